What follows belongs to an exercise in optimizing a design on an open flow for small area, a short achievable clock period and few clock cycles; a production flow would make more cautious choices.
Where RTL was checked, it was by simulation tests only, not by an equivalence proof against the original.
The runs stand in the order in which they began. Some may have run side by side, so a run need not build on the results above it, and the first need not be the original design.
Some runs may be left out. An edit can pass the tests and still lose a function that they never use.
For runs 2 to 6, 17 to 23 and 25, only the layout was checked, not whether the RTL still works.

--- flow/run.sh ---
#!/bin/bash
# synth_recipe.tcl (not shown) runs the flow's synth.tcl, then flattens the netlist and writes it again
# the make line also repeats each setting of config.mk as NAME=value (left out here)
make -C /OpenROAD-flow-scripts/flow DESIGN_CONFIG=/design/flow/config.mk WORK_HOME=/design/flow/orfs CLKGATE_MAP_FILE= SYNTH_SCRIPT=/design/flow/synth_recipe.tcl finish
--- flow/config.mk ---
export PLATFORM = sky130hd
export DESIGN_NAME = udp_ipv4_header_builder_unit
export DESIGN_NICKNAME = udp_ipv4_header_builder_unit
export VERILOG_FILES = /design/flow/design.v
export SDC_FILE = /design/flow/constraint.sdc
export NUM_CORES = 4
export LEC_CHECK = 0
export CAP_MARGIN = 20
export CORE_MARGIN = 2
export CORE_UTILIZATION = 40
export SLEW_MARGIN = 20
--- flow/constraint.sdc ---
create_clock -name core_clock -period 6.0 [get_ports {clk}]
set_input_delay 1.2000 -clock core_clock [delete_from_list [all_inputs] [get_ports {clk}]]
set_output_delay 1.2000 -clock core_clock [all_outputs]
set_load 0.01 [all_outputs]
--- flow/design.v ---
package udpb_pkg;
  localparam logic [15:0] MAX_PAYLOAD_BYTES = 16'd65507;
  localparam logic [15:0] IP_LEN_OFFSET  = 16'd28;   
  localparam logic [15:0] UDP_LEN_OFFSET = 16'd8;
  localparam logic [7:0]  PROTO_UDP      = 8'd17;
  localparam logic [15:0] IP_VER_TOS     = 16'h4500;
  localparam logic [15:0] IP_FLAGS       = 16'h4000;
  localparam logic [15:0] CKSUM_ALL_ONES = 16'hFFFF;
  localparam logic [17:0] IP_CONST_SUM =
    18'(IP_VER_TOS) + 18'(IP_FLAGS) + 18'(PROTO_UDP);
  localparam int CFG_INDEX_W = 3;
  localparam logic [CFG_INDEX_W-1:0] REG_SOURCE_ADDRESS      = 3'd0;
  localparam logic [CFG_INDEX_W-1:0] REG_DESTINATION_ADDRESS = 3'd1;
  localparam logic [CFG_INDEX_W-1:0] REG_SOURCE_PORT         = 3'd2;
  localparam logic [CFG_INDEX_W-1:0] REG_DESTINATION_PORT    = 3'd3;
  localparam logic [CFG_INDEX_W-1:0] REG_TIME_TO_LIVE        = 3'd4;
  localparam logic [31:0] RST_SOURCE_ADDRESS      = 32'h0606_0600;
  localparam logic [31:0] RST_DESTINATION_ADDRESS = 32'h0;
  localparam logic [15:0] RST_SOURCE_PORT         = 16'd6666;
  localparam logic [15:0] RST_DESTINATION_PORT    = 16'd0;
  localparam logic [7:0]  RST_TIME_TO_LIVE        = 8'd50;
  localparam logic [3:0] W_VER_TOS   = 4'd0;
  localparam logic [3:0] W_TOT_LEN   = 4'd1;
  localparam logic [3:0] W_IDENT     = 4'd2;
  localparam logic [3:0] W_FLAGS     = 4'd3;
  localparam logic [3:0] W_TTL_PROTO = 4'd4;
  localparam logic [3:0] W_HDR_CK    = 4'd5;
  localparam logic [3:0] W_SA_HI     = 4'd6;
  localparam logic [3:0] W_SA_LO     = 4'd7;
  localparam logic [3:0] W_DA_HI     = 4'd8;
  localparam logic [3:0] W_DA_LO     = 4'd9;
  localparam logic [3:0] W_SPORT     = 4'd10;
  localparam logic [3:0] W_DPORT     = 4'd11;
  localparam logic [3:0] W_UDP_LEN   = 4'd12;
  localparam logic [3:0] W_UDP_CK    = 4'd13;
  localparam int JOBQ_DEPTH = 2;
  localparam int JOBQ_AW    = (JOBQ_DEPTH > 1) ? $clog2(JOBQ_DEPTH) : 1;
  typedef struct packed {
    logic [7:0] payload_byte;
    logic       final_byte;
  } item_t;
  typedef struct packed {
    logic [15:0] header_word;
    logic [3:0]  word_index;
    logic        length_error;
    logic        end_of_header;
  } result_t;
  typedef struct packed {
    logic [31:0] source_address;
    logic [31:0] destination_address;
    logic [15:0] source_port;
    logic [15:0] destination_port;
    logic [7:0]  time_to_live;
  } cfg_t;
  typedef struct packed {
    logic [15:0] payload_sum;
    logic [15:0] byte_count;
    logic        overflow;
  } job_t;
  typedef struct packed {
    logic full;
    logic valid;
  } jobq_status_t;
endpackage
import udpb_pkg::*;
module udpb_front
(
  input  logic  clk,
  input  logic  rst,
  input  logic  accept,
  input  udpb_pkg::item_t item,
  output logic  job_push,
  output udpb_pkg::job_t  job
);
  function automatic logic [15:0] oc_add(input logic [15:0] a, input logic [15:0] b);
    logic [16:0] s;
    s = {1'b0, a} + {1'b0, b};
    oc_add = s[15:0] + {15'd0, s[16]};
  endfunction
  logic [15:0] payload_sum;
  logic [15:0] byte_count;
  logic [7:0]  held_high_byte;
  logic        odd_position;
  logic        overflow_seen;
  logic [15:0] pair_word;
  logic [15:0] sum_next;
  logic [15:0] count_next;
  logic        overflow_next;
  assign pair_word     = odd_position ? {held_high_byte, item.payload_byte}
                                      : {item.payload_byte, 8'h00};
  assign sum_next      = oc_add(payload_sum, pair_word);
  assign count_next    = (byte_count < MAX_PAYLOAD_BYTES) ? byte_count + 16'd1
                                                          : byte_count;
  assign overflow_next = overflow_seen | (byte_count >= MAX_PAYLOAD_BYTES);
  assign job_push        = accept & item.final_byte;
  assign job.payload_sum = sum_next;
  assign job.byte_count  = count_next;
  assign job.overflow    = overflow_next;
  always_ff @(posedge clk) begin
    if (rst) begin
      payload_sum    <= '0;
      byte_count     <= '0;
      held_high_byte <= '0;
      odd_position   <= 1'b0;
      overflow_seen  <= 1'b0;
    end else if (accept) begin
      if (item.final_byte) begin
        payload_sum    <= '0;
        byte_count     <= '0;
        held_high_byte <= '0;
        odd_position   <= 1'b0;
        overflow_seen  <= 1'b0;
      end else begin
        byte_count    <= count_next;
        overflow_seen <= overflow_next;
        if (odd_position) begin
          payload_sum    <= sum_next;
          held_high_byte <= '0;
          odd_position   <= 1'b0;
        end else begin
          held_high_byte <= item.payload_byte;
          odd_position   <= 1'b1;
        end
      end
    end
  end
endmodule
import udpb_pkg::*;
module udpb_jobq
(
  input  logic         clk,
  input  logic         rst,
  input  logic         push,
  input  udpb_pkg::job_t         push_job,
  input  logic         pop,
  output udpb_pkg::job_t         head_job,
  output udpb_pkg::jobq_status_t status
);
  localparam int JOB_W = 33;   
  logic [JOB_W-1:0]   entries [JOBQ_DEPTH];
  logic [JOBQ_AW-1:0] wr_ptr;
  logic [JOBQ_AW-1:0] rd_ptr;
  logic [JOBQ_AW:0]   count;
  logic do_push;
  logic do_pop;
  assign status.full  = (count == (JOBQ_AW+1)'(JOBQ_DEPTH));
  assign status.valid = (count != '0);
  assign do_push      = push & ~status.full;
  assign do_pop       = pop & status.valid;
  assign head_job     = entries[rd_ptr];
  function automatic logic [JOBQ_AW-1:0] ptr_inc(input logic [JOBQ_AW-1:0] p);
    ptr_inc = (p == JOBQ_AW'(JOBQ_DEPTH - 1)) ? '0 : p + JOBQ_AW'(1);
  endfunction
  always_ff @(posedge clk) begin
    if (do_push) begin
      entries[wr_ptr] <= push_job;
    end
  end
  always_ff @(posedge clk) begin
    if (rst) begin
      wr_ptr <= '0;
      rd_ptr <= '0;
      count  <= '0;
    end else begin
      if (do_push) begin
        wr_ptr <= ptr_inc(wr_ptr);
      end
      if (do_pop) begin
        rd_ptr <= ptr_inc(rd_ptr);
      end
      unique case ({do_push, do_pop})
        2'b10:   count <= count + (JOBQ_AW+1)'(1);
        2'b01:   count <= count - (JOBQ_AW+1)'(1);
        default: count <= count;
      endcase
    end
  end
endmodule
import udpb_pkg::*;
module udpb_back
(
  input  logic    clk,
  input  logic    rst,
  input  logic    job_valid,
  input  udpb_pkg::job_t    job,
  output logic    job_pop,
  input  udpb_pkg::cfg_t    cfg,
  input  logic    pop,
  output logic    empty,
  output udpb_pkg::result_t result
);
  function automatic logic [15:0] oc_fold(input logic [19:0] x);
    logic [16:0] t;
    t = {1'b0, x[15:0]} + {13'd0, x[19:16]};
    oc_fold = t[15:0] + {15'd0, t[16]};
  endfunction
  logic        active;
  logic [3:0]  idx;
  logic        st1;
  logic        st2;
  logic        st3;
  logic        ck_done;
  logic [15:0] payload_sum;
  logic        overflow;
  logic [15:0] ip_len;
  logic [15:0] udp_len;
  logic [17:0] addr_sum;
  logic [17:0] misc_ip;
  logic [17:0] misc_udp;
  logic [19:0] ip_raw;
  logic [19:0] udp_raw;
  logic [15:0] ip_ck;
  logic [15:0] udp_ck;
  logic        out_valid;
  udpb_pkg::result_t     out_reg;
  logic        can_emit;
  logic        last_word;
  logic        load;
  logic [15:0] word;
  logic [15:0] udp_ck_raw;
  assign can_emit  = active & (~out_valid | pop) & ((idx < W_HDR_CK) | ck_done);
  assign last_word = can_emit & (idx == W_UDP_CK);
  assign load      = job_valid & (~active | last_word);
  assign job_pop   = load;
  assign empty  = ~out_valid;
  assign result = out_reg;
  assign udp_ck_raw = ~oc_fold(udp_raw);
  always_comb begin
    unique case (idx)
      W_VER_TOS:   word = IP_VER_TOS;
      W_TOT_LEN:   word = ip_len;
      W_IDENT:     word = 16'h0000;
      W_FLAGS:     word = IP_FLAGS;
      W_TTL_PROTO: word = {cfg.time_to_live, PROTO_UDP};
      W_HDR_CK:    word = ip_ck;
      W_SA_HI:     word = cfg.source_address[31:16];
      W_SA_LO:     word = cfg.source_address[15:0];
      W_DA_HI:     word = cfg.destination_address[31:16];
      W_DA_LO:     word = cfg.destination_address[15:0];
      W_SPORT:     word = cfg.source_port;
      W_DPORT:     word = cfg.destination_port;
      W_UDP_LEN:   word = udp_len;
      W_UDP_CK:    word = udp_ck;
      default:     word = 16'h0000;
    endcase
  end
  always_ff @(posedge clk) begin
    if (rst) begin
      active    <= 1'b0;
      idx       <= '0;
      st1       <= 1'b0;
      st2       <= 1'b0;
      st3       <= 1'b0;
      ck_done   <= 1'b0;
      out_valid <= 1'b0;
    end else begin
      st1 <= load;
      st2 <= st1;
      st3 <= st2;
      if (load) begin
        ck_done <= 1'b0;
      end else if (st3) begin
        ck_done <= 1'b1;
      end
      if (load) begin
        active <= 1'b1;
        idx    <= W_VER_TOS;
      end else if (last_word) begin
        active <= 1'b0;
      end else if (can_emit) begin
        idx <= idx + 4'd1;
      end
      if (can_emit) begin
        out_valid <= 1'b1;
      end else if (pop) begin
        out_valid <= 1'b0;
      end
    end
  end
  always_ff @(posedge clk) begin
    if (load) begin
      payload_sum <= job.payload_sum;
      overflow    <= job.overflow;
      ip_len      <= job.byte_count + IP_LEN_OFFSET;
      udp_len     <= job.byte_count + UDP_LEN_OFFSET;
    end
    if (st1) begin
      addr_sum <= 18'(cfg.source_address[31:16]) + 18'(cfg.source_address[15:0])
                + 18'(cfg.destination_address[31:16])
                + 18'(cfg.destination_address[15:0]);
      misc_ip  <= 18'(ip_len) + 18'({cfg.time_to_live, 8'h00}) + IP_CONST_SUM;
      misc_udp <= 18'(payload_sum) + 18'(cfg.source_port)
                + 18'(cfg.destination_port) + 18'(PROTO_UDP);
    end
    if (st2) begin
      ip_raw  <= 20'(addr_sum) + 20'(misc_ip);
      udp_raw <= 20'(addr_sum) + 20'(misc_udp) + 20'({udp_len, 1'b0});
    end
    if (st3) begin
      ip_ck  <= ~oc_fold(ip_raw);
      udp_ck <= (udp_ck_raw == 16'h0000) ? CKSUM_ALL_ONES : udp_ck_raw;
    end
    if (can_emit) begin
      out_reg.header_word   <= word;
      out_reg.word_index    <= idx;
      out_reg.length_error  <= overflow;
      out_reg.end_of_header <= (idx == W_UDP_CK);
    end
  end
endmodule
import udpb_pkg::*;
module udp_ipv4_header_builder_unit
(
  input  logic                   clk,
  input  logic                   rst,
  input  logic                   push,
  output logic                   full,
  input  logic [8:0]             item,
  output logic                   empty,
  input  logic                   pop,
  output logic [21:0]            result,
  input  logic                   cfg_write,
  input  logic [2:0]             cfg_index,
  input  logic [31:0]            cfg_data
);
  udpb_pkg::cfg_t         cfg;
  udpb_pkg::jobq_status_t jq_status;
  logic         job_push;
  udpb_pkg::job_t         front_job;
  udpb_pkg::job_t         head_job;
  logic         job_pop;
  logic         accept;
  udpb_pkg::item_t        item_s;
  udpb_pkg::result_t      result_s;
  assign item_s = udpb_pkg::item_t'(item);
  assign result = 22'(result_s);
  assign full   = jq_status.full;
  assign accept = push & ~full;
  always_ff @(posedge clk) begin
    if (rst) begin
      cfg.source_address      <= RST_SOURCE_ADDRESS;
      cfg.destination_address <= RST_DESTINATION_ADDRESS;
      cfg.source_port         <= RST_SOURCE_PORT;
      cfg.destination_port    <= RST_DESTINATION_PORT;
      cfg.time_to_live        <= RST_TIME_TO_LIVE;
    end else if (cfg_write) begin
      unique case (cfg_index)
        REG_SOURCE_ADDRESS:      cfg.source_address      <= cfg_data;
        REG_DESTINATION_ADDRESS: cfg.destination_address <= cfg_data;
        REG_SOURCE_PORT:         cfg.source_port         <= cfg_data[15:0];
        REG_DESTINATION_PORT:    cfg.destination_port    <= cfg_data[15:0];
        REG_TIME_TO_LIVE:        cfg.time_to_live        <= cfg_data[7:0];
        default: ;
      endcase
    end
  end
  udpb_front u_front (
    .clk      (clk),
    .rst      (rst),
    .accept   (accept),
    .item     (item_s),
    .job_push (job_push),
    .job      (front_job)
  );
  udpb_jobq u_jobq (
    .clk      (clk),
    .rst      (rst),
    .push     (job_push),
    .push_job (front_job),
    .pop      (job_pop),
    .head_job (head_job),
    .status   (jq_status)
  );
  udpb_back u_back (
    .clk       (clk),
    .rst       (rst),
    .job_valid (jq_status.valid),
    .job       (head_job),
    .job_pop   (job_pop),
    .cfg       (cfg),
    .pop       (pop),
    .empty     (empty),
    .result    (result_s)
  );
endmodule
==> out/qor.yml, run 1 <==
status: "finished clean"
drive_above_1_share: 0.0634
setup_viol: 0
yosys-top-cells-count: "nand2_1, edfxtp_1, a21oi_1, ha_1, dfxtp_1"
register_area_mm2: 0.0110
drt-wirelength-per-cell_um: 21.8
synthAdderAreaFrac: 0.114
globalRoute.totalOverflow: 0
cts_tree: "built"
rsz0062_at_grt: "false"
async_flop_share: 0
grt_max_degree: 104
vias: 18900
synth_top_cell_by_area: "edfxtp_1"
period_share: 0.845
hp-class: "register to register"
numPortBuffers: 72
critPathLaunch: "u_back.udp_raw[16]"
synth_ff_type: "edfxtp_1"
slew_viol_final: 0
netlist_area_mm2: 0.0246
floorplan.initialDensity: 0.405
yosysMostFrequentCell: "nand2_1"
viasPerCell: 5.64
die_x_um: 252
drcViolationCount: 0
grt_pass1_wl_mm: 110
place_congestion: 0.941
die-area_mm2: 0.0634
fmax_mhz: 197
first_pass_iters: 6
final_antenna_net_count: 0
clkTransAtPathRegs_ns: 0.06
synthXorXnorAreaFrac: 0.0791
clk-insertion-delay-late_ns: 0.61
grt_pass1_vias: 18500
yosys_register_bits: 421
synthMuxAreaShare: 0.0186
rrSetupSlack_ns: 0.93
cp.arrival_ns: 5.47
rr_startpoint: "u_back.udp_raw[16]"
ctsHoldBuffers: 0
synth_nets: 2736
required_ns: 6.40
hpwl_mm: 56.2
period_minus_slack_ns: 5.07
cts-buffers-inserted: 48
first_iter_violations: 1280
largest_register_ffs: 104
synth_cell_types: 81
synthCells: 2479
fin_nets: 2790
io_pins: 73
synth_comb_area_leader: "simple AND/OR/NAND/NOR gates"
multiInputGateArea_mm2: 0.0127
wirelength_mm: 73.2
cts_resized: 0
htreeDepth: 2
hold_path.startpoint: "u_back.overflow"
crit_type: "register to register"
synth_compound_gate_area_share: 0.148
hold_viol_final: 0
syn_to_final_growth_pct: 13.0
synthTopCellsByArea: "edfxtp_1, dfxtp_1, ha_1"
syn_area_per_cell_um2: 9.91
die_h_um: 252
synth-warning-count: 4
skew_ns: 0.0288
tightest_slew_ns: 1.07
fill_cells: 5704
synth_top_cell_area_share: 0.318
max_slew_margin: 0.278
yosysSeqAreaShare: 0.449
cts_root_buf: "clkbuf_16"
crit_path_start_kind: "register"
core_region_area_mm2: 0.0606
synth_edf_count: 260
end_kind: "register"
post-cts-setup-buffer-count: 0
yosys.area_share.simple: 0.157
grtUsageTotal: 0.228
antenna_found_initial: 15
clk_path_buf_depth: 3
cts.sinks: 421
tns_ns: 0
worst-path-max-fanout: 16
cap_violations: 0
core.rowCount: 90
[logic make-up (layout without fill, tap and decap cells)]
| kind of cell | Yosys count | in the layout |
|---|---|---|
| other cells | 0 | 3 |
| simple gates | 810 | 810 |
| buf+inv | 220 | 313 |
| xor+xnor | 220 | 220 |
| fa+ha+maj | 208 | 208 |
| flops | 421 | 421 |
| mux | 42 | 42 |
| compound gates | 558 | 558 |
[critical path, stage by stage (launching register included)]
cell and delay (ns):
edfxtp_1 0.34, ha_1 0.16, inv_1 0.05, fa_1 0.40
nor2b_1 0.21, o21ai_2 0.13, and2_1 0.22, nor3_1 0.37
and4_1 0.32, ha_1 0.19, ha_1 0.27, nand4_1 0.28
nor4_1 0.41, xor2_1 0.14, a2111oi_0 0.59, nand4_2 0.49
o21ai_0 0.30
[cell type report]
type                            count  area share
Multi-Input combinational cell   1838       0.457
Antenna cell                        3    0.000270
Clock buffer                       64      0.0510
Timing Repair Buffer               91      0.0315
Tap cell                          782      0.0352
Inverter                          133      0.0180
Sequential cell                   421       0.397
Clock inverter                     25     0.00946
[per-stage QoR]
stage	hold WS, ns	utilization	instance area, um2	std cells	worst slack [ns]
after floorplan	0.400	-	24600	2479	1.45
after global placement	0.413	0.430	26100	3265	0.551
after detailed placement	0.416	0.430	26100	3265	0.540
after CTS	0.422	0.458	27800	3354	0.909
after global routing	0.440	0.458	27800	3354	0.549
final	0.417	0.458	27800	3357	0.928
[cells in the final DEF (no fill, tap or decap), types with 71 or more instances in the layout]
cell type,instances
a21oi_1,208
clkdlybuf4s50_1,71
dfxtp_1,159
edfxtp_1,260
ha_1,181
inv_1,132
nand2_1,339
nor2_1,137
xnor2_1,133
xor2_1,85
[routing by layer]
layer	track usage	vias to the layer above	wire length [um]
li1	-	9060	-
met1	0.287	9104	30800
met2	0.386	599	34300
met3	0.0497	146	5380
met4	0.0788	22	2560
met5	0	-	125
[path summary, 6_finish.rpt]
path,endpoint,cells past startpoint
hold / removal,u_back.out_reg[1],0
setup / recovery,u_back.udp_ck[15],16
setup reg to reg,u_back.udp_ck[15],16
hold reg to reg,u_back.out_reg[1],0
Testbench counts, summed over its fixed seeds: cycles 52,846.
Power of run 1 is not shown: the default activity estimate is doubtful for this run.
==> run 2: changes to the inputs <==
==> flow/design.v (replaced) <==
package udpb_pkg;
  localparam logic [15:0] IP_VER_TOS = 16'h4500;
  localparam logic [15:0] IP_FLAGS   = 16'h4000;
  localparam logic [7:0]  PROTO_UDP  = 8'd17;
  localparam logic [15:0] LEN_BASE = 16'd28;
  localparam logic [15:0] SUM_BASE = 16'hFFE8;
  localparam logic [31:0] RST_SOURCE_ADDRESS      = 32'h0606_0600;
  localparam logic [31:0] RST_DESTINATION_ADDRESS = 32'h0;
  localparam logic [15:0] RST_SOURCE_PORT         = 16'd6666;
  localparam logic [15:0] RST_DESTINATION_PORT    = 16'd0;
  localparam logic [7:0]  RST_TIME_TO_LIVE        = 8'd50;
endpackage
module udpb_front
(
  input  logic        clk,
  input  logic        rst,
  input  logic        in_v,
  input  logic [7:0]  in_b,
  input  logic        in_last,
  input  logic        take,
  output logic        go,
  output logic        hold,
  output logic [15:0] job_sum,
  output logic [15:0] job_len,
  output logic        job_ovf
);
  function automatic logic [15:0] oc_add(input logic [15:0] a, input logic [15:0] b);
    logic [16:0] s;
    s = {1'b0, a} + {1'b0, b};
    oc_add = s[15:0] + {15'd0, s[16]};
  endfunction
  logic [15:0] acc;
  logic [15:0] cnt;
  logic        odd;
  logic        ovf;
  logic        fresh;   
  logic [15:0] acc_b;
  logic [15:0] cnt_b;
  logic        odd_b;
  logic        ovf_b;
  logic        cnt_sat;
  assign go    = in_v & (~hold | take);
  assign acc_b = fresh ? udpb_pkg::SUM_BASE : acc;
  assign cnt_b = fresh ? udpb_pkg::LEN_BASE : cnt;
  assign odd_b = ~fresh & odd;
  assign ovf_b = ~fresh & ovf;
  assign cnt_sat = &cnt_b;
  always_ff @(posedge clk) begin
    if (go) begin
      acc <= oc_add(acc_b, odd_b ? {8'h00, in_b} : {in_b, 8'h00});
      cnt <= cnt_sat ? cnt_b : cnt_b + 16'd1;
      odd <= ~odd_b;
      ovf <= ovf_b | cnt_sat;
    end
  end
  always_ff @(posedge clk) begin
    if (rst) begin
      fresh <= 1'b1;
      hold  <= 1'b0;
    end else begin
      if (go) begin
        fresh <= in_last;
      end
      hold <= (go & in_last) | (hold & ~take);
    end
  end
  assign job_sum = acc;
  assign job_len = cnt;
  assign job_ovf = ovf;
endmodule
module udpb_back
(
  input  logic        clk,
  input  logic        rst,
  input  logic        cfg_write,
  input  logic [31:0] sa,
  input  logic [31:0] da,
  input  logic [15:0] sp,
  input  logic [15:0] dp,
  input  logic [7:0]  ttl,
  input  logic        hold,
  input  logic [15:0] job_sum,
  input  logic [15:0] job_len,
  input  logic        job_ovf,
  output logic        take,
  input  logic        pop,
  output logic        empty,
  output logic [21:0] result
);
  function automatic logic [15:0] oc_add(input logic [15:0] a, input logic [15:0] b);
    logic [16:0] s;
    s = {1'b0, a} + {1'b0, b};
    oc_add = s[15:0] + {15'd0, s[16]};
  endfunction
  logic        busy;
  logic        pre;
  logic        dirty;
  logic [3:0]  k;
  logic        empty_r;
  logic [15:0] out_word;
  logic [3:0]  out_idx;
  logic        out_lerr;
  logic        out_eoh;
  logic [15:0] blen;
  logic        bovf;
  logic [15:0] acc_ip;
  logic [15:0] acc_udp;
  logic        adv;
  logic        start_pre;
  logic [15:0] word;
  logic [15:0] ip_op;
  logic [15:0] udp_op;
  assign adv       = busy & (pre | empty_r | pop);
  assign take      = hold & ((~busy & ~dirty) | (adv & ~pre & (k == 4'd13)));
  assign start_pre = ~busy & dirty;
  assign empty  = empty_r;
  assign result = {out_word, out_idx, out_lerr, out_eoh};
  always_comb begin
    case (k)
      4'd0:    word = udpb_pkg::IP_VER_TOS;
      4'd1:    word = blen;
      4'd2:    word = 16'h0000;
      4'd3:    word = udpb_pkg::IP_FLAGS;
      4'd4:    word = {ttl, udpb_pkg::PROTO_UDP};
      4'd5:    word = ~acc_ip;
      4'd6:    word = sa[31:16];
      4'd7:    word = sa[15:0];
      4'd8:    word = da[31:16];
      4'd9:    word = da[15:0];
      4'd10:   word = sp;
      4'd11:   word = dp;
      4'd12:   word = blen - 16'd20;
      default: word = (&acc_udp) ? 16'hFFFF : ~acc_udp;
    endcase
  end
  assign ip_op  = (k == 4'd3) ? {ttl, udpb_pkg::PROTO_UDP} : out_word;
  assign udp_op = (k == 4'd2) ? {out_word[14:0], out_word[15]} : out_word;
  always_ff @(posedge clk) begin
    if (rst) begin
      busy    <= 1'b0;
      pre     <= 1'b0;
      dirty   <= 1'b1;
      empty_r <= 1'b1;
    end else begin
      if (take) begin
        busy <= 1'b1;
      end else if (start_pre) begin
        busy <= 1'b1;
        pre  <= 1'b1;
      end else if (adv & (k == (pre ? 4'd10 : 4'd13))) begin
        busy <= 1'b0;
        pre  <= 1'b0;
      end
      if (cfg_write) begin
        dirty <= 1'b1;
      end else if (start_pre) begin
        dirty <= 1'b0;
      end
      if (adv) begin
        empty_r <= pre;
      end else if (pop) begin
        empty_r <= 1'b1;
      end
    end
  end
  always_ff @(posedge clk) begin
    if (take) begin
      k <= 4'd0;
    end else if (start_pre) begin
      k <= 4'd5;
    end else if (adv) begin
      k <= k + 4'd1;
    end
    if (take) begin
      blen    <= job_len;
      bovf    <= job_ovf;
    end
    if (adv) begin
      out_word <= word;
      out_idx  <= k;
      out_lerr <= bovf;
      out_eoh  <= (k == 4'd13);
    end
    if (adv) begin
      case (k)
        4'd1, 4'd2, 4'd3, 4'd4, 4'd7, 4'd8, 4'd9, 4'd10: acc_ip <= oc_add(acc_ip, ip_op);
        4'd5:    acc_ip <= 16'h0000;
        default: ;
      endcase
    end
    if (take) begin
      acc_udp <= job_sum;
    end else if (adv) begin
      case (k)
        4'd2, 4'd7, 4'd8, 4'd9, 4'd10, 4'd11, 4'd12: acc_udp <= oc_add(acc_udp, udp_op);
        default: ;
      endcase
    end
  end
endmodule
module udp_ipv4_header_builder_unit
(
  input  logic                   clk,
  input  logic                   rst,
  input  logic                   push,
  output logic                   full,
  input  logic [8:0]             item,
  output logic                   empty,
  input  logic                   pop,
  output logic [21:0]            result,
  input  logic                   cfg_write,
  input  logic [2:0]             cfg_index,
  input  logic [31:0]            cfg_data
);
  logic [31:0] sa;
  logic [31:0] da;
  logic [15:0] sp;
  logic [15:0] dp;
  logic [7:0]  ttl;
  logic        full_r;
  logic        in_v;
  logic [7:0]  in_b;
  logic        in_last;
  logic        accept;
  logic        go;
  logic        hold;
  logic        take;
  logic [15:0] job_sum;
  logic [15:0] job_len;
  logic        job_ovf;
  assign full   = full_r;
  assign accept = push & ~full_r;
  always_ff @(posedge clk) begin
    if (rst) begin
      sa  <= udpb_pkg::RST_SOURCE_ADDRESS;
      da  <= udpb_pkg::RST_DESTINATION_ADDRESS;
      sp  <= udpb_pkg::RST_SOURCE_PORT;
      dp  <= udpb_pkg::RST_DESTINATION_PORT;
      ttl <= udpb_pkg::RST_TIME_TO_LIVE;
    end else if (cfg_write) begin
      case (cfg_index)
        3'd0: sa  <= cfg_data;
        3'd1: da  <= cfg_data;
        3'd2: sp  <= cfg_data[15:0];
        3'd3: dp  <= cfg_data[15:0];
        3'd4: ttl <= cfg_data[7:0];
        default: ;
      endcase
    end
  end
  always_ff @(posedge clk) begin
    if (rst) begin
      in_v   <= 1'b0;
      full_r <= 1'b0;
    end else begin
      in_v   <= accept | (in_v & ~go);
      full_r <= (accept | (in_v & ~go)) & ((go & in_last) | (hold & ~take));
    end
    if (accept) begin
      in_b    <= item[8:1];
      in_last <= item[0];
    end
  end
  udpb_front u_front (
    .clk     (clk),
    .rst     (rst),
    .in_v    (in_v),
    .in_b    (in_b),
    .in_last (in_last),
    .take    (take),
    .go      (go),
    .hold    (hold),
    .job_sum (job_sum),
    .job_len (job_len),
    .job_ovf (job_ovf)
  );
  udpb_back u_back (
    .clk       (clk),
    .rst       (rst),
    .cfg_write (cfg_write),
    .sa        (sa),
    .da        (da),
    .sp        (sp),
    .dp        (dp),
    .ttl       (ttl),
    .hold      (hold),
    .job_sum   (job_sum),
    .job_len   (job_len),
    .job_ovf   (job_ovf),
    .take      (take),
    .pop       (pop),
    .empty     (empty),
    .result    (result)
  );
endmodule
==> run 2 against run 1 <==
Compared with the run above:
- hold slack improved by 0.033 ns
- cell area fell by 45%
- critical path type unchanged
- clock skew fell by 0.017 ns
- still clean on timing, DRC and antenna
==> out/qor.yml, run 2 <==
status: "finished clean"
wirelength_mm: 39.0  # -47%
hold_path.startpoint: "u_back.bovf"
rsz0062_at_grt: "false"
fin_ws_ns: 0.792  # -0.137 ns
async_flop_share: 0  # unchanged
hp-class: "register to register"
cts-buffers-inserted: 27  # -44%
synth_cell_types: 81  # unchanged
drcViolationCount: 0  # unchanged
crit_type: "register to register"
critPathMaxStageDelay_ns: 0.46  # -0.13 ns
yosys-top-cells-count: "nand2_1, a21oi_1, dfxtp_1, edfxtp_1, nor2_1"
placed_area_mm2: 0.0145  # -44%
synthCells: 1500  # -39%
yosysSeqAreaShare: 0.428  # -0.0211
worst-path-max-fanout: 9  # -7
io_pins: 73  # unchanged
slew_viol_final: 0  # unchanged
netlist_area_mm2: 0.0134  # -45%
cts_tree: "built"
grtUsageTotal: 0.219  # -0.00857
syn_area_per_cell_um2: 8.95  # -9.7%
critPathSlowestCell: "and2_1"
min_to: "u_back.out_lerr"
cts_root_buf: "clkbuf_16"
tns_ns: 0  # unchanged
grt_max_degree: 83  # -20%
htreeDepth: 1  # -1
period_share: 0.868  # +0.0228
first_pass_iters: 5  # -1
antenna_found_initial: 0  # -15
core.rowCount: 67  # -26%
clkTransAtPathRegs_ns: 0.06  # about the same
num_antenna_cells: 0  # -3
final_area_mm2: 0.0154  # -45%
cp.arrival_ns: 5.47  # about the same
max_slew_margin: 0.367  # +0.0888
fmax_mhz: 192  # -2.6%
place_congestion: 0.898  # -4.5%
synth_top_cell_area_share: 0.255  # -0.0629
dp_slack_ns: 0.576  # +0.0363 ns
required_ns: 6.26  # -0.14 ns
fill_cells: 3175  # -44%
synth_edf_count: 114  # -56%
cap_violations: 0  # unchanged
hold_viol_final: 0  # unchanged
rrSetupSlack_ns: 0.79  # -0.14 ns
yosys_register_bits: 230  # -45%
syn_to_final_growth_pct: 14.8
viasPerCell: 5.62  # -0.34%
floorplan.initialDensity: 0.403  # -0.00208
rr_startpoint: "u_back.k[0]"
skew_ns: 0.0115  # -0.0173 ns
synth_ff_type: "dfxtp_1"
vias: 11300  # -41%
crit_path_frequent_cell: "ha_1"
synth_nets: 1614  # -41%
clk-insertion-delay-late_ns: 0.54  # -0.07 ns
core_region_area_mm2: 0.0333  # -45%
drive_above_1_share: 0.0810  # +0.0176
r2r_cells: 22  # +6
holdPathStages: 0  # unchanged
grt_pass1_vias: 10700  # -42%
die-area_mm2: 0.0350  # -45%
synthTopCellsByArea: "edfxtp_1, dfxtp_1, nand2_1"
cts.sinks: 230  # -45%
first_iter_violations: 888  # -31%
numPortBuffers: 72  # unchanged
drt-wirelength-per-cell_um: 19.5  # -11%
hpwl_mm: 27.8  # -51%
period_minus_slack_ns: 5.21  # +0.137 ns
setup_viol: 0  # unchanged
synth_top_cell_by_area: "edfxtp_1"
fin_nets: 1649  # -41%
final_common_cell: "nand2_1"
r2r-end: "u_back.acc_udp[14]"
globalRoute.totalOverflow: 0  # unchanged
path_cells: "inv_1 > ha_1 > and2_1 > buf_4 > mux2_2 > ha_1 > nand3_1 > a211oi_1 > nor3_1 > o31ai_1 > a21oi_1 > nor2b_1 > o21ai_0 > nand2b_1 > ha_1 > ha_1 > nand2_1 > nor2_1 > nor4b_2 > nand4b_1 > xnor2_1 > o21ai_0"
end_kind: "register"
clk_path_buf_depth: 3  # unchanged
die_x_um: 187  # -26%
synth-warning-count: 3  # -1
tightest_slew_ns: 0.926  # -0.143 ns
crit_path_start_kind: "register"
final_cell_mix: "nand2_1, a21oi_1, dfxtp_1"
grt_pass1_wl_mm: 61.2  # -44%
yosysMostFrequentCell: "nand2_1"
die_h_um: 187  # -26%
final_antenna_net_count: 0  # unchanged
==> run 2: kinds of logic (layout without fill, tap and decap cells) <==
group	after synthesis	in the layout	share of synthesized area
AOI/OAI and AO/OA	370	370	0.178
xor gates and xnor gates	86	86	0.0561
adders and majority gates	65	65	0.0623
buffers and inverters	110	166	0.0317
DFF	230	230	0.428
muxes	29	29	0.0240
and+or+nand+nor	610	610	0.220
==> run 2: worst max path at each step <==
| stage | from | end | slack (ns) |
|---|---|---|---|
| after global routing | u_back.k[0] | u_back.acc_udp[14] | 0.20 |
| after detailed placement | u_back.k[0] | u_back.acc_udp[14] | 0.58 |
| after floorplan | u_back.k[3] | u_back.acc_ip[15] | 0.86 |
| after CTS | u_back.k[0] | u_back.acc_udp[14] | 0.56 |
| after global placement | u_back.k[0] | u_back.acc_udp[14] | 0.73 |
| final | u_back.k[0] | u_back.acc_udp[14] | 0.79 |
==> run 2: repair_timing <==
item                                   4_1_cts  5_1_grt
setup buffers                                0        0
hold buffers                                 0        0
setup endpoints to repair                    0        1
gates resized for setup                      0        1
endpoints found under the hold margin        0        0
==> run 2: worst max-delay path, delay by kind of cell, from the launching register on <==
kind,cells,cell delay [ns]
AND/OR/NAND/NOR,9,1.71
adder cells (fa/ha/maj),4,1.08
AO/OA/AOI/OAI,5,0.89
buffers and inverters,2,0.39
flip-flops,1,0.36
multiplexers,1,0.35
XOR/XNOR,1,0.15
==> run 2: routing by layer <==
| layer | track usage | wire [um] | part of all wire | up-vias |
|---|---|---|---|---|
| met1 | 0.304 | 17300 | 0.44 | 5317 |
| met3 | 0.0392 | 2940 | 0.075 | 65 |
| met2 | 0.347 | 17600 | 0.45 | 395 |
| li1 | - | - | - | 5486 |
| met5 | 0 | 0 | 0 | - |
| met4 | 0.0693 | 1160 | 0.030 | 0 |
==> run 2: area by class of cell <==
class	count	area, um2	share of cell area
timing repair buffer	87	831	0.0539
clock buffer	44	861	0.0559
clock inverter	6	35.0	0.00227
inverter	29	109	0.00707
tap	448	561	0.0364
sequential	230	5750	0.373
multi-input combinational	1160	7270	0.472
==> run 2: per-stage QoR <==
step | std cells | hold WS (ns) | utilization
after CTS | 2004 | 0.454 | 0.463
after global routing | 2004 | 0.464 | 0.463
after floorplan | 1500 | 0.400 | -
after detailed placement | 1954 | 0.423 | 0.436
after global placement | 1954 | 0.434 | 0.436
final | 2004 | 0.449 | 0.463
Power of run 2 is not shown: the default activity estimate is doubtful for this run.
==> run 3: changes to the inputs <==
--- a/flow/config.mk
+++ b/flow/config.mk
@@ -5,7 +5,9 @@
 export SDC_FILE = /design/flow/constraint.sdc
 export NUM_CORES = 4
 export LEC_CHECK = 0
+export ABC_CLOCK_PERIOD_IN_PS = 2000
 export CAP_MARGIN = 20
 export CORE_MARGIN = 2
 export CORE_UTILIZATION = 40
+export SETUP_SLACK_MARGIN = 3.8
 export SLEW_MARGIN = 20
==> run 3 against run 2 <==
Compared with the run above:
- sequential share of layout area decreased by 6.4 points
- register-to-register slack improved by 0.88 ns
- cell count increased by 8.2%
- highest routed layer unchanged
- global-route usage increased by 2.6 points
- worst setup slack improved by 0.88 ns
- wire length increased by 17%
- synthesized cell count unchanged
- hold slack got worse by 0.013 ns
- still clean on timing, DRC and antenna
- die area unchanged
- area after synthesis unchanged
- fmax increased by 20%
- flip-flop and latch count unchanged
==> out/qor.yml, run 3 <==
antenna_found_initial: 0  # unchanged
synthTopCellsByArea: "edfxtp_1, dfxtp_1, nand2_1"
setup_viol: 0  # unchanged
worst-path-max-fanout: 5  # -4
tightest_slew_ns: 0.807  # -0.120 ns
cp.buffers_inverters: 2  # unchanged
synthCells: 1500  # unchanged
crit_path_start_kind: "register"
drcViolationCount: 0  # unchanged
synth-warning-count: 3  # unchanged
htreeDepth: 1  # unchanged
synth_top_cell_area_share: 0.255  # unchanged
yosysMostFrequentCell: "nand2_1"
r2r_cells: 22  # unchanged
first_iter_violations: 1247  # +40%
cts_tree: "built"
r2r-end: "u_back.acc_udp[15]"
floorplan.initialDensity: 0.403  # unchanged
synth_ff_type: "dfxtp_1"
rrSetupSlack_ns: 1.67  # +0.88 ns
period_share: 0.722  # -0.146
io_pins: 73  # unchanged
globalRoute.totalOverflow: 0  # unchanged
yosysSeqAreaShare: 0.428  # unchanged
status: "finished clean"
slew_viol_final: 0  # unchanged
grt_pass1_wl_mm: 67.2  # +9.8%
grt_pass1_vias: 11500  # +7.1%
final_antenna_net_count: 0  # unchanged
grt_max_degree: 77  # -7.2%
cap_violations: 0  # unchanged
crit_path_frequent_cell: "ha_4"
placed_area_mm2: 0.0148  # +2.1%
hpwl_mm: 28.2  # +1.3%
crit_type: "register to register"
die-area_mm2: 0.0350  # unchanged
rr_startpoint: "u_back.k[0]"
final_cell_mix: "nand2_1, a21oi_1, edfxtp_1"
cts.sinks: 230  # unchanged
required_ns: 6.39  # +0.13 ns
num_antenna_cells: 0  # unchanged
yosys-top-cells-count: "nand2_1, a21oi_1, dfxtp_1, edfxtp_1, nor2_1"
wirelength_mm: 45.6  # +17%
fin_nets: 1812  # +9.9%
period_minus_slack_ns: 4.33  # -0.876 ns
core.rowCount: 67  # unchanged
async_flop_share: 0  # unchanged
cts-buffers-inserted: 28  # +3.7%
hp-class: "register to register"
critPathMaxStageDelay_ns: 0.44  # -0.02 ns
dp_slack_ns: 1.37  # +0.790 ns
tns_ns: 0  # unchanged
crit_path_end: "u_back.acc_udp[15]"
synth_edf_count: 114  # unchanged
drive_above_1_share: 0.308  # +0.227
place_congestion: 0.878  # -2.2%
rsz0062_at_grt: "true"
vias: 12500  # +11%
cts_root_buf: "clkbuf_16"
crit_family: "simple AND/OR/NAND/NOR gates"
fmax_mhz: 231  # +20%
numPortBuffers: 72  # unchanged
synth_nets: 1614  # unchanged
grtUsageTotal: 0.246  # +0.0262
first_pass_iters: 6  # +1
drt-wirelength-per-cell_um: 21.0  # +8.1%
die_x_um: 187  # unchanged
max_slew_margin: 0.462  # +0.0956
synth_cell_types: 81  # unchanged
cp.arrival_ns: 4.72  # -0.75 ns
final_area_mm2: 0.0187  # +21%
synth_top_cell_by_area: "edfxtp_1"
ctsHoldBuffers: 0  # unchanged
syn_area_per_cell_um2: 8.95  # unchanged
clkTransAtPathRegs_ns: 0.06  # about the same
yosys_register_bits: 230  # unchanged
fin_ws_ns: 1.67  # +0.876 ns
final_common_cell: "nand2_1"
viasPerCell: 5.75  # +2.3%
clk-insertion-delay-late_ns: 0.55  # about the same
core_region_area_mm2: 0.0333  # unchanged
hold_viol_final: 0  # unchanged
die_h_um: 187  # unchanged
netlist_area_mm2: 0.0134  # unchanged
critPathSlowestCell: "or4_1"
end_kind: "register"
critPathLaunch: "u_back.k[0]"
syn_to_final_growth_pct: 39.1
skew_ns: 0.0182  # +0.00667 ns
path_cells: "inv_4 > ha_4 > and2_4 > mux2_4 > ha_4 > inv_2 > fa_2 > nand3b_1 > a211oi_2 > nor3_2 > o31ai_2 > a21oi_2 > nor2b_1 > o21ai_1 > nand2b_1 > ha_4 > nand3_4 > nor2_2 > nor4b_4 > nand3_2 > or4_1 > a31oi_1"
clk_path_buf_depth: 3  # unchanged
cp.depth: 22  # unchanged
[run 3: cell counts after synthesis]
Identical to the previous run, type by type.
[run 3: final cells by class]
type	instances	area (um2)
Timing Repair inverter	4	41.3
Inverter	29	133
Clock inverter	9	106
Tap cell	448	561
Fill cell	2903	14600
Sequential cell	230	5770
Timing Repair Buffer	233	2370
Clock buffer	43	913
Multi-Input combinational cell	1172	8780
[run 3: how the worst min path moves through the flow]
stage	start	end	slack (ns)	depth (start not counted)
after CTS	u_back.bovf	u_back.out_lerr	0.44	0
after global routing	u_back.bovf	u_back.out_lerr	0.45	0
after detailed placement	u_front.ovf	u_back.bovf	0.44	0
after global placement	u_back.bovf	u_back.out_lerr	0.43	0
after floorplan	u_back.bovf	u_back.out_lerr	0.40	0
final	u_back.bovf	u_back.out_lerr	0.44	0
[run 3: repair_timing]
action / CTS / global route
resized for setup: 331 / 123
cloned: 13 / 4
setup endpoints to repair: 291 / 301
setup buffers: 114 / 39
pin swaps: 73 / 60
[run 3: stage by stage]
stage	utilization	hold slack [ns]	std cells
2_1_floorplan	-	0.400	1500
3_3_place_gp	0.445	0.430	1946
3_5_place_dp	0.445	0.437	1946
4_1_cts	0.535	0.444	2125
5_1_grt	0.561	0.454	2168
6_report	0.561	0.437	2168
[run 3: cells by family after synthesis]
family	count (synthesis)	share of synthesized area
AO/OA/AOI/OAI	370	0.178
XOR/XNOR	86	0.0561
adder cells (fa/ha/maj)	65	0.0623
buffers and inverters	110	0.0317
flip-flops	230	0.428
multiplexers	29	0.0240
AND/OR/NAND/NOR	610	0.220
[run 3: layer usage]
| metal | vias up | wire length [um] | GRT usage |
|---|---|---|---|
| met3 | 105 | 3860 | 0.0450 |
| met5 | - | 0 | 0 |
| met2 | 516 | 20700 | 0.390 |
| met4 | 0 | 1560 | 0.0778 |
| li1 | 5836 | - | - |
| met1 | 6007 | 19500 | 0.339 |
Power of run 3 is not shown: the default activity estimate is doubtful for this run.
==> run 4: changes to the inputs <==
--- a/flow/design.v
+++ b/flow/design.v
@@ -9,6 +9,51 @@
   localparam logic [15:0] RST_SOURCE_PORT         = 16'd6666;
   localparam logic [15:0] RST_DESTINATION_PORT    = 16'd0;
   localparam logic [7:0]  RST_TIME_TO_LIVE        = 8'd50;
+  function automatic logic [15:0] add16(input logic [15:0] a, input logic [15:0] b,
+                                        input logic cin);
+    logic [15:0] g;
+    logic [15:0] p;
+    logic [15:0] gg;
+    logic [15:0] pp;
+    logic [15:0] c;
+    g  = a & b;
+    p  = a ^ b;
+    gg = g;
+    pp = p;
+    for (int l = 0; l < 4; l++) begin
+      for (int i = 0; i < 16; i++) begin
+        if (((i >> l) & 1) == 1) begin
+          gg[i] = gg[i] | (pp[i] & gg[((i >> l) << l) - 1]);
+          pp[i] = pp[i] & pp[((i >> l) << l) - 1];
+        end
+      end
+    end
+    c[0] = cin;
+    for (int i = 1; i < 16; i++) c[i] = gg[i-1] | (pp[i-1] & cin);
+    add16 = p ^ c;
+  endfunction
+  function automatic logic [15:0] oc_add(input logic [15:0] a, input logic [15:0] b);
+    logic [15:0] g;
+    logic [15:0] p;
+    logic [15:0] gg;
+    logic [15:0] pp;
+    logic [15:0] c;
+    g  = a & b;
+    p  = a ^ b;
+    gg = g;
+    pp = p;
+    for (int l = 0; l < 4; l++) begin
+      for (int i = 0; i < 16; i++) begin
+        if (((i >> l) & 1) == 1) begin
+          gg[i] = gg[i] | (pp[i] & gg[((i >> l) << l) - 1]);
+          pp[i] = pp[i] & pp[((i >> l) << l) - 1];
+        end
+      end
+    end
+    c[0] = gg[15];
+    for (int i = 1; i < 16; i++) c[i] = gg[i-1] | (pp[i-1] & gg[15]);
+    oc_add = p ^ c;
+  endfunction
 endpackage
 module udpb_front
 (
@@ -24,11 +69,6 @@
   output logic [15:0] job_len,
   output logic        job_ovf
 );
-  function automatic logic [15:0] oc_add(input logic [15:0] a, input logic [15:0] b);
-    logic [16:0] s;
-    s = {1'b0, a} + {1'b0, b};
-    oc_add = s[15:0] + {15'd0, s[16]};
-  endfunction
   logic [15:0] acc;
   logic [15:0] cnt;
   logic        odd;
@@ -47,8 +87,8 @@
   assign cnt_sat = &cnt_b;
   always_ff @(posedge clk) begin
     if (go) begin
-      acc <= oc_add(acc_b, odd_b ? {8'h00, in_b} : {in_b, 8'h00});
-      cnt <= cnt_sat ? cnt_b : cnt_b + 16'd1;
+      acc <= udpb_pkg::oc_add(acc_b, odd_b ? {8'h00, in_b} : {in_b, 8'h00});
+      cnt <= cnt_sat ? cnt_b : udpb_pkg::add16(cnt_b, 16'h0000, 1'b1);
       odd <= ~odd_b;
       ovf <= ovf_b | cnt_sat;
     end
@@ -87,11 +127,6 @@
   output logic        empty,
   output logic [21:0] result
 );
-  function automatic logic [15:0] oc_add(input logic [15:0] a, input logic [15:0] b);
-    logic [16:0] s;
-    s = {1'b0, a} + {1'b0, b};
-    oc_add = s[15:0] + {15'd0, s[16]};
-  endfunction
   logic        busy;
   logic        pre;
   logic        dirty;
@@ -129,7 +164,7 @@
       4'd9:    word = da[15:0];
       4'd10:   word = sp;
       4'd11:   word = dp;
-      4'd12:   word = blen - 16'd20;
+      4'd12:   word = udpb_pkg::add16(blen, 16'hFFEC, 1'b0);
       default: word = (&acc_udp) ? 16'hFFFF : ~acc_udp;
     endcase
   end
@@ -183,7 +218,7 @@
     end
     if (adv) begin
       case (k)
-        4'd1, 4'd2, 4'd3, 4'd4, 4'd7, 4'd8, 4'd9, 4'd10: acc_ip <= oc_add(acc_ip, ip_op);
+        4'd1, 4'd2, 4'd3, 4'd4, 4'd7, 4'd8, 4'd9, 4'd10: acc_ip <= udpb_pkg::oc_add(acc_ip, ip_op);
         4'd5:    acc_ip <= 16'h0000;
         default: ;
       endcase
@@ -192,7 +227,7 @@
       acc_udp <= job_sum;
     end else if (adv) begin
       case (k)
-        4'd2, 4'd7, 4'd8, 4'd9, 4'd10, 4'd11, 4'd12: acc_udp <= oc_add(acc_udp, udp_op);
+        4'd2, 4'd7, 4'd8, 4'd9, 4'd10, 4'd11, 4'd12: acc_udp <= udpb_pkg::oc_add(acc_udp, udp_op);
         default: ;
       endcase
     end
--- a/flow/config.mk
+++ b/flow/config.mk
@@ -5,9 +5,9 @@
 export SDC_FILE = /design/flow/constraint.sdc
 export NUM_CORES = 4
 export LEC_CHECK = 0
-export ABC_CLOCK_PERIOD_IN_PS = 2000
+export ABC_CLOCK_PERIOD_IN_PS = 2200
 export CAP_MARGIN = 20
 export CORE_MARGIN = 2
 export CORE_UTILIZATION = 40
-export SETUP_SLACK_MARGIN = 3.8
+export SETUP_SLACK_MARGIN = 3.3
 export SLEW_MARGIN = 20
==> run 4 against run 3 <==
Compared with the run above:
- still clean on timing, DRC and antenna
- worst setup slack improved by 1.1 ns
- first-iteration DRC count decreased by 3.4%
- synthesized cell count decreased by 7.1%
- hold slack improved by 0.016 ns
- sequential share of layout area increased by 2.8 points
- area after synthesis decreased by 5.2%
- register-to-register slack improved by 1.1 ns
- global-route usage increased by 0.66 points
- critical path type unchanged
==> out/qor.yml, run 4 <==
critPathMaxStageDelay_ns: 0.44  # about the same
clkTransAtPathRegs_ns: 0.06  # about the same
globalRoute.totalOverflow: 0  # unchanged
tightest_slew_ns: 1.03  # +0.227 ns
cts_root_buf: "clkbuf_16"
cts_tree: "built"
dp_slack_ns: 1.93  # +0.566 ns
grt_pass1_vias: 10900  # -5.4%
crit_family: "simple AND/OR/NAND/NOR gates"
ctsHoldBuffers: 0  # unchanged
multiInputGateArea_mm2: 0.00797  # -9.2%
netlist_area_mm2: 0.0127  # -5.2%
async_flop_share: 0  # unchanged
drt-wirelength-per-cell_um: 22.0  # +4.6%
final_antenna_net_count: 0  # unchanged
cts.sinks: 230  # unchanged
grt_max_degree: 98  # +27%
synthTopCellsByArea: "edfxtp_1, dfxtp_1, nand2_1"
num_antenna_cells: 0  # unchanged
die-area_mm2: 0.0332  # -5.1%
cap_violations: 0  # unchanged
required_ns: 6.30  # -0.09 ns
synth_top_cell_area_share: 0.269  # +0.0141
worst-path-max-fanout: 7  # +2
fin_ws_ns: 2.72  # +1.06 ns
min_to: "u_back.blen[1]"
core.rowCount: 65  # -3.0%
synthCells: 1393  # -7.1%
crit_path_start_kind: "register"
period_minus_slack_ns: 3.28  # -1.06 ns
register_area_mm2: 0.00577  # about the same
skew_ns: 0.0303  # +0.0122 ns
first_pass_iters: 5  # -1
clk-insertion-delay-late_ns: 0.57  # +0.02 ns
floorplan.initialDensity: 0.405  # +0.00186
synth_ff_type: "dfxtp_1"
synth_nets: 1504  # -6.8%
holdPathStages: 0  # unchanged
core_region_area_mm2: 0.0314  # -5.7%
io_pins: 73  # unchanged
drive_above_1_share: 0.260  # -0.0480
end_kind: "register"
vias: 11600  # -7.2%
final_util: 0.545  # -0.0161
yosysMostFrequentCell: "nand2_1"
critPathLaunch: "u_back.k[2]"
fill_cells: 2754  # -5.1%
antenna_found_initial: 0  # unchanged
critPathSlowestCell: "or3_4"
yosys-top-cells-count: "nand2_1, a21oi_1, dfxtp_1, edfxtp_1, nor2_1"
yosys_register_bits: 230  # unchanged
crit_type: "register to register"
final_area_mm2: 0.0171  # -8.4%
slew_viol_final: 0  # unchanged
synth-warning-count: 3  # unchanged
rsz0062_at_grt: "true"
die_h_um: 182  # -2.6%
final_cell_mix: "nand2_1, a21oi_1, edfxtp_1"
crit_path_frequent_cell: "nand3_2"
syn_to_final_growth_pct: 34.5
grtUsageTotal: 0.252  # +0.00658
hold_path.startpoint: "u_front.cnt[1]"
synth_top_cell_by_area: "edfxtp_1"
die_x_um: 182  # -2.6%
period_share: 0.546  # -0.176
hold_viol_final: 0  # unchanged
place_congestion: 0.881  # +0.38%
hp-class: "register to register"
status: "finished clean"
syn_area_per_cell_um2: 9.13  # +2.0%
setup_viol: 0  # unchanged
clk_path_buf_depth: 3  # unchanged
path_cells: "nor2_4 > and2_4 > buf_12 > mux2_2 > ha_4 > nand3_2 > nand3_2 > a21oi_4 > or3_4 > a32oi_4 > xnor2_2 > a21oi_2"
htreeDepth: 1  # unchanged
rr_startpoint: "u_back.k[2]"
r2r-end: "u_back.acc_udp[13]"
r2r_cells: 12  # -45%
synth_edf_count: 114  # unchanged
max_slew_margin: 0.311  # -0.151
fin_nets: 1662  # -8.3%
wirelength_mm: 43.4  # -4.8%
rrSetupSlack_ns: 2.72  # +1.06 ns
viasPerCell: 5.86  # +1.9%
tns_ns: 0  # unchanged
drcViolationCount: 0  # unchanged
final_common_cell: "nand2_1"
cts-buffers-inserted: 27  # -3.6%
placed_area_mm2: 0.0142  # -4.0%
cp.arrival_ns: 3.58  # -1.14 ns
first_iter_violations: 1204  # -3.4%
yosysSeqAreaShare: 0.452  # +0.0237
numPortBuffers: 72  # unchanged
hpwl_mm: 27.9  # -1.2%
synth_cell_types: 87  # +7.4%
fmax_mhz: 305  # +32%
cp.buffers_inverters: 1  # -1
grt_pass1_wl_mm: 65.0  # -3.2%
## run 4: cell count changes after synthesis, sizes merged, moves of 6 or more
cell,before,now
xnor2,45,17
nand3,35,15
xor2,41,27
nor2,84,72
o21ai,51,40
and3,18,9
a31oi,4,12
clkbuf,75,67
a21o,18,11
nand2b,17,11
nor3,22,28
## run 4: logic make-up after synthesis
family	count (synthesis)	synth area share
AOI/OAI and AO/OA	361	0.188
adders and majority gates	62	0.0628
muxes	32	0.0278
DFF	230	0.452
xor gates and xnor gates	44	0.0303
and+or+nand+nor	561	0.208
buffers and inverters	103	0.0321
## run 4: worst max path at each step
| stage | to | slack [ns] | cells past startpoint |
|---|---|---|---|
| 2_1_floorplan | u_back.acc_udp[13] | 2.74 | 14 |
| 3_3_place_gp | u_back.acc_udp[1] | 2.02 | 13 |
| 3_5_place_dp | u_back.acc_udp[1] | 1.93 | 12 |
| 4_1_cts | u_back.acc_udp[13] | 2.80 | 10 |
| 5_1_grt | u_back.acc_udp[3] | 2.67 | 14 |
| 6_report | u_back.acc_udp[13] | 2.72 | 12 |
## run 4: stage by stage
| step | cells | hold WS, ns |
|---|---|---|
| floorplan | 1393 | 0.400 |
| global placement | 1807 | 0.433 |
| detailed placement | 1807 | 0.439 |
| CTS | 1944 | 0.455 |
| global route | 1974 | 0.465 |
| finish | 1974 | 0.453 |
## run 4: area by class of cell
cell class / instances / share of cell area
clock buffers: 40 / 0.0464
inverters: 29 / 0.00739
well taps: 402 / 0.0294
repair buffers: 199 / 0.108
clock inverters: 10 / 0.00592
flip-flops and latches: 230 / 0.337
multi-input cells: 1064 / 0.466
## run 4: layer usage
layer | global-route usage | routed length [um] | up-vias
li1 | - | - | 5377
met1 | 0.356 | 19100 | 5646
met2 | 0.395 | 19800 | 452
met3 | 0.0439 | 3080 | 89
met4 | 0.0771 | 1440 | 0
met5 | 0 | 0 | -
## run 4: worst reg2reg max path, cell delays in order (launching register included)
cell and delay, ns:
dfxtp_4 0.35, nor2_4 0.23, and2_4 0.30, buf_12 0.14, mux2_2 0.35, ha_4 0.32, nand3_2 0.16, nand3_2 0.14
a21oi_4 0.11, or3_4 0.44, a32oi_4 0.26, xnor2_2 0.16, a21oi_2 0.06
## run 4: repair_timing
item                                    4_1_cts  5_1_grt
gates cloned                                  4        0
endpoints found under the setup margin      180      159
resized for setup                           137      106
pin swaps                                    66       78
setup buffers                                83       30
Power of run 4 is not shown: the default activity estimate is doubtful for this run.
==> run 5: changes to the inputs <==
--- a/flow/config.mk
+++ b/flow/config.mk
@@ -9,5 +9,5 @@
 export CAP_MARGIN = 20
 export CORE_MARGIN = 2
 export CORE_UTILIZATION = 40
-export SETUP_SLACK_MARGIN = 3.3
+export SETUP_SLACK_MARGIN = 3.7
 export SLEW_MARGIN = 20
==> run 5 against run 4 <==
Compared with the run above:
- still clean
- hold slack lost 0.0025 ns
- area after synthesis is the same
- flip-flop and latch count is the same
- first-iteration DRC count shrank 2.4%
- clock skew shrank 0.0034 ns
- synthesized cell count is the same
- sequential share of layout area shrank 2.4 points
- wire length grew 5.7%
- register-to-register slack lost 0.02 ns
- fmax shrank 0.64%
- worst setup slack lost 0.021 ns
- highest routed layer unchanged
==> out/qor.yml, run 5 <==
period_minus_slack_ns: 3.30  # +0.0210 ns
yosysMostFrequentCell: "nand2_1"
die_x_um: 182  # unchanged
status: "finished clean"
required_ns: 6.28  # -0.02 ns
synth_edf_count: 114  # unchanged
cts_root_buf: "clkbuf_16"
grt_pass1_wl_mm: 67.0  # +3.1%
globalRoute.totalOverflow: 0  # unchanged
core_region_area_mm2: 0.0314  # unchanged
drt-wirelength-per-cell_um: 22.3  # +1.2%
antenna_found_initial: 0  # unchanged
netlist_area_mm2: 0.0127  # unchanged
drcViolationCount: 0  # unchanged
synth_cell_types: 87  # unchanged
crit_type: "register to register"
num_antenna_cells: 0  # unchanged
synth_nets: 1504  # unchanged
dp_slack_ns: 1.84  # -0.0936 ns
tns_ns: 0  # unchanged
yosys.area_share.simple: 0.208  # unchanged
clk-insertion-delay-late_ns: 0.55  # -0.02 ns
hold_viol_final: 0  # unchanged
synth_comb_area_leader: "simple AND/OR/NAND/NOR gates"
core.rowCount: 65  # unchanged
async_flop_share: 0  # unchanged
yosys_register_bits: 230  # unchanged
period_share: 0.550  # +0.00351
die-area_mm2: 0.0332  # unchanged
max_slew_margin: 0.244  # -0.0668
hpwl_mm: 27.6  # -1.0%
first_iter_violations: 1175  # -2.4%
synth_ff_type: "dfxtp_1"
tightest_slew_ns: 1.13  # +0.100 ns
synthAdderAreaFrac: 0.0628  # unchanged
io_pins: 73  # unchanged
rsz0062_at_grt: "true"
synthCells: 1393  # unchanged
hold_path.startpoint: "u_front.ovf"
setup_viol: 0  # unchanged
synth_compound_gate_area_share: 0.188  # unchanged
syn_to_final_growth_pct: 44.9
synthMuxAreaShare: 0.0278  # unchanged
worst-path-max-fanout: 8  # +1
final_cell_mix: "nand2_1, a21oi_1, buf_4"
place_congestion: 0.917  # +4.0%
cap_violations: 0  # unchanged
vias: 12100  # +5.0%
hp-class: "register to register"
rr_startpoint: "u_back.k[0]"
synthXorXnorAreaFrac: 0.0303  # unchanged
end_kind: "register"
syn_area_per_cell_um2: 9.13  # unchanged
wirelength_mm: 45.9  # +5.7%
clkTransAtPathRegs_ns: 0.06  # about the same
yosys-top-cells-count: "nand2_1, a21oi_1, dfxtp_1, edfxtp_1, nor2_1"
synthTopCellsByArea: "edfxtp_1, dfxtp_1, nand2_1"
cts_tree: "built"
cts-buffers-inserted: 26  # -3.7%
floorplan.initialDensity: 0.405  # unchanged
grt_max_degree: 108  # +10%
drive_above_1_share: 0.353  # +0.0935
numPortBuffers: 72  # unchanged
placed_area_mm2: 0.0143  # +0.82%
synth-warning-count: 3  # unchanged
die_h_um: 182  # unchanged
final_area_mm2: 0.0184  # +7.8%
skew_ns: 0.0270  # -0.00340 ns
viasPerCell: 5.89  # +0.55%
fmax_mhz: 303  # -0.64%
finalNonFillerCells: 2062  # +4.5%
grtUsageTotal: 0.259  # +0.00726
first_pass_iters: 6  # +1
slew_viol_final: 0  # unchanged
crit_path_start_kind: "register"
clk_path_buf_depth: 3  # unchanged
fin_nets: 1752  # +5.4%
final_common_cell: "nand2_1"
synth_top_cell_by_area: "edfxtp_1"
cp.arrival_ns: 3.57  # about the same
ctsHoldBuffers: 0  # unchanged
final_antenna_net_count: 0  # unchanged
grt_pass1_vias: 11300  # +4.4%
cts.sinks: 230  # unchanged
placed_cells: 1805  # -0.11%
yosysSeqAreaShare: 0.452  # unchanged
fin_ws_ns: 2.70  # -0.0210 ns
critPathLaunch: "u_back.k[0]"
synth_top_cell_area_share: 0.269  # unchanged
htreeDepth: 1  # unchanged
## run 5: repair_timing
item | 4_1_cts | 5_1_grt
pin swaps | 130 | 99
setup buffers | 132 | 65
cloned | 7 | 6
hold endpoints to repair | 0 | 0
endpoints found under the setup margin | 306 | 227
resized for setup | 339 | 115
## run 5: metal layers
metal,vias to the layer above,track usage,part of all wire
met4,0,0.0806,0.039
met5,-,0,0
li1,5570,-,-
met2,508,0.425,0.46
met3,124,0.0335,0.073
met1,5944,0.357,0.43
## run 5: worst max-delay path: stages, from the launching register on
cell and delay (ns):
dfxtp_4 0.36, inv_4 0.07, ha_4 0.17, and2_4 0.24
buf_12 0.16, mux2_4 0.31, ha_4 0.28, nand4_1 0.14
or3_4 0.39, or3_4 0.40, a32oi_4 0.25, xnor2_1 0.16
a21oi_1 0.09
## run 5: final cells by class
class / instances / area, um2
sequential: 230 / 5770
multi-input combinational: 1068 / 8460
clock buffer: 40 / 831
tap: 402 / 503
fill: 2621 / 13000
timing repair buffer: 283 / 2650
inverter: 29 / 140
timing repair inverter: 3 / 28.8
clock inverter: 7 / 48.8
## run 5: final timing paths
path / end / slack [ns] / depth (start not counted)
worst max-delay path: u_back.acc_udp[13] / 2.70 / 12
worst min-delay path: u_back.bovf / 0.45 / 0
worst max register to register: u_back.acc_udp[13] / 2.70 / 12
worst min register to register: u_back.bovf / 0.45 / 0
## run 5: through the flow
step | hold slack (ns) | utilization
6_report | 0.450 | 0.587
5_1_grt | 0.470 | 0.587
3_3_place_gp | 0.434 | 0.457
4_1_cts | 0.452 | 0.554
2_1_floorplan | 0.400 | -
3_5_place_dp | 0.408 | 0.457
## run 5: cell families (layout without fill, tap and decap cells)
kind of cell,count (synthesis),count (layout)
simple gates,561,569
compound gates,361,361
flops,230,230
buf+inv,103,362
fa+ha+maj,62,62
xor+xnor,44,44
mux,32,32
Power of run 5 is not shown: the default activity estimate is doubtful for this run.
==> run 6: changes to the inputs <==
--- a/flow/design.v
+++ b/flow/design.v
@@ -143,8 +143,6 @@
   logic        adv;
   logic        start_pre;
   logic [15:0] word;
-  logic [15:0] ip_op;
-  logic [15:0] udp_op;
   assign adv       = busy & (pre | empty_r | pop);
   assign take      = hold & ((~busy & ~dirty) | (adv & ~pre & (k == 4'd13)));
   assign start_pre = ~busy & dirty;
@@ -168,8 +166,6 @@
       default: word = (&acc_udp) ? 16'hFFFF : ~acc_udp;
     endcase
   end
-  assign ip_op  = (k == 4'd3) ? {ttl, udpb_pkg::PROTO_UDP} : out_word;
-  assign udp_op = (k == 4'd2) ? {out_word[14:0], out_word[15]} : out_word;
   always_ff @(posedge clk) begin
     if (rst) begin
       busy    <= 1'b0;
@@ -202,7 +198,7 @@
     if (take) begin
       k <= 4'd0;
     end else if (start_pre) begin
-      k <= 4'd5;
+      k <= 4'd4;
     end else if (adv) begin
       k <= k + 4'd1;
     end
@@ -218,16 +214,19 @@
     end
     if (adv) begin
       case (k)
-        4'd1, 4'd2, 4'd3, 4'd4, 4'd7, 4'd8, 4'd9, 4'd10: acc_ip <= udpb_pkg::oc_add(acc_ip, ip_op);
-        4'd5:    acc_ip <= 16'h0000;
+        4'd1, 4'd2, 4'd3, 4'd4, 4'd7, 4'd8, 4'd9, 4'd10:
+          acc_ip <= udpb_pkg::oc_add(acc_ip, out_word);
+        4'd5:    acc_ip <= out_word;   
         default: ;
       endcase
     end
     if (take) begin
-      acc_udp <= job_sum;
+      acc_udp <= {job_sum[0], job_sum[15:1]};
     end else if (adv) begin
       case (k)
-        4'd2, 4'd7, 4'd8, 4'd9, 4'd10, 4'd11, 4'd12: acc_udp <= udpb_pkg::oc_add(acc_udp, udp_op);
+        4'd2, 4'd7, 4'd8, 4'd9, 4'd10, 4'd11, 4'd12:
+          acc_udp <= udpb_pkg::oc_add(acc_udp, out_word);
+        4'd3:    acc_udp <= {acc_udp[14:0], acc_udp[15]};
         default: ;
       endcase
     end
--- a/flow/config.mk
+++ b/flow/config.mk
@@ -9,5 +9,5 @@
 export CAP_MARGIN = 20
 export CORE_MARGIN = 2
 export CORE_UTILIZATION = 40
-export SETUP_SLACK_MARGIN = 3.7
+export SETUP_SLACK_MARGIN = 3.4
 export SLEW_MARGIN = 20
==> run 6 against run 5 <==
Compared with the run above:
- hold slack improved by 0.0032 ns
- non-clock buffer count decreased by 94
- worst setup slack improved by 0.47 ns
- synthesized cell count decreased by 2.4%
- sequential share of layout area increased by 4.0 points
- critical path type unchanged
- cell area decreased by 12%
- global-route usage decreased by 2.3 points
- clock-buffer cell count increased by 4
- die area decreased by 3.3%
- flip-flop and latch count unchanged
- critical path depth decreased by 1
==> out/qor.yml, run 6 <==
worst-path-max-fanout: 6  # -2
cts.sinks: 230  # unchanged
synth_edf_count: 114  # unchanged
synthCells: 1359  # -2.4%
core_region_area_mm2: 0.0304  # -3.1%
first_pass_iters: 10  # +4
cts_root_buf: "clkbuf_16"
drt-wirelength-per-cell_um: 20.6  # -7.6%
grtUsageTotal: 0.237  # -0.0226
final_antenna_net_count: 0  # unchanged
grt_pass1_wl_mm: 58.4  # -13%
cts-buffers-inserted: 26  # unchanged
slew_viol_final: 0  # unchanged
synthTopCellsByArea: "edfxtp_1, dfxtp_1, nand2_1"
viasPerCell: 5.69  # -3.4%
max_slew_margin: 0.279  # +0.0344
r2r_cells: 11  # -1
core.rowCount: 64  # -1.5%
fin_nets: 1624  # -7.3%
grt_pass1_vias: 10000  # -11%
tightest_slew_ns: 1.08  # -0.0516 ns
crit_path_start_kind: "register"
hpwl_mm: 26.0  # -5.5%
async_flop_share: 0  # unchanged
netlist_area_mm2: 0.0123  # -3.3%
yosys-top-cells-count: "nand2_1, a21oi_1, dfxtp_1, edfxtp_1, nor2_1"
status: "finished clean"
synth-warning-count: 3  # unchanged
min_to: "ttl[2]"
tns_ns: 0  # unchanged
critPathMaxStageDelay_ns: 0.38  # -0.02 ns
synth_cell_types: 72  # -17%
holdPathStages: 2  # +2
rsz0062_at_grt: "true"
wirelength_mm: 39.7  # -14%
drive_above_1_share: 0.234  # -0.119
die-area_mm2: 0.0322  # -3.3%
synth_nets: 1470  # -2.3%
clkTransAtPathRegs_ns: 0.06  # about the same
synth_ff_type: "dfxtp_1"
cp.arrival_ns: 3.09  # -0.48 ns
vias: 11000  # -9.6%
floorplan.initialDensity: 0.404  # -0.00111
synth_top_cell_area_share: 0.278  # +0.00929
critPathSlowestCell: "dfxtp_4"
end_kind: "register"
fmax_mhz: 354  # +17%
drcViolationCount: 0  # unchanged
cts_tree: "built"
rr_startpoint: "u_front.fresh"
hp-class: "register to register"
r2r-end: "u_front.acc[7]"
globalRoute.totalOverflow: 0  # unchanged
die_x_um: 179  # -1.6%
syn_area_per_cell_um2: 9.05  # -0.92%
path_cells: "buf_6 > or2_4 > ha_4 > nand2_2 > nor2_2 > a221oi_4 > buf_4 > o211ai_1 > a31oi_4 > o31ai_2 > xor2_1"
setup_viol: 0  # unchanged
yosys_register_bits: 230  # unchanged
crit_type: "register to register"
skew_ns: 0.0145  # -0.0125 ns
hold_path.startpoint: "ttl[2]"
required_ns: 6.27  # about the same
ctsHoldBuffers: 0  # unchanged
yosysSeqAreaShare: 0.467  # +0.0156
rrSetupSlack_ns: 3.17  # +0.47 ns
final_cell_mix: "nand2_1, a21oi_1, edfxtp_1"
synth_top_cell_by_area: "edfxtp_1"
die_h_um: 179  # -1.6%
clk_path_buf_depth: 3  # unchanged
period_share: 0.471  # -0.0788
hold_viol_final: 0  # unchanged
io_pins: 73  # unchanged
yosysMostFrequentCell: "nand2_1"
cap_violations: 0  # unchanged
htreeDepth: 1  # unchanged
final_common_cell: "nand2_1"
syn_to_final_growth_pct: 32.6
antenna_found_initial: 1  # +1
place_congestion: 0.929  # +1.3%
numPortBuffers: 72  # unchanged
first_iter_violations: 963  # -18%
period_minus_slack_ns: 2.83  # -0.473 ns
grt_max_degree: 104  # -3.7%
clk-insertion-delay-late_ns: 0.53  # -0.02 ns
[run 6: changes by cell type after synthesis, moves of 9 or more]
cell / before / now
mux2_2: 27 / 4
o21ai_0: 35 / 49
nor3_1: 28 / 15
a21oi_1: 160 / 178
clkbuf_1: 65 / 56
[run 6: cells by family (layout without fill, tap and decap cells)]
logic type	Yosys count	count (layout)	synth area share
XOR/XNOR	46	46	0.0328
AND/OR/NAND/NOR	533	538	0.199
multiplexers	5	5	0.00448
buffers and inverters	101	270	0.0322
AO/OA/AOI/OAI	382	382	0.199
other	0	1	0
adder cells (fa/ha/maj)	62	62	0.0649
flip-flops	230	230	0.467
[run 6: critical path, delay by kind of cell (launching register included)]
kind | cells | cell delay, ns
simple gates | 3 | 0.52
compound gates | 4 | 0.97
buf+inv | 2 | 0.28
fa+ha+maj | 1 | 0.31
xor+xnor | 1 | 0.11
flops | 1 | 0.38
[run 6: cell type report]
class	instances	area, um2
flip-flops and latches	230	5750
clock buffers	44	866
fillers	2736	14100
well taps	396	495
clock inverters	4	46.3
inverters	33	144
multi-input cells	1033	7290
repair buffers	189	1700
diodes	1	2.50
[run 6: metrics by stage]
| step | instances | cell area [um2] | worst slack (ns) | util | hold slack [ns] |
|---|---|---|---|---|---|
| floorplan | 1359 | 12500 | 3.20 | - | 0.400 |
| global placement | 1769 | 13500 | 1.89 | 0.444 | 0.441 |
| detailed placement | 1769 | 13500 | 1.77 | 0.444 | 0.444 |
| CTS | 1876 | 15300 | 3.20 | 0.503 | 0.455 |
| global route | 1929 | 16300 | 3.02 | 0.535 | 0.467 |
| finish | 1930 | 16300 | 3.17 | 0.536 | 0.453 |
[run 6: what timing repair did]
item / CTS / global route
setup endpoints to repair: 264 / 194
gates cloned: 3 / 2
setup buffers: 56 / 51
gates resized for setup: 123 / 141
pin swaps: 27 / 70
[run 6: per-layer routing]
metal / up-vias / track usage / part of all wire
met5: - / 0 / 0
met4: 0 / 0.103 / 0.049
met3: 91 / 0.0280 / 0.055
met2: 405 / 0.376 / 0.46
met1: 5265 / 0.325 / 0.44
li1: 5225 / - / -
[run 6: worst max-delay path by stage]
stage	startpoint	to	slack (ns)	depth (start not counted)
after floorplan	u_front.fresh	u_front.acc[1]	3.20	13
after global placement	pop	u_back.acc_udp[7]	1.89	8
after detailed placement	pop	u_back.acc_udp[10]	1.77	7
after CTS	u_front.fresh	u_front.acc[1]	3.20	12
after global routing	u_front.fresh	u_front.acc[7]	3.02	11
final	u_front.fresh	u_front.acc[7]	3.17	11
Power of run 6 is not shown: the default activity estimate is doubtful for this run.
==> run 7: changes to the inputs <==
--- a/flow/design.v
+++ b/flow/design.v
@@ -133,23 +133,24 @@
   logic [3:0]  k;
   logic        empty_r;
   logic [15:0] out_word;
-  logic [3:0]  out_idx;
   logic        out_lerr;
   logic        out_eoh;
   logic [15:0] blen;
   logic        bovf;
   logic [15:0] acc_ip;
   logic [15:0] acc_udp;
+  logic [3:0]  nk;    
   logic        adv;
   logic        start_pre;
   logic [15:0] word;
+  assign nk        = (k == 4'd13) ? 4'd0 : k + 4'd1;
   assign adv       = busy & (pre | empty_r | pop);
-  assign take      = hold & ((~busy & ~dirty) | (adv & ~pre & (k == 4'd13)));
+  assign take      = hold & ((~busy & ~dirty) | (adv & ~pre & (nk == 4'd13)));
   assign start_pre = ~busy & dirty;
   assign empty  = empty_r;
-  assign result = {out_word, out_idx, out_lerr, out_eoh};
+  assign result = {out_word, k, out_lerr, out_eoh};
   always_comb begin
-    case (k)
+    case (nk)
       4'd0:    word = udpb_pkg::IP_VER_TOS;
       4'd1:    word = blen;
       4'd2:    word = 16'h0000;
@@ -178,7 +179,7 @@
       end else if (start_pre) begin
         busy <= 1'b1;
         pre  <= 1'b1;
-      end else if (adv & (k == (pre ? 4'd10 : 4'd13))) begin
+      end else if (adv & (nk == (pre ? 4'd10 : 4'd13))) begin
         busy <= 1'b0;
         pre  <= 1'b0;
       end
@@ -195,12 +196,10 @@
     end
   end
   always_ff @(posedge clk) begin
-    if (take) begin
-      k <= 4'd0;
-    end else if (start_pre) begin
-      k <= 4'd4;
+    if (start_pre) begin
+      k <= 4'd3;
     end else if (adv) begin
-      k <= k + 4'd1;
+      k <= (pre & (nk == 4'd10)) ? 4'd13 : nk;
     end
     if (take) begin
       blen    <= job_len;
@@ -208,12 +207,11 @@
     end
     if (adv) begin
       out_word <= word;
-      out_idx  <= k;
       out_lerr <= bovf;
-      out_eoh  <= (k == 4'd13);
+      out_eoh  <= (nk == 4'd13);
     end
     if (adv) begin
-      case (k)
+      case (nk)
         4'd1, 4'd2, 4'd3, 4'd4, 4'd7, 4'd8, 4'd9, 4'd10:
           acc_ip <= udpb_pkg::oc_add(acc_ip, out_word);
         4'd5:    acc_ip <= out_word;   
@@ -223,7 +221,7 @@
     if (take) begin
       acc_udp <= {job_sum[0], job_sum[15:1]};
     end else if (adv) begin
-      case (k)
+      case (nk)
         4'd2, 4'd7, 4'd8, 4'd9, 4'd10, 4'd11, 4'd12:
           acc_udp <= udpb_pkg::oc_add(acc_udp, out_word);
         4'd3:    acc_udp <= {acc_udp[14:0], acc_udp[15]};
@@ -264,23 +262,36 @@
   logic        job_ovf;
   assign full   = full_r;
   assign accept = push & ~full_r;
+  logic [31:0] wd0;   
+  logic [31:0] wd1;   
+  logic [4:0]  wen;
+  assign wd0 = rst ? 32'h0 : cfg_data;
+  assign wd1 = rst ? 32'hFFFF_FFFF : cfg_data;
+  assign wen[0] = rst | (cfg_write & (cfg_index == 3'd0));
+  assign wen[1] = rst | (cfg_write & (cfg_index == 3'd1));
+  assign wen[2] = rst | (cfg_write & (cfg_index == 3'd2));
+  assign wen[3] = rst | (cfg_write & (cfg_index == 3'd3));
+  assign wen[4] = rst | (cfg_write & (cfg_index == 3'd4));
+  function automatic logic [31:0] pick(input logic [31:0] rv, input logic [31:0] d0,
+                                       input logic [31:0] d1);
+    pick = (rv & d1) | (~rv & d0);
+  endfunction
+  logic [31:0] sa_d;
+  logic [31:0] da_d;
+  logic [31:0] sp_d;
+  logic [31:0] dp_d;
+  logic [31:0] ttl_d;
+  assign sa_d  = pick(udpb_pkg::RST_SOURCE_ADDRESS, wd0, wd1);
+  assign da_d  = pick(udpb_pkg::RST_DESTINATION_ADDRESS, wd0, wd1);
+  assign sp_d  = pick(32'(udpb_pkg::RST_SOURCE_PORT), wd0, wd1);
+  assign dp_d  = pick(32'(udpb_pkg::RST_DESTINATION_PORT), wd0, wd1);
+  assign ttl_d = pick(32'(udpb_pkg::RST_TIME_TO_LIVE), wd0, wd1);
   always_ff @(posedge clk) begin
-    if (rst) begin
-      sa  <= udpb_pkg::RST_SOURCE_ADDRESS;
-      da  <= udpb_pkg::RST_DESTINATION_ADDRESS;
-      sp  <= udpb_pkg::RST_SOURCE_PORT;
-      dp  <= udpb_pkg::RST_DESTINATION_PORT;
-      ttl <= udpb_pkg::RST_TIME_TO_LIVE;
-    end else if (cfg_write) begin
-      case (cfg_index)
-        3'd0: sa  <= cfg_data;
-        3'd1: da  <= cfg_data;
-        3'd2: sp  <= cfg_data[15:0];
-        3'd3: dp  <= cfg_data[15:0];
-        3'd4: ttl <= cfg_data[7:0];
-        default: ;
-      endcase
-    end
+    if (wen[0]) sa  <= sa_d;
+    if (wen[1]) da  <= da_d;
+    if (wen[2]) sp  <= sp_d[15:0];
+    if (wen[3]) dp  <= dp_d[15:0];
+    if (wen[4]) ttl <= ttl_d[7:0];
   end
   always_ff @(posedge clk) begin
     if (rst) begin
--- a/flow/config.mk
+++ b/flow/config.mk
@@ -9,5 +9,5 @@
 export CAP_MARGIN = 20
 export CORE_MARGIN = 2
 export CORE_UTILIZATION = 40
-export SETUP_SLACK_MARGIN = 3.4
+export SETUP_SLACK_MARGIN = 3.3
 export SLEW_MARGIN = 20
==> run 7 against run 6 <==
Compared with the run above:
- still clean
- wire length down 2.0%
- via count down 8.8%
- global-route usage is 0.25 points higher
- hold slack worse by 0.011 ns
- critical path depth unchanged
- highest routed layer unchanged
==> out/qor.yml, run 7 <==
status: "finished clean"
wirelength_mm: 38.9  # -2.0%
crit_path_start_kind: "register"
vias: 10000  # -8.8%
setup_viol: 0  # unchanged
grt_pass1_vias: 9479  # -5.7%
cp.arrival_ns: 3.22  # +0.13 ns
drive_above_1_share: 0.276  # +0.0429
critPathMaxStageDelay_ns: 0.48  # +0.10 ns
drt-wirelength-per-cell_um: 22.8  # +11%
die-area_mm2: 0.0320  # -0.41%
clk_path_buf_depth: 3  # unchanged
crit_path_frequent_cell: "buf_4"
hpwl_mm: 24.6  # -5.5%
yosys_register_bits: 226  # -1.7%
synth_top_cell_area_share: 0.525  # +0.246
synth_nets: 1211  # -18%
synthXorXnorAreaFrac: 0.0308  # -0.00201
io_pins: 73  # unchanged
core_region_area_mm2: 0.0303  # -0.26%
grt_pass1_wl_mm: 57.3  # -1.9%
synthAdderAreaFrac: 0.0611  # -0.00382
hold_viol_final: 0  # unchanged
globalRoute.totalOverflow: 0  # unchanged
use_met1: 0.332  # +0.00656
die_h_um: 179  # -0.20%
yosys.area_share.simple: 0.160  # -0.0395
die_x_um: 179  # -0.20%
rr_startpoint: "u_back.out_word[9]"
synthMuxAreaShare: 0.0128  # +0.00830
placed_area_mm2: 0.0136  # +0.46%
synthTopCellsByArea: "edfxtp_1, ha_1, a21oi_1"
final_cell_mix: "edfxtp_1, buf_4, nand2_1"
synth_ff_type: "edfxtp_1"
path_cells: "buf_4 > buf_6 > ha_4 > and3_4 > and2_4 > a221oi_4 > buf_4 > a21o_1 > a21boi_2 > or3_4 > a31o_4"
slew_viol_final: 0  # unchanged
synth_cell_types: 72  # unchanged
cts-buffers-inserted: 26  # unchanged
first_iter_violations: 1217  # +26%
grt_max_degree: 58  # -44%
hold_path.startpoint: "u_back.bovf"
rsz0062_at_grt: "true"
grtUsageMet2: 0.369  # -0.00753
synth_top_cell_by_area: "edfxtp_1"
grtUsageTotal: 0.239  # +0.00254
period_minus_slack_ns: 2.93  # +0.102 ns
cts.sinks: 226  # -1.7%
syn_to_final_growth_pct: 32.7
final_area_mm2: 0.0163  # -0.28%
period_share: 0.488  # +0.0170
synth_edf_count: 214  # +88%
worst-path-max-fanout: 4  # -2
syn_area_per_cell_um2: 11.1  # +23%
first_pass_iters: 6  # -4
critPathSlowestCell: "edfxtp_1"
crit_type: "register to register"
final_common_cell: "edfxtp_1"
netlist_area_mm2: 0.0122  # -0.42%
num_antenna_cells: 0  # -1
clkTransAtPathRegs_ns: 0.06  # about the same
critPathLaunch: "u_back.out_word[9]"
synth_comb_area_leader: "compound AO/OA/AOI/OAI gates"
viasPerCell: 5.89  # +3.4%
cap_violations: 0  # unchanged
hp-class: "register to register"
synth-warning-count: 3  # unchanged
end_kind: "register"
fill_cells: 2600  # -5.0%
required_ns: 6.29  # +0.02 ns
async_flop_share: 0  # unchanged
met3_usage: 0.0524  # +0.0244
yosysSeqAreaShare: 0.545  # +0.0772
htreeDepth: 1  # unchanged
cts_root_buf: "clkbuf_16"
ctsHoldBuffers: 0  # unchanged
cts_tree: "built"
tightest_slew_ns: 0.918  # -0.164 ns
yosys-top-cells-count: "edfxtp_1, nand2_1, a21oi_1, nor2_1, o21ai_0"
clk-insertion-delay-late_ns: 0.57  # +0.04 ns
yosysMostFrequentCell: "edfxtp_1"
crit_family: "compound AO/OA/AOI/OAI gates"
final_antenna_net_count: 0  # unchanged
antenna_found_initial: 0  # -1
place_congestion: 0.939  # +1.1%
core.rowCount: 64  # unchanged
max_slew_margin: 0.382  # +0.103
cp.buffers_inverters: 3  # +1
numPortBuffers: 72  # unchanged
synth_compound_gate_area_share: 0.164  # -0.0349
fin_nets: 1393  # -14%
tns_ns: 0  # unchanged
floorplan.initialDensity: 0.403  # -0.000624
fmax_mhz: 342  # -3.5%
skew_ns: 0.0427  # +0.0282 ns
synthCells: 1104  # -19%
grt_busiest_layer: "met2"
drcViolationCount: 0  # unchanged
final_util: 0.535  # about the same
run 7: changes by cell type in the layout (fill, tap and decap cells not counted), sizes merged, moves of 12 or more:
cell / before / now
nand2: 286 / 100
dfxtp: 116 / 12
edfxtp: 114 / 214
a21oi: 178 / 85
nor2b: 23 / 53
nand3b: 18 / 2
or2: 17 / 29
run 7: what timing repair did:
item | CTS | global route
pin swaps | 47 | 44
hold endpoints to repair | 0 | 0
gates cloned | 7 | 0
setup endpoints to repair | 194 | 55
gates resized for setup | 156 | 63
setup buffers | 78 | 29
run 7: final cells by class:
class,count,area (um2),share of cell area
clock buffer,40,753,0.0463
clock inverter,8,93.8,0.00577
inverter,33,151,0.00932
multi-input combinational,801,6270,0.386
sequential,226,6680,0.411
tap,396,495,0.0305
timing repair buffer,197,1800,0.111
timing repair inverter,1,6.26,0.000385
run 7: final timing paths:
check | to | depth (start not counted) | slack [ns]
setup / recovery | u_back.acc_udp[2] | 11 | 3.07
hold / removal | u_back.out_lerr | 0 | 0.44
setup reg to reg | u_back.acc_udp[2] | 11 | 3.07
hold reg to reg | u_back.out_lerr | 0 | 0.44
run 7: cells by family (layout without fill, tap and decap cells):
family	Yosys count	in the layout
mux	15	15
flops	226	226
xor+xnor	43	43
buf+inv	81	279
simple gates	382	385
fa+ha+maj	58	58
compound gates	299	300
run 7: metrics by stage:
stage | hold slack, ns | cells | setup slack (ns)
after global routing | 0.452 | 1702 | 3.00
final | 0.442 | 1702 | 3.07
after CTS | 0.440 | 1673 | 3.11
after detailed placement | 0.414 | 1540 | 1.97
after global placement | 0.433 | 1540 | 1.99
after floorplan | 0.400 | 1104 | 3.01
run 7: routing by layer:
metal / part of all wire / vias up
li1: - / 4561
met1: 0.42 / 4881
met2: 0.45 / 495
met3: 0.091 / 81
met4: 0.033 / 0
met5: 0 / -
run 7: worst register-to-register path: stages (launching register included):
cell      delay [ns]
edfxtp_1        0.48
buf_4           0.19
buf_6           0.11
ha_4            0.21
and3_4          0.17
and2_4          0.17
a221oi_4        0.34
buf_4           0.18
a21o_1          0.14
a21boi_2        0.07
or3_4           0.38
a31o_4          0.22
Testbench counts for the RTL of run 7, summed over its fixed seeds: cycles 55,014.
Power of run 7 is not shown: the default activity estimate is doubtful for this run.
==> run 8: changes to the inputs <==
--- a/flow/config.mk
+++ b/flow/config.mk
@@ -8,6 +8,8 @@
 export ABC_CLOCK_PERIOD_IN_PS = 2200
 export CAP_MARGIN = 20
 export CORE_MARGIN = 2
-export CORE_UTILIZATION = 40
+export CORE_UTILIZATION = 60
+export CTS_BUF_LIST = sky130_fd_sc_hd__clkbuf_8 sky130_fd_sc_hd__clkbuf_4
+export CTS_CLUSTER_SIZE = 24
 export SETUP_SLACK_MARGIN = 3.3
 export SLEW_MARGIN = 20
==> run 8 against run 7 <==
Compared with the run above:
- global-route usage rose by 11 points
- hold slack got worse by 0.0085 ns
- first-iteration DRC count rose by 0.25%
- highest routed layer unchanged
- flip-flop and latch count did not move
- sequential share of layout area rose by 0.36 points
- worst setup slack got worse by 0.11 ns
==> out/qor.yml, run 8 <==
cts_root_buf: "clkbuf_8"
numPortBuffers: 72  # unchanged
fin_nets: 1409  # +1.1%
grtUsageTotal: 0.347  # +0.108
critPathMaxStageDelay_ns: 0.43  # -0.05 ns
tightest_slew_ns: 1.25  # +0.336 ns
period_share: 0.506  # +0.0180
final_antenna_net_count: 0  # unchanged
ctsHoldBuffers: 0  # unchanged
viasPerCell: 6.49  # +10%
grt_max_degree: 58  # unchanged
async_flop_share: 0  # unchanged
hpwl_mm: 23.7  # -3.8%
crit_type: "register to register"
antenna_found_initial: 1  # +1
fmax_mhz: 329  # -3.6%
critPathSlowestCell: "a2111oi_2"
first_pass_iters: 7  # +1
netlist_area_mm2: 0.0122  # unchanged
synth_edf_count: 214  # unchanged
final_cell_mix: "edfxtp_1, buf_4, nand2_1"
end_kind: "register"
cp.arrival_ns: 3.33  # +0.11 ns
place_congestion: 0.959  # +2.1%
cts-buffers-inserted: 40  # +54%
period_minus_slack_ns: 3.03  # +0.108 ns
skew_ns: 0.0145  # -0.0282 ns
setup_viol: 0  # unchanged
drcViolationCount: 0  # unchanged
syn_to_final_growth_pct: 31.5
synth_top_cell_area_share: 0.525  # unchanged
worst-path-max-fanout: 7  # +3
placed_cells: 1413  # -8.2%
drt-wirelength-per-cell_um: 24.1  # +5.7%
cts_tree: "built"
synth_compound_gate_area_share: 0.164  # unchanged
yosysSeqAreaShare: 0.545  # unchanged
synthMuxAreaShare: 0.0128  # unchanged
yosysMostFrequentCell: "edfxtp_1"
io_pins: 73  # unchanged
synthTopCellsByArea: "edfxtp_1, ha_1, a21oi_1"
cts.sinks: 226  # unchanged
synthXorXnorAreaFrac: 0.0308  # unchanged
clkTransAtPathRegs_ns: 0.06  # about the same
grt_pass1_wl_mm: 56.5  # -1.3%
hp-class: "register to register"
path_cells: "nor2b_4 > buf_4 > and2_1 > ha_1 > inv_2 > nor2_1 > a221oi_4 > nand4_1 > a2111oi_2 > nor3_1 > xor2_1"
die_h_um: 147  # -18%
hold_ws_ns: 0.434  # -0.00853 ns
vias: 10400  # +3.6%
core.rowCount: 52  # -19%
clk-insertion-delay-late_ns: 0.56  # about the same
die-area_mm2: 0.0216  # -33%
die_x_um: 147  # -18%
yosys.area_share.simple: 0.160  # unchanged
synth_top_cell_by_area: "edfxtp_1"
clk_path_buf_depth: 3  # unchanged
synth_comb_area_leader: "compound AO/OA/AOI/OAI gates"
drive_above_1_share: 0.290  # +0.0138
required_ns: 6.30  # about the same
htreeDepth: 2  # +1
grt_pass1_vias: 9803  # +3.4%
yosys_register_bits: 226  # unchanged
yosys-top-cells-count: "edfxtp_1, nand2_1, a21oi_1, nor2_1, o21ai_0"
cap_violations: 0  # unchanged
globalRoute.totalOverflow: 0  # unchanged
num_antenna_cells: 0  # unchanged
syn_area_per_cell_um2: 11.1  # unchanged
crit_path_start_kind: "register"
fill_cells: 1189  # -54%
first_iter_violations: 1220  # +0.25%
synth-warning-count: 3  # unchanged
floorplan.initialDensity: 0.609  # +0.206
core_region_area_mm2: 0.0201  # -34%
final_util: 0.801  # +0.265
max_slew_margin: 0.157  # -0.225
synth_cell_types: 72  # unchanged
synth_ff_type: "edfxtp_1"
synthAdderAreaFrac: 0.0611  # unchanged
wirelength_mm: 38.6  # -0.67%
final_common_cell: "edfxtp_1"
synthCells: 1104  # unchanged
hold_viol_final: 0  # unchanged
slew_viol_final: 0  # unchanged
finalNonFillerCells: 1600  # -6.0%
synth_nets: 1211  # unchanged
status: "finished clean"
tns_ns: 0  # unchanged
rsz0062_at_grt: "true"
[run 8: cell counts after synthesis]
Identical to the previous run, type by type.
[run 8: logic make-up after synthesis]
kind of cell | after synthesis
AO/OA/AOI/OAI | 299
AND/OR/NAND/NOR | 382
flip-flops | 226
multiplexers | 15
adder cells (fa/ha/maj) | 58
XOR/XNOR | 43
buffers and inverters | 81
[run 8: path summary, 6_finish.rpt]
path,from,endpoint,slack [ns],depth (start not counted)
min reg2reg,u_back.bovf,u_back.out_lerr,0.43,0
max,u_front.fresh,u_front.acc[6],2.97,11
min,u_back.bovf,u_back.out_lerr,0.43,0
max reg2reg,u_front.fresh,u_front.acc[6],2.97,11
[run 8: per-layer routing]
| layer | track usage | vias to the layer above | share of wire |
|---|---|---|---|
| li1 | - | 4579 | - |
| met1 | 0.471 | 4964 | 0.38 |
| met2 | 0.531 | 695 | 0.46 |
| met3 | 0.0848 | 141 | 0.11 |
| met4 | 0.164 | 0 | 0.049 |
| met5 | 0 | - | 0 |
[run 8: cell type report]
| cell class | count | area, um2 | share of cell area |
|---|---|---|---|
| Clock buffer | 57 | 722 | 0.0448 |
| Clock inverter | 13 | 70.1 | 0.00435 |
| Timing Repair Buffer | 199 | 1910 | 0.119 |
| Multi-Input combinational cell | 800 | 6220 | 0.386 |
| Tap cell | 270 | 338 | 0.0210 |
| Inverter | 33 | 151 | 0.00940 |
| Timing Repair inverter | 2 | 13.8 | 0.000855 |
| Sequential cell | 226 | 6680 | 0.415 |
[run 8: per-stage QoR]
stage / setup WS, ns / area [um2]
detailed placement: 1.96 / 13400
global placement: 2.01 / 13400
CTS: 3.13 / 15200
global route: 2.84 / 16100
floorplan: 3.01 / 12500
finish: 2.97 / 16100
[run 8: timing repair]
| action | 4_1_cts | 5_1_grt |
|---|---|---|
| pin swaps | 21 | 48 |
| resized for setup | 110 | 109 |
| setup endpoints to repair | 192 | 61 |
| cloned | 10 | 0 |
| setup buffers | 61 | 46 |
[run 8: worst max-delay path, delay by kind of cell (launching register included)]
| family | cells | cell delay (ns) |
|---|---|---|
| AND/OR/NAND/NOR | 5 | 0.90 |
| AO/OA/AOI/OAI | 2 | 0.81 |
| flip-flops | 1 | 0.39 |
| adder cells (fa/ha/maj) | 1 | 0.28 |
| buffers and inverters | 2 | 0.24 |
| XOR/XNOR | 1 | 0.15 |
Power of run 8 is not shown: the default activity estimate is doubtful for this run.
==> run 9: changes to the inputs <==
==> flow/config.mk (replaced) <==
export PLATFORM = sky130hd
export DESIGN_NAME = udp_ipv4_header_builder_unit
export DESIGN_NICKNAME = udp_ipv4_header_builder_unit
export VERILOG_FILES = /design/flow/design.v
export SDC_FILE = /design/flow/constraint.sdc
export NUM_CORES = 4
export LEC_CHECK = 0
export ABC_CLOCK_PERIOD_IN_PS = 1600
export CAP_MARGIN = 20
export CORE_MARGIN = 2
export CORE_UTILIZATION = 40
export SETUP_SLACK_MARGIN = 3.5
export SLEW_MARGIN = 20
==> run 9 against run 8 <==
Compared with the run above:
- via count decreased by 0.69%
- clock-buffer cell count is 23 lower
- fmax grew 6.5%
- non-clock buffer count rose by 43
- flip-flop and latch count stayed put
- synthesized cell count unchanged
- sequential share of layout area shrank 2.6 points
- clock skew rose by 0.019 ns
- global-route usage shrank 10 points
- cell area grew 6.6%
- area after synthesis unchanged
- critical path type unchanged
==> out/qor.yml, run 9 <==
netlist_area_mm2: 0.0122  # unchanged
r2r_cells: 12  # +1
clkTransAtPathRegs_ns: 0.06  # about the same
synthCells: 1104  # unchanged
multiInputGateArea_mm2: 0.00662  # +6.5%
cts-buffers-inserted: 26  # -35%
synth_nets: 1211  # unchanged
io_pins: 73  # unchanged
register_area_mm2: 0.00668  # about the same
synth_top_cell_area_share: 0.525  # unchanged
setup_viol: 0  # unchanged
status: "finished clean"
synth_ff_type: "edfxtp_1"
die-area_mm2: 0.0320  # +49%
hp-class: "register to register"
wl_met1_mm: 16.9  # +16%
wirelength_mm: 40.2  # +4.0%
final_cell_mix: "edfxtp_1, buf_4, nand2_1"
drive_above_1_share: 0.343  # +0.0525
core_region_area_mm2: 0.0303  # +51%
cts.sinks: 226  # unchanged
hold_viol_final: 0  # unchanged
antenna_found_initial: 0  # -1
cts_root_buf: "clkbuf_16"
yosys_register_bits: 226  # unchanged
synth_edf_count: 214  # unchanged
cts_tree: "built"
crit_path_start_kind: "register"
yosysMostFrequentCell: "edfxtp_1"
die_x_um: 179  # +22%
top_layer: "met4"
synth-warning-count: 3  # unchanged
tightest_slew_ns: 0.780  # -0.474 ns
async_flop_share: 0  # unchanged
period_share: 0.475  # -0.0309
rr_startpoint: "u_front.fresh"
max_slew_margin: 0.478  # +0.321
first_iter_violations: 1193  # -2.2%
r2r-end: "u_front.acc[1]"
num_antenna_cells: 0  # unchanged
htreeDepth: 1  # -1
drt-wirelength-per-cell_um: 23.0  # -4.7%
clk_path_buf_depth: 3  # unchanged
yosysSeqAreaShare: 0.545  # unchanged
first_pass_iters: 7  # unchanged
final_area_mm2: 0.0172  # +6.6%
drcViolationCount: 0  # unchanged
grt_pass1_vias: 9756  # -0.48%
placed_area_mm2: 0.0136  # +1.8%
place_congestion: 0.949  # -1.0%
die_h_um: 179  # +22%
fill_cells: 2430  # +100%
cp.arrival_ns: 3.12  # -0.21 ns
tns_ns: 0  # unchanged
end_kind: "register"
grtUsageTotal: 0.244  # -0.103
final_antenna_net_count: 0  # unchanged
core.rowCount: 64  # +23%
skew_ns: 0.0331  # +0.0187 ns
met2_length_mm: 18.4  # +3.6%
period_minus_slack_ns: 2.85  # -0.185 ns
worst-path-max-fanout: 6  # -1
hpwl_mm: 24.7  # +4.2%
synthTopCellsByArea: "edfxtp_1, ha_1, a21oi_1"
syn_area_per_cell_um2: 11.1  # unchanged
floorplan.initialDensity: 0.403  # -0.206
viasPerCell: 5.90  # -9.0%
fin_nets: 1439  # +2.1%
final_common_cell: "edfxtp_1"
cap_violations: 0  # unchanged
grt_max_degree: 58  # unchanged
crit_type: "register to register"
rsz0062_at_grt: "true"
globalRoute.totalOverflow: 0  # unchanged
slew_viol_final: 0  # unchanged
numPortBuffers: 72  # unchanged
yosys-top-cells-count: "edfxtp_1, nand2_1, a21oi_1, nor2_1, o21ai_0"
rrSetupSlack_ns: 3.15  # +0.19 ns
fmax_mhz: 351  # +6.5%
crit_path_end: "u_front.acc[1]"
clk-insertion-delay-late_ns: 0.56  # about the same
critPathLaunch: "u_front.fresh"
vias: 10300  # -0.69%
ctsHoldBuffers: 0  # unchanged
required_ns: 6.28  # -0.02 ns
dr_wl_met3_mm: 3.39  # -22%
synth_cell_types: 72  # unchanged
grt_pass1_wl_mm: 58.5  # +3.5%
syn_to_final_growth_pct: 40.2
synth_top_cell_by_area: "edfxtp_1"
==> run 9: what timing repair did <==
action | CTS | global route
gates cloned | 10 | 0
endpoints found under the hold margin | 0 | 0
setup buffers | 103 | 50
pin swaps | 41 | 72
setup endpoints to repair | 218 | 126
resized for setup | 238 | 120
==> run 9: cell type report <==
| class | count | share of cell area |
|---|---|---|
| flip-flops and latches | 226 | 0.389 |
| multi-input cells | 801 | 0.386 |
| repair buffers | 242 | 0.134 |
| clock buffers | 34 | 0.0402 |
| well taps | 396 | 0.0289 |
| clock inverters | 13 | 0.0117 |
| inverters | 33 | 0.00911 |
| repair inverters | 2 | 0.000875 |
==> run 9: kinds of logic (layout without fill, tap and decap cells) <==
| group | after synthesis | in the layout | synth area share |
|---|---|---|---|
| xor+xnor | 43 | 43 | 0.0308 |
| buf+inv | 81 | 324 | 0.0270 |
| simple gates | 382 | 384 | 0.160 |
| fa+ha+maj | 58 | 58 | 0.0611 |
| compound gates | 299 | 301 | 0.164 |
| flops | 226 | 226 | 0.545 |
| mux | 15 | 15 | 0.0128 |
==> run 9: worst max-delay path, cell delays in order, from the launching register on <==
cell	delay (ns)
dfxtp_4	0.39
nor2b_4	0.23
buf_6	0.13
and2_4	0.14
ha_4	0.21
a21o_1	0.18
a21o_1	0.19
a221oi_4	0.27
buf_4	0.16
a21o_1	0.12
nand2_2	0.08
fa_2	0.34
xor2_1	0.16
==> run 9: routing by layer <==
layer	global-route usage	up-vias
met3	0.0331	96
met4	0.0840	0
met5	0	-
met1	0.343	5037
li1	-	4646
met2	0.387	528
==> run 9: per-stage QoR <==
step | std cells | util | setup WS (ns) | hold WS, ns
after floorplan | 1104 | - | 3.01 | 0.400
after global placement | 1537 | 0.449 | 1.98 | 0.433
after detailed placement | 1537 | 0.449 | 1.92 | 0.435
after CTS | 1697 | 0.535 | 3.19 | 0.448
after global routing | 1747 | 0.566 | 3.04 | 0.444
final | 1747 | 0.566 | 3.15 | 0.442
==> run 9: worst min-delay path by stage <==
stage | start | end | cells after the start
after floorplan | u_back.bovf | u_back.out_lerr | 0
after global placement | u_back.bovf | u_back.out_lerr | 0
after detailed placement | u_back.bovf | u_back.out_lerr | 0
after CTS | u_back.bovf | u_back.out_lerr | 0
after global routing | u_back.bovf | u_back.out_lerr | 0
final | u_back.bovf | u_back.out_lerr | 0
Power of run 9 is not shown: the default activity estimate is doubtful for this run.
==> run 10: changes to the inputs <==
--- a/flow/config.mk
+++ b/flow/config.mk
@@ -5,9 +5,9 @@
 export SDC_FILE = /design/flow/constraint.sdc
 export NUM_CORES = 4
 export LEC_CHECK = 0
-export ABC_CLOCK_PERIOD_IN_PS = 1600
+export ABC_CLOCK_PERIOD_IN_PS = 2200
 export CAP_MARGIN = 20
 export CORE_MARGIN = 2
 export CORE_UTILIZATION = 40
-export SETUP_SLACK_MARGIN = 3.5
+export SETUP_SLACK_MARGIN = 3.1
 export SLEW_MARGIN = 20
==> run 10 against run 9 <==
Compared with the run above:
- global-route usage down 1.6 points
- flip-flop and latch count unchanged
- core utilization down 6.6 points
- sequential share of layout area up 5.1 points
- fmax down 2.0%
- cell count down 6.5%
- via count down 7.4%
- critical path depth unchanged
- non-clock buffer count down 110
- clock skew down 0.0053 ns
- synthesized cell count unchanged
==> out/qor.yml, run 10 <==
antenna_found_initial: 0  # unchanged
critPathMaxStageDelay_ns: 0.42  # +0.03 ns
critPathSlowestCell: "a2111oi_4"
cap_violations: 0  # unchanged
end_kind: "register"
slew_viol_final: 0  # unchanged
synth_ff_type: "edfxtp_1"
wirelength_mm: 37.2  # -7.4%
top_layer: "met4"
rsz0062_at_grt: "true"
yosysSeqAreaShare: 0.545  # unchanged
async_flop_share: 0  # unchanged
floorplan.initialDensity: 0.403  # unchanged
syn_to_final_growth_pct: 23.9
grt_max_degree: 34  # -41%
grtUsageTotal: 0.228  # -0.0159
fin_nets: 1326  # -7.9%
synthTopCellsByArea: "edfxtp_1, ha_1, a21oi_1"
io_pins: 73  # unchanged
die-area_mm2: 0.0320  # unchanged
cts_root_buf: "clkbuf_16"
cp.arrival_ns: 3.17  # +0.05 ns
first_pass_iters: 5  # -2
cts.sinks: 226  # unchanged
final_cell_mix: "edfxtp_1, nand2_1, a21oi_1"
clk_path_buf_depth: 3  # unchanged
place_congestion: 0.904  # -4.7%
final_common_cell: "edfxtp_1"
hp-class: "register to register"
dp_slack_ns: 1.97  # +0.0469 ns
die_h_um: 179  # unchanged
cp.buffers_inverters: 3  # +1
yosys-top-cells-count: "edfxtp_1, nand2_1, a21oi_1, nor2_1, o21ai_0"
period_share: 0.485  # +0.00986
clk-insertion-delay-late_ns: 0.54  # -0.02 ns
core.rowCount: 64  # unchanged
skew_ns: 0.0279  # -0.00529 ns
cts_tree: "built"
synth_top_cell_by_area: "edfxtp_1"
first_iter_violations: 1049  # -12%
synth_edf_count: 214  # unchanged
dr_wl_met3_mm: 2.95  # -13%
globalRoute.totalOverflow: 0  # unchanged
fmax_mhz: 344  # -2.0%
tns_ns: 0  # unchanged
netlist_area_mm2: 0.0122  # unchanged
clkTransAtPathRegs_ns: 0.06  # about the same
core_region_area_mm2: 0.0303  # unchanged
required_ns: 6.26  # -0.02 ns
synth_cell_types: 72  # unchanged
hpwl_mm: 24.7  # +0.24%
setup_viol: 0  # unchanged
fill_cells: 2657  # +9.3%
wl_met1_mm: 16.2  # -3.9%
synth_top_cell_area_share: 0.525  # unchanged
fin_ws_ns: 3.09  # -0.0592 ns
tightest_slew_ns: 0.895  # +0.115 ns
worst-path-max-fanout: 6  # unchanged
num_antenna_cells: 0  # unchanged
crit_type: "register to register"
viasPerCell: 5.84  # -0.95%
crit_path_frequent_cell: "buf_4"
vias: 9543  # -7.4%
drt-wirelength-per-cell_um: 22.8  # -0.91%
hold_viol_final: 0  # unchanged
crit_path_start_kind: "register"
htreeDepth: 1  # unchanged
grt_pass1_wl_mm: 54.3  # -7.2%
grt_pass1_vias: 8968  # -8.1%
synth-warning-count: 3  # unchanged
yosysMostFrequentCell: "edfxtp_1"
met2_length_mm: 16.9  # -8.1%
drcViolationCount: 0  # unchanged
syn_area_per_cell_um2: 11.1  # unchanged
status: "finished clean"
synth_nets: 1211  # unchanged
path_cells: "buf_4 > buf_4 > buf_4 > nor2b_2 > ha_2 > a21oi_1 > o21ai_2 > a221oi_4 > nand4_1 > a2111oi_4 > nor3_2 > xor2_1"
crit_family: "compound AO/OA/AOI/OAI gates"
yosys_register_bits: 226  # unchanged
max_slew_margin: 0.398  # -0.0801
synthCells: 1104  # unchanged
die_x_um: 179  # unchanged
period_minus_slack_ns: 2.91  # +0.0592 ns
numPortBuffers: 72  # unchanged
cts-buffers-inserted: 25  # -3.8%
drive_above_1_share: 0.185  # -0.158
final_antenna_net_count: 0  # unchanged
-- run 10: worst paths after layout --
check / slack, ns / from / end / depth (start not counted)
max reg2reg: 3.09 / u_front.fresh / u_front.acc[6] / 12
min reg2reg: 0.44 / u_back.bovf / u_back.out_lerr / 0
min: 0.44 / u_back.bovf / u_back.out_lerr / 0
max: 3.09 / u_front.fresh / u_front.acc[6] / 12
-- run 10: cells by family after synthesis --
family | after synthesis | synth area share
mux | 15 | 0.0128
simple gates | 382 | 0.160
flops | 226 | 0.545
fa+ha+maj | 58 | 0.0611
buf+inv | 81 | 0.0270
xor+xnor | 43 | 0.0308
compound gates | 299 | 0.164
-- run 10: through the flow --
stage | area [um2] | hold WS, ns | util | cells
2_1_floorplan | 12400 | 0.400 | - | 1104
3_3_place_gp | 13500 | 0.427 | 0.445 | 1541
3_5_place_dp | 13500 | 0.414 | 0.445 | 1541
4_1_cts | 14800 | 0.439 | 0.487 | 1615
5_1_grt | 15200 | 0.449 | 0.500 | 1633
6_report | 15200 | 0.436 | 0.500 | 1633
-- run 10: layout make-up --
class / instances / area [um2] / area share
Clock inverter: 13 / 143 / 0.00940
Multi-Input combinational cell: 800 / 5740 / 0.378
Tap cell: 396 / 495 / 0.0327
Inverter: 33 / 145 / 0.00957
Timing Repair inverter: 1 / 6.26 / 0.000412
Sequential cell: 226 / 6680 / 0.440
Clock buffer: 32 / 702 / 0.0463
Timing Repair Buffer: 132 / 1260 / 0.0833
-- run 10: per-layer routing --
layer  GRT usage  vias to the layer above
li1            -                     4428
met5           0                        -
met3      0.0418                       69
met4      0.0678                        0
met1       0.322                     4624
met2       0.357                      422
-- run 10: what timing repair did --
| action | in CTS | in global routing |
|---|---|---|
| pin swaps | 10 | 23 |
| hold buffers | 0 | 0 |
| gates resized for setup | 43 | 61 |
| setup buffers | 25 | 17 |
| endpoints found under the setup margin | 87 | 70 |
| cloned | 4 | 1 |
Power of run 10 is not shown: the default activity estimate is doubtful for this run.
==> run 11: changes to the inputs <==
--- a/flow/design.v
+++ b/flow/design.v
@@ -82,14 +82,13 @@
   assign go    = in_v & (~hold | take);
   assign acc_b = fresh ? udpb_pkg::SUM_BASE : acc;
   assign cnt_b = fresh ? udpb_pkg::LEN_BASE : cnt;
-  assign odd_b = ~fresh & odd;
+  assign odd_b = odd;   
   assign ovf_b = ~fresh & ovf;
   assign cnt_sat = &cnt_b;
   always_ff @(posedge clk) begin
     if (go) begin
       acc <= udpb_pkg::oc_add(acc_b, odd_b ? {8'h00, in_b} : {in_b, 8'h00});
       cnt <= cnt_sat ? cnt_b : udpb_pkg::add16(cnt_b, 16'h0000, 1'b1);
-      odd <= ~odd_b;
       ovf <= ovf_b | cnt_sat;
     end
   end
@@ -97,9 +96,11 @@
     if (rst) begin
       fresh <= 1'b1;
       hold  <= 1'b0;
+      odd   <= 1'b0;
     end else begin
       if (go) begin
         fresh <= in_last;
+        odd   <= ~odd & ~in_last;
       end
       hold <= (go & in_last) | (hold & ~take);
     end
--- a/flow/config.mk
+++ b/flow/config.mk
@@ -9,5 +9,5 @@
 export CAP_MARGIN = 20
 export CORE_MARGIN = 2
 export CORE_UTILIZATION = 40
-export SETUP_SLACK_MARGIN = 3.1
+export SETUP_SLACK_MARGIN = 2.9
 export SLEW_MARGIN = 20
==> run 11 against run 10 <==
Compared with the run above:
- fmax is 3.2% lower
- critical path depth is 2 lower
- clock-buffer cell count stayed put
- via count is 3.1% lower
- wire length is 8.0% lower
- worst setup slack worse by 0.098 ns
- first-iteration DRC count is 11% lower
- cell area is 4.4% lower
- cell count is 1.5% lower
- flip-flop and latch count stayed put
- global-route usage is 1.5 points lower
==> out/qor.yml, run 11 <==
wirelength_mm: 34.2  # -8.0%
synth_ff_type: "edfxtp_1"
async_flop_share: 0  # unchanged
critPathSlowestCell: "or4_4"
clk-insertion-delay-late_ns: 0.55  # about the same
synth-warning-count: 3  # unchanged
netlist_area_mm2: 0.0123  # +0.37%
synth_nets: 1217  # +0.50%
vias: 9248  # -3.1%
hp-class: "register to register"
use_met1: 0.303  # -0.0196
syn_to_final_growth_pct: 18.1
io_pins: 73  # unchanged
htreeDepth: 1  # unchanged
cp.arrival_ns: 3.28  # +0.11 ns
synthAdderAreaFrac: 0.0609  # -0.000224
tightest_slew_ns: 0.965  # +0.0703 ns
synthTopCellsByArea: "edfxtp_1, ha_1, a21oi_1"
final_common_cell: "edfxtp_1"
syn_area_per_cell_um2: 11.1  # -0.17%
period_minus_slack_ns: 3.01  # +0.0976 ns
hold_path.startpoint: "u_front.ovf"
yosys-top-cells-count: "edfxtp_1, a21oi_1, nand2_1, nor2_1, nor2b_1"
grtUsageTotal: 0.213  # -0.0150
yosys.area_share.simple: 0.159  # -0.000382
synth_compound_gate_area_share: 0.168  # +0.00378
setup_viol: 0  # unchanged
met3_usage: 0.0352  # -0.00657
numPortBuffers: 72  # unchanged
min_to: "u_back.bovf"
die_h_um: 179  # +0.18%
slew_viol_final: 0  # unchanged
cts.sinks: 226  # unchanged
cts_tree: "built"
period_share: 0.501  # +0.0163
core_region_area_mm2: 0.0304  # +0.26%
crit_path_start_kind: "register"
cp.buffers_inverters: 2  # -1
yosysSeqAreaShare: 0.542  # -0.00281
grt_pass1_vias: 8803  # -1.8%
cap_violations: 0  # unchanged
status: "finished clean"
cts-buffers-inserted: 25  # unchanged
cp.depth: 10  # -2
skew_ns: 0.0380  # +0.0102 ns
cts_root_buf: "clkbuf_16"
floorplan.initialDensity: 0.404  # +0.000419
first_pass_iters: 5  # unchanged
synthCells: 1110  # +0.54%
hold_viol_final: 0  # unchanged
grtUsageMet2: 0.335  # -0.0220
holdPathStages: 0  # unchanged
drcViolationCount: 0  # unchanged
end_kind: "register"
drt-wirelength-per-cell_um: 21.3  # -6.6%
final_antenna_net_count: 0  # unchanged
synth_comb_area_leader: "compound AO/OA/AOI/OAI gates"
grt_pass1_wl_mm: 51.7  # -4.9%
hpwl_mm: 23.9  # -3.2%
synth_edf_count: 213  # -0.47%
r2r-end: "u_front.acc[1]"
max_slew_margin: 0.356  # -0.0413
tns_ns: 0  # unchanged
yosys_register_bits: 226  # unchanged
yosysMostFrequentCell: "edfxtp_1"
grt_max_degree: 58  # +71%
worst-path-max-fanout: 37  # +31
placed_area_mm2: 0.0135  # -0.36%
synth_top_cell_area_share: 0.521  # -0.00437
globalRoute.totalOverflow: 0  # unchanged
rr_startpoint: "u_front.fresh"
synthXorXnorAreaFrac: 0.0348  # +0.00406
path_cells: "buf_12 > or2_2 > ha_4 > and3_1 > a21boi_0 > or4_4 > nand3_4 > inv_2 > fa_1 > xor2_1"
rsz0062_at_grt: "false"
grt_busiest_layer: "met2"
synth_top_cell_by_area: "edfxtp_1"
fmax_mhz: 333  # -3.2%
rrSetupSlack_ns: 2.99  # -0.10 ns
core.rowCount: 64  # unchanged
fin_nets: 1300  # -2.0%
viasPerCell: 5.75  # -1.6%
required_ns: 6.28  # +0.02 ns
synth_cell_types: 75  # +4.2%
ctsHoldBuffers: 0  # unchanged
antenna_found_initial: 0  # unchanged
synthMuxAreaShare: 0.00988  # -0.00290
die-area_mm2: 0.0321  # +0.36%
critPathMaxStageDelay_ns: 0.51  # +0.09 ns
clk_path_buf_depth: 3  # unchanged
clkTransAtPathRegs_ns: 0.06  # about the same
first_iter_violations: 934  # -11%
crit_type: "register to register"
crit_family: "simple AND/OR/NAND/NOR gates"
die_x_um: 179  # +0.18%
drive_above_1_share: 0.114  # -0.0713
place_congestion: 0.873  # -3.4%
final_area_mm2: 0.0145  # -4.4%
r2r_cells: 10  # -2
final_cell_mix: "edfxtp_1, a21oi_1, nand2_1"
## run 11: cell count changes after synthesis, moves of 6 or more
cell / previous run / this run
nand2_1: 100 / 85
nor2b_1: 52 / 67
a221oi_1: 23 / 11
a211oi_1: 8 / 17
a22oi_1: 13 / 22
and2_1: 25 / 16
xor2_1: 20 / 29
a21oi_1: 85 / 91
## run 11: layout make-up
class,count,area [um2]
Fill cell,2777,15900
Sequential cell,226,6660
Multi-Input combinational cell,808,5470
Timing Repair Buffer,103,972
Clock buffer,32,672
Tap cell,396,495
Inverter,29,120
Clock inverter,14,114
Antenna cell,1,2.50
## run 11: logic make-up after synthesis
family,Yosys count
AO/OA/AOI/OAI,312
buffers and inverters,77
adder cells (fa/ha/maj),58
XOR/XNOR,48
multiplexers,12
AND/OR/NAND/NOR,377
flip-flops,226
## run 11: worst register-to-register path, cell delays in order, from the launching register on
cell and delay, ns:
dfxtp_1 0.32, buf_12 0.17, or2_2 0.34, ha_4 0.27, and3_1 0.21, a21boi_0 0.15, or4_4 0.51, nand3_4 0.14
inv_2 0.07, fa_1 0.42, xor2_1 0.15
## run 11: metrics by stage
step	hold WS (ns)	std cells	worst slack, ns	util
floorplan	0.400	1110	2.90	-
global placement	0.432	1550	1.65	0.442
detailed placement	0.434	1550	1.52	0.442
CTS	0.443	1598	2.88	0.472
global route	0.463	1608	2.90	0.477
finish	0.436	1609	2.99	0.477
## run 11: worst max-delay path by stage
stage,start,end,slack [ns]
after global routing,u_back.out_word[11],u_back.acc_ip[1],2.90
final,u_front.fresh,u_front.acc[1],2.99
after CTS,pop,u_back.acc_udp[14],2.88
after global placement,pop,u_back.acc_udp[14],1.65
after detailed placement,pop,u_back.acc_udp[14],1.52
after floorplan,u_front.fresh,u_front.acc[1],2.90
## run 11: what timing repair did
action / in CTS / in global routing
pin swaps: 2 / 4
gates cloned: 1 / 0
endpoints found under the setup margin: 85 / 65
gates resized for setup: 20 / 12
setup buffers: 1 / 10
## run 11: per-layer routing
layer / routed length [um] / up-vias / part of all wire
met3: 2640 / 70 / 0.077
met5: 0 / - / 0
li1: - / 4367 / -
met2: 15500 / 352 / 0.45
met4: 880 / 0 / 0.026
met1: 15200 / 4459 / 0.44
Testbench counts for the RTL of run 11, summed over its fixed seeds: cycles 55,014.
Power of run 11 is not shown: the default activity estimate is doubtful for this run.
==> run 12: changes to the inputs <==
==> flow/flow/run.sh (new file) <==
#!/bin/bash
# The standard layout (standard.sh, synthesis unchanged) with two
# placement/repair settings ORFS reads from the environment:
#  - every port still gets a buffer, but of the smallest plain buffer cell
#    (buf_1, which the resizer may upsize) instead of the delay-cell-sized
#    default that buffer_ports picks;
#  - power recovery after global routing downsizes gates that have slack.
set -euo pipefail
export BUFFER_PORTS_ARGS="-buffer_cell sky130_fd_sc_hd__buf_1"
export RECOVER_POWER=100
bash standard.sh > standard.log 2>&1
==> flow/standard.sh (new file) <==
#!/bin/bash
# synth_recipe.tcl (not shown) runs the flow's synth.tcl, then flattens the netlist and writes it again
# the make line also repeats each setting of config.mk as NAME=value (left out here)
make -C /OpenROAD-flow-scripts/flow DESIGN_CONFIG=/design/flow/config.mk WORK_HOME=/design/flow/orfs CLKGATE_MAP_FILE= SYNTH_SCRIPT=/design/flow/synth_recipe.tcl "${@:-finish}"
removed: flow/run.sh
==> run 12 against run 11 <==
Compared with the run above:
- now fails the layout checks on max-capacitance violations, max-slew violations
- clock-buffer cell count increased by 4
- first-iteration DRC count increased by 4.9%
- core utilization decreased by 2.3 points
- cell count decreased by 0.68%
- hold slack got worse by 0.0022 ns
- critical path depth decreased by 4
- register-to-register slack got worse by 1.3 ns
- synthesized cell count unchanged
==> out/qor.yml, run 12 <==
htreeDepth: 1  # unchanged
grt_pass1_wl_mm: 50.9  # -1.6%
clk-insertion-delay-late_ns: 0.55  # about the same
die_h_um: 179  # unchanged
synthTopCellsByArea: "edfxtp_1, ha_1, a21oi_1"
synth_ff_type: "edfxtp_1"
final_common_cell: "edfxtp_1"
syn_to_final_growth_pct: 12.3
synthCells: 1110  # unchanged
cts_root_buf: "clkbuf_16"
syn_area_per_cell_um2: 11.1  # unchanged
required_ns: 6.15  # -0.13 ns
grtUsageTotal: 0.209  # -0.00401
period_minus_slack_ns: 4.28  # +1.27 ns
hpwl_mm: 23.6  # -1.3%
first_iter_violations: 980  # +4.9%
hold_viol_final: 0  # unchanged
crit_path_frequent_cell: "clkbuf_1"
cap_violations: 5  # +5
cts-buffers-inserted: 25  # unchanged
slew_viol_final: 195  # +195
grt_max_degree: 58  # unchanged
period_share: 0.713  # +0.212
status: "finished with violations"
io_pins: 73  # unchanged
final_cell_mix: "edfxtp_1, a21oi_1, nand2_1"
clkTransAtPathRegs_ns: 0.06  # about the same
numPortBuffers: 72  # unchanged
antenna_found_initial: 0  # unchanged
path_cells: "clkbuf_1 > nand2b_1 > o41ai_1 > nand2_1 > o21ai_0 > clkbuf_1"
synth_nets: 1217  # unchanged
synth_cell_types: 75  # unchanged
yosysSeqAreaShare: 0.542  # unchanged
globalRoute.totalOverflow: 0  # unchanged
cts_tree: "built"
setup_viol: 0  # unchanged
die-area_mm2: 0.0321  # unchanged
async_flop_share: 0  # unchanged
crit_type: "register to register"
worst-path-max-fanout: 34  # -8.1%
skew_ns: 0.0254  # -0.0126 ns
max_slew_margin: -0.476  # -0.833
synth_top_cell_area_share: 0.521  # unchanged
floorplan.initialDensity: 0.404  # unchanged
synth_edf_count: 213  # unchanged
fin_nets: 1292  # -0.62%
first_pass_iters: 6  # +1
synth-warning-count: 3  # unchanged
netlist_area_mm2: 0.0123  # unchanged
core_region_area_mm2: 0.0304  # unchanged
cp.arrival_ns: 4.43  # +1.15 ns
yosys-top-cells-count: "edfxtp_1, a21oi_1, nand2_1, nor2_1, nor2b_1"
place_congestion: 0.905  # +3.7%
drive_above_1_share: 0.0799  # -0.0340
fmax_mhz: 234  # -30%
num_antenna_cells: 0  # -1
wirelength_mm: 33.6  # -1.7%
critPathSlowestCell: "o41ai_1"
die_x_um: 179  # unchanged
grt_pass1_vias: 8651  # -1.7%
synth_top_cell_by_area: "edfxtp_1"
viasPerCell: 5.74  # -0.16%
yosysMostFrequentCell: "edfxtp_1"
crit_path_start_kind: "register"
vias: 9170  # -0.84%
final_antenna_net_count: 0  # unchanged
critPathMaxStageDelay_ns: 0.88  # +0.37 ns
cts.sinks: 226  # unchanged
tightest_slew_ns: 2.21  # +1.25 ns
clk_path_buf_depth: 3  # unchanged
core.rowCount: 64  # unchanged
hp-class: "register to register"
drt-wirelength-per-cell_um: 21.1  # -1.0%
yosys_register_bits: 226  # unchanged
failed_checks: "max-capacitance violations, max-slew violations"
rsz0062_at_grt: "true"
drcViolationCount: 0  # unchanged
end_kind: "register"
tns_ns: 0  # unchanged
run 12: layer usage:
metal	vias to the layer above	global-route usage	wire [um]
met2	359	0.330	15400
met4	0	0.0608	816
met5	-	0	0
met1	4401	0.291	14800
li1	4354	-	-
met3	56	0.0411	2550
run 12: through the flow:
| step | setup WS [ns] | utilization | cells | instance area, um2 | hold WS, ns |
|---|---|---|---|---|---|
| 3_3_place_gp | 2.00 | 0.427 | 1547 | 13000 | 0.406 |
| 5_1_grt | 1.44 | 0.454 | 1598 | 13800 | 0.439 |
| 6_report | 1.72 | 0.454 | 1598 | 13800 | 0.434 |
| 4_1_cts | 2.92 | 0.455 | 1594 | 13800 | 0.441 |
| 2_1_floorplan | 2.90 | - | 1110 | 12300 | 0.400 |
| 3_5_place_dp | 1.98 | 0.427 | 1548 | 13000 | 0.427 |
run 12: final timing paths:
| check | start | endpoint | slack [ns] | depth (start not counted) |
|---|---|---|---|---|
| worst max register to register | u_back.k[0] | u_back.acc_udp[4] | 1.72 | 6 |
| worst min-delay path | u_back.bovf | u_back.out_lerr | 0.43 | 0 |
| worst max-delay path | u_back.k[0] | u_back.acc_udp[4] | 1.72 | 6 |
| worst min register to register | u_back.bovf | u_back.out_lerr | 0.43 | 0 |
run 12: layout make-up:
cell class	instances	area, um2
Clock buffer	36	697
Timing Repair Buffer	95	392
Inverter	29	114
Sequential cell	226	6660
Tap cell	396	495
Clock inverter	8	76.3
Multi-Input combinational cell	808	5370
Fill cell	2885	16600
run 12: kinds of logic (layout without fill, tap and decap cells):
logic type	Yosys count	after routing	synth area share
AO/OA/AOI/OAI	312	312	0.168
XOR/XNOR	48	48	0.0348
adder cells (fa/ha/maj)	58	58	0.0609
buffers and inverters	77	168	0.0255
flip-flops	226	226	0.542
multiplexers	12	12	0.00988
AND/OR/NAND/NOR	377	378	0.159
run 12: timing repair:
item	4_1_cts	5_1_grt
gates cloned	0	1
setup endpoints to repair	13	16
setup buffers	2	3
endpoints found under the hold margin	0	0
hold buffers	0	0
pin swaps	1	4
gates resized for setup	11	13
run 12: worst max-delay path: cells and delay by family (launching register included):
family	cells	cell delay [ns]
compound gates	2	1.12
buf+inv	2	1.32
flops	1	0.29
simple gates	2	1.16
Power of run 12 is not shown: the default activity estimate is doubtful for this run.
==> run 13: changes to the inputs <==
==> flow/run.sh (new file) <==
#!/bin/bash
# synth_recipe.tcl (not shown) runs the flow's synth.tcl, then flattens the netlist and writes it again
# the make line also repeats each setting of config.mk as NAME=value (left out here)
make -C /OpenROAD-flow-scripts/flow DESIGN_CONFIG=/design/flow/config.mk WORK_HOME=/design/flow/orfs CLKGATE_MAP_FILE= SYNTH_SCRIPT=/design/flow/synth_recipe.tcl finish
--- a/flow/config.mk
+++ b/flow/config.mk
@@ -9,5 +9,7 @@
 export CAP_MARGIN = 20
 export CORE_MARGIN = 2
 export CORE_UTILIZATION = 40
+export CTS_CLUSTER_DIAMETER = 80
+export CTS_CLUSTER_SIZE = 40
 export SETUP_SLACK_MARGIN = 2.9
 export SLEW_MARGIN = 20
removed: flow/flow/run.sh
removed: flow/standard.sh
==> run 13 against run 12 <==
Compared with the run above:
- core utilization grew 1.7 points
- the run now finishes clean
- clock-buffer cell count fell by 21
- critical path depth is 4 higher
- wire length is 1.1% higher
- via count is 0.13% higher
- register-to-register slack improved by 1.3 ns
- worst setup slack better by 1.3 ns
- area after synthesis unchanged
==> out/qor.yml, run 13 <==
status: "finished clean"
fmax_mhz: 333  # +43%
clkTransAtPathRegs_ns: 0.11  # +0.05 ns
grtUsageTotal: 0.211  # +0.00229
first_pass_iters: 6  # unchanged
required_ns: 6.27  # +0.12 ns
async_flop_share: 0  # unchanged
wirelength_mm: 34.0  # +1.1%
fin_nets: 1292  # unchanged
synth-warning-count: 3  # unchanged
drive_above_1_share: 0.110  # +0.0299
cap_violations: 0  # -5
netlist_area_mm2: 0.0123  # unchanged
cts-buffers-inserted: 15  # -40%
synth_ff_type: "edfxtp_1"
yosys_register_bits: 226  # unchanged
grt_pass1_vias: 8639  # -0.14%
tightest_slew_ns: 0.984  # -1.23 ns
antenna_found_initial: 0  # unchanged
syn_to_final_growth_pct: 16.6
drt-wirelength-per-cell_um: 21.4  # +1.7%
io_pins: 73  # unchanged
hold_viol_final: 0  # unchanged
cts_root_buf: "clkbuf_16"
first_iter_violations: 1021  # +4.2%
crit_type: "register to register"
hp-class: "register to register"
synth_edf_count: 213  # unchanged
slew_viol_final: 0  # -100%
hpwl_mm: 23.9  # +1.3%
globalRoute.totalOverflow: 0  # unchanged
synthTopCellsByArea: "edfxtp_1, ha_1, a21oi_1"
core.rowCount: 64  # unchanged
rsz0062_at_grt: "true"
syn_area_per_cell_um2: 11.1  # unchanged
cts_tree: "built"
yosys-top-cells-count: "edfxtp_1, a21oi_1, nand2_1, nor2_1, nor2b_1"
setup_viol: 0  # unchanged
synthCells: 1110  # unchanged
cp.arrival_ns: 3.27  # -1.16 ns
finalNonFillerCells: 1589  # -0.56%
cts.sinks: 226  # unchanged
skew_ns: 0.0355  # +0.0101 ns
tns_ns: 0  # unchanged
synth_cell_types: 75  # unchanged
grt_pass1_wl_mm: 51.2  # +0.70%
final_common_cell: "edfxtp_1"
core_region_area_mm2: 0.0304  # unchanged
yosysMostFrequentCell: "edfxtp_1"
synth_top_cell_by_area: "edfxtp_1"
floorplan.initialDensity: 0.404  # unchanged
period_share: 0.500  # -0.213
final_antenna_net_count: 0  # unchanged
final_cell_mix: "edfxtp_1, a21oi_1, nand2_1"
grt_max_degree: 58  # unchanged
htreeDepth: 1  # unchanged
die_x_um: 179  # unchanged
placed_cells: 1550  # +0.13%
place_congestion: 0.873  # -3.5%
viasPerCell: 5.78  # +0.70%
die_h_um: 179  # unchanged
yosysSeqAreaShare: 0.542  # unchanged
numPortBuffers: 72  # unchanged
clk_path_buf_depth: 3  # unchanged
vias: 9182  # +0.13%
period_minus_slack_ns: 3.00  # -1.28 ns
clk-insertion-delay-late_ns: 0.52  # -0.03 ns
synth_nets: 1217  # unchanged
num_antenna_cells: 0  # unchanged
crit_path_start_kind: "register"
synth_top_cell_area_share: 0.521  # unchanged
die-area_mm2: 0.0321  # unchanged
max_slew_margin: 0.344  # +0.820
worst-path-max-fanout: 37  # +8.8%
end_kind: "register"
drcViolationCount: 0  # unchanged
final_util: 0.471  # +0.0171
## run 13: final cells by class
type	instances	area [um2]
inverters	29	121
multi-input cells	808	5470
well taps	396	495
clock inverters	10	219
repair buffers	105	987
clock buffers	15	375
fillers	2784	16100
flip-flops and latches	226	6660
## run 13: cells by family after synthesis
group,share of synthesized area
simple gates,0.159
compound gates,0.168
flops,0.542
buf+inv,0.0255
fa+ha+maj,0.0609
xor+xnor,0.0348
mux,0.00988
## run 13: per-stage QoR
step           cell area [um2]  hold slack (ns)  setup WS, ns
4_1_cts                  14200            0.438          2.87
3_5_place_dp             13500            0.434          1.52
2_1_floorplan            12300            0.400          2.90
5_1_grt                  14300            0.457          2.81
6_report                 14300            0.438          3.00
3_3_place_gp             13500            0.432          1.65
## run 13: worst paths after layout
check | from | to | slack, ns | depth (start not counted)
max | u_front.fresh | u_front.acc[1] | 3.00 | 10
min | u_front.ovf | u_back.bovf | 0.44 | 0
max reg2reg | u_front.fresh | u_front.acc[1] | 3.00 | 10
min reg2reg | u_front.ovf | u_back.bovf | 0.44 | 0
## run 13: worst max-delay path, cell delays in order, from the launching register on
cell,delay (ns)
dfxtp_2,0.35
buf_12,0.16
or2_2,0.33
ha_4,0.27
a21oi_2,0.20
o21ai_1,0.12
or4_4,0.54
nand3_4,0.14
inv_2,0.06
fa_1,0.43
xor2_1,0.15
## run 13: timing repair
action	CTS	global route
setup endpoints to repair	88	63
hold buffers	0	0
setup buffers	1	12
gates resized for setup	21	13
cloned	1	0
pin swaps	2	4
## run 13: metal layers
metal / routed length [um] / part of all wire / GRT usage
met1: 15200 / 0.45 / 0.302
met2: 15600 / 0.46 / 0.332
met3: 2510 / 0.074 / 0.0350
met4: 730 / 0.021 / 0.0561
met5: 0 / 0 / 0
Power of run 13 is not shown: the default activity estimate is doubtful for this run.
==> run 14: changes to the inputs <==
==> flow/flow/run.sh (new file) <==
#!/bin/bash
# The standard layout (standard.sh, synthesis unchanged) with one
# placement setting ORFS reads from the environment:
#  every port still gets a buffer, but of the smallest plain buffer cell
#  (buf_1, which the resizer may upsize) instead of the delay-cell-sized
#  default that buffer_ports picks.

set -euo pipefail
export BUFFER_PORTS_ARGS="-buffer_cell sky130_fd_sc_hd__buf_1"
bash standard.sh > standard.log 2>&1
==> flow/standard.sh (new file) <==
#!/bin/bash
# synth_recipe.tcl (not shown) runs the flow's synth.tcl, then flattens the netlist and writes it again
# the make line also repeats each setting of config.mk as NAME=value (left out here)
make -C /OpenROAD-flow-scripts/flow DESIGN_CONFIG=/design/flow/config.mk WORK_HOME=/design/flow/orfs CLKGATE_MAP_FILE= SYNTH_SCRIPT=/design/flow/synth_recipe.tcl "${@:-finish}"
--- a/flow/config.mk
+++ b/flow/config.mk
@@ -9,7 +9,5 @@
 export CAP_MARGIN = 20
 export CORE_MARGIN = 2
 export CORE_UTILIZATION = 40
-export CTS_CLUSTER_DIAMETER = 80
-export CTS_CLUSTER_SIZE = 40
 export SETUP_SLACK_MARGIN = 2.9
 export SLEW_MARGIN = 20
removed: flow/run.sh
==> run 14 against run 13 <==
Compared with the run above:
- largest cell class unchanged
- synthesized cell count unchanged
- cell count up 0.57%
- clock-buffer cell count up 21
- sequential share of layout area up 1.3 points
- wire length down 1.2%
- register-to-register slack worse by 0.03 ns
- still clean
==> out/qor.yml, run 14 <==
yosys_register_bits: 226  # unchanged
hp-class: "register to register"
critPathMaxStageDelay_ns: 0.51  # -0.03 ns
async_flop_share: 0  # unchanged
synthTopCellsByArea: "edfxtp_1, ha_1, a21oi_1"
syn_to_final_growth_pct: 13.4
vias: 9175  # -0.076%
crit_family: "simple AND/OR/NAND/NOR gates"
clk_path_buf_depth: 3  # unchanged
drt-wirelength-per-cell_um: 21.0  # -1.8%
rsz0062_at_grt: "true"
ctsHoldBuffers: 0  # unchanged
fin_ws_ns: 2.97  # -0.0267 ns
globalRoute.totalOverflow: 0  # unchanged
cts-buffers-inserted: 25  # +10
grt_max_degree: 58  # unchanged
wirelength_mm: 33.6  # -1.2%
grtUsageTotal: 0.209  # -0.00229
core_region_area_mm2: 0.0304  # unchanged
synth_cell_types: 75  # unchanged
synthCells: 1110  # unchanged
dp_slack_ns: 1.98  # +0.467 ns
first_pass_iters: 6  # unchanged
required_ns: 6.28  # about the same
floorplan.initialDensity: 0.404  # unchanged
synth_nets: 1217  # unchanged
yosys-top-cells-count: "edfxtp_1, a21oi_1, nand2_1, nor2_1, nor2b_1"
final_antenna_net_count: 0  # unchanged
worst-path-max-fanout: 37  # unchanged
skew_ns: 0.0273  # -0.00821 ns
hpwl_mm: 23.6  # -1.3%
cp.arrival_ns: 3.30  # +0.03 ns
die_x_um: 179  # unchanged
viasPerCell: 5.74  # -0.64%
holdPathStages: 0  # unchanged
fmax_mhz: 330  # -0.88%
synth-warning-count: 3  # unchanged
period_minus_slack_ns: 3.03  # +0.0267 ns
cp.depth: 10  # unchanged
synth_ff_type: "edfxtp_1"
numPortBuffers: 72  # unchanged
clkTransAtPathRegs_ns: 0.06  # -0.05 ns
synth_edf_count: 213  # unchanged
final_common_cell: "edfxtp_1"
cts_root_buf: "clkbuf_16"
place_congestion: 0.905  # +3.7%
critPathLaunch: "u_front.fresh"
antenna_found_initial: 0  # unchanged
core.rowCount: 64  # unchanged
cts.sinks: 226  # unchanged
max_slew_margin: 0.260  # -0.0837
fill_cells: 2859  # +2.7%
fin_nets: 1292  # unchanged
grt_pass1_wl_mm: 50.9  # -0.70%
drive_above_1_share: 0.103  # -0.00665
htreeDepth: 1  # unchanged
grt_pass1_vias: 8651  # +0.14%
cts_tree: "built"
final_cell_mix: "edfxtp_1, a21oi_1, nand2_1"
period_share: 0.504  # +0.00444
hold_viol_final: 0  # unchanged
first_iter_violations: 964  # -5.6%
slew_viol_final: 0  # unchanged
crit_type: "register to register"
multiInputGateArea_mm2: 0.00544  # -0.43%
status: "finished clean"
drcViolationCount: 0  # unchanged
yosysMostFrequentCell: "edfxtp_1"
yosysSeqAreaShare: 0.542  # unchanged
clk-insertion-delay-late_ns: 0.55  # +0.03 ns
tns_ns: 0  # unchanged
tightest_slew_ns: 1.11  # +0.121 ns
end_kind: "register"
hold_path.startpoint: "u_back.bovf"
path_cells: "buf_6 > or2_2 > ha_1 > and3_1 > a21boi_0 > or4_4 > nand3_4 > inv_1 > fa_1 > xor2_1"
rr_startpoint: "u_front.fresh"
cap_violations: 0  # unchanged
setup_viol: 0  # unchanged
register_area_mm2: 0.00666  # about the same
netlist_area_mm2: 0.0123  # unchanged
syn_area_per_cell_um2: 11.1  # unchanged
critPathSlowestCell: "or4_4"
synth_top_cell_by_area: "edfxtp_1"
die-area_mm2: 0.0321  # unchanged
io_pins: 73  # unchanged
r2r_cells: 10  # unchanged
num_antenna_cells: 0  # unchanged
crit_path_start_kind: "register"
die_h_um: 179  # unchanged
cp.buffers_inverters: 2  # unchanged
synth_top_cell_area_share: 0.521  # unchanged
-- run 14: changes by cell type in the layout (fill, tap and decap cells not counted), moves of 8 or more --
cell / change
buf_1: +71
clkbuf_16: +10
clkdlybuf4s50_1: -71
buf_4: -8
clkbuf_1: +8
-- run 14: cells by family after synthesis --
group / after synthesis / share of synthesized area
buf+inv: 77 / 0.0255
compound gates: 312 / 0.168
mux: 12 / 0.00988
flops: 226 / 0.542
simple gates: 377 / 0.159
fa+ha+maj: 58 / 0.0609
xor+xnor: 48 / 0.0348
-- run 14: per-stage QoR --
stage | util | cell area (um2) | instances | hold WS (ns)
6_report | 0.458 | 13900 | 1598 | 0.432
2_1_floorplan | - | 12300 | 1110 | 0.400
4_1_cts | 0.455 | 13800 | 1594 | 0.441
3_3_place_gp | 0.427 | 13000 | 1547 | 0.406
5_1_grt | 0.458 | 13900 | 1598 | 0.439
3_5_place_dp | 0.427 | 13000 | 1548 | 0.427
-- run 14: area by class of cell --
type                            count  share of cell area
Clock inverter                      8             0.00548
Clock buffer                       36              0.0500
Tap cell                          396              0.0356
Inverter                           29             0.00817
Timing Repair Buffer               95              0.0324
Multi-Input combinational cell    808               0.391
Sequential cell                   226               0.478
-- run 14: layer usage --
metal / GRT usage / part of all wire / up-vias
li1: - / - / 4353
met1: 0.291 / 0.44 / 4441
met2: 0.330 / 0.46 / 327
met3: 0.0411 / 0.076 / 54
met4: 0.0608 / 0.024 / 0
met5: 0 / 0 / -
-- run 14: path summary, 6_finish.rpt --
| kind | endpoint | slack, ns |
|---|---|---|
| setup reg to reg | u_front.acc[1] | 2.97 |
| hold / removal | u_back.out_lerr | 0.43 |
| setup / recovery | u_front.acc[1] | 2.97 |
| hold reg to reg | u_back.out_lerr | 0.43 |
-- run 14: what timing repair did --
item / 4_1_cts / 5_1_grt
setup endpoints to repair: 13 / 16
setup buffers: 2 / 3
pin swaps: 1 / 4
gates resized for setup: 11 / 13
gates cloned: 0 / 1
-- run 14: worst reg2reg max path, stage by stage, from the launching register on --
cell and delay (ns):
dfxtp_1 0.30, buf_6 0.19, or2_2 0.32, ha_1 0.35, and3_1 0.20, a21boi_0 0.15, or4_4 0.51, nand3_4 0.11
inv_1 0.08, fa_1 0.43, xor2_1 0.15
Power of run 14 is not shown: the default activity estimate is doubtful for this run.
==> run 15: changes to the inputs <==
==> flow/run.sh (new file) <==
#!/bin/bash
# synth_recipe.tcl (not shown) runs the flow's synth.tcl, then flattens the netlist and writes it again
# the make line also repeats each setting of config.mk as NAME=value (left out here)
make -C /OpenROAD-flow-scripts/flow DESIGN_CONFIG=/design/flow/config.mk WORK_HOME=/design/flow/orfs CLKGATE_MAP_FILE= SYNTH_SCRIPT=/design/flow/synth_recipe.tcl finish
--- a/flow/config.mk
+++ b/flow/config.mk
@@ -9,5 +9,7 @@
 export CAP_MARGIN = 20
 export CORE_MARGIN = 2
 export CORE_UTILIZATION = 40
+export CTS_CLUSTER_DIAMETER = 60
+export CTS_CLUSTER_SIZE = 32
 export SETUP_SLACK_MARGIN = 2.9
 export SLEW_MARGIN = 20
removed: flow/flow/run.sh
removed: flow/standard.sh
==> run 15 against run 14 <==
Compared with the run above:
- core utilization grew 2.2 points
- die area unchanged
- area after synthesis unchanged
- cell area up 4.8%
- wire length rose by 1.8%
- fmax is 0.75% higher
- highest routed layer unchanged
==> out/qor.yml, run 15 <==
status: "finished clean"
netlist_area_mm2: 0.0123  # unchanged
htreeDepth: 1  # unchanged
tightest_slew_ns: 0.975  # -0.131 ns
crit_family: "buffers and inverters"
grtUsageTotal: 0.212  # +0.00294
drive_above_1_share: 0.123  # +0.0203
register_area_mm2: 0.00666  # about the same
period_minus_slack_ns: 3.00  # -0.0226 ns
yosysSeqAreaShare: 0.542  # unchanged
globalRoute.totalOverflow: 0  # unchanged
synth_top_cell_by_area: "edfxtp_1"
crit_type: "register to output port"
synthTopCellsByArea: "edfxtp_1, ha_1, a21oi_1"
required_ns: 4.80  # -1.48 ns
final_common_cell: "edfxtp_1"
path_cells: "buf_6 > clkdlybuf4s50_1"
ctsHoldBuffers: 0  # unchanged
drt-wirelength-per-cell_um: 21.2  # +0.94%
yosysMostFrequentCell: "edfxtp_1"
cp.buffers_inverters: 2  # unchanged
async_flop_share: 0  # unchanged
grt_max_degree: 58  # unchanged
fmax_mhz: 333  # +0.75%
skew_ns: 0.0381  # +0.0108 ns
core.rowCount: 64  # unchanged
worst-path-max-fanout: 46  # +24%
slew_viol_final: 0  # unchanged
clkTransAtPathRegs_ns: 0.07  # about the same
r2r-end: "u_front.acc[1]"
synth_ff_type: "edfxtp_1"
synthCells: 1110  # unchanged
first_iter_violations: 867  # -10%
rrSetupSlack_ns: 3.00  # +0.02 ns
critPathSlowestCell: "clkdlybuf4s50_1"
max_slew_margin: 0.350  # +0.0900
cts.sinks: 226  # unchanged
period_share: 0.501  # -0.00377
place_congestion: 0.873  # -3.5%
crit_path_start_kind: "register"
yosys_register_bits: 226  # unchanged
die_h_um: 179  # unchanged
cap_violations: 0  # unchanged
final_antenna_net_count: 0  # unchanged
r2r_cells: 10  # unchanged
wl_met1_mm: 15.2  # +2.1%
cts_tree: "built"
synth_nets: 1217  # unchanged
critPathMaxStageDelay_ns: 0.63  # +0.12 ns
yosys-top-cells-count: "edfxtp_1, a21oi_1, nand2_1, nor2_1, nor2b_1"
top_layer: "met4"
clk-insertion-delay-late_ns: 0.55  # about the same
cts_root_buf: "clkbuf_16"
clk_path_buf_depth: 3  # unchanged
synth_top_cell_area_share: 0.521  # unchanged
dr_wl_met3_mm: 2.73  # +6.8%
hp-class: "register to register"
synth-warning-count: 3  # unchanged
multiInputGateArea_mm2: 0.00549  # +0.87%
floorplan.initialDensity: 0.404  # unchanged
syn_area_per_cell_um2: 11.1  # unchanged
first_pass_iters: 6  # unchanged
fill_cells: 2768  # -3.2%
viasPerCell: 5.76  # +0.32%
synth_edf_count: 213  # unchanged
numPortBuffers: 72  # unchanged
cp.depth: 2  # -8
setup_viol: 0  # unchanged
synth_cell_types: 75  # unchanged
num_antenna_cells: 0  # unchanged
grt_pass1_wl_mm: 51.4  # +1.1%
cts-buffers-inserted: 23  # -8.0%
rsz0062_at_grt: "false"
fin_nets: 1305  # +1.0%
hold_viol_final: 0  # unchanged
core_region_area_mm2: 0.0304  # unchanged
drcViolationCount: 0  # unchanged
tns_ns: 0  # unchanged
final_cell_mix: "edfxtp_1, a21oi_1, nand2_1"
grt_pass1_vias: 8734  # +0.96%
syn_to_final_growth_pct: 18.9
cp.arrival_ns: 1.80  # -1.50 ns
end_kind: "output port"
io_pins: 73  # unchanged
die-area_mm2: 0.0321  # unchanged
vias: 9279  # +1.1%
die_x_um: 179  # unchanged
rr_startpoint: "u_front.fresh"
hpwl_mm: 23.9  # +1.3%
crit_path_end: "result[4]"
wirelength_mm: 34.2  # +1.8%
critPathLaunch: "u_back.k[2]"
met2_length_mm: 15.5  # +1.2%
antenna_found_initial: 0  # unchanged
==> run 15: worst register-to-register path, cell delays in order, from the launching register on <==
cell      delay (ns)
dfxtp_1         0.33
buf_12          0.18
or2_2           0.34
ha_4            0.27
and3_1          0.19
a21boi_0        0.15
or4_4           0.51
nand3_4         0.13
inv_1           0.09
fa_1            0.43
xor2_1          0.15
==> run 15: metal layers <==
layer / track usage / vias up
li1: - / 4379
met1: 0.300 / 4480
met2: 0.331 / 357
met3: 0.0428 / 63
met4: 0.0571 / 0
met5: 0 / -
==> run 15: cell families after synthesis <==
logic type | synth area share
AO/OA/AOI/OAI | 0.168
XOR/XNOR | 0.0348
adder cells (fa/ha/maj) | 0.0609
buffers and inverters | 0.0255
flip-flops | 0.542
multiplexers | 0.00988
AND/OR/NAND/NOR | 0.159
==> run 15: area by class of cell <==
| cell class | instances | area share |
|---|---|---|
| inverters | 29 | 0.00822 |
| multi-input cells | 808 | 0.376 |
| clock inverters | 19 | 0.0165 |
| repair buffers | 110 | 0.0702 |
| clock buffers | 23 | 0.0394 |
| flip-flops and latches | 226 | 0.456 |
| well taps | 396 | 0.0339 |
==> run 15: worst min-delay path by stage <==
stage | startpoint | cells past startpoint | end
6_report | u_front.ovf | 0 | u_back.bovf
5_1_grt | u_front.ovf | 0 | u_back.bovf
4_1_cts | u_front.ovf | 0 | u_back.bovf
2_1_floorplan | u_back.bovf | 0 | u_back.out_lerr
3_5_place_dp | u_back.bovf | 0 | u_back.out_lerr
3_3_place_gp | u_back.bovf | 0 | u_back.out_lerr
==> run 15: through the flow <==
step / worst slack (ns) / util / area, um2 / cells / hold slack [ns]
after CTS: 2.85 / 0.473 / 14400 / 1594 / 0.450
after global routing: 2.89 / 0.480 / 14600 / 1611 / 0.464
after detailed placement: 1.52 / 0.442 / 13500 / 1550 / 0.434
final: 3.00 / 0.480 / 14600 / 1611 / 0.444
after global placement: 1.65 / 0.442 / 13500 / 1550 / 0.432
after floorplan: 2.90 / - / 12300 / 1110 / 0.400
==> run 15: timing repair <==
action,in CTS,in global routing
setup buffers,1,17
resized for setup,20,15
pin swaps,2,3
hold endpoints to repair,0,0
endpoints found under the setup margin,86,64
cloned,1,0
Power of run 15 is not shown: the default activity estimate is doubtful for this run.
==> run 16: changes to the inputs <==
==> flow/flow/run.sh (new file) <==
#!/bin/bash
# The standard layout (standard.sh, synthesis unchanged) with one
# placement setting ORFS reads from the environment:
#  every port still gets a buffer, but of the smallest plain buffer cell
#  (buf_1, which the resizer may upsize) instead of the delay-cell-sized
#  default that buffer_ports picks.

set -euo pipefail
export BUFFER_PORTS_ARGS="-buffer_cell sky130_fd_sc_hd__buf_1"
bash standard.sh > standard.log 2>&1
==> flow/standard.sh (new file) <==
#!/bin/bash
# synth_recipe.tcl (not shown) runs the flow's synth.tcl, then flattens the netlist and writes it again
# the make line also repeats each setting of config.mk as NAME=value (left out here)
make -C /OpenROAD-flow-scripts/flow DESIGN_CONFIG=/design/flow/config.mk WORK_HOME=/design/flow/orfs CLKGATE_MAP_FILE= SYNTH_SCRIPT=/design/flow/synth_recipe.tcl "${@:-finish}"
--- a/flow/config.mk
+++ b/flow/config.mk
@@ -9,7 +9,7 @@
 export CAP_MARGIN = 20
 export CORE_MARGIN = 2
 export CORE_UTILIZATION = 40
-export CTS_CLUSTER_DIAMETER = 60
-export CTS_CLUSTER_SIZE = 32
+export CTS_CLUSTER_DIAMETER = 80
+export CTS_CLUSTER_SIZE = 36
 export SETUP_SLACK_MARGIN = 2.9
 export SLEW_MARGIN = 20
removed: flow/run.sh
==> run 16 against run 15 <==
Compared with the run above:
- via count shrank 2.3%
- critical path type is now register to register
- highest routed layer unchanged
- clock-buffer cell count shrank 7
- die area stayed put
==> out/qor.yml, run 16 <==
hold_path.startpoint: "u_back.bovf"
cts-buffers-inserted: 14  # -39%
floorplan.initialDensity: 0.404  # unchanged
yosys_register_bits: 226  # unchanged
crit_type: "register to register"
period_minus_slack_ns: 3.05  # +0.0472 ns
fin_nets: 1282  # -1.8%
clk_path_buf_depth: 3  # unchanged
final_antenna_net_count: 0  # unchanged
vias: 9069  # -2.3%
rsz0062_at_grt: "true"
die_x_um: 179  # unchanged
synth_ff_type: "edfxtp_1"
synthCells: 1110  # unchanged
yosys-top-cells-count: "edfxtp_1, a21oi_1, nand2_1, nor2_1, nor2b_1"
core.rowCount: 64  # unchanged
yosysMostFrequentCell: "edfxtp_1"
cts.sinks: 226  # unchanged
io_pins: 73  # unchanged
syn_to_final_growth_pct: 11.6
end_kind: "register"
htreeDepth: 1  # unchanged
fmax_mhz: 328  # -1.5%
hold_viol_final: 0  # unchanged
synth_edf_count: 213  # unchanged
numPortBuffers: 72  # unchanged
fill_cells: 2858  # +3.3%
worst-path-max-fanout: 37  # -20%
setup_viol: 0  # unchanged
first_pass_iters: 5  # -1
clk-insertion-delay-late_ns: 0.51  # -0.04 ns
grt_pass1_vias: 8543  # -2.2%
hp-class: "register to register"
status: "finished clean"
synthTopCellsByArea: "edfxtp_1, ha_1, a21oi_1"
final_util: 0.451  # -0.0294
drive_above_1_share: 0.0981  # -0.0254
cts_root_buf: "clkbuf_16"
antenna_found_initial: 0  # unchanged
grt_pass1_wl_mm: 50.4  # -2.0%
final_common_cell: "edfxtp_1"
wirelength_mm: 33.2  # -2.9%
netlist_area_mm2: 0.0123  # unchanged
grt_max_degree: 58  # unchanged
r2r_cells: 10  # unchanged
die_h_um: 179  # unchanged
fin_ws_ns: 2.95  # -0.0472 ns
critPathLaunch: "u_front.fresh"
first_iter_violations: 1088  # +25%
final_cell_mix: "edfxtp_1, a21oi_1, nand2_1"
core_region_area_mm2: 0.0304  # unchanged
drcViolationCount: 0  # unchanged
dp_slack_ns: 1.98  # +0.467 ns
crit_path_start_kind: "register"
num_antenna_cells: 0  # unchanged
synth_cell_types: 75  # unchanged
ctsHoldBuffers: 0  # unchanged
synth_top_cell_by_area: "edfxtp_1"
cp.arrival_ns: 3.31  # +1.51 ns
cts_tree: "built"
grtUsageTotal: 0.206  # -0.00557
viasPerCell: 5.74  # -0.28%
period_share: 0.508  # +0.00787
tightest_slew_ns: 1.06  # +0.0870 ns
hpwl_mm: 23.6  # -1.3%
skew_ns: 0.0252  # -0.0129 ns
tns_ns: 0  # unchanged
syn_area_per_cell_um2: 11.1  # unchanged
rr_startpoint: "u_front.fresh"
synth_nets: 1217  # unchanged
synth-warning-count: 3  # unchanged
place_congestion: 0.905  # +3.7%
die-area_mm2: 0.0321  # unchanged
max_slew_margin: 0.290  # -0.0606
drt-wirelength-per-cell_um: 21.0  # -0.89%
hold_ws_ns: 0.444  # -0.000125 ns
cap_violations: 0  # unchanged
slew_viol_final: 0  # unchanged
required_ns: 6.25  # +1.45 ns
clkTransAtPathRegs_ns: 0.12  # +0.05 ns
synth_top_cell_area_share: 0.521  # unchanged
yosysSeqAreaShare: 0.542  # unchanged
holdPathStages: 0  # unchanged
globalRoute.totalOverflow: 0  # unchanged
async_flop_share: 0  # unchanged
run 16: cell counts after synthesis:
Identical to the previous run, type by type.
run 16: critical path: stages, from the launching register on:
cell and delay [ns]:
dfxtp_1 0.32, buf_6 0.19, or2_2 0.32, ha_1 0.35, and3_1 0.20, a21boi_0 0.15
or4_4 0.51, nand3_4 0.10, inv_1 0.08, fa_1 0.43, xor2_1 0.15
run 16: stage by stage:
| step | cell area, um2 | instances |
|---|---|---|
| 2_1_floorplan | 12300 | 1110 |
| 3_3_place_gp | 13000 | 1547 |
| 3_5_place_dp | 13000 | 1548 |
| 4_1_cts | 13600 | 1574 |
| 5_1_grt | 13700 | 1579 |
| 6_report | 13700 | 1579 |
run 16: cell families after synthesis:
group | Yosys count | share of synthesized area
multiplexers | 12 | 0.00988
buffers and inverters | 77 | 0.0255
XOR/XNOR | 48 | 0.0348
flip-flops | 226 | 0.542
AO/OA/AOI/OAI | 312 | 0.168
AND/OR/NAND/NOR | 377 | 0.159
adder cells (fa/ha/maj) | 58 | 0.0609
run 16: path summary, 6_finish.rpt:
kind | to | slack [ns]
worst min register to register | u_back.out_lerr | 0.44
worst min-delay path | u_back.out_lerr | 0.44
worst max register to register | u_front.acc[1] | 2.95
worst max-delay path | u_front.acc[1] | 2.95
run 16: final cells by class:
| cell class | instances | area (um2) | share of cell area |
|---|---|---|---|
| clock buffer | 16 | 389 | 0.0284 |
| clock inverter | 8 | 141 | 0.0103 |
| inverter | 29 | 114 | 0.00830 |
| multi-input combinational | 808 | 5450 | 0.398 |
| sequential | 226 | 6660 | 0.486 |
| tap | 396 | 495 | 0.0361 |
| timing repair buffer | 96 | 463 | 0.0338 |
run 16: what timing repair did:
item | 4_1_cts | 5_1_grt
setup buffers | 2 | 4
gates resized for setup | 11 | 15
endpoints found under the setup margin | 27 | 18
gates cloned | 0 | 1
pin swaps | 1 | 5
run 16: layer usage:
layer,up-vias,track usage,routed length [um],share of wire
met5,-,0,0,0
li1,4321,-,-,-
met1,4356,0.288,14500,0.44
met4,0,0.0588,869,0.026
met2,342,0.324,15100,0.46
met3,50,0.0439,2700,0.081
Power of run 16 is not shown: the default activity estimate is doubtful for this run.
==> run 17: changes to the inputs <==
--- a/flow/design.v
+++ b/flow/design.v
@@ -164,7 +164,7 @@
       4'd9:    word = da[15:0];
       4'd10:   word = sp;
       4'd11:   word = dp;
-      4'd12:   word = udpb_pkg::add16(blen, 16'hFFEC, 1'b0);
+      4'd12:   word = blen;   
       default: word = (&acc_udp) ? 16'hFFFF : ~acc_udp;
     endcase
   end
@@ -205,6 +205,8 @@
     if (take) begin
       blen    <= job_len;
       bovf    <= job_ovf;
+    end else if (adv & (nk == 4'd1)) begin
+      blen    <= udpb_pkg::add16(blen, 16'hFFEC, 1'b0);
     end
     if (adv) begin
       out_word <= word;
--- a/flow/config.mk
+++ b/flow/config.mk
@@ -9,7 +9,7 @@
 export CAP_MARGIN = 20
 export CORE_MARGIN = 2
 export CORE_UTILIZATION = 40
-export CTS_CLUSTER_DIAMETER = 80
-export CTS_CLUSTER_SIZE = 36
-export SETUP_SLACK_MARGIN = 2.9
+export CTS_CLUSTER_DIAMETER = 70
+export CTS_CLUSTER_SIZE = 32
+export SETUP_SLACK_MARGIN = 3.0
 export SLEW_MARGIN = 20
==> run 17 against run 16 <==
Compared with the run above:
- critical path type unchanged
- non-clock buffer count grew 29
- largest cell class unchanged
- die area about the same
- worst setup slack better by 0.13 ns
- cell count increased by 1.5%
==> out/qor.yml, run 17 <==
skew_ns: 0.0283  # +0.00312 ns
synth_cell_types: 69  # -8.0%
clk-insertion-delay-late_ns: 0.52  # about the same
rrSetupSlack_ns: 3.08  # +0.13 ns
drcViolationCount: 0  # unchanged
rsz0062_at_grt: "true"
synth_ff_type: "edfxtp_1"
slew_viol_final: 0  # unchanged
crit_type: "register to register"
async_flop_share: 0  # unchanged
place_congestion: 0.850  # -6.1%
num_antenna_cells: 0  # unchanged
cap_violations: 0  # unchanged
crit_path_start_kind: "register"
die_h_um: 179  # about the same
r2r-end: "u_back.acc_udp[15]"
clkTransAtPathRegs_ns: 0.10  # -0.02 ns
grt_pass1_vias: 8833  # +3.4%
hpwl_mm: 24.2  # +2.6%
cts-buffers-inserted: 18  # +4
synth_top_cell_by_area: "edfxtp_1"
antenna_found_initial: 0  # unchanged
die-area_mm2: 0.0322  # about the same
holdPathStages: 0  # unchanged
ctsHoldBuffers: 0  # unchanged
drt-wirelength-per-cell_um: 21.6  # +2.6%
tns_ns: 0  # unchanged
hold_path.startpoint: "u_back.bovf"
htreeDepth: 1  # unchanged
core.rowCount: 64  # unchanged
cp.arrival_ns: 3.18  # -0.13 ns
fin_nets: 1303  # +1.6%
r2r_cells: 8  # -2
max_slew_margin: 0.296  # +0.00629
drive_above_1_share: 0.148  # +0.0502
min_to: "u_back.out_lerr"
globalRoute.totalOverflow: 0  # unchanged
period_share: 0.487  # -0.0216
cts_tree: "built"
io_pins: 73  # unchanged
synth_nets: 1206  # -0.90%
end_kind: "register"
synth-warning-count: 3  # unchanged
worst-path-max-fanout: 5  # -86%
status: "finished clean"
synth_edf_count: 213  # unchanged
syn_to_final_growth_pct: 16.4
cts_root_buf: "clkbuf_16"
grtUsageTotal: 0.213  # +0.00680
wirelength_mm: 34.6  # +4.1%
setup_viol: 0  # unchanged
yosysMostFrequentCell: "edfxtp_1"
synthTopCellsByArea: "edfxtp_1, ha_1, a21oi_1"
final_cell_mix: "edfxtp_1, a21oi_1, nand2_1"
netlist_area_mm2: 0.0123  # about the same
clk_path_buf_depth: 3  # unchanged
syn_area_per_cell_um2: 11.2  # +1.0%
tightest_slew_ns: 1.05  # -0.00940 ns
numPortBuffers: 72  # unchanged
hold_viol_final: 0  # unchanged
viasPerCell: 5.82  # +1.3%
hp-class: "register to register"
vias: 9322  # +2.8%
first_pass_iters: 8  # +3
fmax_mhz: 342  # +4.4%
multiInputGateArea_mm2: 0.00565  # +3.7%
floorplan.initialDensity: 0.404  # about the same
final_antenna_net_count: 0  # unchanged
first_iter_violations: 948  # -13%
synthCells: 1099  # -0.99%
final_common_cell: "edfxtp_1"
register_area_mm2: 0.00666  # about the same
yosys_register_bits: 226  # unchanged
fill_cells: 2793  # -2.3%
grt_max_degree: 44  # -24%
grt_pass1_wl_mm: 51.9  # +3.1%
die_x_um: 179  # about the same
rr_startpoint: "u_back.out_word[12]"
yosys-top-cells-count: "edfxtp_1, a21oi_1, nand2_1, nor2b_1, nor2_1"
core_region_area_mm2: 0.0304  # unchanged
cts.sinks: 226  # unchanged
required_ns: 6.26  # about the same
period_minus_slack_ns: 2.92  # -0.130 ns
synth_top_cell_area_share: 0.520  # about the same
yosysSeqAreaShare: 0.541  # about the same
run 17: metrics by stage:
| step | instance area [um2] | setup WS, ns | instances | hold slack, ns | utilization |
|---|---|---|---|---|---|
| 3_5_place_dp | 13000 | 2.12 | 1528 | 0.409 | 0.427 |
| 6_report | 14300 | 3.08 | 1603 | 0.429 | 0.470 |
| 3_3_place_gp | 13000 | 2.19 | 1528 | 0.406 | 0.427 |
| 5_1_grt | 14300 | 2.96 | 1603 | 0.449 | 0.470 |
| 2_1_floorplan | 12300 | 3.01 | 1099 | 0.400 | - |
| 4_1_cts | 13800 | 2.95 | 1578 | 0.428 | 0.455 |
run 17: layout make-up:
class / count / share of cell area
clock buffer: 19 / 0.0332
clock inverter: 12 / 0.0116
inverter: 24 / 0.00682
multi-input combinational: 798 / 0.395
sequential: 226 / 0.466
tap: 396 / 0.0346
timing repair buffer: 125 / 0.0513
timing repair inverter: 3 / 0.00140
run 17: cells by family after synthesis:
group / share of synthesized area
compound gates: 0.168
buf+inv: 0.0244
fa+ha+maj: 0.0609
mux: 0.0116
flops: 0.541
xor+xnor: 0.0356
simple gates: 0.158
run 17: worst max-delay path by stage:
| stage | to | startpoint | slack [ns] |
|---|---|---|---|
| 2_1_floorplan | u_front.cnt[12] | u_front.fresh | 3.01 |
| 3_3_place_gp | u_back.acc_udp[8] | pop | 2.19 |
| 3_5_place_dp | u_back.acc_udp[8] | pop | 2.12 |
| 4_1_cts | u_front.fresh | pop | 2.95 |
| 5_1_grt | u_back.acc_udp[15] | pop | 2.96 |
| 6_report | u_back.acc_udp[15] | u_back.out_word[12] | 3.08 |
run 17: routing by layer:
layer | up-vias | GRT usage | part of all wire
met4 | 0 | 0.0696 | 0.031
met5 | - | 0 | 0
li1 | 4381 | - | -
met1 | 4556 | 0.301 | 0.45
met3 | 63 | 0.0339 | 0.068
met2 | 322 | 0.336 | 0.46
run 17: timing repair:
| action | CTS | global route |
|---|---|---|
| resized for setup | 14 | 52 |
| cloned | 1 | 3 |
| endpoints found under the setup margin | 25 | 107 |
| setup buffers | 18 | 21 |
| pin swaps | 2 | 10 |
run 17: worst max-delay path: stages, from the launching register on:
cell       delay (ns)
edfxtp_1         0.54
ha_1             0.33
a21o_1           0.20
a221o_1          0.38
a22oi_2          0.21
o2111ai_1        0.16
and3_1           0.21
or3_1            0.32
a221o_1          0.32
Power of run 17 is not shown: the default activity estimate is doubtful for this run.
==> run 18: changes to the inputs <==
--- a/flow/config.mk
+++ b/flow/config.mk
@@ -11,5 +11,6 @@
 export CORE_UTILIZATION = 40
 export CTS_CLUSTER_DIAMETER = 70
 export CTS_CLUSTER_SIZE = 32
-export SETUP_SLACK_MARGIN = 3.0
+export PLACE_DENSITY = 0.75
+export SETUP_SLACK_MARGIN = 2.9
 export SLEW_MARGIN = 20
==> run 18 against run 17 <==
Compared with the run above:
- highest routed layer unchanged
- clock-buffer cell count fell by 4
- non-clock buffer count fell by 11
- core utilization fell by 1.2 points
- global-route usage fell by 1.1 points
- worst setup slack got worse by 0.11 ns
- die area did not move
- synthesized cell count did not move
- sequential share of layout area rose by 1.2 points
- register-to-register slack got worse by 0.11 ns
==> out/qor.yml, run 18 <==
wirelength_mm: 33.3  # -3.6%
synth_nets: 1206  # unchanged
htreeDepth: 1  # unchanged
clkTransAtPathRegs_ns: 0.11  # about the same
fill_cells: 2776  # -0.61%
clk-insertion-delay-late_ns: 0.52  # about the same
slew_viol_final: 0  # unchanged
final_common_cell: "edfxtp_1"
globalRoute.totalOverflow: 0  # unchanged
worst-path-max-fanout: 5  # unchanged
core_region_area_mm2: 0.0304  # unchanged
required_ns: 6.26  # about the same
synthCells: 1099  # unchanged
hpwl_mm: 23.3  # -4.0%
cp.arrival_ns: 3.30  # +0.12 ns
syn_to_final_growth_pct: 13.4
grt_max_degree: 43  # -2.3%
fmax_mhz: 329  # -3.8%
synth_top_cell_by_area: "edfxtp_1"
netlist_area_mm2: 0.0123  # unchanged
status: "finished clean"
max_slew_margin: 0.261  # -0.0346
yosysSeqAreaShare: 0.541  # unchanged
synth_ff_type: "edfxtp_1"
antenna_found_initial: 0  # unchanged
cts.sinks: 226  # unchanged
hold_path.startpoint: "u_back.bovf"
final_antenna_net_count: 0  # unchanged
grt_pass1_wl_mm: 49.8  # -4.1%
clk_path_buf_depth: 3  # unchanged
ctsHoldBuffers: 0  # unchanged
num_antenna_cells: 0  # unchanged
synth-warning-count: 3  # unchanged
synth_top_cell_area_share: 0.520  # unchanged
drive_above_1_share: 0.124  # -0.0246
cts_root_buf: "clkbuf_16"
core.rowCount: 64  # unchanged
tightest_slew_ns: 1.11  # +0.0557 ns
drcViolationCount: 0  # unchanged
floorplan.initialDensity: 0.404  # unchanged
rsz0062_at_grt: "false"
place_congestion: 0.928  # +9.2%
period_share: 0.506  # +0.0191
die-area_mm2: 0.0322  # unchanged
synthTopCellsByArea: "edfxtp_1, ha_1, a21oi_1"
hold_viol_final: 0  # unchanged
io_pins: 73  # unchanged
cts-buffers-inserted: 14  # -4
viasPerCell: 5.89  # +1.3%
final_cell_mix: "edfxtp_1, a21oi_1, nand2_1"
yosys_register_bits: 226  # unchanged
rr_startpoint: "u_back.acc_udp[14]"
fin_nets: 1287  # -1.2%
dp_slack_ns: 2.17  # +0.0482 ns
end_kind: "register"
cap_violations: 0  # unchanged
crit_path_start_kind: "register"
numPortBuffers: 72  # unchanged
synth_edf_count: 213  # unchanged
first_pass_iters: 6  # -2
crit_type: "register to register"
placed_area_mm2: 0.0130  # -0.28%
drt-wirelength-per-cell_um: 21.1  # -2.4%
first_iter_violations: 971  # +2.4%
skew_ns: 0.0256  # -0.00274 ns
synth_cell_types: 69  # unchanged
die_x_um: 179  # unchanged
async_flop_share: 0  # unchanged
vias: 9327  # +0.054%
period_minus_slack_ns: 3.04  # +0.114 ns
yosysMostFrequentCell: "edfxtp_1"
grtUsageTotal: 0.202  # -0.0112
tns_ns: 0  # unchanged
syn_area_per_cell_um2: 11.2  # unchanged
grt_pass1_vias: 8792  # -0.46%
cts_tree: "built"
hp-class: "register to register"
final_area_mm2: 0.0139  # -2.6%
critPathLaunch: "u_back.acc_udp[14]"
die_h_um: 179  # unchanged
fin_ws_ns: 2.96  # -0.114 ns
yosys-top-cells-count: "edfxtp_1, a21oi_1, nand2_1, nor2b_1, nor2_1"
setup_viol: 0  # unchanged
## run 18: area by class of cell
cell class	instances	area, um2	share of cell area
clock inverters	9	185	0.0133
inverters	24	97.6	0.00700
clock buffers	15	375	0.0269
well taps	396	495	0.0356
repair buffers	114	599	0.0430
repair inverters	2	12.5	0.000898
flip-flops and latches	226	6660	0.478
multi-input cells	798	5510	0.396
## run 18: path summary, 6_finish.rpt
| kind | end | slack (ns) | depth (start not counted) |
|---|---|---|---|
| setup / recovery | u_back.acc_udp[15] | 2.96 | 8 |
| hold / removal | u_back.out_lerr | 0.44 | 0 |
| setup reg to reg | u_back.acc_udp[15] | 2.96 | 8 |
| hold reg to reg | u_back.out_lerr | 0.44 | 0 |
## run 18: critical path, cell delays in order (launching register included)
cell and delay [ns]:
edfxtp_1 0.55, ha_1 0.39, and3_1 0.17, a221o_1 0.41
a22oi_2 0.21, o2111ai_1 0.17, and3_1 0.22, or3_1 0.35
a221o_1 0.33
## run 18: per-stage QoR
| step | cells | hold slack [ns] | utilization |
|---|---|---|---|
| 2_1_floorplan | 1099 | 0.400 | - |
| 3_3_place_gp | 1529 | 0.409 | 0.426 |
| 3_5_place_dp | 1529 | 0.413 | 0.426 |
| 4_1_cts | 1558 | 0.440 | 0.447 |
| 5_1_grt | 1584 | 0.441 | 0.458 |
| 6_report | 1584 | 0.438 | 0.458 |
## run 18: logic make-up (layout without fill, tap and decap cells)
kind of cell / count (synthesis) / count (layout) / share of synthesized area
AOI/OAI and AO/OA: 314 / 314 / 0.168
adders and majority gates: 58 / 58 / 0.0609
xor gates and xnor gates: 50 / 50 / 0.0356
DFF: 226 / 226 / 0.541
muxes: 14 / 14 / 0.0116
and+or+nand+nor: 362 / 362 / 0.158
buffers and inverters: 75 / 164 / 0.0244
## run 18: what timing repair did
item,in CTS,in global routing
gates resized for setup,6,36
cloned,1,1
endpoints found under the setup margin,10,62
pin swaps,1,5
setup buffers,4,25
## run 18: layer usage
layer	GRT usage	part of all wire
met3	0.0454	0.10
met2	0.330	0.47
met4	0.0702	0.027
met1	0.264	0.40
met5	0	0
Power of run 18 is not shown: the default activity estimate is doubtful for this run.
==> run 19: changes to the inputs <==
--- a/flow/config.mk
+++ b/flow/config.mk
@@ -8,9 +8,8 @@
 export ABC_CLOCK_PERIOD_IN_PS = 2200
 export CAP_MARGIN = 20
 export CORE_MARGIN = 2
-export CORE_UTILIZATION = 40
+export CORE_UTILIZATION = 55
 export CTS_CLUSTER_DIAMETER = 70
 export CTS_CLUSTER_SIZE = 32
-export PLACE_DENSITY = 0.75
 export SETUP_SLACK_MARGIN = 2.9
 export SLEW_MARGIN = 20
==> run 19 against run 18 <==
Compared with the run above:
- critical path type unchanged
- highest routed layer unchanged
- clock-buffer cell count up 4
- synthesized cell count unchanged
- fmax down 0.18%
==> out/qor.yml, run 19 <==
tightest_slew_ns: 1.20  # +0.0908 ns
worst-path-max-fanout: 6  # +1
max_slew_margin: 0.201  # -0.0606
globalRoute.totalOverflow: 0  # unchanged
synth_edf_count: 213  # unchanged
clk_path_buf_depth: 3  # unchanged
cts-buffers-inserted: 16  # +2
core_region_area_mm2: 0.0219  # -28%
netlist_area_mm2: 0.0123  # unchanged
viasPerCell: 6.17  # +4.8%
cp.arrival_ns: 3.42  # +0.12 ns
num_antenna_cells: 0  # unchanged
grt_pass1_wl_mm: 50.4  # +1.2%
htreeDepth: 1  # unchanged
place_congestion: 0.872  # -6.1%
synthTopCellsByArea: "edfxtp_1, ha_1, a21oi_1"
grtUsageTotal: 0.275  # +0.0732
fill_cells: 1722  # -38%
finalNonFillerCells: 1487  # -6.1%
cts_tree: "built"
core.rowCount: 54  # -16%
synth_ff_type: "edfxtp_1"
final_antenna_net_count: 0  # unchanged
period_minus_slack_ns: 3.04  # +0.00542 ns
wirelength_mm: 32.8  # -1.6%
yosysMostFrequentCell: "edfxtp_1"
setup_viol: 0  # unchanged
final_common_cell: "edfxtp_1"
floorplan.initialDensity: 0.562  # +0.158
grt_max_degree: 58  # +35%
yosys-top-cells-count: "edfxtp_1, a21oi_1, nand2_1, nor2b_1, nor2_1"
cts_root_buf: "clkbuf_16"
yosysSeqAreaShare: 0.541  # unchanged
placed_cells: 1414  # -7.5%
first_pass_iters: 6  # unchanged
hp-class: "register to register"
die-area_mm2: 0.0236  # -27%
final_cell_mix: "edfxtp_1, a21oi_1, nand2_1"
period_share: 0.507  # +0.000903
slew_viol_final: 0  # unchanged
ctsHoldBuffers: 0  # unchanged
status: "finished clean"
tns_ns: 0  # unchanged
crit_path_start_kind: "register"
synth_top_cell_area_share: 0.520  # unchanged
clkTransAtPathRegs_ns: 0.09  # -0.02 ns
synth_nets: 1206  # unchanged
fin_nets: 1304  # +1.3%
drcViolationCount: 0  # unchanged
synth_top_cell_by_area: "edfxtp_1"
syn_area_per_cell_um2: 11.2  # unchanged
fmax_mhz: 329  # -0.18%
crit_type: "register to register"
syn_to_final_growth_pct: 13.3  # about the same
rsz0062_at_grt: "true"
die_x_um: 154  # -14%
async_flop_share: 0  # unchanged
yosys_register_bits: 226  # unchanged
die_h_um: 154  # -14%
synth_cell_types: 69  # unchanged
io_pins: 73  # unchanged
drive_above_1_share: 0.129  # +0.00551
grt_pass1_vias: 8585  # -2.4%
end_kind: "register"
first_iter_violations: 837  # -14%
antenna_found_initial: 0  # unchanged
cap_violations: 0  # unchanged
vias: 9174  # -1.6%
required_ns: 6.38  # +0.12 ns
clk-insertion-delay-late_ns: 0.52  # about the same
synth-warning-count: 3  # unchanged
synthCells: 1099  # unchanged
hpwl_mm: 22.9  # -1.6%
numPortBuffers: 72  # unchanged
cts.sinks: 226  # unchanged
hold_viol_final: 0  # unchanged
skew_ns: 0.0332  # +0.00762 ns
drt-wirelength-per-cell_um: 22.1  # +4.8%
## run 19: cell types whose count changed in the layout (fill, tap and decap cells not counted), sizes merged
cell,before,now
buf,113,127
bufinv,1,2
clkbuf,16,22
clkinv,3,5
clkinvlp,5,3
inv,26,24
## run 19: what timing repair did
item,in CTS,in global routing
gates resized for setup,10,32
cloned,1,1
setup endpoints to repair,43,41
pin swaps,1,8
setup buffers,17,26
## run 19: worst max-delay path, cell delays in order (launching register included)
cell and delay [ns]:
dfxtp_4 0.37, buf_12 0.14, nor2b_4 0.13, ha_4 0.15, nand4_1 0.12, or4b_4 0.52
or4_4 0.56, or3_4 0.42, clkbuf_2 0.17, buf_4 0.15, buf_4 0.12, nand2b_1 0.06
## run 19: cell type report
| type | instances | area (um2) | area share |
|---|---|---|---|
| Sequential cell | 226 | 6660 | 0.478 |
| Clock inverter | 9 | 135 | 0.00970 |
| Timing Repair inverter | 1 | 7.51 | 0.000539 |
| Timing Repair Buffer | 130 | 759 | 0.0545 |
| Tap cell | 280 | 350 | 0.0251 |
| Clock buffer | 19 | 433 | 0.0311 |
| Inverter | 24 | 97.6 | 0.00700 |
| Multi-Input combinational cell | 798 | 5490 | 0.394 |
## run 19: cells by family after synthesis
group	after synthesis	share of synthesized area
buffers and inverters	75	0.0244
XOR/XNOR	50	0.0356
flip-flops	226	0.541
adder cells (fa/ha/maj)	58	0.0609
AND/OR/NAND/NOR	362	0.158
multiplexers	14	0.0116
AO/OA/AOI/OAI	314	0.168
## run 19: path summary, 6_finish.rpt
path | start | end | slack [ns] | depth (start not counted)
hold reg to reg | u_back.bovf | u_back.out_lerr | 0.45 | 0
setup / recovery | u_front.fresh | u_front.cnt[4] | 2.96 | 11
hold / removal | u_back.bovf | u_back.out_lerr | 0.45 | 0
setup reg to reg | u_front.fresh | u_front.cnt[4] | 2.96 | 11
## run 19: through the flow
stage / utilization / cell area [um2] / worst slack, ns / hold WS, ns
2_1_floorplan: - / 12300 / 2.91 / 0.400
3_3_place_gp: 0.586 / 12800 / 1.89 / 0.410
3_5_place_dp: 0.586 / 12800 / 1.84 / 0.434
4_1_cts: 0.621 / 13600 / 2.91 / 0.456
5_1_grt: 0.636 / 13900 / 2.85 / 0.463
6_report: 0.636 / 13900 / 2.96 / 0.454
## run 19: metal layers
metal  GRT usage  up-vias  part of all wire
met5           0        -                 0
met4      0.0651        0             0.024
met3      0.0411       42             0.082
met2       0.439      346              0.46
met1       0.401     4415              0.43
li1            -     4371                 -
Power of run 19 is not shown: the default activity estimate is doubtful for this run.
==> run 20: changes to the inputs <==
--- a/flow/design.v
+++ b/flow/design.v
@@ -3,7 +3,7 @@
   localparam logic [15:0] IP_FLAGS   = 16'h4000;
   localparam logic [7:0]  PROTO_UDP  = 8'd17;
   localparam logic [15:0] LEN_BASE = 16'd28;
-  localparam logic [15:0] SUM_BASE = 16'hFFE8;
+  localparam logic [15:0] UDP_CONST = 16'd33;
   localparam logic [31:0] RST_SOURCE_ADDRESS      = 32'h0606_0600;
   localparam logic [31:0] RST_DESTINATION_ADDRESS = 32'h0;
   localparam logic [15:0] RST_SOURCE_PORT         = 16'd6666;
@@ -63,8 +63,11 @@
   input  logic [7:0]  in_b,
   input  logic        in_last,
   input  logic        take,
+  input  logic [15:0] k_base,
+  input  logic        k_valid,
   output logic        go,
   output logic        hold,
+  output logic        fresh,   
   output logic [15:0] job_sum,
   output logic [15:0] job_len,
   output logic        job_ovf
@@ -73,23 +76,33 @@
   logic [15:0] cnt;
   logic        odd;
   logic        ovf;
-  logic        fresh;   
+  logic        c_sat;   
+  logic        c_fe;    
   logic [15:0] acc_b;
   logic [15:0] cnt_b;
-  logic        odd_b;
   logic        ovf_b;
-  logic        cnt_sat;
-  assign go    = in_v & (~hold | take);
-  assign acc_b = fresh ? udpb_pkg::SUM_BASE : acc;
-  assign cnt_b = fresh ? udpb_pkg::LEN_BASE : cnt;
-  assign odd_b = odd;   
+  logic        sat;
+  logic        fe;
+  logic [1:0]  inc;
+  logic [15:0] op;
+  logic [15:0] cnt_n;
+  assign go    = in_v & (~hold | take) & (k_valid | ~fresh);
+  assign acc_b = fresh ? k_base : acc;
+  assign cnt_b = fresh ? 16'd28 : cnt;
   assign ovf_b = ~fresh & ovf;
-  assign cnt_sat = &cnt_b;
+  assign sat   = ~fresh & c_sat;
+  assign fe    = ~fresh & c_fe;
+  assign inc = sat ? 2'd0 : ((in_last | fe) ? 2'd1 : 2'd2);
+  assign op  = odd ? {in_b[0], 7'h00, 1'b0, in_b[7:1]}
+                   : {1'b0, in_b, 5'h00, inc};
+  assign cnt_n = sat ? cnt_b : udpb_pkg::add16(cnt_b, 16'h0000, 1'b1);
   always_ff @(posedge clk) begin
     if (go) begin
-      acc <= udpb_pkg::oc_add(acc_b, odd_b ? {8'h00, in_b} : {in_b, 8'h00});
-      cnt <= cnt_sat ? cnt_b : udpb_pkg::add16(cnt_b, 16'h0000, 1'b1);
-      ovf <= ovf_b | cnt_sat;
+      acc   <= udpb_pkg::oc_add(acc_b, op);
+      cnt   <= cnt_n;
+      ovf   <= ovf_b | sat;
+      c_sat <= &cnt_n;
+      c_fe  <= (cnt_n == 16'hFFFE);
     end
   end
   always_ff @(posedge clk) begin
@@ -123,7 +136,10 @@
   input  logic [15:0] job_sum,
   input  logic [15:0] job_len,
   input  logic        job_ovf,
+  input  logic        fresh,
   output logic        take,
+  output logic [15:0] k_base,
+  output logic        k_valid,
   input  logic        pop,
   output logic        empty,
   output logic [21:0] result
@@ -131,6 +147,7 @@
   logic        busy;
   logic        pre;
   logic        dirty;
+  logic        pass2;   
   logic [3:0]  k;
   logic        empty_r;
   logic [15:0] out_word;
@@ -147,7 +164,7 @@
   assign nk        = (k == 4'd13) ? 4'd0 : k + 4'd1;
   assign adv       = busy & (pre | empty_r | pop);
   assign take      = hold & ((~busy & ~dirty) | (adv & ~pre & (nk == 4'd13)));
-  assign start_pre = ~busy & dirty;
+  assign start_pre = dirty & (~busy | pre);   
   assign empty  = empty_r;
   assign result = {out_word, k, out_lerr, out_eoh};
   always_comb begin
@@ -165,7 +182,7 @@
       4'd10:   word = sp;
       4'd11:   word = dp;
       4'd12:   word = blen;   
-      default: word = (&acc_udp) ? 16'hFFFF : ~acc_udp;
+      default: word = (&acc_udp) ? 16'hFFFF : {~acc_udp[14:0], ~acc_udp[15]};
     endcase
   end
   always_ff @(posedge clk) begin
@@ -174,20 +191,25 @@
       pre     <= 1'b0;
       dirty   <= 1'b1;
       empty_r <= 1'b1;
+      k_valid <= 1'b0;
     end else begin
       if (take) begin
         busy <= 1'b1;
       end else if (start_pre) begin
         busy <= 1'b1;
         pre  <= 1'b1;
-      end else if (adv & (nk == (pre ? 4'd10 : 4'd13))) begin
+      end else if (adv & (pre ? (pass2 & (nk == 4'd10)) : (nk == 4'd13))) begin
         busy <= 1'b0;
         pre  <= 1'b0;
       end
       if (cfg_write) begin
-        dirty <= 1'b1;
+        dirty   <= 1'b1;
+        k_valid <= 1'b0;
       end else if (start_pre) begin
-        dirty <= 1'b0;
+        dirty   <= 1'b0;
+        k_valid <= 1'b0;
+      end else if (adv & pre & ~pass2 & (nk == 4'd13) & ~dirty) begin
+        k_valid <= 1'b1;
       end
       if (adv) begin
         empty_r <= pre;
@@ -198,9 +220,17 @@
   end
   always_ff @(posedge clk) begin
     if (start_pre) begin
-      k <= 4'd3;
+      k     <= 4'd5;
+      pass2 <= 1'b0;
     end else if (adv) begin
-      k <= (pre & (nk == 4'd10)) ? 4'd13 : nk;
+      if (pre & ~pass2 & (nk == 4'd13)) begin
+        k     <= 4'd3;
+        pass2 <= 1'b1;
+      end else if (pre & (nk == 4'd10)) begin
+        k     <= pass2 ? 4'd13 : nk;
+      end else begin
+        k     <= nk;
+      end
     end
     if (take) begin
       blen    <= job_len;
@@ -213,23 +243,23 @@
       out_lerr <= bovf;
       out_eoh  <= (nk == 4'd13);
     end
-    if (adv) begin
+    if (start_pre) begin
+      acc_ip <= udpb_pkg::UDP_CONST;
+    end else if (adv) begin
       case (nk)
         4'd1, 4'd2, 4'd3, 4'd4, 4'd7, 4'd8, 4'd9, 4'd10:
           acc_ip <= udpb_pkg::oc_add(acc_ip, out_word);
+        4'd11, 4'd12:
+          if (pre) acc_ip <= udpb_pkg::oc_add(acc_ip, out_word);
         4'd5:    acc_ip <= out_word;   
         default: ;
       endcase
     end
+    if (adv & pre & ~pass2 & (nk == 4'd13)) begin
+      k_base <= {acc_ip[0], acc_ip[15:1]};
+    end
     if (take) begin
-      acc_udp <= {job_sum[0], job_sum[15:1]};
-    end else if (adv) begin
-      case (nk)
-        4'd2, 4'd7, 4'd8, 4'd9, 4'd10, 4'd11, 4'd12:
-          acc_udp <= udpb_pkg::oc_add(acc_udp, out_word);
-        4'd3:    acc_udp <= {acc_udp[14:0], acc_udp[15]};
-        default: ;
-      endcase
+      acc_udp <= job_sum;
     end
   end
 endmodule
@@ -261,6 +291,9 @@
   logic        hold;
   logic        take;
   logic [15:0] job_sum;
+  logic [15:0] k_base;
+  logic        k_valid;
+  logic        fresh;
   logic [15:0] job_len;
   logic        job_ovf;
   assign full   = full_r;
@@ -302,7 +335,9 @@
       full_r <= 1'b0;
     end else begin
       in_v   <= accept | (in_v & ~go);
-      full_r <= (accept | (in_v & ~go)) & ((go & in_last) | (hold & ~take));
+      full_r <= (accept | (in_v & ~go))
+              & ((go & in_last) | (hold & ~take)
+                 | ((go ? in_last : fresh) & ~(k_valid & ~cfg_write)));
     end
     if (accept) begin
       in_b    <= item[8:1];
@@ -316,8 +351,11 @@
     .in_b    (in_b),
     .in_last (in_last),
     .take    (take),
+    .k_base  (k_base),
+    .k_valid (k_valid),
     .go      (go),
     .hold    (hold),
+    .fresh   (fresh),
     .job_sum (job_sum),
     .job_len (job_len),
     .job_ovf (job_ovf)
@@ -335,7 +373,10 @@
     .job_sum   (job_sum),
     .job_len   (job_len),
     .job_ovf   (job_ovf),
+    .fresh     (fresh),
     .take      (take),
+    .k_base    (k_base),
+    .k_valid   (k_valid),
     .pop       (pop),
     .empty     (empty),
     .result    (result)
--- a/flow/config.mk
+++ b/flow/config.mk
@@ -8,7 +8,7 @@
 export ABC_CLOCK_PERIOD_IN_PS = 2200
 export CAP_MARGIN = 20
 export CORE_MARGIN = 2
-export CORE_UTILIZATION = 55
+export CORE_UTILIZATION = 40
 export CTS_CLUSTER_DIAMETER = 70
 export CTS_CLUSTER_SIZE = 32
 export SETUP_SLACK_MARGIN = 2.9
==> run 20 against run 19 <==
Compared with the run above:
- still clean
- cell area increased by 0.38%
- clock skew decreased by 0.0055 ns
- fmax increased by 0.84%
- critical path type unchanged
==> out/qor.yml, run 20 <==
synth_cell_types: 83  # +20%
synth_top_cell_area_share: 0.528  # +0.00736
multiInputGateArea_mm2: 0.00495  # -9.8%
cts.sinks: 246  # +8.8%
max_slew_margin: 0.331  # +0.130
yosys_register_bits: 246  # +8.8%
slew_viol_final: 0  # unchanged
place_congestion: 0.855  # -1.9%
rr_startpoint: "u_front.fresh"
register_area_mm2: 0.00709  # +6.4%
period_minus_slack_ns: 3.02  # -0.0253 ns
hpwl_mm: 23.5  # +2.8%
clk_path_buf_depth: 3  # unchanged
final_cell_mix: "edfxtp_1, a21oi_1, nor2_1, buf_1, nand2_1"
synthCells: 1041  # -5.3%
critPathLaunch: "u_front.fresh"
numPortBuffers: 72  # unchanged
synth_edf_count: 215  # +0.94%
antenna_found_initial: 0  # unchanged
synth_nets: 1131  # -6.2%
path_cells: "buf_12 > mux2_2 > ha_1 > a21oi_2 > o21ai_1 > a221oi_4 > buf_6 > o211ai_1 > a2111oi_0 > nand4b_1"
drive_above_1_share: 0.135  # +0.00615
crit_type: "register to register"
vias: 8841  # -3.6%
grt_max_degree: 59  # +1.7%
drcViolationCount: 0  # unchanged
yosysSeqAreaShare: 0.578  # +0.0369
netlist_area_mm2: 0.0122  # -0.47%
async_flop_share: 0  # unchanged
grt_pass1_wl_mm: 49.4  # -2.0%
crit_path_end: "u_front.acc[6]"
wirelength_mm: 33.2  # +1.1%
drt-wirelength-per-cell_um: 21.7  # -1.5%
hold_viol_final: 0  # unchanged
core.rowCount: 64  # +19%
rrSetupSlack_ns: 2.98  # +0.03 ns
num_antenna_cells: 0  # unchanged
tns_ns: 0  # unchanged
end_kind: "register"
critPathMaxStageDelay_ns: 0.42  # -0.14 ns
yosysMostFrequentCell: "edfxtp_1"
synth-warning-count: 3  # unchanged
cts-buffers-inserted: 20  # +4
cp.arrival_ns: 3.40  # -0.02 ns
cts_tree: "built"
r2r-end: "u_front.acc[6]"
fmax_mhz: 332  # +0.84%
core_region_area_mm2: 0.0303  # +39%
cap_violations: 0  # unchanged
die_h_um: 179  # +17%
synth_top_cell_by_area: "edfxtp_1"
grtUsageTotal: 0.206  # -0.0694
status: "finished clean"
r2r_cells: 10  # -1
clk-insertion-delay-late_ns: 0.53  # about the same
htreeDepth: 1  # unchanged
worst-path-max-fanout: 18  # +12
cts_root_buf: "clkbuf_16"
setup_viol: 0  # unchanged
crit_path_start_kind: "register"
synthTopCellsByArea: "edfxtp_1, dfxtp_1, ha_1"
viasPerCell: 5.79  # -6.1%
globalRoute.totalOverflow: 0  # unchanged
tightest_slew_ns: 1.00  # -0.196 ns
synth_ff_type: "edfxtp_1"
period_share: 0.503  # -0.00421
critPathSlowestCell: "a2111oi_0"
final_common_cell: "edfxtp_1"
skew_ns: 0.0278  # -0.00545 ns
syn_area_per_cell_um2: 11.8  # +5.1%
die_x_um: 179  # +17%
clkTransAtPathRegs_ns: 0.10  # about the same
floorplan.initialDensity: 0.403  # -0.158
first_iter_violations: 821  # -1.9%
fin_nets: 1206  # -7.5%
required_ns: 6.38  # about the same
hp-class: "register to register"
first_pass_iters: 6  # unchanged
rsz0062_at_grt: "true"
final_antenna_net_count: 0  # unchanged
die-area_mm2: 0.0320  # +36%
yosys-top-cells-count: "edfxtp_1, a21oi_1, nor2_1, nand2_1, nor2b_1"
syn_to_final_growth_pct: 14.3
io_pins: 73  # unchanged
fill_cells: 2778  # +61%
grt_pass1_vias: 8366  # -2.6%
## run 20: through the flow
step	area, um2	util	worst slack [ns]	hold WS [ns]	instances
floorplan	12200	-	2.82	0.400	1041
CTS	13800	0.456	2.82	0.452	1517
detailed placement	12900	0.426	2.00	0.431	1477
global route	14000	0.461	2.87	0.462	1526
global placement	12900	0.426	2.07	0.408	1477
finish	14000	0.461	2.98	0.446	1526
## run 20: worst min-delay path by stage
stage | depth (start not counted) | start | end
floorplan | 0 | u_back.bovf | u_back.out_lerr
global placement | 0 | u_back.bovf | u_back.out_lerr
detailed placement | 0 | u_front.acc[4] | u_back.acc_udp[4]
CTS | 0 | u_front.acc[4] | u_back.acc_udp[4]
global route | 0 | u_front.acc[10] | u_back.acc_udp[10]
finish | 0 | u_front.acc[10] | u_back.acc_udp[10]
## run 20: layout make-up
type                    instances  area share
repair buffers                103      0.0385
clock inverters                14      0.0197
well taps                     396      0.0354
multi-input cells             715       0.354
clock buffers                  22      0.0378
flip-flops and latches        246       0.507
inverters                      30     0.00805
## run 20: repair_timing
item / CTS / global route
setup buffers: 4 / 8
gates resized for setup: 15 / 17
gates cloned: 0 / 0
endpoints found under the setup margin: 74 / 29
pin swaps: 2 / 5
hold buffers: 0 / 0
## run 20: cells by family after synthesis
kind of cell | count (synthesis) | synth area share
AOI/OAI and AO/OA | 288 | 0.166
muxes | 24 | 0.0215
and+or+nand+nor | 335 | 0.146
buffers and inverters | 80 | 0.0264
DFF | 246 | 0.578
xor gates and xnor gates | 27 | 0.0193
adders and majority gates | 41 | 0.0432
## run 20: worst max-delay path, delay by kind of cell (launching register included)
kind	cells	cell delay [ns]
DFF	1	0.40
muxes	1	0.35
and+or+nand+nor	1	0.16
AOI/OAI and AO/OA	5	1.26
adders and majority gates	1	0.37
buffers and inverters	2	0.34
## run 20: layer usage
layer	GRT usage	up-vias	routed length [um]	part of all wire
met3	0.0329	59	2010	0.061
met1	0.286	4353	14900	0.45
met4	0.0633	0	1060	0.032
met2	0.331	266	15200	0.46
met5	0	-	0	0
li1	-	4163	-	-
Power of run 20 is not shown: the default activity estimate is doubtful for this run.
==> run 21: changes to the inputs <==
==> flow/design.v: back to that of run 17 <==
--- a/flow/config.mk
+++ b/flow/config.mk
@@ -9,7 +9,7 @@
 export CAP_MARGIN = 20
 export CORE_MARGIN = 2
 export CORE_UTILIZATION = 40
-export CTS_CLUSTER_DIAMETER = 70
-export CTS_CLUSTER_SIZE = 32
+export CTS_CLUSTER_DIAMETER = 60
+export CTS_CLUSTER_SIZE = 36
 export SETUP_SLACK_MARGIN = 2.9
 export SLEW_MARGIN = 20
==> run 21 against run 20 <==
Compared with the run above:
- cell area increased by 0.98%
- flip-flop and latch count decreased by 20
- core utilization increased by 0.33 points
- highest routed layer unchanged
- via count increased by 4.5%
- sequential share of layout area decreased by 3.5 points
- still clean
- non-clock buffer count increased by 10
- die area increased by 0.46%
- first-iteration DRC count increased by 14%
==> out/qor.yml, run 21 <==
period_minus_slack_ns: 3.03  # +0.0159 ns
die_x_um: 179  # +0.23%
synth_nets: 1206  # +6.6%
antenna_found_initial: 0  # unchanged
yosys_register_bits: 226  # -8.1%
tightest_slew_ns: 1.01  # +0.00558 ns
first_iter_violations: 932  # +14%
first_pass_iters: 6  # unchanged
cts.sinks: 226  # -8.1%
htreeDepth: 1  # unchanged
netlist_area_mm2: 0.0123  # +0.47%
viasPerCell: 5.80  # about the same
core_region_area_mm2: 0.0304  # +0.26%
synth_edf_count: 213  # -0.93%
multiInputGateArea_mm2: 0.00549  # +11%
grtUsageTotal: 0.212  # +0.00588
end_kind: "register"
globalRoute.totalOverflow: 0  # unchanged
synth_top_cell_by_area: "edfxtp_1"
setup_viol: 0  # unchanged
synth_compound_gate_area_share: 0.168  # +0.00238
yosys-top-cells-count: "edfxtp_1, a21oi_1, nand2_1, nor2b_1, nor2_1"
crit_path_start_kind: "register"
status: "finished clean"
top_layer: "met4"
synth_cell_types: 69  # -17%
max_slew_margin: 0.325  # -0.00548
grt_max_degree: 44  # -25%
grt_pass1_wl_mm: 51.5  # +4.2%
final_common_cell: "edfxtp_1"
die_h_um: 179  # +0.23%
synth_top_cell_area_share: 0.520  # -0.00736
io_pins: 73  # unchanged
clk-insertion-delay-late_ns: 0.54  # about the same
cap_violations: 0  # unchanged
wirelength_mm: 34.2  # +3.2%
cts_root_buf: "clkbuf_16"
fill_cells: 2845  # +2.4%
final_antenna_net_count: 0  # unchanged
drcViolationCount: 0  # unchanged
numPortBuffers: 72  # unchanged
yosys.area_share.simple: 0.158  # +0.0123
core.rowCount: 64  # unchanged
hpwl_mm: 24.1  # +2.5%
required_ns: 6.27  # -0.11 ns
synthAdderAreaFrac: 0.0609  # +0.0177
register_area_mm2: 0.00666  # -6.1%
wl_met1_mm: 15.1  # +1.4%
place_congestion: 0.838  # -2.1%
worst-path-max-fanout: 5  # -13
synth_comb_area_leader: "compound AO/OA/AOI/OAI gates"
yosysMostFrequentCell: "edfxtp_1"
met2_length_mm: 15.5  # +2.1%
cp.arrival_ns: 3.30  # -0.10 ns
hold_viol_final: 0  # unchanged
clkTransAtPathRegs_ns: 0.08  # -0.02 ns
yosysSeqAreaShare: 0.541  # -0.0369
dr_wl_met3_mm: 2.74  # +37%
fin_nets: 1291  # +7.0%
ctsHoldBuffers: 0  # unchanged
synthMuxAreaShare: 0.0116  # -0.00987
synthXorXnorAreaFrac: 0.0356  # +0.0163
clk_path_buf_depth: 3  # unchanged
syn_to_final_growth_pct: 14.9
syn_area_per_cell_um2: 11.2  # -4.8%
tns_ns: 0  # unchanged
synthCells: 1099  # +5.6%
async_flop_share: 0  # unchanged
floorplan.initialDensity: 0.404  # +0.000830
synth-warning-count: 3  # unchanged
rsz0062_at_grt: "true"
drive_above_1_share: 0.124  # -0.0119
cts-buffers-inserted: 20  # unchanged
synth_ff_type: "edfxtp_1"
grt_pass1_vias: 8665  # +3.6%
crit_type: "register to register"
die-area_mm2: 0.0322  # +0.46%
vias: 9239  # +4.5%
final_cell_mix: "edfxtp_1, a21oi_1, nand2_1"
hp-class: "register to register"
drt-wirelength-per-cell_um: 21.5  # -1.2%
num_antenna_cells: 0  # unchanged
fmax_mhz: 330  # -0.53%
cts_tree: "built"
skew_ns: 0.0511  # +0.0234 ns
period_share: 0.505  # +0.00266
slew_viol_final: 0  # unchanged
synthTopCellsByArea: "edfxtp_1, ha_1, a21oi_1"
[run 21: cell count changes after synthesis, sizes merged, moves of 16 or more]
cell	previous run	this run
xor2	7	29
o21ai	44	63
dfxtp	31	13
or2	14	31
ha	39	55
mux2	18	2
[run 21: kinds of logic (layout without fill, tap and decap cells)]
group	Yosys count	in the layout
fa+ha+maj	58	58
buf+inv	75	174
mux	14	14
compound gates	314	314
simple gates	362	362
flops	226	226
xor+xnor	50	50
[run 21: final timing paths]
| path | start | to | slack (ns) | cells past startpoint |
|---|---|---|---|---|
| setup / recovery | u_back.out_word[13] | u_back.acc_udp[15] | 2.97 | 8 |
| hold / removal | u_back.bovf | u_back.out_lerr | 0.43 | 0 |
| setup reg to reg | u_back.out_word[13] | u_back.acc_udp[15] | 2.97 | 8 |
| hold reg to reg | u_back.bovf | u_back.out_lerr | 0.43 | 0 |
[run 21: what timing repair did]
item / 4_1_cts / 5_1_grt
setup endpoints to repair: 24 / 48
pin swaps: 1 / 3
setup buffers: 7 / 20
hold endpoints to repair: 0 / 0
gates cloned: 1 / 1
resized for setup: 6 / 33
[run 21: layout make-up]
cell class,count,share of cell area
well taps,396,0.0351
multi-input cells,798,0.388
flip-flops and latches,226,0.471
inverters,24,0.00691
repair buffers,113,0.0451
repair inverters,1,0.000532
clock inverters,14,0.0158
clock buffers,22,0.0367
[run 21: per-stage QoR]
stage / hold slack (ns) / worst slack (ns) / area [um2] / utilization / std cells
finish: 0.429 / 2.97 / 14100 / 0.464 / 1594
floorplan: 0.400 / 2.91 / 12300 / - / 1099
CTS: 0.428 / 2.90 / 13800 / 0.453 / 1572
global route: 0.447 / 2.80 / 14100 / 0.464 / 1594
global placement: 0.414 / 1.92 / 13000 / 0.426 / 1528
detailed placement: 0.410 / 1.87 / 13000 / 0.426 / 1528
[run 21: worst max-delay path, stage by stage (launching register included)]
cell and delay (ns):
edfxtp_1 0.44, ha_1 0.38, a21o_1 0.22, a221o_1 0.37, a22oi_2 0.29, o2111ai_1 0.18, and3_1 0.22, or3_1 0.33
a221o_1 0.33
[run 21: per-layer routing]
| metal | GRT usage | vias up |
|---|---|---|
| met5 | 0 | - |
| met4 | 0.0628 | 0 |
| met3 | 0.0420 | 55 |
| met2 | 0.333 | 348 |
| met1 | 0.296 | 4479 |
| li1 | - | 4357 |
Power of run 21 is not shown: the default activity estimate is doubtful for this run.
==> run 22: changes to the inputs <==
--- a/flow/config.mk
+++ b/flow/config.mk
@@ -9,7 +9,7 @@
 export CAP_MARGIN = 20
 export CORE_MARGIN = 2
 export CORE_UTILIZATION = 40
-export CTS_CLUSTER_DIAMETER = 60
-export CTS_CLUSTER_SIZE = 36
+export CTS_CLUSTER_DIAMETER = 55
+export CTS_CLUSTER_SIZE = 40
 export SETUP_SLACK_MARGIN = 2.9
 export SLEW_MARGIN = 20
==> run 22 against run 21 <==
Compared with the run above:
- cell area increased by 0.22%
- area after synthesis did not move
- non-clock buffer count is 2 lower
- hold slack better by 0.0028 ns
- worst setup slack got worse by 0.019 ns
- still clean
- fmax shrank 0.62%
- largest cell class unchanged
- die area is the same
==> out/qor.yml, run 22 <==
status: "finished clean"
placed_cells: 1528  # unchanged
r2r-end: "u_back.acc_udp[15]"
min_to: "u_back.out_lerr"
grt_pass1_wl_mm: 51.5  # +0.15%
tightest_slew_ns: 1.07  # +0.0619 ns
synthCells: 1099  # unchanged
synth_comb_area_leader: "compound AO/OA/AOI/OAI gates"
first_iter_violations: 900  # -3.4%
skew_ns: 0.0422  # -0.00897 ns
yosys_register_bits: 226  # unchanged
synth_top_cell_area_share: 0.520  # unchanged
drive_above_1_share: 0.125  # +0.00125
rr_startpoint: "u_back.out_word[12]"
yosys.area_share.simple: 0.158  # unchanged
holdPathStages: 0  # unchanged
first_pass_iters: 7  # +1
crit_type: "input pin to register"
synth_compound_gate_area_share: 0.168  # unchanged
final_cell_mix: "edfxtp_1, a21oi_1, nand2_1"
core_region_area_mm2: 0.0304  # unchanged
synth_top_cell_by_area: "edfxtp_1"
setup_viol: 0  # unchanged
netlist_area_mm2: 0.0123  # unchanged
final_common_cell: "edfxtp_1"
yosys-top-cells-count: "edfxtp_1, a21oi_1, nand2_1, nor2b_1, nor2_1"
synth_cell_types: 69  # unchanged
multiInputGateArea_mm2: 0.00548  # -0.16%
rsz0062_at_grt: "true"
synthTopCellsByArea: "edfxtp_1, ha_1, a21oi_1"
critPathSlowestCell: "clkinvlp_4"
end_kind: "register"
synthMuxAreaShare: 0.0116  # unchanged
clk_path_buf_depth: 3  # unchanged
synth-warning-count: 3  # unchanged
final_util: 0.465  # +0.00103
slew_viol_final: 0  # unchanged
syn_area_per_cell_um2: 11.2  # unchanged
yosysSeqAreaShare: 0.541  # unchanged
period_minus_slack_ns: 3.05  # +0.0188 ns
rrSetupSlack_ns: 2.95  # -0.02 ns
core.rowCount: 64  # unchanged
required_ns: 6.40  # +0.13 ns
grt_pass1_vias: 8705  # +0.46%
yosysMostFrequentCell: "edfxtp_1"
clkTransAtPathRegs_ns: 0.08  # about the same
hold_ws_ns: 0.432  # +0.00276 ns
io_pins: 73  # unchanged
critPathMaxStageDelay_ns: 0.67  # +0.23 ns
die-area_mm2: 0.0322  # unchanged
num_antenna_cells: 0  # unchanged
async_flop_share: 0  # unchanged
final_antenna_net_count: 0  # unchanged
tns_ns: 0  # unchanged
drcViolationCount: 0  # unchanged
vias: 9308  # +0.75%
grtUsageTotal: 0.212  # about the same
synthXorXnorAreaFrac: 0.0356  # unchanged
register_area_mm2: 0.00666  # unchanged
die_h_um: 179  # unchanged
synth_edf_count: 213  # unchanged
cts_tree: "built"
cts_root_buf: "clkbuf_16"
synth_nets: 1206  # unchanged
finalNonFillerCells: 1598  # +0.25%
drt-wirelength-per-cell_um: 21.3  # -0.52%
synth_ff_type: "edfxtp_1"
max_slew_margin: 0.285  # -0.0407
wirelength_mm: 34.1  # -0.27%
path_cells: "buf_1 > o31ai_4 > or4_1 > o211ai_1 > nand2_1 > clkinvlp_4 > a211o_1"
syn_to_final_growth_pct: 15.1
grt_max_degree: 44  # unchanged
fill_cells: 2829  # -0.56%
floorplan.initialDensity: 0.404  # unchanged
hp-class: "register to register"
crit_path_start_kind: "input pin"
clk-insertion-delay-late_ns: 0.55  # about the same
r2r_cells: 8  # unchanged
numPortBuffers: 72  # unchanged
fin_nets: 1292  # +0.077%
die_x_um: 179  # unchanged
viasPerCell: 5.82  # +0.49%
cap_violations: 0  # unchanged
hold_path.startpoint: "u_back.bovf"
globalRoute.totalOverflow: 0  # unchanged
cts.sinks: 226  # unchanged
cp.arrival_ns: 3.45  # +0.15 ns
period_share: 0.508  # +0.00313
fmax_mhz: 328  # -0.62%
worst-path-max-fanout: 34  # +29
hpwl_mm: 24.1  # unchanged
antenna_found_initial: 0  # unchanged
htreeDepth: 1  # unchanged
synthAdderAreaFrac: 0.0609  # unchanged
place_congestion: 0.838  # unchanged
cts-buffers-inserted: 23  # +15%
hold_viol_final: 0  # unchanged
run 22: cell counts after synthesis:
Identical to the previous run, type by type.
run 22: how the worst max path moves through the flow:
stage / end / startpoint / depth (start not counted) / slack, ns
after detailed placement: u_back.acc_udp[8] / pop / 9 / 1.87
final: u_front.fresh / pop / 7 / 2.95
after floorplan: u_back.acc_udp[0] / pop / 7 / 2.91
after CTS: u_back.acc_udp[1] / u_back.acc_udp[1] / 11 / 2.90
after global placement: u_back.acc_udp[8] / pop / 9 / 1.92
after global routing: u_front.fresh / pop / 7 / 2.78
run 22: through the flow:
step	setup WS [ns]	cell area, um2
final	2.95	14200
after global routing	2.78	14200
after CTS	2.90	13900
after detailed placement	1.87	13000
after global placement	1.92	13000
after floorplan	2.91	12300
run 22: what timing repair did:
action | 4_1_cts | 5_1_grt
cloned | 1 | 1
pin swaps | 1 | 3
setup buffers | 7 | 19
endpoints found under the setup margin | 25 | 46
hold buffers | 0 | 0
gates resized for setup | 6 | 31
run 22: critical path: cells and delay by family:
family | cells | cell delay [ns]
buf+inv | 2 | 0.79
simple gates | 2 | 0.40
compound gates | 3 | 1.05
run 22: logic make-up (layout without fill, tap and decap cells):
family / count (synthesis) / in the layout
buf+inv: 75 / 178
xor+xnor: 50 / 50
simple gates: 362 / 362
flops: 226 / 226
compound gates: 314 / 314
mux: 14 / 14
fa+ha+maj: 58 / 58
run 22: layer usage:
metal / track usage / part of all wire / up-vias
met5: 0 / 0 / -
met4: 0.0595 / 0.023 / 0
met3: 0.0377 / 0.082 / 46
met2: 0.335 / 0.46 / 364
met1: 0.299 / 0.43 / 4523
li1: - / - / 4375
run 22: area by class of cell:
cell class | instances | share of cell area
Timing Repair inverter | 1 | 0.000530
Clock inverter | 18 | 0.0161
Timing Repair Buffer | 111 | 0.0431
Clock buffer | 24 | 0.0409
Tap cell | 396 | 0.0350
Multi-Input combinational cell | 798 | 0.387
Sequential cell | 226 | 0.470
Inverter | 24 | 0.00690
Power of run 22 is not shown: the default activity estimate is doubtful for this run.
==> run 23: changes to the inputs <==
==> flow/flow/run.sh (replaced) <==
#!/bin/bash
# The standard layout (standard.sh, synthesis unchanged) with
# settings ORFS reads from the environment:
#  - every port still gets a buffer, but of the smallest plain buffer cell
#    (buf_1, which the resizer may upsize) instead of the delay-cell-sized
#    default that buffer_ports picks;
#  - clock tree synthesis with the usual clustering but without the dummy
#    loads it otherwise adds to even out the leaf buffers' loads.
set -euo pipefail
export BUFFER_PORTS_ARGS="-buffer_cell sky130_fd_sc_hd__buf_1"
export CTS_ARGS="-sink_clustering_enable -repair_clock_nets -sink_clustering_size 32 -sink_clustering_max_diameter 70 -dont_use_dummy_load"
bash standard.sh > standard.log 2>&1
--- a/flow/config.mk
+++ b/flow/config.mk
@@ -9,7 +9,5 @@
 export CAP_MARGIN = 20
 export CORE_MARGIN = 2
 export CORE_UTILIZATION = 40
-export CTS_CLUSTER_DIAMETER = 55
-export CTS_CLUSTER_SIZE = 40
 export SETUP_SLACK_MARGIN = 2.9
 export SLEW_MARGIN = 20
==> run 23 against run 22 <==
Compared with the run above:
- critical endpoint is now u_front.acc[9]
- die area did not move
- synthesized cell count unchanged
- core utilization shrank 0.99 points
- highest routed layer unchanged
- worst setup slack gained 0.020 ns
- critical path type unchanged
- via count down 1.3%
- largest cell class unchanged
- clock-buffer cell count is 6 lower
==> out/qor.yml, run 23 <==
status: "finished clean"
final_cell_mix: "edfxtp_1, a21oi_1, nand2_1"
first_pass_iters: 5  # -2
async_flop_share: 0  # unchanged
yosys-top-cells-count: "edfxtp_1, a21oi_1, nand2_1, nor2b_1, nor2_1"
rr_startpoint: "u_back.acc_udp[5]"
globalRoute.totalOverflow: 0  # unchanged
tightest_slew_ns: 1.02  # -0.0505 ns
fmax_mhz: 330  # +0.66%
path_cells: "buf_1 > o31ai_4 > or4_1 > o211ai_1 > nand2_1 > clkinvlp_2"
min_to: "u_back.out_lerr"
grt_max_degree: 44  # unchanged
final_common_cell: "edfxtp_1"
synthCells: 1099  # unchanged
final_util: 0.455  # -0.00987
core_region_area_mm2: 0.0304  # unchanged
drcViolationCount: 0  # unchanged
grt_pass1_wl_mm: 51.3  # -0.56%
wirelength_mm: 34.3  # +0.67%
netlist_area_mm2: 0.0123  # unchanged
worst-path-max-fanout: 17  # -50%
cp.buffers_inverters: 2  # unchanged
synth_ff_type: "edfxtp_1"
cts_tree: "built"
placed_area_mm2: 0.0130  # unchanged
syn_area_per_cell_um2: 11.2  # unchanged
die_h_um: 179  # unchanged
r2r-end: "u_back.acc_udp[15]"
clk_path_buf_depth: 3  # unchanged
r2r_cells: 8  # unchanged
htreeDepth: 1  # unchanged
yosysSeqAreaShare: 0.541  # unchanged
num_antenna_cells: 0  # unchanged
register_area_mm2: 0.00666  # unchanged
end_kind: "register"
slew_viol_final: 0  # unchanged
die-area_mm2: 0.0322  # unchanged
syn_to_final_growth_pct: 12.7
synth_nets: 1206  # unchanged
synthTopCellsByArea: "edfxtp_1, ha_1, a21oi_1"
yosys_register_bits: 226  # unchanged
holdPathStages: 0  # unchanged
final_antenna_net_count: 0  # unchanged
hold_path.startpoint: "u_back.bovf"
cts-buffers-inserted: 18  # -22%
floorplan.initialDensity: 0.404  # unchanged
skew_ns: 0.0549  # +0.0128 ns
clkTransAtPathRegs_ns: 0.09  # about the same
die_x_um: 179  # unchanged
hpwl_mm: 24.1  # unchanged
place_congestion: 0.838  # unchanged
cap_violations: 0  # unchanged
rsz0062_at_grt: "true"
period_share: 0.505  # -0.00336
fill_cells: 2866  # +1.3%
viasPerCell: 5.82  # about the same
finalNonFillerCells: 1578  # -1.3%
synth_edf_count: 213  # unchanged
drive_above_1_share: 0.115  # -0.00973
multiInputGateArea_mm2: 0.00550  # +0.39%
cts_root_buf: "clkbuf_16"
period_minus_slack_ns: 3.03  # -0.0201 ns
critPathSlowestCell: "clkinvlp_2"
crit_type: "input pin to register"
grt_pass1_vias: 8624  # -0.93%
placed_cells: 1528  # unchanged
synth_cell_types: 69  # unchanged
synth-warning-count: 3  # unchanged
io_pins: 73  # unchanged
required_ns: 6.01  # -0.39 ns
hp-class: "register to register"
core.rowCount: 64  # unchanged
yosysMostFrequentCell: "edfxtp_1"
fin_nets: 1291  # -0.077%
synth_top_cell_area_share: 0.520  # unchanged
grtUsageTotal: 0.211  # -0.000994
vias: 9188  # -1.3%
cp.arrival_ns: 3.04  # -0.41 ns
hold_viol_final: 0  # unchanged
ctsHoldBuffers: 0  # unchanged
clk-insertion-delay-late_ns: 0.53  # -0.02 ns
setup_viol: 0  # unchanged
cts.sinks: 226  # unchanged
crit_path_start_kind: "input pin"
numPortBuffers: 72  # unchanged
first_iter_violations: 874  # -2.9%
tns_ns: 0  # unchanged
crit_family: "buffers and inverters"
max_slew_margin: 0.320  # +0.0355
antenna_found_initial: 0  # unchanged
synth_top_cell_by_area: "edfxtp_1"
drt-wirelength-per-cell_um: 21.8  # +1.9%
rrSetupSlack_ns: 2.99  # +0.04 ns
critPathMaxStageDelay_ns: 0.72  # +0.05 ns
final_area_mm2: 0.0139  # -2.1%
==> run 23: cell counts after synthesis <==
Identical to the previous run, type by type.
==> run 23: routing by layer <==
| metal | track usage | share of wire | vias up |
|---|---|---|---|
| li1 | - | - | 4337 |
| met1 | 0.298 | 0.44 | 4473 |
| met2 | 0.333 | 0.45 | 320 |
| met3 | 0.0352 | 0.076 | 58 |
| met4 | 0.0628 | 0.028 | 0 |
| met5 | 0 | 0 | - |
==> run 23: kinds of logic after synthesis <==
group | synth area share
XOR/XNOR | 0.0356
AO/OA/AOI/OAI | 0.168
flip-flops | 0.541
buffers and inverters | 0.0244
adder cells (fa/ha/maj) | 0.0609
AND/OR/NAND/NOR | 0.158
multiplexers | 0.0116
==> run 23: worst max-delay path by stage <==
stage                      startpoint                 to  slack, ns  cells after the start
floorplan                         pop  u_back.acc_udp[0]       2.91                      7
global placement                  pop  u_back.acc_udp[8]       1.92                      9
detailed placement                pop  u_back.acc_udp[8]       1.87                      9
CTS                 u_back.acc_udp[1]  u_back.acc_udp[1]       2.90                     11
global route                      pop     u_front.cnt[7]       2.79                      6
finish                            pop     u_front.acc[9]       2.97                      6
==> run 23: cell type report <==
cell class,instances,share of cell area
timing repair inverter,2,0.000903
multi-input combinational,798,0.397
inverter,24,0.00704
tap,396,0.0358
timing repair buffer,114,0.0462
sequential,226,0.481
clock buffer,18,0.0325
==> run 23: what timing repair did <==
action / CTS / global route
gates resized for setup: 5 / 36
pin swaps: 1 / 3
setup buffers: 6 / 22
endpoints found under the setup margin: 31 / 56
cloned: 1 / 2
==> run 23: stage by stage <==
stage	hold slack (ns)	setup slack, ns
floorplan	0.400	2.91
global placement	0.414	1.92
detailed placement	0.410	1.87
CTS	0.431	2.90
global route	0.437	2.79
finish	0.432	2.97
Power of run 23 is not shown: the default activity estimate is doubtful for this run.
==> run 24: changes to the inputs <==
--- a/flow/design.v
+++ b/flow/design.v
@@ -74,21 +74,25 @@
   logic        odd;
   logic        ovf;
   logic        fresh;   
+  logic        c_sat;   
   logic [15:0] acc_b;
   logic [15:0] cnt_b;
   logic        odd_b;
   logic        ovf_b;
   logic        cnt_sat;
+  logic [15:0] cnt_n;
   assign go    = in_v & (~hold | take);
   assign acc_b = fresh ? udpb_pkg::SUM_BASE : acc;
   assign cnt_b = fresh ? udpb_pkg::LEN_BASE : cnt;
   assign odd_b = odd;   
   assign ovf_b = ~fresh & ovf;
-  assign cnt_sat = &cnt_b;
+  assign cnt_sat = ~fresh & c_sat;
+  assign cnt_n   = cnt_sat ? cnt_b : udpb_pkg::add16(cnt_b, 16'h0000, 1'b1);
   always_ff @(posedge clk) begin
     if (go) begin
       acc <= udpb_pkg::oc_add(acc_b, odd_b ? {8'h00, in_b} : {in_b, 8'h00});
-      cnt <= cnt_sat ? cnt_b : udpb_pkg::add16(cnt_b, 16'h0000, 1'b1);
+      cnt   <= cnt_n;
+      c_sat <= cnt_sat | (cnt_b == 16'hFFFE);
       ovf <= ovf_b | cnt_sat;
     end
   end
==> run 24 against run 23 <==
Compared with the run above:
- still clean
- wire length decreased by 5.3%
- clock skew increased by 0.0097 ns
- worst setup slack improved by 0.019 ns
- cell area decreased by 1.6%
- hold slack improved by 0.043 ns
- cell count increased by 0.25%
- via count decreased by 0.82%
- non-clock buffer count decreased by 21
- first-iteration DRC count decreased by 3.7%
- die area increased by 1.2%
- clock-buffer cell count decreased by 3
- largest cell class unchanged
- highest routed layer unchanged
==> out/qor.yml, run 24 <==
drt-wirelength-per-cell_um: 20.6  # -5.5%
first_pass_iters: 5  # unchanged
synth-warning-count: 3  # unchanged
async_flop_share: 0  # unchanged
core.rowCount: 64  # unchanged
numPortBuffers: 72  # unchanged
period_share: 0.502  # -0.00322
die-area_mm2: 0.0325  # +1.2%
tns_ns: 0  # unchanged
yosysSeqAreaShare: 0.537  # -0.00434
die_h_um: 180  # +0.62%
fill_cells: 2922  # +2.0%
synth_top_cell_by_area: "edfxtp_1"
ctsHoldBuffers: 0  # unchanged
worst-path-max-fanout: 22  # +5
final_antenna_net_count: 0  # unchanged
dp_slack_ns: 2.24  # +0.366 ns
cts_root_buf: "clkbuf_16"
final_cell_mix: "edfxtp_1, nand2_1, nor2_1"
required_ns: 6.23  # +0.22 ns
rr_startpoint: "u_front.fresh"
grtUsageTotal: 0.197  # -0.0136
hold_viol_final: 0  # unchanged
antenna_found_initial: 0  # unchanged
viasPerCell: 5.76  # -1.1%
critPathLaunch: "u_front.fresh"
multiInputGateArea_mm2: 0.00552  # +0.36%
synth_edf_count: 214  # +0.47%
die_x_um: 180  # +0.62%
fmax_mhz: 332  # +0.64%
slew_viol_final: 0  # unchanged
clk-insertion-delay-late_ns: 0.51  # -0.02 ns
drcViolationCount: 0  # unchanged
synth_ff_type: "edfxtp_1"
io_pins: 73  # unchanged
cap_violations: 0  # unchanged
synth_cell_types: 91  # +32%
end_kind: "register"
globalRoute.totalOverflow: 0  # unchanged
drive_above_1_share: 0.0995  # -0.0156
crit_type: "register to register"
fin_ws_ns: 2.99  # +0.0193 ns
place_congestion: 0.828  # -1.1%
tightest_slew_ns: 1.00  # -0.0160 ns
max_slew_margin: 0.326  # +0.00551
synthTopCellsByArea: "edfxtp_1, ha_1, nand2_1"
cts_tree: "built"
vias: 9113  # -0.82%
period_minus_slack_ns: 3.01  # -0.0193 ns
cts.sinks: 227  # +0.44%
grt_max_degree: 41  # -6.8%
yosys-top-cells-count: "edfxtp_1, nand2_1, nor2_1, a21oi_1, nor2b_1"
clkTransAtPathRegs_ns: 0.11  # +0.02 ns
core_region_area_mm2: 0.0306  # +0.53%
synthCells: 1126  # +2.5%
hp-class: "register to register"
rsz0062_at_grt: "true"
clk_path_buf_depth: 3  # unchanged
first_iter_violations: 842  # -3.7%
final_area_mm2: 0.0136  # -1.6%
netlist_area_mm2: 0.0124  # +1.3%
wirelength_mm: 32.5  # -5.3%
hpwl_mm: 23.4  # -3.0%
cp.arrival_ns: 3.24  # +0.20 ns
final_common_cell: "edfxtp_1"
fin_nets: 1296  # +0.39%
synth_nets: 1234  # +2.3%
syn_area_per_cell_um2: 11.1  # -1.2%
htreeDepth: 1  # unchanged
hold_path.startpoint: "u_front.ovf"
yosys_register_bits: 227  # +0.44%
grt_pass1_wl_mm: 50.7  # -1.1%
placed_area_mm2: 0.0132  # +1.4%
num_antenna_cells: 0  # unchanged
setup_viol: 0  # unchanged
register_area_mm2: 0.00670  # +0.56%
yosysMostFrequentCell: "edfxtp_1"
crit_path_start_kind: "register"
synth_top_cell_area_share: 0.516  # -0.00407
cts-buffers-inserted: 15  # -3
status: "finished clean"
syn_to_final_growth_pct: 9.54
floorplan.initialDensity: 0.407  # +0.00296
skew_ns: 0.0647  # +0.00972 ns
grt_pass1_vias: 8763  # +1.6%
## run 24: cells by family after synthesis
group                      Yosys count  share of synthesized area
xor gates and xnor gates            46                     0.0324
muxes                               10                    0.00844
AOI/OAI and AO/OA                  292                      0.162
and+or+nand+nor                    418                      0.173
buffers and inverters               74                     0.0264
DFF                                227                      0.537
adders and majority gates           59                     0.0611
## run 24: final timing paths
check / end / slack [ns] / cells past startpoint
setup / recovery: u_front.acc[15] / 2.99 / 10
hold / removal: u_back.bovf / 0.48 / 0
setup reg to reg: u_front.acc[15] / 2.99 / 10
hold reg to reg: u_back.bovf / 0.48 / 0
## run 24: layout make-up
cell class / instances / area share
sequential: 227 / 0.491
tap: 396 / 0.0363
timing repair buffer: 93 / 0.0324
clock buffer: 15 / 0.0275
inverter: 26 / 0.00798
multi-input combinational: 825 / 0.405
## run 24: worst max-delay path, cell delays in order (launching register included)
cell	delay, ns
dfxtp_4	0.44
buf_4	0.23
or2_2	0.31
ha_1	0.38
nand2_1	0.13
o21ai_4	0.22
nand2b_1	0.10
o21a_2	0.14
o31a_4	0.33
nor4b_1	0.16
a2111oi_1	0.32
## run 24: timing repair
action,CTS,global route
endpoints found under the setup margin,18,37
endpoints found under the hold margin,0,0
resized for setup,4,17
pin swaps,1,1
setup buffers,1,3
## run 24: metrics by stage
step                       util  hold slack, ns  cells
final                     0.446           0.475   1582
after global routing      0.446           0.488   1582
after CTS                 0.443           0.477   1579
after detailed placement  0.430           0.430   1563
after global placement    0.430           0.433   1563
after floorplan               -           0.400   1126
## run 24: metal layers
layer | routed length, um | vias to the layer above | global-route usage
met4 | 520 | 0 | 0.0406
met3 | 1880 | 33 | 0.0255
met1 | 15200 | 4462 | 0.289
met2 | 14900 | 263 | 0.315
li1 | - | 4355 | -
met5 | 0 | - | 0
Testbench counts for the RTL of run 24, summed over its fixed seeds: cycles 55,014.
Power of run 24 is not shown: the default activity estimate is doubtful for this run.
==> run 25: changes to the inputs <==
--- a/flow/design.v
+++ b/flow/design.v
@@ -147,11 +147,13 @@
   logic [3:0]  nk;    
   logic        adv;
   logic        start_pre;
+  logic        at_job;   
   logic [15:0] word;
   assign nk        = (k == 4'd13) ? 4'd0 : k + 4'd1;
   assign adv       = busy & (pre | empty_r | pop);
   assign take      = hold & ((~busy & ~dirty) | (adv & ~pre & (nk == 4'd13)));
   assign start_pre = ~busy & dirty;
+  assign at_job    = ~busy | (nk == 4'd13);
   assign empty  = empty_r;
   assign result = {out_word, k, out_lerr, out_eoh};
   always_comb begin
@@ -206,11 +208,11 @@
     end else if (adv) begin
       k <= (pre & (nk == 4'd10)) ? 4'd13 : nk;
     end
+    if (take | (adv & (nk == 4'd1))) begin
+      blen    <= at_job ? job_len : udpb_pkg::add16(blen, 16'hFFEC, 1'b0);
+    end
     if (take) begin
-      blen    <= job_len;
       bovf    <= job_ovf;
-    end else if (adv & (nk == 4'd1)) begin
-      blen    <= udpb_pkg::add16(blen, 16'hFFEC, 1'b0);
     end
     if (adv) begin
       out_word <= word;
@@ -225,15 +227,14 @@
         default: ;
       endcase
     end
-    if (take) begin
-      acc_udp <= {job_sum[0], job_sum[15:1]};
-    end else if (adv) begin
-      case (nk)
-        4'd2, 4'd7, 4'd8, 4'd9, 4'd10, 4'd11, 4'd12:
-          acc_udp <= udpb_pkg::oc_add(acc_udp, out_word);
-        4'd3:    acc_udp <= {acc_udp[14:0], acc_udp[15]};
-        default: ;
-      endcase
+    if (take | (adv & ((nk == 4'd2) | (nk == 4'd3) | (nk >= 4'd7 & nk <= 4'd12)))) begin
+      if (at_job) begin
+        acc_udp <= {job_sum[0], job_sum[15:1]};
+      end else if (nk == 4'd3) begin
+        acc_udp <= {acc_udp[14:0], acc_udp[15]};
+      end else begin
+        acc_udp <= udpb_pkg::oc_add(acc_udp, out_word);
+      end
     end
   end
 endmodule
==> run 25 against run 24 <==
Compared with the run above:
- still clean
- hold slack got worse by 0.042 ns
- synthesized cell count rose by 6.7%
- flip-flop and latch count did not move
- non-clock buffer count fell by 1
- global-route usage rose by 1.1 points
- fmax shrank 2.1%
- worst setup slack lost 0.065 ns
- sequential share of layout area fell by 1.9 points
- clock skew decreased by 0.010 ns
- largest cell class unchanged
- highest routed layer unchanged
==> out/qor.yml, run 25 <==
yosys-top-cells-count: "edfxtp_1, nand2_1, nor2_1, a21oi_1, ha_1"
cts.sinks: 227  # unchanged
crit_type: "register to register"
synth_top_cell_by_area: "edfxtp_1"
max_slew_margin: 0.377  # +0.0515
skew_ns: 0.0544  # -0.0103 ns
num_antenna_cells: 0  # unchanged
htreeDepth: 1  # unchanged
yosysSeqAreaShare: 0.520  # -0.0172
drive_above_1_share: 0.114  # +0.0144
numPortBuffers: 72  # unchanged
io_pins: 73  # unchanged
synth_nets: 1313  # +6.4%
final_common_cell: "edfxtp_1"
viasPerCell: 5.90  # +2.5%
wirelength_mm: 35.4  # +8.9%
dp_slack_ns: 2.13  # -0.108 ns
fin_nets: 1370  # +5.7%
setup_viol: 0  # unchanged
slew_viol_final: 0  # unchanged
tightest_slew_ns: 0.934  # -0.0695 ns
die_x_um: 183  # +1.6%
cp.buffers_inverters: 1  # unchanged
synth_cell_types: 83  # -8.8%
status: "finished clean"
fill_cells: 2934  # +0.41%
hp-class: "register to register"
place_congestion: 0.888  # +7.2%
synth-warning-count: 3  # unchanged
first_iter_violations: 800  # -5.0%
worst-path-max-fanout: 10  # -55%
syn_to_final_growth_pct: 10.3
cts_tree: "built"
die_h_um: 183  # +1.6%
crit_family: "simple AND/OR/NAND/NOR gates"
rsz0062_at_grt: "true"
placed_cells: 1630  # +4.3%
core.rowCount: 65  # +1.6%
die-area_mm2: 0.0336  # +3.2%
netlist_area_mm2: 0.0129  # +3.3%
period_minus_slack_ns: 3.08  # +0.0655 ns
clk-insertion-delay-late_ns: 0.51  # about the same
core_region_area_mm2: 0.0316  # +3.4%
globalRoute.totalOverflow: 0  # unchanged
cap_violations: 0  # unchanged
clkTransAtPathRegs_ns: 0.08  # -0.03 ns
grt_max_degree: 45  # +9.8%
vias: 9785  # +7.4%
grt_pass1_wl_mm: 53.5  # +5.6%
crit_path_start_kind: "register"
clk_path_buf_depth: 3  # unchanged
synth_edf_count: 214  # unchanged
final_antenna_net_count: 0  # unchanged
synthTopCellsByArea: "edfxtp_1, ha_1, nand2_1"
ctsHoldBuffers: 0  # unchanged
drt-wirelength-per-cell_um: 21.4  # +3.9%
cts_root_buf: "clkbuf_16"
antenna_found_initial: 0  # unchanged
period_share: 0.513  # +0.0109
required_ns: 6.28  # +0.05 ns
async_flop_share: 0  # unchanged
yosys_register_bits: 227  # unchanged
cp.depth: 10  # unchanged
critPathMaxStageDelay_ns: 0.52  # +0.08 ns
hold_viol_final: 0  # unchanged
cp.arrival_ns: 3.36  # +0.12 ns
fmax_mhz: 325  # -2.1%
synthCells: 1201  # +6.7%
holdPathStages: 0  # unchanged
final_cell_mix: "edfxtp_1, nand2_1, nor2_1"
fin_ws_ns: 2.92  # -0.0655 ns
drcViolationCount: 0  # unchanged
tns_ns: 0  # unchanged
syn_area_per_cell_um2: 10.7  # -3.1%
synth_ff_type: "edfxtp_1"
grtUsageTotal: 0.209  # +0.0115
first_pass_iters: 5  # unchanged
floorplan.initialDensity: 0.407  # -0.000420
critPathSlowestCell: "or4b_1"
hpwl_mm: 25.5  # +9.0%
end_kind: "register"
finalNonFillerCells: 1658  # +4.8%
cts-buffers-inserted: 15  # unchanged
r2r_cells: 10  # unchanged
hold_ws_ns: 0.433  # -0.0423 ns
grt_pass1_vias: 9028  # +3.0%
synth_top_cell_area_share: 0.500  # -0.0166
path_cells: "buf_4 > or2_2 > ha_2 > a21oi_2 > o21ai_1 > or3_4 > a311oi_4 > nor4_2 > or4b_1 > o311ai_1"
yosysMostFrequentCell: "edfxtp_1"
==> run 25: cell count changes after synthesis, moves of 8 or more <==
cell      before  now
a31oi_1       10   19
a21oi_1       73   92
nand2_1      112  123
a41oi_2        0    9
a32oi_1       12    0
xnor2_1       27   19
nor2_1        76   95
xor2_1        19   28
o22ai_1        4   12
a221oi_1      28    9
buf_2          4   15
==> run 25: what timing repair did <==
item,in CTS,in global routing
cloned,2,0
resized for setup,22,28
setup endpoints to repair,89,116
pin swaps,3,7
setup buffers,5,5
==> run 25: through the flow <==
| stage | util | cell area (um2) |
|---|---|---|
| floorplan | - | 12900 |
| global placement | 0.426 | 13500 |
| detailed placement | 0.426 | 13500 |
| CTS | 0.442 | 14000 |
| global route | 0.448 | 14200 |
| finish | 0.448 | 14200 |
==> run 25: cell families (layout without fill, tap and decap cells) <==
| logic type | count (synthesis) | after routing | synth area share |
|---|---|---|---|
| simple gates | 447 | 448 | 0.174 |
| fa+ha+maj | 63 | 63 | 0.0630 |
| buf+inv | 84 | 138 | 0.0292 |
| xor+xnor | 47 | 47 | 0.0320 |
| compound gates | 323 | 323 | 0.173 |
| flops | 227 | 227 | 0.520 |
| mux | 10 | 10 | 0.00827 |
==> run 25: layout make-up <==
cell class / count / area (um2) / share of cell area
sequential: 227 / 6700 / 0.472
multi-input combinational: 891 / 6020 / 0.424
tap: 402 / 503 / 0.0355
timing repair buffer: 92 / 467 / 0.0329
clock buffer: 15 / 375 / 0.0265
inverter: 30 / 121 / 0.00856
timing repair inverter: 1 / 7.51 / 0.000529
==> run 25: final timing paths <==
path	from	end	slack (ns)
worst max-delay path	u_front.fresh	u_front.acc[9]	2.92
worst min-delay path	u_back.bovf	u_back.out_lerr	0.43
worst max register to register	u_front.fresh	u_front.acc[9]	2.92
worst min register to register	u_back.bovf	u_back.out_lerr	0.43
==> run 25: routing by layer <==
metal  part of all wire  wire length (um)  vias to the layer above  track usage
li1                   -                 -                     4602            -
met1               0.47             16500                     4792        0.310
met2               0.44             15700                      360        0.321
met3              0.073              2590                       31       0.0346
met4              0.017               586                        0       0.0432
met5                  0                 0                        -            0
Power of run 25 is not shown: the default activity estimate is doubtful for this run.
==> run 26: changes to the inputs <==
--- a/flow/design.v
+++ b/flow/design.v
@@ -147,13 +147,11 @@
   logic [3:0]  nk;    
   logic        adv;
   logic        start_pre;
-  logic        at_job;   
   logic [15:0] word;
   assign nk        = (k == 4'd13) ? 4'd0 : k + 4'd1;
   assign adv       = busy & (pre | empty_r | pop);
   assign take      = hold & ((~busy & ~dirty) | (adv & ~pre & (nk == 4'd13)));
   assign start_pre = ~busy & dirty;
-  assign at_job    = ~busy | (nk == 4'd13);
   assign empty  = empty_r;
   assign result = {out_word, k, out_lerr, out_eoh};
   always_comb begin
@@ -208,11 +206,11 @@
     end else if (adv) begin
       k <= (pre & (nk == 4'd10)) ? 4'd13 : nk;
     end
-    if (take | (adv & (nk == 4'd1))) begin
-      blen    <= at_job ? job_len : udpb_pkg::add16(blen, 16'hFFEC, 1'b0);
-    end
     if (take) begin
+      blen    <= job_len;
       bovf    <= job_ovf;
+    end else if (adv & (nk == 4'd1)) begin
+      blen    <= udpb_pkg::add16(blen, 16'hFFEC, 1'b0);
     end
     if (adv) begin
       out_word <= word;
@@ -227,14 +225,15 @@
         default: ;
       endcase
     end
-    if (take | (adv & ((nk == 4'd2) | (nk == 4'd3) | (nk >= 4'd7 & nk <= 4'd12)))) begin
-      if (at_job) begin
-        acc_udp <= {job_sum[0], job_sum[15:1]};
-      end else if (nk == 4'd3) begin
-        acc_udp <= {acc_udp[14:0], acc_udp[15]};
-      end else begin
-        acc_udp <= udpb_pkg::oc_add(acc_udp, out_word);
-      end
+    if (take) begin
+      acc_udp <= {job_sum[0], job_sum[15:1]};
+    end else if (adv) begin
+      case (nk)
+        4'd2, 4'd7, 4'd8, 4'd9, 4'd10, 4'd11, 4'd12:
+          acc_udp <= udpb_pkg::oc_add(acc_udp, out_word);
+        4'd3:    acc_udp <= {acc_udp[14:0], acc_udp[15]};
+        default: ;
+      endcase
     end
   end
 endmodule
--- a/flow/flow/run.sh
+++ b/flow/flow/run.sh
@@ -8,5 +8,5 @@
 #    loads it otherwise adds to even out the leaf buffers' loads.
 set -euo pipefail
 export BUFFER_PORTS_ARGS="-buffer_cell sky130_fd_sc_hd__buf_1"
-export CTS_ARGS="-sink_clustering_enable -repair_clock_nets -sink_clustering_size 32 -sink_clustering_max_diameter 70 -dont_use_dummy_load"
+export CTS_ARGS="-sink_clustering_enable -repair_clock_nets -sink_clustering_size 40 -sink_clustering_max_diameter 70 -dont_use_dummy_load"
 bash standard.sh > standard.log 2>&1
==> run 26 against run 25 <==
Compared with the run above:
- non-clock buffer count increased by 1
- clock skew increased by 0.010 ns
- sequential share of layout area increased by 1.9 points
- cell count decreased by 4.6%
- core utilization decreased by 0.26 points
- clock-buffer cell count unchanged
- fmax increased by 2.2%
- synthesized cell count decreased by 6.2%
- area after synthesis decreased by 3.2%
- highest routed layer unchanged
==> out/qor.yml, run 26 <==
yosysMostFrequentCell: "edfxtp_1"
synth_edf_count: 214  # unchanged
viasPerCell: 5.76  # -2.4%
path_cells: "buf_4 > or2_2 > ha_1 > nand2_1 > o21ai_4 > nand2b_1 > o21a_2 > o31a_4 > nor4b_1 > a2111oi_1"
crit_path_end: "u_front.acc[15]"
first_iter_violations: 842  # +5.3%
cts-buffers-inserted: 15  # unchanged
r2r_cells: 10  # unchanged
r2r-end: "u_front.acc[15]"
syn_area_per_cell_um2: 11.1  # +3.2%
synth_cell_types: 91  # +9.6%
first_pass_iters: 5  # unchanged
rr_startpoint: "u_front.fresh"
period_share: 0.502  # -0.0109
finalNonFillerCells: 1582  # -4.6%
globalRoute.totalOverflow: 0  # unchanged
synth-warning-count: 3  # unchanged
skew_ns: 0.0647  # +0.0103 ns
final_common_cell: "edfxtp_1"
netlist_area_mm2: 0.0124  # -3.2%
multiInputGateArea_mm2: 0.00552  # -8.3%
fin_ws_ns: 2.99  # +0.0655 ns
rrSetupSlack_ns: 2.99  # +0.07 ns
critPathLaunch: "u_front.fresh"
crit_type: "register to register"
num_antenna_cells: 0  # unchanged
holdPathStages: 0  # unchanged
die_x_um: 180  # -1.6%
hp-class: "register to register"
yosys-top-cells-count: "edfxtp_1, nand2_1, nor2_1, a21oi_1, nor2b_1"
worst-path-max-fanout: 22  # +12
tightest_slew_ns: 1.00  # +0.0695 ns
fin_nets: 1296  # -5.4%
hpwl_mm: 23.4  # -8.2%
die_h_um: 180  # -1.6%
cap_violations: 0  # unchanged
clkTransAtPathRegs_ns: 0.11  # +0.03 ns
core.rowCount: 64  # -1.5%
clk-insertion-delay-late_ns: 0.51  # about the same
grt_pass1_vias: 8763  # -2.9%
htreeDepth: 1  # unchanged
drcViolationCount: 0  # unchanged
synth_top_cell_by_area: "edfxtp_1"
period_minus_slack_ns: 3.01  # -0.0655 ns
synth_top_cell_area_share: 0.516  # +0.0166
synthTopCellsByArea: "edfxtp_1, ha_1, nand2_1"
numPortBuffers: 72  # unchanged
critPathMaxStageDelay_ns: 0.44  # -0.08 ns
rsz0062_at_grt: "true"
drt-wirelength-per-cell_um: 20.6  # -3.8%
required_ns: 6.23  # -0.05 ns
tns_ns: 0  # unchanged
hold_viol_final: 0  # unchanged
end_kind: "register"
synthCells: 1126  # -6.2%
cts.sinks: 227  # unchanged
ctsHoldBuffers: 0  # unchanged
fill_cells: 2922  # -0.41%
final_cell_mix: "edfxtp_1, nand2_1, nor2_1"
cts_tree: "built"
status: "finished clean"
cts_root_buf: "clkbuf_16"
critPathSlowestCell: "dfxtp_4"
syn_to_final_growth_pct: 9.54
yosys_register_bits: 227  # unchanged
dp_slack_ns: 2.24  # +0.108 ns
synth_nets: 1234  # -6.0%
floorplan.initialDensity: 0.407  # +0.000420
crit_path_start_kind: "register"
antenna_found_initial: 0  # unchanged
place_congestion: 0.828  # -6.7%
async_flop_share: 0  # unchanged
fmax_mhz: 332  # +2.2%
die-area_mm2: 0.0325  # -3.1%
cp.arrival_ns: 3.24  # -0.12 ns
grt_max_degree: 41  # -8.9%
final_antenna_net_count: 0  # unchanged
grtUsageTotal: 0.197  # -0.0115
clk_path_buf_depth: 3  # unchanged
hold_path.startpoint: "u_front.ovf"
wirelength_mm: 32.5  # -8.2%
drive_above_1_share: 0.0995  # -0.0144
vias: 9113  # -6.9%
max_slew_margin: 0.326  # -0.0515
slew_viol_final: 0  # unchanged
yosysSeqAreaShare: 0.537  # +0.0172
grt_pass1_wl_mm: 50.7  # -5.3%
core_region_area_mm2: 0.0306  # -3.3%
register_area_mm2: 0.00670  # about the same
io_pins: 73  # unchanged
placed_cells: 1563  # -4.1%
synth_ff_type: "edfxtp_1"
setup_viol: 0  # unchanged
[run 26: cell count changes in the layout (fill, tap and decap cells not counted), sizes merged, moves of 10 or more]
cell,previous run,this run
a21oi,93,76
nand2,123,113
a221oi,10,29
nor2,97,77
a32oi,0,12
[run 26: routing by layer]
layer / vias to the layer above / GRT usage / wire [um]
met3: 33 / 0.0255 / 1880
met2: 263 / 0.315 / 14900
li1: 4355 / - / -
met4: 0 / 0.0406 / 520
met1: 4462 / 0.289 / 15200
met5: - / 0 / 0
[run 26: repair_timing]
action,CTS,global route
endpoints found under the setup margin,18,37
resized for setup,4,17
pin swaps,1,1
hold endpoints to repair,0,0
setup buffers,1,3
[run 26: area by class of cell]
class                      count  share of cell area
timing repair buffer          93              0.0324
multi-input combinational    825               0.405
sequential                   227               0.491
clock buffer                  15              0.0275
inverter                      26             0.00798
tap                          396              0.0363
[run 26: worst min path at each step]
stage                            to  slack [ns]
floorplan           u_back.out_lerr        0.40
global placement    u_back.out_lerr        0.43
detailed placement  u_back.out_lerr        0.43
CTS                     u_back.bovf        0.48
global route            u_back.bovf        0.49
finish                  u_back.bovf        0.48
[run 26: cells by family (layout without fill, tap and decap cells)]
logic type / after synthesis / in the layout / share of synthesized area
AO/OA/AOI/OAI: 292 / 292 / 0.162
XOR/XNOR: 46 / 46 / 0.0324
adder cells (fa/ha/maj): 59 / 59 / 0.0611
buffers and inverters: 74 / 134 / 0.0264
flip-flops: 227 / 227 / 0.537
multiplexers: 10 / 10 / 0.00844
AND/OR/NAND/NOR: 418 / 418 / 0.173
[run 26: stage by stage]
step	hold slack, ns	cell area [um2]	util
6_report	0.475	13600	0.446
5_1_grt	0.488	13600	0.446
4_1_cts	0.477	13500	0.443
3_5_place_dp	0.430	13200	0.430
3_3_place_gp	0.433	13100	0.430
2_1_floorplan	0.400	12500	-
[run 26: critical path: cells and delay by family (launching register included)]
| kind | cells | cell delay (ns) |
|---|---|---|
| compound gates | 4 | 1.01 |
| flops | 1 | 0.44 |
| simple gates | 4 | 0.70 |
| buf+inv | 1 | 0.23 |
| fa+ha+maj | 1 | 0.38 |
Testbench counts for the RTL of run 26, summed over its fixed seeds: cycles 55,014.
Power of run 26 is not shown: the default activity estimate is doubtful for this run.
==> run 27: changes to the inputs <==
--- a/flow/flow/run.sh
+++ b/flow/flow/run.sh
@@ -8,5 +8,5 @@
 #    loads it otherwise adds to even out the leaf buffers' loads.
 set -euo pipefail
 export BUFFER_PORTS_ARGS="-buffer_cell sky130_fd_sc_hd__buf_1"
-export CTS_ARGS="-sink_clustering_enable -repair_clock_nets -sink_clustering_size 40 -sink_clustering_max_diameter 70 -dont_use_dummy_load"
+export CTS_ARGS="-sink_clustering_enable -repair_clock_nets -sink_clustering_size 32 -sink_clustering_max_diameter 70 -dont_use_dummy_load"
 bash standard.sh > standard.log 2>&1
--- a/flow/config.mk
+++ b/flow/config.mk
@@ -9,5 +9,5 @@
 export CAP_MARGIN = 20
 export CORE_MARGIN = 2
 export CORE_UTILIZATION = 40
-export SETUP_SLACK_MARGIN = 2.9
+export SETUP_SLACK_MARGIN = 3.2
 export SLEW_MARGIN = 20
==> run 27 against run 26 <==
Compared with the run above:
- clock-buffer cell count grew 1
- critical path type unchanged
- wire length grew 7.8%
- still clean
- cell area grew 6.8%
- worst setup slack gained 0.21 ns
==> out/qor.yml, run 27 <==
r2r_cells: 9  # -1
synth_top_cell_by_area: "edfxtp_1"
hold_viol_final: 0  # unchanged
hp-class: "register to register"
tns_ns: 0  # unchanged
place_congestion: 0.816  # -1.4%
yosys-top-cells-count: "edfxtp_1, nand2_1, nor2_1, a21oi_1, nor2b_1"
setup_viol: 0  # unchanged
max_slew_margin: 0.289  # -0.0367
path_cells: "ha_1 > a21o_1 > a31o_2 > o21bai_1 > a21oi_1 > fa_1 > nand2_1 > o21ai_0 > a21oi_2"
tightest_slew_ns: 1.06  # +0.0599 ns
clk-insertion-delay-late_ns: 0.52  # about the same
synth_comb_area_leader: "simple AND/OR/NAND/NOR gates"
worst-path-max-fanout: 8  # -64%
synthTopCellsByArea: "edfxtp_1, ha_1, nand2_1"
cts.sinks: 227  # unchanged
critPathMaxStageDelay_ns: 0.54  # +0.10 ns
num_antenna_cells: 0  # unchanged
cts_root_buf: "clkbuf_16"
io_pins: 73  # unchanged
synth_compound_gate_area_share: 0.162  # unchanged
period_minus_slack_ns: 2.80  # -0.213 ns
die-area_mm2: 0.0325  # unchanged
rrSetupSlack_ns: 3.20  # +0.21 ns
first_pass_iters: 5  # unchanged
crit_path_start_kind: "register"
hpwl_mm: 23.6  # +1.1%
globalRoute.totalOverflow: 0  # unchanged
fill_cells: 2872  # -1.7%
yosysSeqAreaShare: 0.537  # unchanged
viasPerCell: 5.78  # +0.42%
cts-buffers-inserted: 16  # +1
cp.arrival_ns: 3.14  # -0.10 ns
fmax_mhz: 357  # +7.6%
syn_area_per_cell_um2: 11.1  # unchanged
final_antenna_net_count: 0  # unchanged
end_kind: "register"
critPathSlowestCell: "edfxtp_1"
holdPathStages: 0  # unchanged
wirelength_mm: 35.1  # +7.8%
synthXorXnorAreaFrac: 0.0324  # unchanged
synth_top_cell_area_share: 0.516  # unchanged
synth_ff_type: "edfxtp_1"
fin_nets: 1349  # +4.1%
drcViolationCount: 0  # unchanged
yosys_register_bits: 227  # unchanged
synthAdderAreaFrac: 0.0611  # unchanged
final_cell_mix: "edfxtp_1, nand2_1, nor2_1"
syn_to_final_growth_pct: 17.0
die_x_um: 180  # unchanged
rsz0062_at_grt: "true"
synth-warning-count: 3  # unchanged
clkTransAtPathRegs_ns: 0.09  # -0.02 ns
clk_path_buf_depth: 3  # unchanged
synth_nets: 1234  # unchanged
antenna_found_initial: 0  # unchanged
drive_above_1_share: 0.189  # +0.0894
cap_violations: 0  # unchanged
crit_type: "register to register"
synth_cell_types: 91  # unchanged
numPortBuffers: 72  # unchanged
final_common_cell: "edfxtp_1"
required_ns: 6.34  # +0.11 ns
yosys.area_share.simple: 0.173  # unchanged
async_flop_share: 0  # unchanged
skew_ns: 0.0410  # -0.0237 ns
core.rowCount: 64  # unchanged
floorplan.initialDensity: 0.407  # unchanged
drt-wirelength-per-cell_um: 21.4  # +4.3%
yosysMostFrequentCell: "edfxtp_1"
core_region_area_mm2: 0.0306  # unchanged
die_h_um: 180  # unchanged
synthMuxAreaShare: 0.00844  # unchanged
period_share: 0.466  # -0.0355
synth_edf_count: 214  # unchanged
synthCells: 1126  # unchanged
vias: 9458  # +3.8%
slew_viol_final: 0  # unchanged
netlist_area_mm2: 0.0124  # unchanged
grtUsageTotal: 0.208  # +0.0106
first_iter_violations: 847  # +0.59%
htreeDepth: 1  # unchanged
grt_pass1_wl_mm: 52.9  # +4.3%
grt_max_degree: 58  # +41%
grt_pass1_vias: 9022  # +3.0%
cts_tree: "built"
status: "finished clean"
[run 27: cell counts after synthesis]
No cell type changed its count.
[run 27: through the flow]
stage	worst slack, ns	cells	hold slack, ns	utilization	cell area [um2]
2_1_floorplan	2.96	1126	0.400	-	12700
3_3_place_gp	2.28	1558	0.441	0.433	13200
3_5_place_dp	2.22	1558	0.444	0.433	13200
4_1_cts	3.10	1597	0.474	0.456	14000
5_1_grt	3.07	1635	0.473	0.476	14600
6_report	3.20	1635	0.472	0.476	14600
[run 27: logic make-up after synthesis]
family | Yosys count
adder cells (fa/ha/maj) | 59
AO/OA/AOI/OAI | 292
buffers and inverters | 74
AND/OR/NAND/NOR | 418
XOR/XNOR | 46
flip-flops | 227
multiplexers | 10
[run 27: layer usage]
layer / up-vias / wire length, um / global-route usage
met5: - / 0 / 0
met4: 0 / 993 / 0.0635
met3: 63 / 2730 / 0.0338
met2: 352 / 15900 / 0.326
met1: 4592 / 15500 / 0.297
li1: 4451 / - / -
[run 27: worst max-delay path, delay by kind of cell (launching register included)]
kind / cells / cell delay, ns
flip-flops: 1 / 0.54
adder cells (fa/ha/maj): 2 / 0.88
AO/OA/AOI/OAI: 6 / 1.13
AND/OR/NAND/NOR: 1 / 0.08
[run 27: cell type report]
type                    count  area, um2  area share
well taps                 396        495      0.0340
repair buffers            142        858      0.0589
inverters                  26        115     0.00790
multi-input cells         826       5980       0.411
flip-flops and latches    227       6700       0.460
repair inverters            2       12.5    0.000859
clock buffers              16        400      0.0275
[run 27: path summary, 6_finish.rpt]
path                  startpoint           endpoint
max reg2reg  u_back.out_word[11]  u_back.acc_udp[0]
min                  u_back.bovf    u_back.out_lerr
max          u_back.out_word[11]  u_back.acc_udp[0]
min reg2reg          u_back.bovf    u_back.out_lerr
[run 27: what timing repair did]
action,4_1_cts,5_1_grt
hold endpoints to repair,0,0
cloned,2,1
setup buffers,21,37
gates resized for setup,26,66
endpoints found under the setup margin,125,77
hold buffers,0,0
pin swaps,2,31
Power of run 27 is not shown: the default activity estimate is doubtful for this run.
==> run 28: changes to the inputs <==
--- a/flow/config.mk
+++ b/flow/config.mk
@@ -9,5 +9,5 @@
 export CAP_MARGIN = 20
 export CORE_MARGIN = 2
 export CORE_UTILIZATION = 40
-export SETUP_SLACK_MARGIN = 3.2
+export SETUP_SLACK_MARGIN = 3.35
 export SLEW_MARGIN = 20
==> run 28 against run 27 <==
Compared with the run above:
- clock skew rose by 0.012 ns
- area after synthesis unchanged
- via count up 2.6%
- core utilization up 2.8 points
- critical path type unchanged
- critical endpoint is now u_front.acc[14]
==> out/qor.yml, run 28 <==
skew_ns: 0.0528  # +0.0118 ns
cts.sinks: 227  # unchanged
worst-path-max-fanout: 6  # -2
first_pass_iters: 7  # +2
tightest_slew_ns: 1.07  # +0.00947 ns
die_h_um: 180  # unchanged
synth_nets: 1234  # unchanged
max_slew_margin: 0.283  # -0.00633
grt_pass1_vias: 8992  # -0.33%
hpwl_mm: 23.4  # -1.2%
critPathSlowestCell: "a221oi_4"
grt_max_degree: 58  # unchanged
io_pins: 73  # unchanged
drcViolationCount: 0  # unchanged
numPortBuffers: 72  # unchanged
met3_usage: 0.0196  # -0.0141
wirelength_mm: 35.6  # +1.4%
use_met1: 0.302  # +0.00581
grtUsageMet2: 0.332  # +0.00641
die_x_um: 180  # unchanged
status: "finished clean"
place_congestion: 0.833  # +2.0%
grtUsageTotal: 0.205  # -0.00261
yosys_register_bits: 227  # unchanged
clkTransAtPathRegs_ns: 0.07  # -0.02 ns
critPathMaxStageDelay_ns: 0.41  # -0.13 ns
globalRoute.totalOverflow: 0  # unchanged
synth_top_cell_area_share: 0.516  # unchanged
drive_above_1_share: 0.249  # +0.0602
cts_root_buf: "clkbuf_16"
cap_violations: 0  # unchanged
hold_ws_ns: 0.438  # -0.0346 ns
yosysSeqAreaShare: 0.537  # unchanged
final_area_mm2: 0.0154  # +5.9%
fin_ws_ns: 3.24  # +0.0358 ns
clk-insertion-delay-late_ns: 0.52  # about the same
die-area_mm2: 0.0325  # unchanged
period_minus_slack_ns: 2.76  # -0.0358 ns
cp.buffers_inverters: 1  # +1
crit_family: "compound AO/OA/AOI/OAI gates"
period_share: 0.460  # -0.00597
fill_cells: 2754  # -4.1%
tns_ns: 0  # unchanged
fmax_mhz: 362  # +1.3%
end_kind: "register"
crit_path_start_kind: "register"
cts-buffers-inserted: 16  # unchanged
cp.arrival_ns: 2.97  # -0.17 ns
floorplan.initialDensity: 0.407  # unchanged
synth_edf_count: 214  # unchanged
synth_top_cell_by_area: "edfxtp_1"
yosys-top-cells-count: "edfxtp_1, nand2_1, nor2_1, a21oi_1, nor2b_1"
drt-wirelength-per-cell_um: 21.0  # -2.1%
htreeDepth: 1  # unchanged
synthCells: 1126  # unchanged
synth-warning-count: 3  # unchanged
core_region_area_mm2: 0.0306  # unchanged
ctsHoldBuffers: 0  # unchanged
slew_viol_final: 0  # unchanged
synthTopCellsByArea: "edfxtp_1, ha_1, nand2_1"
final_common_cell: "edfxtp_1"
first_iter_violations: 856  # +1.1%
required_ns: 6.21  # -0.13 ns
placed_area_mm2: 0.0133  # +0.26%
synth_ff_type: "edfxtp_1"
antenna_found_initial: 0  # unchanged
netlist_area_mm2: 0.0124  # unchanged
cts_tree: "built"
hold_viol_final: 0  # unchanged
core.rowCount: 64  # unchanged
viasPerCell: 5.73  # -0.92%
clk_path_buf_depth: 3  # unchanged
async_flop_share: 0  # unchanged
synth_cell_types: 91  # unchanged
num_antenna_cells: 0  # unchanged
syn_area_per_cell_um2: 11.1  # unchanged
dp_slack_ns: 2.27  # +0.0532 ns
crit_type: "register to register"
hp-class: "register to register"
final_cell_mix: "edfxtp_1, buf_4, nand2_1"
yosysMostFrequentCell: "edfxtp_1"
final_antenna_net_count: 0  # unchanged
fin_nets: 1407  # +4.3%
grt_busiest_layer: "met2"
rsz0062_at_grt: "true"
vias: 9703  # +2.6%
grt_pass1_wl_mm: 52.5  # -0.70%
syn_to_final_growth_pct: 23.8
path_cells: "buf_8 > or2_4 > ha_4 > a21oi_4 > o21ai_4 > a221oi_4 > o221ai_2 > a221o_1 > a21oi_2 > xnor2_1"
setup_viol: 0  # unchanged
## run 28: cell types whose count changed in the layout (fill, tap and decap cells not counted), moves of 5 or more
cell / previous run / this run
buf_4: 64 / 118
a21oi_2: 22 / 14
o21ai_1: 17 / 10
or2_4: 6 / 12
ha_4: 13 / 29
o21ai_0: 44 / 49
ha_1: 35 / 20
or2_2: 24 / 18
a21oi_1: 50 / 55
## run 28: path summary, 6_finish.rpt
path                                        end  slack [ns]  depth (start not counted)           from
worst max-delay path            u_front.acc[14]        3.24                         10  u_front.fresh
worst max register to register  u_front.acc[14]        3.24                         10  u_front.fresh
worst min-delay path            u_back.out_lerr        0.44                          0    u_back.bovf
worst min register to register  u_back.out_lerr        0.44                          0    u_back.bovf
## run 28: cell families after synthesis
group / synth area share
compound gates: 0.162
xor+xnor: 0.0324
fa+ha+maj: 0.0611
buf+inv: 0.0264
flops: 0.537
mux: 0.00844
simple gates: 0.173
## run 28: final cells by class
| type | count | area [um2] | share of cell area |
|---|---|---|---|
| Sequential cell | 227 | 6700 | 0.434 |
| Multi-Input combinational cell | 825 | 6340 | 0.411 |
| Timing Repair Buffer | 199 | 1320 | 0.0856 |
| Tap cell | 396 | 495 | 0.0321 |
| Clock buffer | 16 | 400 | 0.0260 |
| Inverter | 26 | 129 | 0.00836 |
| Timing Repair inverter | 4 | 31.3 | 0.00203 |
## run 28: repair_timing
action                                  CTS  global route
endpoints found under the hold margin     0             0
setup buffers                            48            66
pin swaps                                19            57
gates cloned                              3             2
resized for setup                        67            96
endpoints found under the setup margin  128            48
## run 28: metal layers
metal  share of wire  wire length [um]
met1            0.45             16100
met2            0.47             16800
met3           0.060              2140
met4           0.015               524
met5               0                 0
## run 28: per-stage QoR
step | util | cells
2_1_floorplan | - | 1126
4_1_cts | 0.471 | 1625
3_5_place_dp | 0.434 | 1558
3_3_place_gp | 0.434 | 1558
6_report | 0.504 | 1693
5_1_grt | 0.504 | 1693
Power of run 28 is not shown: the default activity estimate is doubtful for this run.
==> run 29: changes to the inputs <==
--- a/flow/config.mk
+++ b/flow/config.mk
@@ -9,5 +9,5 @@
 export CAP_MARGIN = 20
 export CORE_MARGIN = 2
 export CORE_UTILIZATION = 40
-export SETUP_SLACK_MARGIN = 3.35
+export SETUP_SLACK_MARGIN = 3.1
 export SLEW_MARGIN = 20
==> run 29 against run 28 <==
Compared with the run above:
- critical path depth unchanged
- largest cell class unchanged
- global-route usage decreased by 0.68 points
- synthesized cell count unchanged
- core utilization decreased by 4.2 points
- non-clock buffer count decreased by 78
- die area unchanged
- first-iteration DRC count increased by 3.3%
==> out/qor.yml, run 29 <==
fill_cells: 2860  # +3.8%
synth_compound_gate_area_share: 0.162  # unchanged
wirelength_mm: 33.7  # -5.2%
core_region_area_mm2: 0.0306  # unchanged
yosysSeqAreaShare: 0.537  # unchanged
htreeDepth: 1  # unchanged
cp.arrival_ns: 3.10  # +0.13 ns
floorplan.initialDensity: 0.407  # unchanged
ctsHoldBuffers: 0  # unchanged
tns_ns: 0  # unchanged
first_pass_iters: 5  # -2
rr_startpoint: "u_front.fresh"
slew_viol_final: 0  # unchanged
grtUsageTotal: 0.198  # -0.00684
clk_path_buf_depth: 3  # unchanged
num_antenna_cells: 0  # unchanged
synth_ff_type: "edfxtp_1"
drive_above_1_share: 0.145  # -0.104
end_kind: "register"
core.rowCount: 64  # unchanged
r2r-end: "u_front.acc[15]"
cp.depth: 10  # unchanged
yosys-top-cells-count: "edfxtp_1, nand2_1, nor2_1, a21oi_1, nor2b_1"
vias: 9261  # -4.6%
final_common_cell: "edfxtp_1"
cts-buffers-inserted: 16  # unchanged
required_ns: 6.24  # +0.03 ns
skew_ns: 0.0526  # -0.000166 ns
synthMuxAreaShare: 0.00844  # unchanged
rsz0062_at_grt: "true"
synth_nets: 1234  # unchanged
synthCells: 1126  # unchanged
yosys_register_bits: 227  # unchanged
register_area_mm2: 0.00669  # about the same
fmax_mhz: 350  # -3.3%
hp-class: "register to register"
globalRoute.totalOverflow: 0  # unchanged
grt_max_degree: 58  # unchanged
rrSetupSlack_ns: 3.14  # -0.10 ns
viasPerCell: 5.74  # +0.18%
synth-warning-count: 3  # unchanged
drt-wirelength-per-cell_um: 20.9  # -0.45%
fin_nets: 1327  # -5.7%
yosysMostFrequentCell: "edfxtp_1"
crit_type: "register to register"
crit_path_end: "u_front.acc[15]"
period_minus_slack_ns: 2.86  # +0.0952 ns
synth_top_cell_by_area: "edfxtp_1"
crit_path_start_kind: "register"
tightest_slew_ns: 1.08  # +0.00369 ns
antenna_found_initial: 0  # unchanged
drcViolationCount: 0  # unchanged
critPathMaxStageDelay_ns: 0.35  # -0.06 ns
max_slew_margin: 0.279  # -0.00320
hold_viol_final: 0  # unchanged
io_pins: 73  # unchanged
die_h_um: 180  # unchanged
final_cell_mix: "edfxtp_1, nand2_1, nor2_1"
yosys.area_share.simple: 0.173  # unchanged
syn_area_per_cell_um2: 11.1  # unchanged
synth_edf_count: 214  # unchanged
cts.sinks: 227  # unchanged
crit_family: "simple AND/OR/NAND/NOR gates"
die-area_mm2: 0.0325  # unchanged
multiInputGateArea_mm2: 0.00575  # -9.3%
critPathSlowestCell: "dfxtp_2"
cts_tree: "built"
hpwl_mm: 23.5  # +0.61%
die_x_um: 180  # unchanged
numPortBuffers: 72  # unchanged
cap_violations: 0  # unchanged
path_cells: "buf_8 > or2_2 > ha_4 > and3_4 > nand4_1 > nand2b_4 > o21a_2 > o31a_4 > nor4b_1 > a2111oi_1"
first_iter_violations: 884  # +3.3%
setup_viol: 0  # unchanged
async_flop_share: 0  # unchanged
status: "finished clean"
r2r_cells: 10  # unchanged
synthAdderAreaFrac: 0.0611  # unchanged
cp.buffers_inverters: 1  # unchanged
grt_pass1_wl_mm: 51.1  # -2.6%
place_congestion: 0.850  # +2.1%
clkTransAtPathRegs_ns: 0.10  # +0.03 ns
final_antenna_net_count: 0  # unchanged
synth_comb_area_leader: "simple AND/OR/NAND/NOR gates"
critPathLaunch: "u_front.fresh"
syn_to_final_growth_pct: 13.6
synth_top_cell_area_share: 0.516  # unchanged
synthXorXnorAreaFrac: 0.0324  # unchanged
synth_cell_types: 91  # unchanged
grt_pass1_vias: 8731  # -2.9%
worst-path-max-fanout: 22  # +16
period_share: 0.476  # +0.0159
synthTopCellsByArea: "edfxtp_1, ha_1, nand2_1"
clk-insertion-delay-late_ns: 0.52  # about the same
netlist_area_mm2: 0.0124  # unchanged
cts_root_buf: "clkbuf_16"
[run 29: changes by cell type in the layout (fill, tap and decap cells not counted), sizes merged]
cell,change
buf,-77
bufbuf,-1
bufinv,-1
clkinvlp,+1
inv,-2
[run 29: cell families (layout without fill, tap and decap cells)]
kind of cell / after synthesis / after routing
multiplexers: 10 / 10
AND/OR/NAND/NOR: 418 / 418
AO/OA/AOI/OAI: 292 / 292
buffers and inverters: 74 / 165
flip-flops: 227 / 227
XOR/XNOR: 46 / 46
adder cells (fa/ha/maj): 59 / 59
[run 29: worst min path at each step]
stage,start,slack (ns),to,cells after the start
global placement,u_back.bovf,0.44,u_back.out_lerr,0
floorplan,u_back.bovf,0.40,u_back.out_lerr,0
detailed placement,u_back.bovf,0.44,u_back.out_lerr,0
CTS,u_front.ovf,0.48,u_back.bovf,0
finish,u_front.ovf,0.48,u_back.bovf,0
global route,u_front.ovf,0.49,u_back.bovf,0
[run 29: stage by stage]
| stage | cells | setup WS, ns | hold WS (ns) | util | cell area, um2 |
|---|---|---|---|---|---|
| floorplan | 1126 | 2.94 | 0.400 | - | 12500 |
| global placement | 1564 | 2.15 | 0.441 | 0.432 | 13200 |
| detailed placement | 1564 | 2.10 | 0.436 | 0.432 | 13200 |
| CTS | 1586 | 3.07 | 0.481 | 0.451 | 13800 |
| global route | 1613 | 3.02 | 0.494 | 0.462 | 14100 |
| finish | 1613 | 3.14 | 0.483 | 0.462 | 14100 |
[run 29: timing repair]
action	4_1_cts	5_1_grt
cloned	0	3
pin swaps	5	9
gates resized for setup	26	29
setup buffers	6	24
setup endpoints to repair	91	64
[run 29: cell type report]
| cell class | count | share of cell area |
|---|---|---|
| timing repair buffer | 121 | 0.0479 |
| inverter | 26 | 0.00814 |
| sequential | 227 | 0.473 |
| multi-input combinational | 825 | 0.407 |
| timing repair inverter | 2 | 0.000884 |
| tap | 396 | 0.0350 |
| clock buffer | 16 | 0.0283 |
[run 29: per-layer routing]
metal | track usage | up-vias | part of all wire
li1 | - | 4411 | -
met1 | 0.290 | 4517 | 0.46
met2 | 0.318 | 295 | 0.46
met3 | 0.0241 | 38 | 0.064
met4 | 0.0429 | 0 | 0.018
met5 | 0 | - | 0
Power of run 29 is not shown: the default activity estimate is doubtful for this run.
==> run 30: changes to the inputs <==
--- a/flow/flow/run.sh
+++ b/flow/flow/run.sh
@@ -8,5 +8,5 @@
 #    loads it otherwise adds to even out the leaf buffers' loads.
 set -euo pipefail
 export BUFFER_PORTS_ARGS="-buffer_cell sky130_fd_sc_hd__buf_1"
-export CTS_ARGS="-sink_clustering_enable -repair_clock_nets -sink_clustering_size 32 -sink_clustering_max_diameter 70 -dont_use_dummy_load"
+export CTS_ARGS="-sink_clustering_enable -repair_clock_nets -sink_clustering_size 24 -sink_clustering_max_diameter 100 -dont_use_dummy_load"
 bash standard.sh > standard.log 2>&1
==> run 30 against run 29 <==
Compared with the run above:
- still clean
- cell count decreased by 0.31%
- fmax decreased by 0.92%
- clock-buffer cell count down 3
- critical path type unchanged
- critical endpoint unchanged
==> out/qor.yml, run 30 <==
crit_path_start_kind: "register"
cts_tree: "built"
final_util: 0.460  # -0.00250
fmax_mhz: 347  # -0.92%
max_slew_margin: 0.293  # +0.0137
period_minus_slack_ns: 2.88  # +0.0264 ns
setup_viol: 0  # unchanged
grtUsageTotal: 0.199  # +0.000638
syn_to_final_growth_pct: 13.0
cp.arrival_ns: 3.11  # about the same
antenna_found_initial: 0  # unchanged
grt_pass1_wl_mm: 51.2  # +0.11%
final_common_cell: "edfxtp_1"
fill_cells: 2859  # -0.035%
grt_pass1_vias: 8752  # +0.24%
ctsHoldBuffers: 0  # unchanged
yosysSeqAreaShare: 0.537  # unchanged
crit_type: "register to register"
drt-wirelength-per-cell_um: 21.0  # +0.31%
end_kind: "register"
synthTopCellsByArea: "edfxtp_1, ha_1, nand2_1"
tightest_slew_ns: 1.06  # -0.0205 ns
required_ns: 6.22  # -0.02 ns
core.rowCount: 64  # unchanged
synth-warning-count: 3  # unchanged
hp-class: "register to register"
final_area_mm2: 0.0141  # -0.54%
rsz0062_at_grt: "true"
syn_area_per_cell_um2: 11.1  # unchanged
yosys-top-cells-count: "edfxtp_1, nand2_1, nor2_1, a21oi_1, nor2b_1"
slew_viol_final: 0  # unchanged
cap_violations: 0  # unchanged
vias: 9227  # -0.37%
first_pass_iters: 5  # unchanged
hold_viol_final: 0  # unchanged
synth_cell_types: 91  # unchanged
num_antenna_cells: 0  # unchanged
synth_ff_type: "edfxtp_1"
cts.sinks: 227  # unchanged
period_share: 0.481  # +0.00440
placed_area_mm2: 0.0132  # unchanged
die_x_um: 180  # unchanged
drive_above_1_share: 0.143  # -0.00188
die-area_mm2: 0.0325  # unchanged
numPortBuffers: 72  # unchanged
register_area_mm2: 0.00669  # unchanged
grt_max_degree: 58  # unchanged
core_region_area_mm2: 0.0306  # unchanged
synth_top_cell_by_area: "edfxtp_1"
tns_ns: 0  # unchanged
floorplan.initialDensity: 0.407  # unchanged
clk_path_buf_depth: 3  # unchanged
placed_cells: 1564  # unchanged
place_congestion: 0.850  # unchanged
first_iter_violations: 875  # -1.0%
clkTransAtPathRegs_ns: 0.10  # about the same
status: "finished clean"
yosys_register_bits: 227  # unchanged
worst-path-max-fanout: 22  # unchanged
io_pins: 73  # unchanged
synth_nets: 1234  # unchanged
viasPerCell: 5.74  # about the same
fin_nets: 1322  # -0.38%
final_antenna_net_count: 0  # unchanged
multiInputGateArea_mm2: 0.00575  # about the same
globalRoute.totalOverflow: 0  # unchanged
drcViolationCount: 0  # unchanged
synth_edf_count: 214  # unchanged
netlist_area_mm2: 0.0124  # unchanged
cts-buffers-inserted: 13  # -3
final_cell_mix: "edfxtp_1, nand2_1, nor2_1"
synth_top_cell_area_share: 0.516  # unchanged
yosysMostFrequentCell: "edfxtp_1"
cts_root_buf: "clkbuf_16"
wirelength_mm: 33.7  # about the same
hpwl_mm: 23.5  # unchanged
htreeDepth: 1  # unchanged
die_h_um: 180  # unchanged
async_flop_share: 0  # unchanged
clk-insertion-delay-late_ns: 0.50  # -0.02 ns
synthCells: 1126  # unchanged
skew_ns: 0.0666  # +0.0140 ns
finalNonFillerCells: 1608  # -0.31%
run 30: worst paths after layout:
check,start,to,slack (ns),cells past startpoint
worst max-delay path,u_front.fresh,u_front.acc[15],3.12,10
worst min-delay path,u_back.bovf,u_back.out_lerr,0.41,0
worst max register to register,u_front.fresh,u_front.acc[15],3.12,10
worst min register to register,u_back.bovf,u_back.out_lerr,0.41,0
run 30: kinds of logic after synthesis:
group	after synthesis	synth area share
compound gates	292	0.162
mux	10	0.00844
simple gates	418	0.173
buf+inv	74	0.0264
flops	227	0.537
fa+ha+maj	59	0.0611
xor+xnor	46	0.0324
run 30: timing repair:
| action | CTS | global route |
|---|---|---|
| endpoints found under the setup margin | 107 | 41 |
| gates cloned | 1 | 2 |
| resized for setup | 28 | 31 |
| pin swaps | 7 | 9 |
| setup buffers | 7 | 21 |
run 30: area by class of cell:
| cell class | instances | area share |
|---|---|---|
| Timing Repair inverter | 2 | 0.000889 |
| Timing Repair Buffer | 119 | 0.0482 |
| Tap cell | 396 | 0.0352 |
| Inverter | 26 | 0.00836 |
| Multi-Input combinational cell | 825 | 0.409 |
| Sequential cell | 227 | 0.476 |
| Clock buffer | 13 | 0.0231 |
run 30: worst max-delay path: stages (launching register included):
cell       delay [ns]
dfxtp_4          0.38
buf_8            0.16
or2_2            0.33
ha_4             0.28
and3_4           0.18
nand4_1          0.13
nand2b_4         0.18
o21a_2           0.14
o31a_4           0.37
nor4b_1          0.15
a2111oi_1        0.34
run 30: layer usage:
layer  vias to the layer above  share of wire  GRT usage
met5                         -              0          0
met4                         0          0.015     0.0397
met3                        31          0.061     0.0222
met2                       286           0.46      0.322
met1                      4507           0.46      0.290
li1                       4403              -          -
run 30: through the flow:
step	setup WS (ns)	hold WS, ns
after global routing	3.01	0.420
after CTS	3.07	0.415
after global placement	2.15	0.441
after floorplan	2.94	0.400
after detailed placement	2.10	0.436
final	3.12	0.406
Power of run 30 is not shown: the default activity estimate is doubtful for this run.

==> re-timing with driven ports <==
In the flow no input, the clock included, has a driving cell. The finished layouts below were timed again as built, in two steps. Step 1 (the two cells are an assumption about what drives the block):
set clk [get_ports {clk}]
set_driving_cell -lib_cell sky130_fd_sc_hd__clkbuf_16 $clk
set_driving_cell -lib_cell sky130_fd_sc_hd__buf_2 [delete_from_list [all_inputs] $clk]
Step 2 times the ports against the registers' clock, not the clock port: input delays grow and output delays shrink by t, the midpoint of the rising clock arrivals with the driver on. Slacks: no drivers / after step 1 / after step 2; pairs: no drivers / after step 1.
| run | t (ns) | setup WS [ns] | latest minus earliest clock arrival (ns) | worst register clock-pin slew, ns | worst data-port slew with drivers (ns) |
|---|---|---|---|---|---|
| run 1 | 0.659 | 0.928 / 0.928 / 0.489 | 0.030 / 0.030 | 0.06 / 0.06 | 0.12 |
| run 2 | 0.589 | 0.792 / 0.792 / 0.792 | 0.013 / 0.013 | 0.06 / 0.06 | 0.04 |
| run 3 | 0.591 | 1.668 / 1.668 / 1.668 | 0.022 / 0.023 | 0.06 / 0.06 | 0.04 |
| run 4 | 0.604 | 2.723 / 2.723 / 2.525 | 0.031 / 0.030 | 0.06 / 0.06 | 0.05 |
| run 5 | 0.591 | 2.702 / 2.702 / 2.702 | 0.028 / 0.029 | 0.07 / 0.07 | 0.05 |
| run 6 | 0.573 | 3.175 / 3.175 / 2.782 | 0.015 / 0.014 | 0.06 / 0.06 | 0.05 |
| run 7 | 0.597 | 3.073 / 3.073 / 2.795 | 0.046 / 0.045 | 0.07 / 0.07 | 0.05 |
| run 8 | 0.595 | 2.965 / 2.965 / 2.800 | 0.018 / 0.017 | 0.07 / 0.07 | 0.04 |
| run 9 | 0.593 | 3.151 / 3.151 / 3.034 | 0.033 / 0.033 | 0.07 / 0.07 | 0.04 |
| run 10 | 0.578 | 3.091 / 3.068 / 2.610 | 0.031 / 0.030 | 0.07 / 0.07 | 0.05 |
| run 11 | 0.583 | 2.994 / 2.958 / 2.477 | 0.039 / 0.039 | 0.07 / 0.07 | 0.03 |
| run 12 | 0.585 | 1.724 / 1.724 / 1.285 | 0.026 / 0.026 | 0.06 / 0.06 | 0.04 |
| run 13 | 0.555 | 3.001 / 2.967 / 2.532 | 0.048 / 0.048 | 0.13 / 0.13 | 0.03 |
| run 14 | 0.586 | 2.974 / 2.974 / 2.615 | 0.028 / 0.028 | 0.06 / 0.06 | 0.04 |
| run 15 | 0.579 | 2.997 / 2.944 / 2.449 | 0.043 / 0.043 | 0.08 / 0.08 | 0.04 |
| run 16 | 0.542 | 2.949 / 2.949 / 2.478 | 0.026 / 0.025 | 0.12 / 0.12 | 0.04 |
| run 17 | 0.551 | 3.079 / 3.079 / 2.592 | 0.034 / 0.034 | 0.10 / 0.10 | 0.08 |
| run 18 | 0.552 | 2.965 / 2.965 / 2.492 | 0.026 / 0.026 | 0.12 / 0.12 | 0.04 |
| run 19 | 0.546 | 2.959 / 2.959 / 2.515 | 0.039 / 0.039 | 0.10 / 0.10 | 0.06 |
| run 20 | 0.565 | 2.984 / 2.984 / 2.634 | 0.029 / 0.029 | 0.11 / 0.11 | 0.04 |
| run 21 | 0.572 | 2.968 / 2.968 / 2.434 | 0.051 / 0.051 | 0.08 / 0.08 | 0.07 |
| run 22 | 0.580 | 2.950 / 2.953 / 2.400 | 0.046 / 0.046 | 0.09 / 0.09 | 0.07 |
| run 23 | 0.549 | 2.970 / 2.989 / 2.449 | 0.065 / 0.065 | 0.11 / 0.11 | 0.07 |
| run 24 | 0.522 | 2.989 / 2.989 / 2.583 | 0.083 / 0.083 | 0.11 / 0.11 | 0.04 |
| run 25 | 0.532 | 2.924 / 2.924 / 2.555 | 0.055 / 0.054 | 0.11 / 0.11 | 0.06 |
| run 26 | 0.522 | 2.989 / 2.989 / 2.583 | 0.083 / 0.083 | 0.11 / 0.11 | 0.04 |
| run 27 | 0.537 | 3.202 / 3.202 / 2.786 | 0.064 / 0.064 | 0.11 / 0.11 | 0.04 |
| run 28 | 0.531 | 3.238 / 3.238 / 2.894 | 0.065 / 0.065 | 0.11 / 0.11 | 0.03 |
| run 29 | 0.537 | 3.143 / 3.143 / 2.766 | 0.069 / 0.069 | 0.12 / 0.12 | 0.04 |
| run 30 | 0.516 | 3.116 / 3.116 / 2.731 | 0.067 / 0.066 | 0.10 / 0.10 | 0.04 |
The setup slack of run 22, which loses most, moves by +0.003 ns with the drivers and by -0.550 ns with both steps.
